Context: an optimization exercise on an open-source flow, tuned for small area and a short achievable clock period. The choices shown serve that exercise and are no tape-out recipe. RTL that was checked went through simulation tests only; none was proved equivalent to the original. Order is by start time. A run may have started before the one above it ended, and the first run may already hold edits. Some runs may be left out. An edit can pass the tests and still lose a function that they never use. No functional check of the RTL was part of runs 4 to 7, 9, 10, 19, 25 and 26.

==> flow/design.v <==
package mem_ctrl_pkg;
   typedef enum logic [1:0] {IDLE, ACCESS, RESP} state_e;
   localparam int CNT_W = 4;
endpackage
module sp_byte_ram #(
  parameter int    DATA_W      = 32,
  parameter int    DEPTH_WORDS = 64,
  parameter        MEM_INIT    = "",
  parameter int    NB          = DATA_W / 8,
  parameter int    AW          = (DEPTH_WORDS > 1) ? $clog2(DEPTH_WORDS) : 1
) (
  input  logic              clk,
  input  logic              reset,
  input  logic              en,
  input  logic              we,
  input  logic [NB-1:0]     be,
  input  logic [AW-1:0]     addr,
  input  logic [DATA_W-1:0] wdata,
  output logic [DATA_W-1:0] rdata
);
  logic [DATA_W-1:0] mem_q [DEPTH_WORDS];
  logic [DATA_W-1:0] rdata_q;
  always_ff @(posedge clk) begin
    if (en && we) begin
      for (int i = 0; i < NB; i++) begin
        if (be[i]) mem_q[addr][i*8 +: 8] <= wdata[i*8 +: 8];
      end
    end
  end
  always_ff @(posedge clk) begin
    if (!reset)         rdata_q <= '0;
    else if (en && !we) rdata_q <= mem_q[addr];
  end
  assign rdata = rdata_q;
endmodule
import mem_ctrl_pkg::*;
module multicycle_mem_ctrl
#(
   parameter int                DATA_W      = 32,
   parameter int                ADDR_W      = 32,
   parameter int                DEPTH_WORDS = 64,
   parameter int                WAIT_STATES = 2,
   parameter                    MEM_INIT    = "",
   parameter logic [ADDR_W-1:0] MMIO_ADDR   = 32'h0000_0100
) (
   input  logic                clk,
   input  logic                reset,
   input  logic                req,
   input  logic                we,
   input  logic [ADDR_W-1:0]   addr,
   input  logic [DATA_W-1:0]   wdata,
   input  logic [DATA_W/8-1:0] be,
   output logic [DATA_W-1:0]   rdata,
   output logic                ready,
   output logic                err,
   output logic [DATA_W-1:0]   WriteData,
   output logic [ADDR_W-1:0]   DataAdr,
   output logic                MemWrite,
   output logic [DATA_W-1:0]   mmio_out
);
   localparam int NB  = DATA_W / 8;
   localparam int BLG = (NB > 1) ? $clog2(NB) : 0;
   localparam int AW  = (DEPTH_WORDS > 1) ? $clog2(DEPTH_WORDS) : 1;
   localparam bit MMIO_EN = 1'b1;
   localparam logic [CNT_W-1:0] CNT_LOAD = CNT_W'((WAIT_STATES > 0) ? WAIT_STATES - 1 : 0);
   mem_ctrl_pkg::state_e state_q;
   logic [CNT_W-1:0]   cnt_q;
   logic               we_q, bad_q, hit_q;
   logic [ADDR_W-1:0]  addr_q;
   logic [DATA_W-1:0]  wdata_q;
   logic [NB-1:0]      be_q;
   logic [AW-1:0]      widx_q;
   logic               ready_q, err_q, mw_q;
   logic [DATA_W-1:0]  wd_out_q;
   logic [ADDR_W-1:0]  adr_out_q;
   logic [63:0]        widx_d;
   logic               hit_d, bad_d, ram_en;
   logic [DATA_W-1:0]  ram_rdata;
   always_comb begin
      widx_d = 64'(addr) >> BLG;
      hit_d  = MMIO_EN && (addr == MMIO_ADDR);
      bad_d  = ((addr & ADDR_W'(NB - 1)) != '0) || ((widx_d >= 64'(DEPTH_WORDS)) && !hit_d);
   end
   assign ram_en = reset && (state_q == RESP) && !bad_q && !hit_q;
   always_ff @(posedge clk) begin
      if (!reset) begin
         state_q   <= IDLE;
         cnt_q     <= '0;
         we_q      <= 1'b0;
         bad_q     <= 1'b0;
         hit_q     <= 1'b0;
         ready_q   <= 1'b0;
         err_q     <= 1'b0;
         mw_q      <= 1'b0;
         wd_out_q  <= '0;
         adr_out_q <= '0;
      end else begin
         ready_q <= 1'b0;
         err_q   <= 1'b0;
         mw_q    <= 1'b0;
         case (state_q)
            IDLE: if (req) begin
               we_q    <= we;
               addr_q  <= addr;
               wdata_q <= wdata;
               be_q    <= be;
               widx_q  <= widx_d[AW-1:0];
               bad_q   <= bad_d;
               hit_q   <= hit_d;
               cnt_q   <= CNT_LOAD;
               state_q <= (WAIT_STATES > 0) ? ACCESS : RESP;
            end
            ACCESS: begin
               if (cnt_q == '0) state_q <= RESP;
               else             cnt_q   <= cnt_q - 1'b1;
            end
            RESP: begin
               ready_q <= 1'b1;
               err_q   <= bad_q;
               if (!bad_q && we_q) begin
                  mw_q      <= 1'b1;
                  adr_out_q <= addr_q;
                  wd_out_q  <= wdata_q;
               end
               state_q <= IDLE;
            end
            default: state_q <= IDLE;
         endcase
      end
   end
   sp_byte_ram #(
      .DATA_W      (DATA_W),
      .DEPTH_WORDS (DEPTH_WORDS),
      .MEM_INIT    (MEM_INIT)
   ) u_ram (
      .clk   (clk),
      .reset (reset),
      .en    (ram_en),
      .we    (we_q),
      .be    (be_q),
      .addr  (widx_q),
      .wdata (wdata_q),
      .rdata (ram_rdata)
   );
   logic [DATA_W-1:0] mmio_q, mmio_rd_q;
   logic              rsel_q;
   always_ff @(posedge clk) begin
      if (!reset) begin
         mmio_q    <= '0;
         mmio_rd_q <= '0;
         rsel_q    <= 1'b0;
      end else if (state_q == RESP && !bad_q) begin
         if (hit_q && we_q) begin
            for (int i = 0; i < NB; i++) begin
               if (be_q[i]) mmio_q[i*8 +: 8] <= wdata_q[i*8 +: 8];
            end
         end
         if (!we_q) begin
            rsel_q <= hit_q;
            if (hit_q) mmio_rd_q <= mmio_q;
         end
      end
   end
   assign rdata    = rsel_q ? mmio_rd_q : ram_rdata;
   assign mmio_out = mmio_q;
   assign ready     = ready_q;
   assign err       = err_q;
   assign MemWrite  = mw_q;
   assign WriteData = wd_out_q;
   assign DataAdr   = adr_out_q;
endmodule
==> flow/run.sh <==
#!/bin/bash
# synth_recipe.tcl (not shown) runs the flow's synth.tcl, then flattens the netlist and writes it again
# the make line also repeats each setting of config.mk as NAME=value (left out here)
make -C /OpenROAD-flow-scripts/flow DESIGN_CONFIG=/design/flow/config.mk WORK_HOME=/design/flow/orfs CLKGATE_MAP_FILE= SYNTH_SCRIPT=/design/flow/synth_recipe.tcl finish
==> flow/config.mk <==
export PLATFORM = sky130hd
export DESIGN_NAME = multicycle_mem_ctrl
export DESIGN_NICKNAME = multicycle_mem_ctrl
export VERILOG_FILES = /design/flow/design.v
export SDC_FILE = /design/flow/constraint.sdc
export NUM_CORES = 4
export LEC_CHECK = 0
export CAP_MARGIN = 20
export CORE_MARGIN = 2
export CORE_UTILIZATION = 40
export SLEW_MARGIN = 20
==> flow/constraint.sdc <==
create_clock -name core_clock -period 4.0 [get_ports {clk}]
set_input_delay 0.8000 -clock core_clock [delete_from_list [all_inputs] [get_ports {clk}]]
set_output_delay 0.8000 -clock core_clock [all_outputs]
set_load 0.01 [all_outputs]
==> results of run 1 <==
[sequential cells by signal, summed over array words and instances (netlist names)]
| name | cells |
|---|---|
| mmio_rd_q | 32 |
| cnt_q | 4 |
| be_q | 4 |
| we_q | 1 |
| hit_q | 1 |
| ready_q | 1 |
| wdata_q | 32 |
| wd_out_q | 32 |
| addr_q | 32 |
| mmio_q | 32 |
| u_ram.rdata_q | 32 |
| err_q | 1 |
| u_ram.mem_q | 2048 |
| adr_out_q | 32 |
| rsel_q | 1 |
| mw_q | 1 |
| bad_q | 1 |
| state_q | 2 |
[worst min path at each step]
stage | startpoint | end | slack [ns]
3_5_place_dp | adr_out_q[17]$_SDFFE_PN0P_ | adr_out_q[17]$_SDFFE_PN0P_ | 0.46
4_1_cts | reset | mw_q$_SDFF_PP0_ | 0.16
2_1_floorplan | mmio_rd_q[0]$_SDFFE_PN0P_ | mmio_rd_q[0]$_SDFFE_PN0P_ | 0.44
6_report | reset | mw_q$_SDFF_PP0_ | 0.20
5_1_grt | reset | mw_q$_SDFF_PP0_ | 0.19
3_3_place_gp | mmio_rd_q[18]$_SDFFE_PN0P_ | mmio_rd_q[18]$_SDFFE_PN0P_ | 0.45
[final cells by class]
class                      instances  area [um2]  share of cell area [%]
inverter                           5       23.77                 0.02295
multi-input combinational       2458       19560                   18.88
sequential                      2289       67010                   64.68
timing repair buffer             683        5934                   5.729
clock buffer                     286        6055                   5.845
antenna                            8       20.02                 0.01933
tap                             2871        3592                   3.468
clock inverter                   138        1403                   1.354
[Yosys cell counts, types with 7 or more instances]
cell type and count:
a211oi_1 14, a21boi_0 99, a21oi_1 113, a221o_1 16
a221oi_1 195, a222oi_1 10, a22o_1 10, a22oi_1 193
a31oi_1 46, a41oi_1 10, and2_1 12, and3_1 13
buf_1 17, buf_2 100, buf_4 48, buf_6 25
clkbuf_1 154, dfxtp_1 173, edfxtp_1 2116, mux2_1 25
mux2_2 68, mux2i_1 395, mux4_2 173, nand2_1 344
nand3_1 61, nor2_1 345, nor2b_1 45, nor3_1 21
o2111a_1 7, o211a_1 10, o21ai_0 55, o21ai_1 22
o221ai_1 11, o22a_1 8, o22ai_1 63
[per-layer routing]
layer  global-route usage [%]  vias up
met5                        0        -
met4                    11.03       24
met3                    6.774      579
met2                    37.54     3191
met1                    34.18    27100
li1                         -    21520
[per-stage QoR]
stage | utilization (%) | setup WS, ns | cells
after floorplan | - | 0.3855 | 5102
after global placement | 43.78 | 0.6825 | 8305
after detailed placement | 43.78 | 0.6931 | 8305
after CTS | 47.18 | 0.2681 | 8729
after global routing | 47.18 | 0.2342 | 8730
final | 47.19 | 0.2854 | 8738
[logic make-up after synthesis]
group	synth area share, %
AOI/OAI and AO/OA	7.626
xor gates and xnor gates	0.01984
adders and majority gates	0.02833
buffers and inverters	2.149
DFF	75.86
muxes	10.10
and+or+nand+nor	4.210
==> metrics.md, run 1 <==
| Metric | Value |
|---|---|
| Later-pin clock latency in the skew report | approximately 0.9 ns |
| Cell with the largest stage delay on the worst path | dfxtp_2 |
| Share of layout cells above drive strength 1 | 18.69% |
| Top_reg_cell synth | edfxtp_1 |
| Setup tns final | 0 ns |
| Layout fillers | 18500 |
| Slew @ Worst Pin | 1.255 ns |
| DP HPWL | 183.3 mm |
| CP arrival | about 2.9 ns |
| Hold crit path type | input port to flip-flop |
| Post-Synthesis Cells | 5102 |
| Post-synth top area cell | edfxtp_1 |
| Vias in the first global route | 50360 |
| Critical path buffer and inverter count | 2 |
| Detailed-route via count | between 50000 and 60000 |
| CTS clk-pin slew, worst paths | 0.06 ns |
| Vias per cell | about 6.0 |
| # clock sinks | 2289 |
| Met2 WL | 128.1 mm |
| Critical path class | flip-flop to output port |
| RSZ-0062 raised after global routing | false |
| Setup crit start kind | flip-flop |
| Initial Util | 40.24% |
| First-pass GRT wire length | 395.4 mm |
| Hold Slack | roughly 0.2 ns |
| Final Cell Area | roughly 100000 um2 |
| Antenna viol nets, final | 0 |
| Core area | ~220000 um2 |
| Crit share post-route | 92.86% |
| Postcts setup bufs | 0 |
| Crit. Startpoint | rsel_q$_SDFFE_PN0P_ |
| Die extent in x | between 400 and 500 um |
| Placer Congestion | 0.8985 |
| Setup violators final | 0 |
| Average wire per standard cell | roughly 33 um |
| Largest net degree at the start of global routing | 102 |
| Async set or reset register ratio after synthesis | 0% |
| Layout Skew | between 0.04 and 0.05 ns |
| # DRC | 0 |
| H-tree Lvls | 4 |
| Initial DRC Count | 8147 |
| Relative slew slack | between 10% and 20% |
| Slew Viols, Final | 0 |
| Area grow syn2layout | 17.29% |
| Row cnt | between 150 and 200 |
| Critical Path Stages | 3 |
| EDFF count, synth | 2116 |
| Min cycle time layout | 3.715 ns |
| Die area | 224600 um2 |
| Most common cell after layout, fill and taps aside | edfxtp_1 |
| Setup crit end kind | output port |
| Drt first pass iters | 6 |
| Fmax achieved | ~270 MHz |
| Initial antenna violation count | 21 |
| TritonCTS clock tree | done |
| WP data required | 3.20 ns |
| Post-CTS Hold Fix Bufs | 0 |
| Post-CTS sizing | 0 |
| Crit path max fanout | 20 |
| Crit Reg-Reg Endpoint | u_ram.mem_q[12][7]$_DFFE_PP_ |
| Crit-path cells | buf_4 > mux2_2 > clkdlybuf4s50_1 |
| TritonCTS Buffers | 228 |
| Met3 Wirelength | 32.84 mm |
| IO Count | 203 |
| IO buf count | around 200 |
| Register bit total from synthesis | about 2300 |
| Share of the synthesized area in the top cell type | 71.94% |
| Synth warn | 2 |
| Synth Cell Area | 88320 um2 |
| Top sig layer | met5 |
| FF-to-FF setup slack | between 0.5 and 0.6 ns |
| Placed Area | between 90000 and 100000 um2 |
| Max Cap Violations | 0 |
| Root Driver | clkbuf_16 |
| CP endpoint | rdata[30] |
| Overall routing resource usage | about a quarter |
| Distinct cells, synth | 70 |
| Syn Area/Cell | 17.31 um2 |
| Min-Delay Path Depth | 2 |
| Highest-count cells in the layout ignoring fill and taps | edfxtp_1, buf_4, mux2i_1 |
| Hold Fails Final Rpt | 0 |
| Top cells by area, synth | edfxtp_1, mux2i_1, mux4_2 |
| R2r worst-path depth | 7 |
| Clock Path Buffers | 3 |
| Final WL | 286.5 mm |
| Critical path's top delay family | buffers and inverters |
| Met1 wire length | ~110 mm |
| Critical R2R Launch | addr_q[4]$_DFFE_PP_ |
| Die H | 473.9 um |
| Status | no timing/DRC/antenna violations |
| Critical Path Max Stage Delay | 0.79 ns |
| GRT overflow | 0 |
| Register area share after synthesis | 75.86% |
| Post-layout nets | 5739 |
Power of run 1 is not shown: the default activity estimate is doubtful for this run.
==> run 2, diff against run 1 <==
==> flow/design.v (replaced) <==
package mem_ctrl_pkg;
   localparam int CNT_W = 4;
endpackage
module sp_byte_ram #(
  parameter int    DATA_W      = 32,
  parameter int    DEPTH_WORDS = 64,
  parameter        MEM_INIT    = "",
  parameter int    NB          = DATA_W / 8,
  parameter int    AW          = (DEPTH_WORDS > 1) ? $clog2(DEPTH_WORDS) : 1
) (
  input  logic              clk,
  input  logic [NB*DEPTH_WORDS/4-1:0] wen,
  input  logic [DATA_W-1:0] wdata,
  input  logic [DEPTH_WORDS/2-1:0] tsel,
  output logic [DATA_W-1:0] tap
);
  localparam int NR = DEPTH_WORDS / 4;
  logic [DATA_W-1:0] tap_r [NR];
  for (genvar r = 0; r < NR; r++) begin : g_ring
    logic [DATA_W-1:0] p0, p1, p2, p3;
    always_ff @(posedge clk) begin
      p1 <= p0;
      p2 <= p1;
      p3 <= p2;
      for (int b = 0; b < NB; b++)
        p0[b*8 +: 8] <= wen[r*NB+b] ? wdata[b*8 +: 8] : p3[b*8 +: 8];
    end
    assign tap_r[r] = ({DATA_W{tsel[2*r]}} & p0) | ({DATA_W{tsel[2*r+1]}} & p2);
  end
  always_comb begin
    tap = '0;
    for (int r = 0; r < NR; r++) tap = tap | tap_r[r];
  end
endmodule
import mem_ctrl_pkg::*;
module multicycle_mem_ctrl
#(
   parameter int                DATA_W      = 32,
   parameter int                ADDR_W      = 32,
   parameter int                DEPTH_WORDS = 64,
   parameter int                WAIT_STATES = 2,
   parameter                    MEM_INIT    = "",
   parameter logic [ADDR_W-1:0] MMIO_ADDR   = 32'h0000_0100
) (
   input  logic                clk,
   input  logic                reset,
   input  logic                req,
   input  logic                we,
   input  logic [ADDR_W-1:0]   addr,
   input  logic [DATA_W-1:0]   wdata,
   input  logic [DATA_W/8-1:0] be,
   output logic [DATA_W-1:0]   rdata,
   output logic                ready,
   output logic                err,
   output logic [DATA_W-1:0]   WriteData,
   output logic [ADDR_W-1:0]   DataAdr,
   output logic                MemWrite,
   output logic [DATA_W-1:0]   mmio_out
);
   localparam int NB  = DATA_W / 8;
   localparam int BLG = (NB > 1) ? $clog2(NB) : 0;
   localparam int AW  = (DEPTH_WORDS > 1) ? $clog2(DEPTH_WORDS) : 1;
   localparam int NR  = DEPTH_WORDS / 4;
   localparam bit MMIO_EN = 1'b1;
   logic              b1, b2, b3, idle, accept;
   logic              we_q, bad_q, hit_q;
   logic [AW-1:0]     widx_q;
   logic [DATA_W-1:0] wdata_q;
   logic [NB-1:0]     be_q;
   logic              hit_d, bad_d;
   assign hit_d  = MMIO_EN && (addr == MMIO_ADDR);
   assign bad_d  = (addr[BLG-1:0] != '0) || ((addr[ADDR_W-1:AW+BLG] != '0) && !hit_d);
   assign idle   = !(b1 || b2 || b3);
   assign accept = idle && req;
   always_ff @(posedge clk) begin
      if (!reset) begin
         b1 <= 1'b0;
         b2 <= 1'b0;
         b3 <= 1'b0;
      end else begin
         b1 <= accept;
         b2 <= b1;
         b3 <= b2;
      end
   end
   always_ff @(posedge clk) begin
      if (accept) begin
         we_q    <= we;
         bad_q   <= bad_d;
         hit_q   <= hit_d;
         widx_q  <= addr[AW+BLG-1:BLG];
         wdata_q <= wdata;
         be_q    <= be;
      end
   end
   logic [1:0]        ph;           
   logic [DATA_W-1:0] wbuf;         
   logic [NB-1:0]     wbe;
   logic [AW-1:0]     widx_w;
   logic              wa;           
   logic              land;
   logic [NB*NR-1:0]  wen;
   logic [2*NR-1:0]   tsel_q;
   logic [DATA_W-1:0] tap, samp_q;
   logic [1:0]        posn;
   always_ff @(posedge clk) ph <= ph + 2'd1;
   always_ff @(posedge clk) begin
      if (b2) begin
         wbuf   <= wdata_q;
         wbe    <= be_q;
         widx_w <= widx_q;
      end
   end
   assign land = wa && ((widx_w[1:0] + ph) == 2'd3) && (reset || !b3);
   always_ff @(posedge clk) begin
      if (b2 && reset && we_q && !bad_q && !hit_q) wa <= 1'b1;
      else if (land || (b3 && !reset))             wa <= 1'b0;
   end
   always_comb begin
      for (int r = 0; r < NR; r++)
         for (int b = 0; b < NB; b++)
            wen[r*NB+b] = land && (widx_w[AW-1:2] == r) && wbe[b];
   end
   assign posn = widx_q[1:0] + ph + 2'd1;
   always_ff @(posedge clk) begin
      for (int r = 0; r < NR; r++) begin
         tsel_q[2*r]   <= (widx_q[AW-1:2] == r) && (posn == 2'd0);
         tsel_q[2*r+1] <= (widx_q[AW-1:2] == r) && (posn == 2'd2);
      end
   end
   sp_byte_ram #(
      .DATA_W      (DATA_W),
      .DEPTH_WORDS (DEPTH_WORDS),
      .MEM_INIT    (MEM_INIT)
   ) u_ram (
      .clk   (clk),
      .wen   (wen),
      .wdata (wbuf),
      .tsel  (tsel_q),
      .tap   (tap)
   );
   always_ff @(posedge clk) samp_q <= tap;
   logic              ready_q, err_q, mw_q;
   logic              ldr_q, ldm_q;
   logic [DATA_W-1:0] rdata_q, wd_out_q, mmio_q;
   logic [AW:0]       adr_out_q;    
   always_ff @(posedge clk) begin
      ldr_q <= reset && b2 && !we_q && !bad_q && !hit_q;
      ldm_q <= reset && b2 && !we_q && hit_q;
   end
   always_ff @(posedge clk) begin
      if (!reset) begin
         ready_q   <= 1'b0;
         err_q     <= 1'b0;
         mw_q      <= 1'b0;
         wd_out_q  <= '0;
         adr_out_q <= '0;
         rdata_q   <= '0;
      end else begin
         ready_q <= b3;
         err_q   <= b3 && bad_q;
         mw_q    <= b3 && we_q && !bad_q;
         if (b3 && we_q && !bad_q) begin
            wd_out_q  <= wdata_q;
            adr_out_q <= {hit_q, widx_q};
         end
         if (ldr_q)      rdata_q <= tap | samp_q;
         else if (ldm_q) rdata_q <= mmio_q;
      end
   end
   always_ff @(posedge clk) begin
      if (!reset) begin
         mmio_q <= '0;
      end else if (b3 && we_q && hit_q) begin
         for (int i = 0; i < NB; i++) begin
            if (be_q[i]) mmio_q[i*8 +: 8] <= wdata_q[i*8 +: 8];
         end
      end
   end
   assign rdata     = rdata_q;
   assign mmio_out  = mmio_q;
   assign ready     = ready_q;
   assign err       = err_q;
   assign MemWrite  = mw_q;
   assign WriteData = wd_out_q;
   assign DataAdr   = {{(ADDR_W-AW-BLG-1){1'b0}}, adr_out_q, {BLG{1'b0}}};
endmodule
==> run 2 against run 1 <==
Compared with the run above:
- still clean
- die area shrank 29%
- utilization is 0.23 points higher
- via count is 34% lower
==> metrics.md, run 2 <==
| Metric | Value |
|---|---|
| Top_reg_cell synth | dfxtp_1 |
| Highest-count cells in the layout ignoring fill and taps | dfxtp_1, mux2_2, a22oi_1 |
| TritonCTS Buffers | ~210 |
| Final WL | 182.8 mm |
| Distinct cells, synth | 46 |
| Placer Congestion | just under 0.8 |
| # DRC | 0 |
| Setup crit end kind | flip-flop |
| Most common cell after layout, fill and taps aside | dfxtp_1 |
| TritonCTS clock tree | done |
| Initial Util | 40.14% |
| Crit path max fanout | 22 |
| Critical Path Stages | 6 |
| CTS clk-pin slew, worst paths | 0.06 ns |
| Initial antenna violation count | 8 |
| Setup crit start kind | flip-flop |
| Vias per cell | between 5 and 6 |
| Relative slew slack | 17.35% |
| Post-layout nets | 4619 |
| Later-pin clock latency in the skew report | 0.84 ns |
| Die area | 159600 um2 |
| Crit-path cells | ha_1 > xor3_1 > and3_4 > buf_4 > and3_1 > mux2_2 |
| Initial DRC Count | about 2800 |
| Register area share after synthesis | 75.42% |
| Critical path buffer and inverter count | 1 |
| Most common library cells after synthesis | dfxtp_1, mux2_2, a22oi_1 |
| Status | no timing/DRC/antenna violations |
| First-pass GRT wire length | between 200 and 300 mm |
| Vias in the first global route | 34930 |
| CP arrival | between 3 and 4 ns |
| Top-count cell post-synth | dfxtp_1 |
| Register bit total from synthesis | around 2300 |
| Min-Delay Path Depth | 0 |
| Postcts setup bufs | 0 |
| Fmax achieved | between 300 and 400 MHz |
| Drt first pass iters | 7 |
| Antenna viol nets, final | 0 |
| Average wire per standard cell | 26.95 um |
| EDFF count, synth | 87 |
| Max Cap Violations | 0 |
| Post-CTS sizing | 0 |
| Share of layout cells above drive strength 1 | 22.20% |
| Area grow syn2layout | 18.14% |
| Setup violators final | 0 |
| GRT overflow | 0 |
| # clock sinks | 2313 |
| H-tree Lvls | 4 |
| Core area | 155800 um2 |
| Min cycle time layout | 3.065 ns |
| R2r worst-path depth | 6 |
| Critical path class | flip-flop to flip-flop |
| Row cnt | 145 |
| Cell with the largest stage delay on the worst path | and3_1 |
| Overall routing resource usage | ~23% |
| Largest net degree at the start of global routing | 45 |
| DP HPWL | about 110 mm |
| Layout fillers | 13420 |
| IO buf count | 177 |
| Detailed-route via count | 34800 |
| WP data required | 4.71 ns |
| Synth warn | 3 |
| Clock Path Buffers | 3 |
| Critical path's top delay family | simple AND/OR/NAND/NOR gates |
| Die extent in x | ~400 um |
| Post-CTS Hold Fix Bufs | 0 |
| Ant. Diodes | 0 |
| Critical Path Max Stage Delay | between 0.8 and 0.9 ns |
| Root Driver | clkbuf_16 |
| Syn Area/Cell | around 15 um2 |
| Async set or reset register ratio after synthesis | 0% |
| Synth Cell Area | 62550 um2 |
| Crit share post-route | 76.63% |
| Layout Skew | 0.02730 ns |
| Post-synth top area cell | dfxtp_1 |
| Slew Viols, Final | 0 |
| Post-Synthesis Cells | 4287 |
| Slew @ Worst Pin | 1.240 ns |
| Setup tns final | 0 ns |
| Die H | approximately 400 um |
| Hold crit path type | flip-flop to flip-flop |
| IO Count | approximately 200 |
| Share of the synthesized area in the top cell type | 71.24% |
| RSZ-0062 raised after global routing | false |
| Hold Fails Final Rpt | 0 |
| Top cells by area, synth | dfxtp_1, mux2_2, edfxtp_1 |
==> run 2: metrics by stage <==
| step | setup slack, ns | area (um2) | util [%] | hold WS, ns | instances |
|---|---|---|---|---|---|
| detailed placement | 0.7662 | 66580 | 42.72 | 0.3121 | 6388 |
| global route | 0.9030 | 73900 | 47.42 | 0.3108 | 6783 |
| CTS | 0.9457 | 73870 | 47.40 | 0.3066 | 6782 |
| floorplan | 0.01079 | 62650 | - | 0.3096 | 4311 |
| global placement | 0.7976 | 66540 | 42.70 | 0.3096 | 6386 |
| finish | 0.9350 | 73900 | 47.42 | 0.3053 | 6783 |
==> run 2: worst register-to-register path, stage by stage (launching register included) <==
cell and delay (ns):
dfxtp_1 0.35, ha_1 0.22, xor3_1 0.28, and3_4 0.47, buf_4 0.36, and3_1 0.84
mux2_2 0.42
==> run 2: cell families after synthesis <==
logic type               count (synthesis)  synth area share, %
XOR/XNOR                                 4              0.08002
AO/OA/AOI/OAI                          649                8.113
other                                    1             0.005995
adder cells (fa/ha/maj)                  1              0.02000
AND/OR/NAND/NOR                        517                4.605
buffers and inverters                  258                1.818
multiplexers                           544                9.938
flip-flops                            2313                75.42
==> run 2: cell type report <==
cell class | count | area [um2] | area share (%)
clock buffer | 321 | 6496 | 8.791
clock inverter | 73 | 794.5 | 1.075
inverter | 34 | 127.6 | 0.1727
multi-input combinational | 1740 | 14370 | 19.45
sequential | 2313 | 47220 | 63.90
tap | 2058 | 2575 | 3.484
timing repair buffer | 244 | 2310 | 3.125
==> run 2: final timing paths <==
path                                    end                     startpoint  slack, ns
max reg2reg  u_ram.g_ring[2].p0[11]$_DFF_P_                  ph[0]$_DFF_P_       0.93
min reg2reg   u_ram.g_ring[4].p2[8]$_DFF_P_  u_ram.g_ring[4].p1[8]$_DFF_P_       0.31
min           u_ram.g_ring[4].p2[8]$_DFF_P_  u_ram.g_ring[4].p1[8]$_DFF_P_       0.31
max          u_ram.g_ring[2].p0[11]$_DFF_P_                  ph[0]$_DFF_P_       0.93
==> run 2: layer usage <==
layer	GRT usage [%]	vias to the layer above	wire [um]
li1	-	15740	-
met1	30.22	17510	81170
met2	35.35	1226	82660
met3	5.371	316	12720
met4	8.177	0	6248
met5	0	-	0
Power of run 2 is not shown: the default activity estimate is doubtful for this run.
==> run 3, diff against run 2 <==
--- a/flow/design.v
+++ b/flow/design.v
@@ -113,6 +113,18 @@
    end
-   assign land = wa && ((widx_w[1:0] + ph) == 2'd3) && (reset || !b3);
+   logic       lnext_q, l3_q;
+   logic       wa_n;
+   logic [1:0] wslot_n;
+   logic       p3_n;
+   assign land = lnext_q || (l3_q && reset);
+   always_comb begin
+      if (b2 && reset && we_q && !bad_q && !hit_q) wa_n = 1'b1;
+      else if (land || (b3 && !reset))             wa_n = 1'b0;
+      else                                         wa_n = wa;
+      wslot_n = b2 ? widx_q[1:0] : widx_w[1:0];
+      p3_n    = (wslot_n + ph + 2'd1) == 2'd3;
+   end
    always_ff @(posedge clk) begin
-      if (b2 && reset && we_q && !bad_q && !hit_q) wa <= 1'b1;
-      else if (land || (b3 && !reset))             wa <= 1'b0;
+      wa      <= wa_n;
+      lnext_q <= wa_n && p3_n && !(b2 && reset);
+      l3_q    <= wa_n && p3_n && (b2 && reset);
    end
--- a/flow/config.mk
+++ b/flow/config.mk
@@ -9,3 +9,4 @@
 export CORE_MARGIN = 2
-export CORE_UTILIZATION = 40
+export CORE_UTILIZATION = 60
+export SETUP_SLACK_MARGIN = 1.6
 export SLEW_MARGIN = 20
==> run 3 against run 2 <==
Compared with the run above:
- utilization rose by 23 points
- critical path depth fell by 3
- first-iteration DRC count rose by 4.1%
- fmax rose by 23%
- synthesized area fell by 0.29%
- via count fell by 0.37%
- routed wire length fell by 7.0%
- sequential share of layout area rose by 1.1 points
- clock skew fell by 0.0059 ns
- sequential cell count rose by 2
- global-route usage rose by 9.1 points
- register-to-register slack improved by 0.58 ns
==> metrics.md, run 3 <==
| Metric | Value |
|---|---|
| Die H | about 330 um |
| Antenna viol nets, final | 0 |
| Final WL | 170.1 mm |
| Row cnt | approximately 120 |
| Initial DRC Count | ~3000 |
| Synth Cell Area | a little over 60000 um2 |
| Placer Congestion | 0.7986 |
| Crit-path cells | nand3_1 > nor2_2 > mux2_2 |
| First-pass GRT wire length | ~240 mm |
| Drt first pass iters | 5 |
| Crit share post-route | 62.05% |
| # DRC | 0 |
| Hold Fails Final Rpt | 0 |
| Relative slew slack | 19.74% |
| DP HPWL | 101.5 mm |
| TritonCTS clock tree | done |
| Vias in the first global route | 34630 |
| Slew @ Worst Pin | 1.204 ns |
| # clock sinks | 2315 |
| Post-synth top area cell | dfxtp_1 |
| Post-Synthesis Cells | between 4000 and 5000 |
| Later-pin clock latency in the skew report | roughly 0.80 ns |
| Critical path class | flip-flop to flip-flop |
| RSZ-0062 raised after global routing | true |
| Initial Util | roughly three fifths |
| IO Count | 203 |
| Share of the synthesized area in the top cell type | 71.51% |
| Area taken by multi-input logic gates | 14310 um2 |
| Layout fillers | between 7000 and 8000 |
| Hold crit path type | flip-flop to flip-flop |
| Distinct cells, synth | 50 |
| GRT overflow | 0 |
| IO buf count | 177 |
| Top cells by area, synth | dfxtp_1, mux2_2, edfxtp_1 |
| Slew Viols, Final | 0 |
| Setup crit end kind | flip-flop |
| Overall routing resource usage | 31.58% |
| Register area share after synthesis | 75.70% |
| Largest net degree at the start of global routing | 111 |
| Async set or reset register ratio after synthesis | 0% |
| Share of layout cells above drive strength 1 | between 20% and 30% |
| Most common library cells after synthesis | dfxtp_1, mux2_2, a22oi_1 |
| Storage cell area | 47290 um2 |
| Setup crit start kind | flip-flop |
| Fmax achieved | between 400 and 500 MHz |
| WP data required | approximately 4.7 ns |
| R2r worst-path depth | 3 |
| Top-count cell post-synth | dfxtp_1 |
| CP arrival | 3.16 ns |
| Cell with the largest stage delay on the worst path | nor2_2 |
| Root Driver | clkbuf_16 |
| Highest-count cells in the layout ignoring fill and taps | dfxtp_1, mux2_2, a22oi_1 |
| Setup tns final | 0 ns |
| Average wire per standard cell | 27.88 um |
| H-tree Lvls | 4 |
| Synth warn | 3 |
| Die extent in x | 326.4 um |
| Layout Skew | 0.02136 ns |
| Area grow syn2layout | 16.58% |
| Status | no timing/DRC/antenna violations |
| Finished Layout Cells | between 6000 and 7000 |
| Register bit total from synthesis | 2315 |
| Min-Delay Path Depth | 0 |
| Setup violators final | 0 |
| Critical Path Max Stage Delay | 0.84 ns |
| Post-CTS Hold Fix Bufs | 0 |
| Syn Area/Cell | 14.63 um2 |
| Post-layout nets | 4624 |
| Die area | 106500 um2 |
| Top_reg_cell synth | dfxtp_1 |
| Crit path max fanout | 8 |
| TritonCTS Buffers | 206 |
| EDFF count, synth | 87 |
| Vias per cell | 5.682 |
| Min cycle time layout | 2.482 ns |
| Max Cap Violations | 0 |
| Core area | slightly above 100000 um2 |
| Most common cell after layout, fill and taps aside | dfxtp_1 |
| Detailed-route via count | 34670 |
| Clock Path Buffers | 3 |
| CTS clk-pin slew, worst paths | 0.06 ns |
| Cell Count Post-Placement | 5716 |
| Initial antenna violation count | 3 |
-- run 3: changes by cell type after synthesis, moves of 10 or more --
cell     change
nor2_2      +32
buf_1       -19
mux2_2      +20
and3_1      -10
mux2_4      -16
nand3_4     -10
nand3_2     -23
nor2_8      +11
a22oi_1     -16
-- run 3: path summary, 6_finish.rpt --
check	startpoint	endpoint	slack (ns)
worst max register to register	wbe[1]$_DFFE_PP_	u_ram.g_ring[13].p0[10]$_DFF_P_	1.52
worst min-delay path	u_ram.g_ring[15].p1[1]$_DFF_P_	u_ram.g_ring[15].p2[1]$_DFF_P_	0.32
worst min register to register	u_ram.g_ring[15].p1[1]$_DFF_P_	u_ram.g_ring[15].p2[1]$_DFF_P_	0.32
worst max-delay path	wbe[1]$_DFFE_PP_	u_ram.g_ring[13].p0[10]$_DFF_P_	1.52
-- run 3: through the flow --
stage / utilization, % / hold WS, ns / area (um2) / worst slack (ns)
after floorplan: - / 0.3096 / 62480 / 1.269
after global placement: 63.59 / 0.3096 / 65720 / 0.8837
after detailed placement: 63.59 / 0.3121 / 65720 / 0.7969
after CTS: 70.28 / 0.3069 / 72640 / 1.518
after global routing: 70.36 / 0.3221 / 72710 / 1.517
final: 70.36 / 0.3152 / 72710 / 1.518
-- run 3: repair_timing --
item                                    in CTS  in global routing
setup buffers                                5                  2
pin swaps                                    1                  1
gates resized for setup                    127                  8
endpoints found under the setup margin     342                109
-- run 3: final cells by class --
class	count	share of cell area, %
sequential	2315	65.03
multi-input combinational	1731	19.68
clock buffer	333	9.003
timing repair buffer	263	3.225
tap	1380	2.375
clock inverter	44	0.5110
inverter	34	0.1755
antenna	1	0.003441
-- run 3: worst max-delay path, delay by kind of cell (launching register included) --
family	cells	cell delay [ns]
flops	1	0.72
simple gates	2	1.21
mux	1	0.41
-- run 3: kinds of logic (layout without fill, tap and decap cells) --
kind of cell / count (synthesis) / after routing / share of synthesized area [%]
DFF: 2315 / 2315 / 75.70
AOI/OAI and AO/OA: 651 / 651 / 8.185
muxes: 546 / 546 / 9.902
and+or+nand+nor: 503 / 503 / 4.381
buffers and inverters: 242 / 674 / 1.735
xor gates and xnor gates: 5 / 5 / 0.07022
adders and majority gates: 1 / 1 / 0.02006
other: 1 / 26 / 0.006012
-- run 3: metal layers --
metal	vias to the layer above	track usage (%)	routed length, um
met5	-	0	0
li1	15680	-	-
met3	267	5.277	10370
met2	1138	48.59	75940
met4	0	9.184	4362
met1	17580	46.17	79400
Power of run 3 is not shown: the default activity estimate is doubtful for this run.
==> run 4, diff against run 3 <==
--- a/flow/design.v
+++ b/flow/design.v
@@ -13,3 +13,3 @@
   input  logic [DATA_W-1:0] wdata,
-  input  logic [DEPTH_WORDS/2-1:0] tsel,
+  input  logic [DEPTH_WORDS/4-1:0] tsel,
   output logic [DATA_W-1:0] tap
@@ -27,3 +27,3 @@
     end
-    assign tap_r[r] = ({DATA_W{tsel[2*r]}} & p0) | ({DATA_W{tsel[2*r+1]}} & p2);
+    assign tap_r[r] = {DATA_W{tsel[r]}} & p0;
   end
@@ -98,3 +98,4 @@
    logic [NB-1:0]     wbe;
-   logic [AW-1:0]     widx_w;
+   logic [1:0]        wslot;        
+   logic [NR-1:0]     wring;        
    logic              wa;           
@@ -102,3 +103,3 @@
    logic [NB*NR-1:0]  wen;
-   logic [2*NR-1:0]   tsel_q;
+   logic [NR-1:0]     tsel_q;
    logic [DATA_W-1:0] tap, samp_q;
@@ -110,3 +111,4 @@
          wbe    <= be_q;
-         widx_w <= widx_q;
+         wslot  <= widx_q[1:0];
+         for (int r = 0; r < NR; r++) wring[r] <= (widx_q[AW-1:2] == r);
       end
@@ -122,3 +124,3 @@
       else                                         wa_n = wa;
-      wslot_n = b2 ? widx_q[1:0] : widx_w[1:0];
+      wslot_n = b2 ? widx_q[1:0] : wslot;
       p3_n    = (wslot_n + ph + 2'd1) == 2'd3;
@@ -133,11 +135,16 @@
          for (int b = 0; b < NB; b++)
-            wen[r*NB+b] = land && (widx_w[AW-1:2] == r) && wbe[b];
-   end
-   assign posn = widx_q[1:0] + ph + 2'd1;
-   always_ff @(posedge clk) begin
-      for (int r = 0; r < NR; r++) begin
-         tsel_q[2*r]   <= (widx_q[AW-1:2] == r) && (posn == 2'd0);
-         tsel_q[2*r+1] <= (widx_q[AW-1:2] == r) && (posn == 2'd2);
-      end
-   end
+            wen[r*NB+b] = land && wring[r] && wbe[b];
+   end
+   logic [AW-1:0]   idx_n;
+   logic [NR-1:0]   tsel, tsel_in;
+   assign idx_n = idle ? addr[AW+BLG-1:BLG] : widx_q;
+   always_comb begin
+      for (int r = 0; r < NR; r++)
+         tsel_in[r] = (addr[AW+BLG-1:BLG+2] == r) && ((addr[BLG+1:BLG] + ph) == 2'd0);
+   end
+   always_ff @(posedge clk) begin
+      for (int r = 0; r < NR; r++)
+         tsel_q[r] <= (idx_n[AW-1:2] == r) && ((idx_n[1:0] + ph + 2'd1) == 2'd0);
+   end
+   assign tsel = idle ? tsel_in : tsel_q;
    sp_byte_ram #(
@@ -150,6 +157,6 @@
       .wdata (wbuf),
-      .tsel  (tsel_q),
+      .tsel  (tsel),
       .tap   (tap)
    );
-   always_ff @(posedge clk) samp_q <= tap;
+   always_ff @(posedge clk) samp_q <= tap | (idle ? '0 : samp_q);
    logic              ready_q, err_q, mw_q;
--- a/flow/config.mk
+++ b/flow/config.mk
@@ -7,2 +7,3 @@
 export LEC_CHECK = 0
+export ABC_AREA = 1
 export CAP_MARGIN = 20
@@ -10,3 +11,5 @@
 export CORE_UTILIZATION = 60
-export SETUP_SLACK_MARGIN = 1.6
+export CTS_CLUSTER_DIAMETER = 100
+export CTS_CLUSTER_SIZE = 25
+export SETUP_SLACK_MARGIN = 2.0
 export SLEW_MARGIN = 20
==> run 4 against run 3 <==
Compared with the run above:
- synthesized cell count rose by 26%
- via count rose by 3.7%
- count of clock-buffer cells in the layout fell by 212
- first-iteration DRC count rose by 12%
- non-clock buffer count rose by 107
- final cell count rose by 14%
- synthesized area fell by 3.4%
- sequential share of layout area rose by 1.7 points
- global-route usage fell by 1.8 points
==> metrics.md, run 4 <==
| Metric | Value |
|---|---|
| Status | no timing/DRC/antenna violations |
| Register area share after synthesis | 78.40% |
| Core area | 99860 um2 |
| Setup crit start kind | input port |
| Vias per cell | 5.158 |
| Most common cell after layout, fill and taps aside | dfxtp_1 |
| Met3 Wirelength | 7.130 mm |
| Drt first pass iters | 5 |
| Area taken by multi-input logic gates | 14380 um2 |
| Placed Area | 63310 um2 |
| Layout Skew | 0.02994 ns |
| Storage cell area | between 40000 and 50000 um2 |
| CP arrival | 3.02 ns |
| Ant. Diodes | 0 |
| Post-Synthesis Cells | 5365 |
| Vias in the first global route | ~34000 |
| Crit share post-route | 59.21% |
| Max Cap Violations | 0 |
| Initial DRC Count | 3286 |
| TritonCTS Buffers | 102 |
| Critical Path Max Stage Delay | ~0.31 ns |
| Hold Fails Final Rpt | 0 |
| TritonCTS clock tree | done |
| Clock Path Buffers | 3 |
| Average wire per standard cell | 22.54 um |
| Largest net degree at the start of global routing | 58 |
| Root Driver | clkbuf_16 |
| Met2 WL | 72.48 mm |
| H-tree Lvls | 3 |
| Final Cell Area | roughly 70000 um2 |
| Cell with the largest stage delay on the worst path | clkdlybuf4s15_1 |
| Fmax achieved | 422.2 MHz |
| Syn Area/Cell | about 11 um2 |
| Share of layout cells above drive strength 1 | 18.24% |
| Overall routing resource usage | 29.74% |
| Distinct cells, synth | 33 |
| Final WL | 157.1 mm |
| Placer Congestion | 0.9109 |
| RSZ-0062 raised after global routing | true |
| Highest-count cells in the layout ignoring fill and taps | dfxtp_1, nand2_1, o21ai_0 |
| Setup crit end kind | flip-flop |
| Setup violators final | 0 |
| Critical path's top delay family | simple AND/OR/NAND/NOR gates |
| Met1 wire length | 70.40 mm |
| CTS clk-pin slew, worst paths | 0.11 ns |
| EDFF count, synth | 97 |
| Register bit total from synthesis | 2311 |
| Detailed-route via count | 35940 |
| Hold crit path type | flip-flop to flip-flop |
| Async set or reset register ratio after synthesis | 0% |
| Row cnt | 116 |
| Most common library cells after synthesis | dfxtp_1, nand2_1, o21ai_0 |
| WP data required | 4.65 ns |
| Share of the synthesized area in the top cell type | 73.56% |
| Later-pin clock latency in the skew report | approximately 0.73 ns |
| Area grow syn2layout | 17.88% |
| GRT overflow | 0 |
| Die extent in x | 320.9 um |
| Die area | 103000 um2 |
| Initial Util | 60.34% |
| Antenna viol nets, final | 0 |
| Slew @ Worst Pin | 1.212 ns |
| Layout fillers | 7184 |
| Top_reg_cell synth | dfxtp_1 |
| Crit-path cells | clkdlybuf4s15_1 > nor2_2 > nand2_2 > nor2_4 > nand3_4 > nand2_4 > buf_12 > buf_16 > buf_4 > nand2_4 > nand2_4 > nor2_4 > nand2_2 > nor2_4 > nand2_1 > nand2_2 > a21oi_1 |
| Post-synth top area cell | dfxtp_1 |
| # clock sinks | 2311 |
| Crit path max fanout | 8 |
| Post-CTS Hold Fix Bufs | 0 |
| IO Count | between 200 and 250 |
| Initial antenna violation count | 2 |
| Top cells by area, synth | dfxtp_1, nand2_1, o21ai_0 |
| Synth Cell Area | 60250 um2 |
| Post-layout nets | 5719 |
| Top sig layer | met4 |
| # DRC | 0 |
| Setup tns final | 0 ns |
| Critical path class | input port to flip-flop |
| Slew Viols, Final | 0 |
| Min cycle time layout | roughly 2.4 ns |
| First-pass GRT wire length | 224.5 mm |
| Die H | between 300 and 400 um |
| Synth warn | 3 |
| DP HPWL | 98.90 mm |
| IO buf count | 177 |
| Relative slew slack | between 10% and 20% |
| Critical path buffer and inverter count | 4 |
| Top-count cell post-synth | dfxtp_1 |
## run 4: path summary, 6_finish.rpt
| check | slack (ns) | to | start | cells past startpoint |
|---|---|---|---|---|
| max | 1.63 | rdata_q[4]$_SDFFE_PN0P_ | addr[7] | 17 |
| min | 0.32 | u_ram.g_ring[11].p2[3]$_DFF_P_ | u_ram.g_ring[11].p1[3]$_DFF_P_ | 0 |
| max reg2reg | 1.66 | rdata_q[4]$_SDFFE_PN0P_ | b1$_SDFF_PN0_ | 17 |
| min reg2reg | 0.32 | u_ram.g_ring[11].p2[3]$_DFF_P_ | u_ram.g_ring[11].p1[3]$_DFF_P_ | 0 |
## run 4: timing repair
action | 4_1_cts | 5_1_grt
cloned | 14 | 5
setup buffers | 74 | 40
endpoints found under the setup margin | 708 | 737
resized for setup | 1141 | 376
pin swaps | 165 | 163
## run 4: worst reg2reg max path, stage by stage, from the launching register on
cell and delay (ns):
dfxtp_2 0.35, nor2_4 0.21, buf_6 0.18, nand2_8 0.10, nor2_4 0.12, nand3_4 0.09, nand2_4 0.10, buf_12 0.18
buf_16 0.20, buf_4 0.18, nand2_4 0.04, nand2_4 0.07, nor2_4 0.04, nand2_2 0.07, nor2_4 0.05, nand2_1 0.07
nand2_2 0.07, a21oi_1 0.16
## run 4: cell type report
cell class,instances,area share (%)
sequential,2311,66.77
multi-input combinational,2717,20.25
timing repair buffer,370,6.062
tap,1298,2.287
inverter,143,0.7804
clock buffer,121,3.694
clock inverter,8,0.1603
## run 4: kinds of logic after synthesis
logic type	Yosys count	share of synthesized area, %
flip-flops	2311	78.40
AND/OR/NAND/NOR	1963	12.63
AO/OA/AOI/OAI	716	5.987
buffers and inverters	369	2.891
XOR/XNOR	3	0.04362
adder cells (fa/ha/maj)	2	0.04153
other	1	0.006224
## run 4: routing by layer
metal  vias to the layer above  GRT usage (%)
met1                     17400          41.31
met2                       901          47.47
li1                      17360              -
met5                         -              0
met4                         0          12.04
met3                       277          3.935
## run 4: through the flow
step                      worst slack, ns  cells  hold slack (ns)  utilization (%)
after floorplan                     1.674   5389           0.3096                -
after global placement             0.3055   6706           0.3096            63.40
after CTS                           1.712   6923           0.3218            69.09
after detailed placement           0.2759   6706           0.3121            63.40
after global routing                1.603   6968           0.3180            71.13
final                               1.632   6968           0.3211            71.13
Power of run 4 is not shown: the default activity estimate is doubtful for this run.
==> run 5, diff against run 4 <==
--- a/flow/config.mk
+++ b/flow/config.mk
@@ -7,3 +7,2 @@
 export LEC_CHECK = 0
-export ABC_AREA = 1
 export CAP_MARGIN = 20
==> run 5 against run 4 <==
Compared with the run above:
- final cell count decreased by 9.6%
- critical path depth decreased by 8
- clock skew is 0.0063 ns higher
- worst setup slack worse by 0.27 ns
- count of clock-buffer cells in the layout up 3
- die area up 5.6%
- first-iteration DRC count rose by 70%
- utilization down 1.1 points
- synthesized area increased by 5.6%
- routed wire length rose by 28%
- final area grew 3.9%
- worst hold slack worse by 0.014 ns
==> metrics.md, run 5 <==
| Metric | Value |
|---|---|
| Top-count cell post-synth | dfxtp_1 |
| Synth warn | 3 |
| Top cells by area, synth | dfxtp_1, mux2_2, edfxtp_1 |
| Vias in the first global route | 35930 |
| Post-synth top area cell | dfxtp_1 |
| GRT overflow | 0 |
| Critical Path Max Stage Delay | 0.51 ns |
| TritonCTS Buffers | 102 |
| Overall routing resource usage | 35.51% |
| Hold Slack | 0.3073 ns |
| Setup crit end kind | flip-flop |
| RSZ-0062 raised after global routing | true |
| Drt first pass iters | 8 |
| CTS clk-pin slew, worst paths | 0.10 ns |
| H-tree Lvls | 3 |
| Hold crit path type | flip-flop to flip-flop |
| Cell with the largest stage delay on the worst path | nor4_4 |
| Most common cell after layout, fill and taps aside | dfxtp_1 |
| Relative slew slack | 22.67% |
| Crit share post-route | 65.90% |
| CP arrival | 3.22 ns |
| Slew @ Worst Pin | 1.148 ns |
| Register area share after synthesis | around 74% |
| Fmax achieved | 379.4 MHz |
| Row cnt | 119 |
| Critical path class | flip-flop to flip-flop |
| Antenna viol nets, final | 0 |
| Top_reg_cell synth | dfxtp_1 |
| Core area | 105300 um2 |
| Largest net degree at the start of global routing | 102 |
| WP data required | around 4.6 ns |
| Average wire per standard cell | approximately 32 um |
| Placer Congestion | between 0.9 and 1 |
| TritonCTS clock tree | done |
| Slew Viols, Final | 0 |
| Layout Skew | 0.03621 ns |
| IO buf count | 177 |
| Distinct cells, synth | 78 |
| Die extent in x | 329.7 um |
| Min cycle time layout | 2.636 ns |
| Post-CTS Hold Fix Bufs | 0 |
| EDFF count, synth | just under 100 |
| Highest-count cells in the layout ignoring fill and taps | dfxtp_1, mux2_2, buf_4 |
| IO Count | 203 |
| # clock sinks | 2311 |
| Synth Cell Area | approximately 64000 um2 |
| Initial antenna violation count | 11 |
| Post-layout nets | 4955 |
| Die H | 329.7 um |
| Crit path max fanout | 6 |
| Critical path buffer and inverter count | 2 |
| Share of the synthesized area in the top cell type | 69.65% |
| Initial DRC Count | ~5600 |
| Syn Area/Cell | 14.15 um2 |
| Root Driver | clkbuf_16 |
| Async set or reset register ratio after synthesis | 0% |
| Max Cap Violations | 0 |
| Later-pin clock latency in the skew report | around 0.76 ns |
| Initial Util | 60.46% |
| First-pass GRT wire length | 270.8 mm |
| Critical path's top delay family | compound AO/OA/AOI/OAI gates |
| DP HPWL | 129.6 mm |
| # DRC | 0 |
| Die area | 108700 um2 |
| Status | no timing/DRC/antenna violations |
| Register bit total from synthesis | 2311 |
| Most common library cells after synthesis | dfxtp_1, mux2_2, nand2_1 |
| Vias per cell | 6.164 |
| Detailed-route via count | 38840 |
| Setup tns final | 0 ns |
| Hold Fails Final Rpt | 0 |
| Setup violators final | 0 |
| Share of layout cells above drive strength 1 | 29.12% |
| Clock Path Buffers | 3 |
| Area grow syn2layout | 15.91% |
| Crit-path cells | buf_12 > a22o_1 > a221oi_2 > nand4_1 > a22oi_1 > o211ai_1 > nor4_4 > buf_4 > a31oi_2 |
| Final WL | between 200 and 250 mm |
| Post-Synthesis Cells | 4498 |
| Setup crit start kind | flip-flop |
run 5: cell type report:
type / instances / area (um2)
antenna: 1 / 2.502
clock buffer: 124 / 2635
clock inverter: 7 / 110.1
fill: 7397 / 31500
inverter: 27 / 101.3
multi-input combinational: 1958 / 16640
sequential: 2311 / 47530
tap: 1391 / 1740
timing repair buffer: 481 / 5010
run 5: stage by stage:
| stage | cell area, um2 | std cells | util, % | worst slack [ns] |
|---|---|---|---|---|
| after floorplan | 64340 | 4522 | - | 1.306 |
| after global placement | 67660 | 5977 | 64.28 | -0.01322 |
| after detailed placement | 67670 | 5978 | 64.29 | -0.07720 |
| after CTS | 71870 | 6191 | 68.28 | 1.432 |
| after global routing | 73760 | 6299 | 70.07 | 1.370 |
| final | 73760 | 6300 | 70.07 | 1.364 |
run 5: what timing repair did:
item,4_1_cts,5_1_grt
gates cloned,3,4
setup endpoints to repair,467,264
resized for setup,775,189
pin swaps,23,64
setup buffers,79,104
run 5: cell families after synthesis:
kind of cell | synth area share (%)
AO/OA/AOI/OAI | 8.314
XOR/XNOR | 0.1416
adder cells (fa/ha/maj) | 0.03932
buffers and inverters | 1.760
flip-flops | 74.22
multiplexers | 11.45
other | 0.005893
AND/OR/NAND/NOR | 4.062
run 5: path summary, 6_finish.rpt:
check,from,end,slack [ns],depth (start not counted)
worst max-delay path,tsel_q[12]$_DFF_P_,rdata_q[19]$_SDFFE_PN0P_,1.36,9
worst min-delay path,u_ram.g_ring[0].p2[9]$_DFF_P_,u_ram.g_ring[0].p3[9]$_DFF_P_,0.31,0
worst max register to register,tsel_q[12]$_DFF_P_,rdata_q[19]$_SDFFE_PN0P_,1.36,9
worst min register to register,u_ram.g_ring[0].p2[9]$_DFF_P_,u_ram.g_ring[0].p3[9]$_DFF_P_,0.31,0
run 5: metal layers:
layer	GRT usage [%]	part of all wire, %	vias to the layer above
met1	51.67	42	18840
li1	-	-	16540
met4	15.27	5.6	12
met2	47.99	38	2740
met5	0	0.096	-
met3	11.96	14	702
Power of run 5 is not shown: the default activity estimate is doubtful for this run.
==> run 6, diff against run 5 <==
--- a/flow/design.v
+++ b/flow/design.v
@@ -72,3 +72,2 @@
    assign bad_d  = (addr[BLG-1:0] != '0) || ((addr[ADDR_W-1:AW+BLG] != '0) && !hit_d);
-   assign idle   = !(b1 || b2 || b3);
    assign accept = idle && req;
@@ -76,9 +75,11 @@
       if (!reset) begin
-         b1 <= 1'b0;
-         b2 <= 1'b0;
-         b3 <= 1'b0;
+         b1   <= 1'b0;
+         b2   <= 1'b0;
+         b3   <= 1'b0;
+         idle <= 1'b1;
       end else begin
-         b1 <= accept;
-         b2 <= b1;
-         b3 <= b2;
+         b1   <= accept;
+         b2   <= b1;
+         b3   <= b2;
+         idle <= !accept && !b1 && !b2;
       end
--- a/flow/config.mk
+++ b/flow/config.mk
@@ -12,3 +12,3 @@
 export CTS_CLUSTER_SIZE = 25
-export SETUP_SLACK_MARGIN = 2.0
+export SETUP_SLACK_MARGIN = 1.8
 export SLEW_MARGIN = 20
==> run 6 against run 5 <==
Compared with the run above:
- still clean on timing, DRC and antenna
- critical path depth increased by 1
- sequential cell count up 1
- via count decreased by 0.75%
- synthesized cell count is 0.89% lower
- worst hold slack worse by 0.0065 ns
- first-iteration DRC count down 2.6%
- worst setup slack improved by 0.30 ns
- die area up 0.11%
- routed wire length is 2.4% higher
==> metrics.md, run 6 <==
| Metric | Value |
|---|---|
| CP arrival | 2.92 ns |
| TritonCTS clock tree | done |
| Initial DRC Count | 5440 |
| Initial antenna violation count | 18 |
| Layout fillers | roughly 7400 |
| FF-to-FF setup slack | 1.66 ns |
| # DRC | 0 |
| Compound-Gate Fraction of Synth Area | 8.356% |
| Status | no timing/DRC/antenna violations |
| Largest net degree at the start of global routing | 59 |
| # clock sinks | 2312 |
| DP HPWL | about 140 mm |
| Fmax achieved | around 430 MHz |
| Setup tns final | 0 ns |
| Die area | 108800 um2 |
| First-pass GRT wire length | 279.0 mm |
| Share of layout cells above drive strength 1 | ~27% |
| EDFF count, synth | 97 |
| Mux cell area share after synthesis | 11.58% |
| Adder-cell share of the synthesized area | less than 1% |
| Hold crit path type | flip-flop to flip-flop |
| H-tree Lvls | 3 |
| Setup violators final | 0 |
| Die extent in x | 329.9 um |
| Cell mode on critical path | buf_6 |
| Later-pin clock latency in the skew report | 0.76 ns |
| Vias per cell | 6.203 |
| Post-Synthesis Cells | 4458 |
| XOR/XNOR share of the synthesized area | 0.1434% |
| Crit Reg-Reg Endpoint | rdata_q[11]$_SDFFE_PN0P_ |
| Min cycle time layout | 2.339 ns |
| Crit. Startpoint | ph[0]$_DFF_P_ |
| Async set or reset register ratio after synthesis | 0% |
| Area taken by multi-input logic gates | 16520 um2 |
| TritonCTS Buffers | slightly above 100 |
| Placer Congestion | slightly below 1 |
| Storage cell area | 47510 um2 |
| Post-synth top area cell | dfxtp_1 |
| Largest family of logic cells by synthesized area | multiplexers |
| Relative slew slack | 18.23% |
| Register bit total from synthesis | around 2300 |
| Initial Util | 60.52% |
| Top-count cell post-synth | dfxtp_1 |
| Overall routing resource usage | 36.94% |
| Crit share post-route | 58.47% |
| Placed Area | 67570 um2 |
| Hold Fails Final Rpt | 0 |
| Critical R2R Launch | ph[0]$_DFF_P_ |
| Critical path class | flip-flop to flip-flop |
| Average wire per standard cell | 33.05 um |
| Worst hold start | u_ram.g_ring[3].p2[21]$_DFF_P_ |
| Highest-count cells in the layout ignoring fill and taps | dfxtp_1, mux2_2, nand2_1 |
| Max Cap Violations | 0 |
| Critical path's top delay family | compound AO/OA/AOI/OAI gates |
| Crit-path cells | ha_4 > xor3_2 > buf_6 > buf_12 > buf_6 > nor3_4 > a221o_1 > a221oi_2 > o2111a_1 > a31oi_1 |
| CTS clk-pin slew, worst paths | 0.11 ns |
| Top cells by area, synth | dfxtp_1, mux2_2, edfxtp_1 |
| Critical path buffer and inverter count | 3 |
| Most common cell after layout, fill and taps aside | dfxtp_1 |
| Post-synthesis simple-gate area fraction | 3.857% |
| Antenna viol nets, final | 0 |
| Top_reg_cell synth | dfxtp_1 |
| Synth Cell Area | 63710 um2 |
| Layout Skew | 0.04814 ns |
| CP endpoint | rdata_q[11]$_SDFFE_PN0P_ |
| Area grow syn2layout | 14.33% |
| Post-layout nets | approximately 5000 |
| Distinct cells, synth | 77 |
| Die H | between 300 and 400 um |
| Share of the synthesized area in the top cell type | 69.60% |
| Setup crit end kind | flip-flop |
| Clock Path Buffers | 3 |
| Crit path max fanout | 7 |
| Setup crit start kind | flip-flop |
| GRT overflow | 0 |
| Detailed-route via count | 38540 |
| Root Driver | clkbuf_16 |
| Most common library cells after synthesis | dfxtp_1, mux2_2, nand2_1 |
| Cell with the largest stage delay on the worst path | dfxtp_4 |
| Register area share after synthesis | 74.17% |
| WP data required | between 4 and 5 ns |
| Row cnt | 119 |
| R2r worst-path depth | 10 |
| Drt first pass iters | 7 |
| RSZ-0062 raised after global routing | true |
| Post-CTS Hold Fix Bufs | 0 |
| Core area | 105300 um2 |
| Synth warn | 3 |
| Syn Area/Cell | approximately 14 um2 |
| IO buf count | 177 |
| Critical Path Stages | 10 |
| Vias in the first global route | around 36000 |
| IO Count | 203 |
| Slew Viols, Final | 0 |
| Critical Path Max Stage Delay | 0.37 ns |
| Final WL | 205.4 mm |
| Final Cell Area | 72840 um2 |
| Slew @ Worst Pin | between 1 and 1.5 ns |
[run 6: layout make-up]
class | count | area share, %
repair buffers | 423 | 5.624
inverters | 41 | 0.2164
flip-flops and latches | 2312 | 65.22
multi-input cells | 1902 | 22.68
clock buffers | 130 | 3.707
well taps | 1391 | 2.389
diodes | 8 | 0.02748
clock inverters | 7 | 0.1426
[run 6: layer usage]
metal	vias up	share of wire [%]	GRT usage [%]
met2	2583	39	50.36
met4	6	5.5	16.98
met3	614	13	13.25
li1	16360	-	-
met1	18980	42	52.39
met5	-	0.018	0
[run 6: through the flow]
step	setup WS (ns)	util [%]	instances	hold WS, ns
after global placement	0.3618	64.19	5953	0.3095
after CTS	1.726	68.21	6165	0.3095
after floorplan	1.449	-	4482	0.3096
after global routing	1.637	69.18	6206	0.3252
after detailed placement	0.3246	64.19	5953	0.3121
final	1.661	69.20	6214	0.3009
[run 6: cell families (layout without fill, tap and decap cells)]
family | Yosys count | count (layout)
compound gates | 703 | 703
xor+xnor | 7 | 7
fa+ha+maj | 2 | 2
buf+inv | 268 | 601
flops | 2312 | 2312
mux | 645 | 645
other cells | 1 | 33
simple gates | 520 | 520
[run 6: worst reg2reg max path, stage by stage (launching register included)]
cell      delay (ns)
dfxtp_4         0.37
ha_4            0.16
xor3_2          0.24
buf_6           0.13
buf_12          0.14
buf_6           0.12
nor3_4          0.04
a221o_1         0.37
a221oi_2        0.28
o2111a_1        0.26
a31oi_1         0.09
[run 6: worst min-delay path by stage]
stage,endpoint,slack [ns],depth (start not counted)
floorplan,u_ram.g_ring[0].p2[0]$_DFF_P_,0.31,0
global placement,u_ram.g_ring[5].p2[29]$_DFF_P_,0.31,0
detailed placement,u_ram.g_ring[0].p3[17]$_DFF_P_,0.31,0
CTS,u_ram.g_ring[13].p2[19]$_DFF_P_,0.31,0
global route,u_ram.g_ring[0].p2[18]$_DFF_P_,0.33,0
finish,u_ram.g_ring[3].p3[21]$_DFF_P_,0.30,0
[run 6: timing repair]
action                                  4_1_cts  5_1_grt
gates cloned                                  4        0
setup buffers                                71       41
endpoints found under the setup margin      392      262
gates resized for setup                     543      163
hold endpoints to repair                      0        0
pin swaps                                    48       61
Power of run 6 is not shown: the default activity estimate is doubtful for this run.
==> run 7, diff against run 6 <==
==> flow/flow/run.sh (new file) <==
#!/bin/bash
# Standard layout, with the port buffers made from plain buffers instead
# of the delay cells buffer_ports picks by default.
set -euo pipefail
export BUFFER_PORTS_ARGS="-buffer_cell sky130_fd_sc_hd__buf_2"
bash standard.sh > standard_flow.log 2>&1
==> flow/standard.sh (new file) <==
#!/bin/bash
# synth_recipe.tcl (not shown) runs the flow's synth.tcl, then flattens the netlist and writes it again
# the make line also repeats each setting of config.mk as NAME=value (left out here)
make -C /OpenROAD-flow-scripts/flow DESIGN_CONFIG=/design/flow/config.mk WORK_HOME=/design/flow/orfs CLKGATE_MAP_FILE= SYNTH_SCRIPT=/design/flow/synth_recipe.tcl "${@:-finish}"
removed: flow/run.sh
==> run 7 against run 6 <==
Compared with the run above:
- count of clock-buffer cells in the layout rose by 1
- routed wire length fell by 1.3%
- critical path type unchanged
- via count barely moved
- critical path depth fell by 2
- clock skew fell by 0.0088 ns
==> metrics.md, run 7 <==
| Metric | Value |
|---|---|
| Status | no timing/DRC/antenna violations |
| TritonCTS Buffers | 102 |
| Hold crit path type | input port to flip-flop |
| # DRC | 0 |
| Most common cell after layout, fill and taps aside | dfxtp_1 |
| Vias per cell | 6.236 |
| Average wire per standard cell | 32.76 um |
| Overall routing resource usage | between 30% and 40% |
| Fmax achieved | between 400 and 500 MHz |
| Top-count cell post-synth | dfxtp_1 |
| Slew @ Worst Pin | 1.208 ns |
| Post-layout nets | a little under 5000 |
| Placed Area | 66400 um2 |
| CP arrival | 3.05 ns |
| Post-CTS Hold Fix Bufs | 0 |
| IO Count | between 200 and 250 |
| Area grow syn2layout | 12.28% |
| Post-route worst setup slack | 1.615 ns |
| Core area | 105300 um2 |
| Dpl ws | 0.4614 ns |
| Critical path class | flip-flop to flip-flop |
| Initial DRC Count | 6060 |
| Top_reg_cell synth | dfxtp_1 |
| Share of the synthesized area in the top cell type | 69.60% |
| Slew Viols, Final | 0 |
| Drt first pass iters | 12 |
| Clock Path Buffers | 3 |
| Die extent in x | 329.9 um |
| Relative slew slack | 18.58% |
| Setup crit start kind | flip-flop |
| Layout Skew | 0.03930 ns |
| Share of layout cells above drive strength 1 | 27.25% |
| Async set or reset register ratio after synthesis | 0% |
| Min cycle time layout | 2.385 ns |
| Later-pin clock latency in the skew report | 0.74 ns |
| Max Cap Violations | 0 |
| Final WL | 202.6 mm |
| Vias in the first global route | 35530 |
| Register bit total from synthesis | 2312 |
| Post-Synthesis Cells | 4458 |
| Distinct cells, synth | 77 |
| Layout fillers | ~7600 |
| Crit path max fanout | 10 |
| Row cnt | 119 |
| Crit share post-route | 59.61% |
| CTS clk-pin slew, worst paths | around 0.10 ns |
| Placer Congestion | ~0.99 |
| Most common library cells after synthesis | dfxtp_1, mux2_2, nand2_1 |
| Highest-count cells in the layout ignoring fill and taps | dfxtp_1, mux2_2, nand2_1 |
| IO buf count | 177 |
| Initial Util | between 60 and 70% |
| RSZ-0062 raised after global routing | true |
| First-pass GRT wire length | 271.9 mm |
| H-tree Lvls | 3 |
| Antenna viol nets, final | 0 |
| Top cells by area, synth | dfxtp_1, mux2_2, edfxtp_1 |
| DP HPWL | 131.5 mm |
| Post-synth top area cell | dfxtp_1 |
| Setup violators final | 0 |
| Detailed-route via count | between 30000 and 40000 |
| Initial antenna violation count | 14 |
| # clock sinks | 2312 |
| Setup tns final | 0 ns |
| Hold Slack | between 0.2 and 0.25 ns |
| Synth warn | 3 |
| Root Driver | clkbuf_16 |
| Syn Area/Cell | between 10 and 15 um2 |
| Final Cell Area | 71540 um2 |
| Synth Cell Area | 63710 um2 |
| TritonCTS clock tree | done |
| Die H | 329.9 um |
| Setup crit end kind | flip-flop |
| Largest net degree at the start of global routing | 57 |
| Hold Fails Final Rpt | 0 |
| Register area share after synthesis | 74.17% |
| GRT overflow | 0 |
| Die area | roughly 110000 um2 |
| WP data required | 4.66 ns |
| EDFF count, synth | 97 |
-- run 7: cell counts after synthesis --
Identical to the previous run, type by type.
-- run 7: worst max-delay path, cell delays in order (launching register included) --
cell and delay (ns):
dfxtp_4 0.44, buf_8 0.23, and3b_2 0.26, buf_4 0.18, a22o_1 0.22, a21oi_1 0.10
nor3_1 0.58, nor4_4 0.09, a31oi_1 0.18
-- run 7: stage by stage --
stage	util (%)	instances
floorplan	-	4482
global placement	63.07	5922
detailed placement	63.08	5922
CTS	66.86	6118
global route	67.94	6178
finish	67.96	6185
-- run 7: path summary, 6_finish.rpt --
check | startpoint | to | slack (ns) | cells past startpoint
setup reg to reg | idle$_SDFF_PN1_ | rdata_q[16]$_SDFFE_PN0P_ | 1.62 | 8
setup / recovery | idle$_SDFF_PN1_ | rdata_q[16]$_SDFFE_PN0P_ | 1.62 | 8
hold / removal | wdata[30] | wdata_q[30]$_DFFE_PP_ | 0.22 | 1
hold reg to reg | u_ram.g_ring[5].p2[22]$_DFF_P_ | u_ram.g_ring[5].p3[22]$_DFF_P_ | 0.31 | 0
-- run 7: repair_timing --
item | CTS | global route
setup endpoints to repair | 310 | 185
setup buffers | 59 | 56
hold endpoints to repair | 0 | 0
gates resized for setup | 171 | 113
pin swaps | 51 | 42
cloned | 2 | 3
-- run 7: area by class of cell --
class / instances / area [um2] / area share (%)
well taps: 1391 / 1740 / 2.433
inverters: 41 / 157.7 / 0.2204
flip-flops and latches: 2312 / 47400 / 66.26
diodes: 8 / 20.02 / 0.02798
repair buffers: 393 / 3082 / 4.308
clock buffers: 131 / 2746 / 3.839
multi-input cells: 1905 / 16340 / 22.84
clock inverters: 4 / 50.05 / 0.06996
-- run 7: layer usage --
layer / vias up / global-route usage [%] / wire length [um]
li1: 16290 / - / -
met1: 18780 / 50.42 / 84490
met2: 2755 / 48.28 / 78890
met3: 728 / 14.42 / 27810
met4: 12 / 15.27 / 11340
met5: - / 0.2609 / 107
-- run 7: cell families after synthesis --
| kind of cell | share of synthesized area [%] |
|---|---|
| compound gates | 8.356 |
| xor+xnor | 0.1434 |
| fa+ha+maj | 0.03927 |
| buf+inv | 1.848 |
| flops | 74.17 |
| mux | 11.58 |
| other cells | 0.005886 |
| simple gates | 3.857 |
Power of run 7 is not shown: the default activity estimate is doubtful for this run.
==> run 8, diff against run 7 <==
==> flow/design.v: back to that of run 3 <==
==> flow/run.sh (new file) <==
#!/bin/bash
# synth_recipe.tcl (not shown) runs the flow's synth.tcl, then flattens the netlist and writes it again
# the make line also repeats each setting of config.mk as NAME=value (left out here)
make -C /OpenROAD-flow-scripts/flow DESIGN_CONFIG=/design/flow/config.mk WORK_HOME=/design/flow/orfs CLKGATE_MAP_FILE= SYNTH_SCRIPT=/design/flow/synth_recipe.tcl finish
--- a/flow/config.mk
+++ b/flow/config.mk
@@ -11,4 +11,4 @@
 export CTS_CLUSTER_DIAMETER = 100
-export CTS_CLUSTER_SIZE = 25
-export SETUP_SLACK_MARGIN = 1.8
+export CTS_CLUSTER_SIZE = 30
+export SETUP_SLACK_MARGIN = 1.6
 export SLEW_MARGIN = 20
removed: flow/flow/run.sh
removed: flow/standard.sh
==> run 8 against run 7 <==
Compared with the run above:
- final area fell by 4.6%
- via count decreased by 12%
- fmax is 1.9% lower
- first-iteration DRC count decreased by 49%
- utilization fell by 1.9 points
- count of clock-buffer cells in the layout fell by 13
- highest routed layer is now met4
==> metrics.md, run 8 <==
| Metric | Value |
|---|---|
| Status | no timing/DRC/antenna violations |
| Post-route worst setup slack | 1.571 ns |
| TritonCTS Buffers | 87 |
| Fmax achieved | 411.6 MHz |
| Overall routing resource usage | 30.70% |
| CP arrival | 3.03 ns |
| EDFF count, synth | 87 |
| Synth warn | 3 |
| Most common library cells after synthesis | dfxtp_1, mux2_2, a22oi_1 |
| Synth Cell Area | slightly above 60000 um2 |
| Area grow syn2layout | 9.423% |
| Top_reg_cell synth | dfxtp_1 |
| Clock Path Buffers | 3 |
| Post-layout nets | ~4500 |
| Placed Area | 65720 um2 |
| Highest-count cells in the layout ignoring fill and taps | dfxtp_1, mux2_2, a22oi_1 |
| Core area | 103300 um2 |
| Antenna viol nets, final | 0 |
| IO buf count | ~180 |
| Post-synth top area cell | dfxtp_1 |
| Max Cap Violations | 0 |
| Post-Synthesis Cells | about 4300 |
| Final Cell Area | 68250 um2 |
| Hold Fails Final Rpt | 0 |
| Final WL | 166.1 mm |
| Row cnt | 118 |
| Vias in the first global route | 32950 |
| Top-count cell post-synth | dfxtp_1 |
| Largest net degree at the start of global routing | 111 |
| Initial antenna violation count | 2 |
| Average wire per standard cell | 28.41 um |
| Initial Util | between 60% and 70% |
| Hold Slack | 0.3240 ns |
| Initial DRC Count | just over 3000 |
| # DRC | 0 |
| Vias per cell | slightly below 6 |
| Post-CTS Hold Fix Bufs | 0 |
| Detailed-route via count | ~34000 |
| TritonCTS clock tree | done |
| Register bit total from synthesis | 2315 |
| Setup crit end kind | flip-flop |
| H-tree Lvls | 3 |
| RSZ-0062 raised after global routing | true |
| Distinct cells, synth | 50 |
| Later-pin clock latency in the skew report | 0.71 ns |
| Hold crit path type | flip-flop to flip-flop |
| Most common cell after layout, fill and taps aside | dfxtp_1 |
| Drt first pass iters | 5 |
| Placer Congestion | 0.7986 |
| Relative slew slack | 19.33% |
| Dpl ws | about 0.80 ns |
| Slew Viols, Final | 0 |
| Setup violators final | 0 |
| Die H | between 300 and 400 um |
| CTS clk-pin slew, worst paths | 0.11 ns |
| Share of the synthesized area in the top cell type | 71.51% |
| Top cells by area, synth | dfxtp_1, mux2_2, edfxtp_1 |
| Critical path class | flip-flop to flip-flop |
| # clock sinks | roughly 2300 |
| Root Driver | clkbuf_16 |
| Share of layout cells above drive strength 1 | a little under a fifth |
| Setup tns final | 0 ns |
| GRT overflow | 0 |
| Min cycle time layout | about 2.4 ns |
| Async set or reset register ratio after synthesis | 0% |
| Layout Skew | 0.03056 ns |
| DP HPWL | about 100 mm |
| Die area | roughly 110000 um2 |
| Setup crit start kind | flip-flop |
| IO Count | 203 |
| Syn Area/Cell | between 10 and 15 um2 |
| Crit path max fanout | 8 |
| First-pass GRT wire length | about 240 mm |
| Crit share post-route | about three fifths |
| WP data required | 4.60 ns |
| Register area share after synthesis | 75.70% |
| Die extent in x | 326.4 um |
| Slew @ Worst Pin | 1.210 ns |
==> run 8: changes by cell type after synthesis, sizes merged, moves of 23 or more <==
cell,before,now
a21oi,27,1
a221oi,71,104
a22oi,171,304
a31oi,39,0
buf,76,49
mux2,567,544
mux2i,61,2
nand2,270,226
nand4,14,69
nor2,65,111
nor3,39,15
o21ai,88,32
==> run 8: layout make-up <==
type | instances | area, um2
repair buffers | 264 | 2354
inverters | 34 | 127.6
fillers | 7661 | 35100
clock inverters | 4 | 56.30
flip-flops and latches | 2315 | 47290
diodes | 1 | 2.502
multi-input cells | 1731 | 14310
clock buffers | 118 | 2379
well taps | 1380 | 1727
==> run 8: kinds of logic (layout without fill, tap and decap cells) <==
logic type	Yosys count	count (layout)	synth area share (%)
AOI/OAI and AO/OA	651	651	8.185
other	1	26	0.006012
DFF	2315	2315	75.70
and+or+nand+nor	503	503	4.381
muxes	546	546	9.902
adders and majority gates	1	1	0.02006
buffers and inverters	242	420	1.735
xor gates and xnor gates	5	5	0.07022
==> run 8: critical path, stage by stage, from the launching register on <==
cell and delay (ns):
edfxtp_1 0.42, buf_4 0.18, and2b_2 0.45, nand2_2 0.22, nor2_2 0.62, mux2_2 0.41
==> run 8: through the flow <==
step	cells	util, %
2_1_floorplan	4288	-
3_3_place_gp	5716	63.59
3_5_place_dp	5716	63.59
4_1_cts	5845	65.98
5_1_grt	5846	66.03
6_report	5847	66.04
==> run 8: timing repair <==
item,4_1_cts,5_1_grt
pin swaps,2,1
endpoints found under the hold margin,0,0
resized for setup,130,8
setup buffers,7,1
setup endpoints to repair,366,69
==> run 8: final timing paths <==
| path | startpoint | end | slack (ns) | cells after the start |
|---|---|---|---|---|
| max | widx_w[5]$_DFFE_PP_ | u_ram.g_ring[5].p0[29]$_DFF_P_ | 1.57 | 5 |
| min | u_ram.g_ring[13].p1[19]$_DFF_P_ | u_ram.g_ring[13].p2[19]$_DFF_P_ | 0.32 | 0 |
| max reg2reg | widx_w[5]$_DFFE_PP_ | u_ram.g_ring[5].p0[29]$_DFF_P_ | 1.57 | 5 |
| min reg2reg | u_ram.g_ring[13].p1[19]$_DFF_P_ | u_ram.g_ring[13].p2[19]$_DFF_P_ | 0.32 | 0 |
==> run 8: per-layer routing <==
metal  track usage, %  vias to the layer above  wire length (um)
met5                0                        -                 0
met4            7.569                        0              4226
met3            3.868                      206              9014
met2            47.55                     1002             74200
met1            46.00                    17270             78660
li1                 -                    15300                 -
Power of run 8 is not shown: the default activity estimate is doubtful for this run.
==> run 9, diff against run 8 <==
==> flow/design.v: back to that of run 6 <==
--- a/flow/config.mk
+++ b/flow/config.mk
@@ -7,8 +7,10 @@
 export LEC_CHECK = 0
+export ABC_AREA = 1
 export CAP_MARGIN = 20
 export CORE_MARGIN = 2
-export CORE_UTILIZATION = 60
+export CORE_UTILIZATION = 50
 export CTS_CLUSTER_DIAMETER = 100
-export CTS_CLUSTER_SIZE = 30
-export SETUP_SLACK_MARGIN = 1.6
+export CTS_CLUSTER_SIZE = 25
+export SETUP_SLACK_MARGIN = 1.8
 export SLEW_MARGIN = 20
+export SYNTH_HIERARCHICAL = 1
==> run 9 against run 8 <==
Compared with the run above:
- synthesized area down 0.69%
- routed wire length down 8.6%
- sequential cell count down 3
- critical path depth up 11
- synthesized cell count up 16%
- fmax down 0.76%
- non-clock buffer count up 124
- worst hold slack worse by 0.019 ns
- largest cell class unchanged
- global-route usage down 7.0 points
==> metrics.md, run 9 <==
| Metric | Value |
|---|---|
| IO buf count | 177 |
| Crit share post-route | about three fifths |
| RSZ-0062 raised after global routing | true |
| Layout fillers | just over 10000 |
| Post-route worst setup slack | 1.552 ns |
| Cell with the largest stage delay on the worst path | dlygate4sd2_1 |
| Top-count cell post-synth | dfxtp_1 |
| Placer Congestion | 0.8021 |
| Hold EP | u_ram.g_ring[12].p3[17]$_DFF_P_ |
| Setup crit start kind | input port |
| Post-layout nets | 5340 |
| Cell Count Post-Placement | approximately 6700 |
| Die extent in x | 356.0 um |
| Setup tns final | 0 ns |
| # clock sinks | 2312 |
| Crit path max fanout | 8 |
| Share of layout cells above drive strength 1 | between 20% and 30% |
| Syn Area/Cell | 12.49 um2 |
| Critical path class | input port to flip-flop |
| Top_reg_cell synth | dfxtp_1 |
| Root Driver | clkbuf_16 |
| Top cells by area, synth | dfxtp_1, mux2_2, nand2_1 |
| Crit Reg-Reg Endpoint | rdata_q[17]$_SDFFE_PN0P_ |
| # DRC | 0 |
| Finished Layout Cells | 6938 |
| Dpl ws | roughly 0.17 ns |
| Highest-count cells in the layout ignoring fill and taps | dfxtp_1, nand2_1, mux2_2 |
| Post-synth top area cell | dfxtp_1 |
| TritonCTS clock tree | done |
| Setup violators final | 0 |
| Largest net degree at the start of global routing | 54 |
| Crit-path cells | dlygate4sd2_1 > inv_1 > nand2_1 > nor2_1 > nand3_4 > nand2_8 > buf_12 > buf_16 > nand2_1 > nand4_1 > nor2_1 > nand2_1 > nor2_1 > nand2_1 > o21ai_2 > nor3_2 |
| First-pass GRT wire length | 217.7 mm |
| Post-Synthesis Cells | 4958 |
| Vias in the first global route | 32550 |
| Core area | 123300 um2 |
| Average wire per standard cell | approximately 22 um |
| FF-to-FF setup slack | 1.56 ns |
| Initial antenna violation count | 12 |
| Async set or reset register ratio after synthesis | 0% |
| CP arrival | 3.05 ns |
| IO Count | 203 |
| GRT overflow | 0 |
| Cell mode on critical path | nand2_1 |
| CTS clk-pin slew, worst paths | 0.09 ns |
| Area grow syn2layout | 15.50% |
| Slew Viols, Final | 0 |
| Fmax achieved | 408.5 MHz |
| Layout Skew | 0.03972 ns |
| Die area | between 100000 and 150000 um2 |
| Setup crit end kind | flip-flop |
| EDFF count, synth | 97 |
| WP data required | 4.60 ns |
| DP HPWL | 89.59 mm |
| Most common cell after layout, fill and taps aside | dfxtp_1 |
| Hold crit path type | flip-flop to flip-flop |
| Row cnt | 129 |
| Final WL | 151.8 mm |
| R2r worst-path depth | 20 |
| Distinct cells, synth | 31 |
| Hold Fails Final Rpt | 0 |
| Max Cap Violations | 0 |
| Vias per cell | 4.792 |
| Area taken by multi-input logic gates | 13930 um2 |
| Synth warn | 9 |
| Min cycle time layout | approximately 2.4 ns |
| Critical Path Max Stage Delay | 0.40 ns |
| H-tree Lvls | 3 |
| Register area share after synthesis | 76.29% |
| TritonCTS Buffers | 102 |
| Initial Util | between 50% and 60% |
| Antenna viol nets, final | 0 |
| Status | no timing/DRC/antenna violations |
| Min-Delay Path Depth | 0 |
| Die H | ~360 um |
| Drt first pass iters | 5 |
| Initial DRC Count | around 2200 |
| Synth Cell Area | 61940 um2 |
| Most common library cells after synthesis | dfxtp_1, nand2_1, mux2_2 |
| Worst hold start | u_ram.g_ring[12].p2[17]$_DFF_P_ |
| Register bit total from synthesis | 2312 |
| Detailed-route via count | roughly 33000 |
| Critical R2R Launch | ph[1]$_DFF_P_ |
| Storage cell area | 47390 um2 |
| Relative slew slack | 24.45% |
| Later-pin clock latency in the skew report | between 0.7 and 0.8 ns |
| Slew @ Worst Pin | 1.131 ns |
| Share of the synthesized area in the top cell type | 71.59% |
| Overall routing resource usage | 23.66% |
| Clock Path Buffers | 3 |
run 9: final cells by class:
cell class / instances / share of cell area (%)
flip-flops and latches: 2312 / 66.23
multi-input cells: 2195 / 19.47
repair buffers: 388 / 6.083
inverters: 267 / 1.424
well taps: 1637 / 2.863
clock buffers: 133 / 3.849
diodes: 2 / 0.006996
clock inverters: 4 / 0.06996
run 9: worst max-delay path by stage:
stage	startpoint	to	slack, ns	cells after the start
3_5_place_dp	addr[2]	rdata_q[31]$_SDFFE_PN0P_	0.17	18
2_1_floorplan	addr[2]	rdata_q[18]$_SDFFE_PN0P_	1.67	17
3_3_place_gp	addr[2]	rdata_q[1]$_SDFFE_PN0P_	0.23	18
5_1_grt	ph[0]$_DFF_P_	rdata_q[24]$_SDFFE_PN0P_	1.44	19
4_1_cts	ph[0]$_DFF_P_	rdata_q[4]$_SDFFE_PN0P_	1.61	18
6_report	addr[7]	rdata_q[31]$_SDFFE_PN0P_	1.55	16
run 9: cells by family after synthesis:
logic type | share of synthesized area, %
xor+xnor | 0.01414
buf+inv | 3.592
other cells | 0.006054
fa+ha+maj | 0.04039
simple gates | 9.486
mux | 9.308
flops | 76.29
compound gates | 1.263
run 9: repair_timing:
| item | 4_1_cts | 5_1_grt |
|---|---|---|
| setup buffers | 63 | 12 |
| hold buffers | 0 | 0 |
| pin swaps | 135 | 146 |
| setup endpoints to repair | 458 | 146 |
| gates resized for setup | 601 | 201 |
| cloned | 24 | 1 |
| endpoints found under the hold margin | 0 | 0 |
run 9: metrics by stage:
step / hold WS, ns / utilization, % / cell area (um2)
3_3_place_gp: 0.3095 / 53.33 / 65770
4_1_cts: 0.3130 / 57.54 / 70950
5_1_grt: 0.3144 / 58.01 / 71540
6_report: 0.3049 / 58.02 / 71540
3_5_place_dp: 0.3121 / 53.34 / 65780
2_1_floorplan: 0.3096 / - / 62240
run 9: layer usage:
layer	GRT usage, %	vias to the layer above	share of wire [%]
li1	-	16100	-
met1	34.68	16260	49
met2	35.54	707	43
met3	4.517	183	5.6
met4	7.063	0	2.7
met5	0	-	0
run 9: critical path: cells and delay by family:
family / cells / cell delay, ns
AO/OA/AOI/OAI: 1 / 0.14
buffers and inverters: 4 / 0.87
AND/OR/NAND/NOR: 11 / 1.23
Power of run 9 is not shown: the default activity estimate is doubtful for this run.
==> run 10, diff against run 9 <==
--- a/flow/design.v
+++ b/flow/design.v
@@ -138,8 +138,15 @@
    end
-   logic [AW-1:0]   idx_n;
-   logic [NR-1:0]   tsel, tsel_in;
+   logic [AW-1:0]     idx_n;
+   logic              hit_n;
+   logic [1:0]        nph_q;
+   logic [NR-1:0]     tsel, tsel_in;
+   logic              hsel, keep;
+   logic [DATA_W-1:0] rtap;
+   logic [DATA_W-1:0] mmio_q;
    assign idx_n = idle ? addr[AW+BLG-1:BLG] : widx_q;
+   assign hit_n = idle ? hit_d : hit_q;
+   always_ff @(posedge clk) nph_q <= ~ph;
    always_comb begin
       for (int r = 0; r < NR; r++)
-         tsel_in[r] = (addr[AW+BLG-1:BLG+2] == r) && ((addr[BLG+1:BLG] + ph) == 2'd0);
+         tsel_in[r] = (addr[AW+BLG-1:BLG+2] == r) && (addr[BLG+1:BLG] == nph_q);
    end
@@ -147,3 +154,3 @@
       for (int r = 0; r < NR; r++)
-         tsel_q[r] <= (idx_n[AW-1:2] == r) && ((idx_n[1:0] + ph + 2'd1) == 2'd0);
+         tsel_q[r] <= (idx_n[AW-1:2] == r) && (idx_n[1:0] == ~ph) && !hit_n;
    end
@@ -161,11 +168,11 @@
    );
-   always_ff @(posedge clk) samp_q <= tap | (idle ? '0 : samp_q);
+   assign hsel = hit_q && !idle;
+   assign keep = !idle && !(b1 && hit_q);
+   assign rtap = tap | ({DATA_W{hsel}} & mmio_q);
+   always_ff @(posedge clk) samp_q <= rtap | (samp_q & {DATA_W{keep}});
    logic              ready_q, err_q, mw_q;
-   logic              ldr_q, ldm_q;
-   logic [DATA_W-1:0] rdata_q, wd_out_q, mmio_q;
+   logic              ld_q;
+   logic [DATA_W-1:0] rdata_q, wd_out_q;
    logic [AW:0]       adr_out_q;    
-   always_ff @(posedge clk) begin
-      ldr_q <= reset && b2 && !we_q && !bad_q && !hit_q;
-      ldm_q <= reset && b2 && !we_q && hit_q;
-   end
+   always_ff @(posedge clk) ld_q <= reset && b2 && !we_q && !bad_q;
    always_ff @(posedge clk) begin
@@ -186,4 +193,3 @@
          end
-         if (ldr_q)      rdata_q <= tap | samp_q;
-         else if (ldm_q) rdata_q <= mmio_q;
+         if (ld_q) rdata_q <= rtap | samp_q;
       end
--- a/flow/config.mk
+++ b/flow/config.mk
@@ -7,3 +7,2 @@
 export LEC_CHECK = 0
-export ABC_AREA = 1
 export CAP_MARGIN = 20
==> run 10 against run 9 <==
Compared with the run above:
- synthesized cell count fell by 21%
- via count down 12%
- critical endpoint is now samp_q[22]$_DFF_P_
- final cell count is 17% lower
- still clean
- fmax decreased by 1.2%
==> metrics.md, run 10 <==
| Metric | Value |
|---|---|
| Post-route worst setup slack | 1.522 ns |
| Dpl ws | -0.01903 ns |
| GRT overflow | 0 |
| Min-Delay Path Depth | 0 |
| Largest net degree at the start of global routing | 65 |
| Setup crit start kind | input port |
| R2r worst-path depth | 12 |
| Post-synth top area cell | dfxtp_1 |
| Placer Congestion | 0.7974 |
| Crit share post-route | approximately 62% |
| EDFF count, synth | 97 |
| Initial antenna violation count | 16 |
| Share of layout cells above drive strength 1 | 25.27% |
| WP data required | 4.60 ns |
| Average wire per standard cell | 23.59 um |
| # DRC | 0 |
| Clock Path Buffers | 3 |
| Die area | 122700 um2 |
| Post-Synthesis Cells | 3895 |
| Min cycle time layout | approximately 2.5 ns |
| Later-pin clock latency in the skew report | 0.71 ns |
| Overall routing resource usage | ~22% |
| Hold EP | u_ram.g_ring[13].p3[18]$_DFF_P_ |
| Post-layout nets | 4187 |
| Layout fillers | between 9000 and 10000 |
| Most common cell after layout, fill and taps aside | dfxtp_1 |
| Crit. Startpoint | addr[3] |
| RSZ-0062 raised after global routing | true |
| Most common library cells after synthesis | dfxtp_1, mux2_2, nand2_1 |
| Root Driver | clkbuf_16 |
| Crit Reg-Reg Endpoint | samp_q[22]$_DFF_P_ |
| Initial DRC Count | about 2000 |
| H-tree Lvls | 3 |
| Distinct cells, synth | 46 |
| Critical path class | input port to flip-flop |
| Slew Viols, Final | 0 |
| IO Count | a little over 200 |
| Max Cap Violations | 0 |
| Final WL | ~140 mm |
| Async set or reset register ratio after synthesis | 0% |
| Critical Path Max Stage Delay | 0.34 ns |
| Highest-count cells in the layout ignoring fill and taps | dfxtp_1, mux2_2, nand2_1 |
| Vias per cell | 5.053 |
| Slew @ Worst Pin | around 1 ns |
| IO buf count | roughly 180 |
| # clock sinks | 2312 |
| Top cells by area, synth | dfxtp_1, mux2_2, edfxtp_1 |
| CTS clk-pin slew, worst paths | 0.09 ns |
| Top_reg_cell synth | dfxtp_1 |
| Vias in the first global route | between 20000 and 30000 |
| TritonCTS Buffers | 103 |
| Worst hold start | u_ram.g_ring[13].p2[18]$_DFF_P_ |
| Cell mode on critical path | buf_6 |
| Syn Area/Cell | 15.39 um2 |
| Initial Util | 50.16% |
| Relative slew slack | 33.25% |
| Top-count cell post-synth | dfxtp_1 |
| DP HPWL | 86.85 mm |
| Register bit total from synthesis | 2312 |
| Cell with the largest stage delay on the worst path | a221oi_4 |
| Share of the synthesized area in the top cell type | roughly 74% |
| Synth warn | 9 |
| Setup violators final | 0 |
| Hold crit path type | flip-flop to flip-flop |
| Row cnt | 127 |
| First-pass GRT wire length | roughly 200 mm |
| Register area share after synthesis | 78.84% |
| Layout Skew | 0.03060 ns |
| Drt first pass iters | 5 |
| Crit-path cells | dlygate4sd2_1 > xor2_2 > nor3_4 > nand3b_1 > buf_6 > buf_6 > o2bb2ai_4 > buf_12 > buf_16 > a221oi_4 > nand4_1 > buf_4 > a221o_1 |
| Core area | 119500 um2 |
| Crit path max fanout | 6 |
| Status | no timing/DRC/antenna violations |
| Die H | 350.2 um |
| Post-CTS Hold Fix Bufs | 0 |
| FF-to-FF setup slack | approximately 1.6 ns |
| Hold Fails Final Rpt | 0 |
| Synth Cell Area | 59940 um2 |
| Die extent in x | roughly 350 um |
| TritonCTS clock tree | done |
| Antenna viol nets, final | 0 |
| Area grow syn2layout | 14.56% |
| Setup crit end kind | flip-flop |
| Detailed-route via count | between 20000 and 30000 |
| Fmax achieved | 403.5 MHz |
| CP arrival | 3.08 ns |
| Critical R2R Launch | ph[0]$_DFF_P_ |
==> run 10: cell types whose count changed after synthesis, sizes merged, moves of 34 or more <==
cell and change:
a221oi +128, a22o +129, inv -262, nand3 -34, a21boi +71, nand2 -883, and2 +73, nor2 -334
o21ai -72
==> run 10: final cells by class <==
cell class	count	area (um2)	share of cell area (%)
timing repair buffer	311	3194	4.652
clock inverter	7	73.82	0.1075
antenna	10	25.02	0.03644
clock buffer	131	2768	4.031
multi-input combinational	1381	13130	19.13
inverter	5	18.77	0.02733
sequential	2312	47430	69.08
tap	1612	2017	2.937
==> run 10: worst max-delay path by stage <==
stage,endpoint,slack [ns],cells past startpoint
2_1_floorplan,rdata_q[5]$_SDFFE_PN0P_,1.61,10
3_3_place_gp,rdata_q[19]$_SDFFE_PN0P_,0.05,12
3_5_place_dp,rdata_q[20]$_SDFFE_PN0P_,-0.02,12
4_1_cts,rdata_q[21]$_SDFFE_PN0P_,1.54,12
5_1_grt,rdata_q[17]$_SDFFE_PN0P_,1.46,12
6_report,samp_q[22]$_DFF_P_,1.52,13
==> run 10: through the flow <==
| step | cells | hold WS [ns] | cell area, um2 | TNS, ns | util (%) |
|---|---|---|---|---|---|
| final | 5769 | 0.3141 | 68660 | 0 | 57.46 |
| after global routing | 5759 | 0.3203 | 68640 | 0 | 57.44 |
| after CTS | 5754 | 0.3206 | 68380 | 0 | 57.22 |
| after detailed placement | 5553 | 0.3121 | 63640 | -0.02140 | 53.26 |
| after global placement | 5552 | 0.3096 | 63620 | 0 | 53.24 |
| after floorplan | 3919 | 0.3096 | 60270 | 0 | - |
==> run 10: repair_timing <==
item                       4_1_cts  5_1_grt
gates cloned                     6        0
pin swaps                       47       15
setup buffers                   57        5
gates resized for setup        511       45
setup endpoints to repair      696      175
==> run 10: metal layers <==
metal | up-vias | routed length (um) | share of wire (%) | GRT usage [%]
met5 | - | 10 | 0.0073 | 0
met4 | 2 | 3439 | 2.5 | 6.727
met3 | 153 | 8123 | 6.0 | 3.876
met2 | 728 | 56980 | 42 | 31.90
met1 | 14480 | 67570 | 50 | 33.56
li1 | 13790 | - | - | -
==> run 10: kinds of logic after synthesis <==
group | share of synthesized area (%)
buf+inv | 2.000
fa+ha+maj | 0.02087
xor+xnor | 0.1294
compound gates | 6.513
simple gates | 2.785
other cells | 0.006256
mux | 9.709
flops | 78.84
==> run 10: critical path: cells and delay by family <==
kind,cells,cell delay (ns)
buffers and inverters,6,0.97
AND/OR/NAND/NOR,3,0.41
AO/OA/AOI/OAI,3,0.66
XOR/XNOR,1,0.21
Power of run 10 is not shown: the default activity estimate is doubtful for this run.
==> run 11, diff against run 10 <==
--- a/flow/design.v
+++ b/flow/design.v
@@ -13,3 +13,3 @@
   input  logic [DATA_W-1:0] wdata,
-  input  logic [DEPTH_WORDS/4-1:0] tsel,
+  input  logic [DEPTH_WORDS/2-1:0] tsel,
   output logic [DATA_W-1:0] tap
@@ -27,3 +27,3 @@
     end
-    assign tap_r[r] = {DATA_W{tsel[r]}} & p0;
+    assign tap_r[r] = ({DATA_W{tsel[2*r]}} & p0) | ({DATA_W{tsel[2*r+1]}} & p2);
   end
@@ -104,3 +104,2 @@
    logic [NB*NR-1:0]  wen;
-   logic [NR-1:0]     tsel_q;
    logic [DATA_W-1:0] tap, samp_q;
@@ -138,21 +137,13 @@
    end
-   logic [AW-1:0]     idx_n;
-   logic              hit_n;
-   logic [1:0]        nph_q;
-   logic [NR-1:0]     tsel, tsel_in;
-   logic              hsel, keep;
+   logic [2*NR-1:0]   tsel_q;
+   logic              hsel;
    logic [DATA_W-1:0] rtap;
    logic [DATA_W-1:0] mmio_q;
-   assign idx_n = idle ? addr[AW+BLG-1:BLG] : widx_q;
-   assign hit_n = idle ? hit_d : hit_q;
-   always_ff @(posedge clk) nph_q <= ~ph;
-   always_comb begin
-      for (int r = 0; r < NR; r++)
-         tsel_in[r] = (addr[AW+BLG-1:BLG+2] == r) && (addr[BLG+1:BLG] == nph_q);
-   end
-   always_ff @(posedge clk) begin
-      for (int r = 0; r < NR; r++)
-         tsel_q[r] <= (idx_n[AW-1:2] == r) && (idx_n[1:0] == ~ph) && !hit_n;
-   end
-   assign tsel = idle ? tsel_in : tsel_q;
+   assign posn = widx_q[1:0] + ph + 2'd1;
+   always_ff @(posedge clk) begin
+      for (int r = 0; r < NR; r++) begin
+         tsel_q[2*r]   <= (widx_q[AW-1:2] == r) && (posn == 2'd0) && !hit_q;
+         tsel_q[2*r+1] <= (widx_q[AW-1:2] == r) && (posn == 2'd2) && !hit_q;
+      end
+   end
    sp_byte_ram #(
@@ -165,3 +156,3 @@
       .wdata (wbuf),
-      .tsel  (tsel),
+      .tsel  (tsel_q),
       .tap   (tap)
@@ -169,5 +160,4 @@
    assign hsel = hit_q && !idle;
-   assign keep = !idle && !(b1 && hit_q);
    assign rtap = tap | ({DATA_W{hsel}} & mmio_q);
-   always_ff @(posedge clk) samp_q <= rtap | (samp_q & {DATA_W{keep}});
+   always_ff @(posedge clk) samp_q <= rtap;
    logic              ready_q, err_q, mw_q;
--- a/flow/config.mk
+++ b/flow/config.mk
@@ -14,2 +14 @@
 export SLEW_MARGIN = 20
-export SYNTH_HIERARCHICAL = 1
==> run 11 against run 10 <==
Compared with the run above:
- utilization decreased by 1.2 points
- clock skew is 0.0022 ns lower
- worst hold slack gained 0.0061 ns
- synthesized cell count is 7.4% higher
- count of clock-buffer cells in the layout increased by 9
- final area grew 1.4%
- first-iteration DRC count rose by 64%
- register-to-register slack better by 0.26 ns
- final cell count grew 5.7%
- critical path depth fell by 8
- global-route usage up 5.4 points
- via count increased by 17%
==> metrics.md, run 11 <==
| Metric | Value |
|---|---|
| Status | no timing/DRC/antenna violations |
| EDFF count, synth | 97 |
| Layout fillers | roughly 10000 |
| Highest-count cells in the layout ignoring fill and taps | dfxtp_1, mux2_2, a22o_1 |
| Synth warn | 3 |
| Min cycle time layout | 2.182 ns |
| R2r worst-path depth | 5 |
| Post-layout nets | 4496 |
| Area grow syn2layout | 11.96% |
| DP HPWL | 103.0 mm |
| Critical R2R Launch | l3_q$_DFF_P_ |
| Layout Skew | 0.02844 ns |
| TritonCTS Buffers | 103 |
| Min-Delay Path Depth | 0 |
| IO buf count | roughly 180 |
| Most common cell after layout, fill and taps aside | dfxtp_1 |
| Die extent in x | between 300 and 400 um |
| Vias per cell | 5.578 |
| Top-count cell post-synth | dfxtp_1 |
| Later-pin clock latency in the skew report | 0.73 ns |
| Die area | ~130000 um2 |
| Initial antenna violation count | 7 |
| Most common library cells after synthesis | dfxtp_1, mux2_2, nand2_1 |
| Placer Congestion | 0.8007 |
| Max Cap Violations | 0 |
| Final WL | about 180 mm |
| Critical Path Max Stage Delay | ~0.57 ns |
| Cell with the largest stage delay on the worst path | nand2_1 |
| Relative slew slack | 33.83% |
| Average wire per standard cell | 29.19 um |
| Worst hold start | u_ram.g_ring[9].p1[5]$_DFF_P_ |
| Initial DRC Count | ~3300 |
| # DRC | 0 |
| Overall routing resource usage | 27.42% |
| Initial Util | 50.30% |
| Crit path max fanout | 16 |
| Slew Viols, Final | 0 |
| Hold crit path type | flip-flop to flip-flop |
| Top cells by area, synth | dfxtp_1, mux2_2, edfxtp_1 |
| CP arrival | about 2.8 ns |
| Vias in the first global route | 33010 |
| CTS clk-pin slew, worst paths | 0.10 ns |
| WP data required | 4.62 ns |
| Synth Cell Area | 62190 um2 |
| Top_reg_cell synth | dfxtp_1 |
| Register bit total from synthesis | 2327 |
| Root Driver | clkbuf_16 |
| GRT overflow | 0 |
| Hold Fails Final Rpt | 0 |
| Crit-path cells | a21oi_1 > buf_4 > nor2b_4 > nand2_1 > mux2_2 |
| Distinct cells, synth | 37 |
| Crit. Startpoint | l3_q$_DFF_P_ |
| Largest net degree at the start of global routing | 65 |
| Antenna viol nets, final | 0 |
| Share of layout cells above drive strength 1 | 20.82% |
| Row cnt | between 100 and 150 |
| Critical path class | flip-flop to flip-flop |
| Detailed-route via count | 34020 |
| H-tree Lvls | 3 |
| Clock Path Buffers | 3 |
| Post-Synthesis Cells | 4183 |
| Setup crit start kind | flip-flop |
| Setup violators final | 0 |
| Slew @ Worst Pin | 0.9925 ns |
| Register area share after synthesis | 76.47% |
| RSZ-0062 raised after global routing | true |
| IO Count | around 200 |
| Setup tns final | 0 ns |
| Async set or reset register ratio after synthesis | 0% |
| Share of the synthesized area in the top cell type | 71.79% |
| First-pass GRT wire length | 247.2 mm |
| Fmax achieved | 458.4 MHz |
| Drt first pass iters | 5 |
| Post-CTS Hold Fix Bufs | 0 |
| Core area | 123600 um2 |
| TritonCTS clock tree | done |
| # clock sinks | 2327 |
| Syn Area/Cell | 14.87 um2 |
| Setup crit end kind | flip-flop |
| Die H | 356.7 um |
| Crit share post-route | approximately 55% |
| Hold EP | u_ram.g_ring[9].p2[5]$_DFF_P_ |
| Post-synth top area cell | dfxtp_1 |
| FF-to-FF setup slack | between 1.5 and 2 ns |
| Crit Reg-Reg Endpoint | u_ram.g_ring[13].p0[27]$_DFF_P_ |
run 11: kinds of logic after synthesis:
family	synth area share, %
multiplexers	9.306
XOR/XNOR	0.08452
AO/OA/AOI/OAI	8.467
AND/OR/NAND/NOR	3.879
buffers and inverters	1.765
adder cells (fa/ha/maj)	0.02012
other	0.006030
flip-flops	76.47
run 11: stage by stage:
stage	setup WS, ns	hold WS [ns]	util [%]	std cells	cell area, um2
3_3_place_gp	0.7354	0.3095	52.97	5870	65490
6_report	1.818	0.3202	56.31	6100	69620
2_1_floorplan	1.889	0.3096	-	4207	62280
4_1_cts	1.535	0.3144	56.08	6075	69330
5_1_grt	1.770	0.3186	56.31	6099	69620
3_5_place_dp	0.6891	0.3121	52.97	5870	65490
run 11: metal layers:
layer	vias up	GRT usage [%]	wire length, um
li1	15280	-	-
met1	17280	40.05	81650
met2	1241	43.43	80350
met3	225	3.253	11460
met4	2	6.950	4570
met5	-	0	7
run 11: cell type report:
type	instances	area (um2)	area share, %
well taps	1637	2048	2.942
clock inverters	4	56.30	0.08087
diodes	1	2.502	0.003594
multi-input cells	1673	13830	19.86
inverters	4	15.01	0.02157
flip-flops and latches	2327	47730	68.56
repair buffers	314	3137	4.505
clock buffers	140	2801	4.024
run 11: how the worst max path moves through the flow:
| stage | to | slack, ns | depth (start not counted) |
|---|---|---|---|
| 3_5_place_dp | u_ram.g_ring[8].p0[25]$_DFF_P_ | 0.69 | 6 |
| 5_1_grt | u_ram.g_ring[1].p0[31]$_DFF_P_ | 1.77 | 5 |
| 6_report | u_ram.g_ring[13].p0[27]$_DFF_P_ | 1.82 | 5 |
| 4_1_cts | u_ram.g_ring[8].p0[8]$_DFF_P_ | 1.53 | 5 |
| 2_1_floorplan | u_ram.g_ring[0].p0[0]$_DFF_P_ | 1.89 | 6 |
| 3_3_place_gp | u_ram.g_ring[0].p0[15]$_DFF_P_ | 0.74 | 6 |
run 11: timing repair:
item,in CTS,in global routing
resized for setup,316,40
setup endpoints to repair,666,422
setup buffers,61,24
run 11: critical path: cells and delay by family (launching register included):
kind | cells | cell delay, ns
buf+inv | 1 | 0.21
compound gates | 1 | 0.06
flops | 1 | 0.32
mux | 1 | 0.45
simple gates | 2 | 1.03
Power of run 11 is not shown: the default activity estimate is doubtful for this run.
==> run 12, diff against run 11 <==
--- a/flow/config.mk
+++ b/flow/config.mk
@@ -12,3 +12,3 @@
 export CTS_CLUSTER_SIZE = 25
-export SETUP_SLACK_MARGIN = 1.8
+export SETUP_SLACK_MARGIN = 2.1
 export SLEW_MARGIN = 20
==> run 12 against run 11 <==
Compared with the run above:
- die area unchanged
- fmax up 5.4%
- critical path type is now flip-flop to output port
- final cell count up 3.0%
- worst setup slack better by 0.11 ns
- worst hold slack better by 0.0022 ns
- register-to-register slack better by 0.11 ns
- synthesized area unchanged
==> metrics.md, run 12 <==
| Metric | Value |
|---|---|
| Distinct cells, synth | 37 |
| FF-to-FF setup slack | 1.93 ns |
| Overall routing resource usage | about 29% |
| WP data required | 3.20 ns |
| Highest-count cells in the layout ignoring fill and taps | dfxtp_1, mux2_2, buf_4 |
| Post-layout nets | 4684 |
| Core area | approximately 120000 um2 |
| EDFF count, synth | 97 |
| Core Util, Final | 59.39% |
| Synth Cell Area | 62190 um2 |
| IO buf count | 177 |
| Vias per cell | about 5.6 |
| # clock sinks | 2327 |
| Crit path max fanout | 2 |
| Min-Delay Path Depth | 0 |
| Die extent in x | 356.7 um |
| Area grow syn2layout | 18.08% |
| Drt first pass iters | 5 |
| Critical path buffer and inverter count | 1 |
| Cell with the largest stage delay on the worst path | dfxtp_4 |
| Min cycle time layout | slightly above 2 ns |
| Share of the synthesized area in the top cell type | 71.79% |
| Initial Util | 50.30% |
| Crit-path cells | buf_6 |
| CP arrival | 1.27 ns |
| Root Driver | clkbuf_16 |
| Row cnt | 129 |
| Hold crit path type | flip-flop to flip-flop |
| Crit Reg-Reg Endpoint | rdata_q[1]$_SDFFE_PN0P_ |
| Async set or reset register ratio after synthesis | 0% |
| Most common cell after layout, fill and taps aside | dfxtp_1 |
| Final WL | approximately 190 mm |
| Crit share post-route | 51.77% |
| Layout fillers | 9612 |
| Die area | 127200 um2 |
| Register bit total from synthesis | around 2300 |
| Max Cap Violations | 0 |
| Syn Area/Cell | 14.87 um2 |
| Top-count cell post-synth | dfxtp_1 |
| Worst hold start | u_ram.g_ring[2].p1[30]$_DFF_P_ |
| Detailed-route via count | 34940 |
| Top cells by area, synth | dfxtp_1, mux2_2, edfxtp_1 |
| Status | no timing/DRC/antenna violations |
| Critical path class | flip-flop to output port |
| Average wire per standard cell | slightly below 30 um |
| Top_reg_cell synth | dfxtp_1 |
| TritonCTS Buffers | 103 |
| Relative slew slack | 33.08% |
| Placed Area | roughly 66000 um2 |
| Later-pin clock latency in the skew report | around 0.72 ns |
| Post-synth top area cell | dfxtp_1 |
| DP HPWL | 103.1 mm |
| Register area share after synthesis | between 70% and 80% |
| Antenna viol nets, final | 0 |
| Critical R2R Launch | tsel_q[5]$_DFF_P_ |
| Share of layout cells above drive strength 1 | 30.89% |
| RSZ-0062 raised after global routing | true |
| Setup tns final | 0 ns |
| GRT overflow | 0 |
| Slew @ Worst Pin | 1.004 ns |
| Synth warn | 3 |
| Hold EP | u_ram.g_ring[2].p2[30]$_DFF_P_ |
| Setup violators final | 0 |
| Initial antenna violation count | 5 |
| Most common library cells after synthesis | dfxtp_1, mux2_2, nand2_1 |
| IO Count | 203 |
| Setup crit end kind | output port |
| Hold Fails Final Rpt | 0 |
| Clock Path Buffers | 3 |
| Vias in the first global route | 34620 |
| Final Cell Area | 73430 um2 |
| H-tree Lvls | 3 |
| CTS clk-pin slew, worst paths | 0.10 ns |
| Die H | 356.7 um |
| Critical path's top delay family | flip-flops |
| Fmax achieved | 482.9 MHz |
| R2r worst-path depth | 7 |
| Layout Skew | 0.02057 ns |
| Largest net degree at the start of global routing | 65 |
| Placer Congestion | 0.8012 |
| Initial DRC Count | 3121 |
| Setup crit start kind | flip-flop |
| TritonCTS clock tree | done |
| First-pass GRT wire length | approximately 260 mm |
| Slew Viols, Final | 0 |
| # DRC | 0 |
| Post-Synthesis Cells | about 4200 |
| Critical Path Max Stage Delay | 0.43 ns |
[run 12: layer usage]
metal	vias up	GRT usage [%]	part of all wire, %
met1	17730	40.44	44
li1	15680	-	-
met3	306	4.256	6.9
met4	2	8.235	3.3
met2	1224	45.53	45
met5	-	0	0.0070
[run 12: how the worst max path moves through the flow]
stage,from,to,slack (ns),cells past startpoint
CTS,mmio_q[7]$_SDFFE_PN0P_,mmio_out[7],1.89,1
global route,tsel_q[5]$_DFF_P_,rdata_q[1]$_SDFFE_PN0P_,1.90,7
floorplan,reset,u_ram.g_ring[1].p0[0]$_DFF_P_,2.00,6
detailed placement,reset,u_ram.g_ring[11].p0[15]$_DFF_P_,0.68,5
global placement,reset,u_ram.g_ring[11].p0[11]$_DFF_P_,0.73,5
finish,mmio_q[22]$_SDFFE_PN0P_,mmio_out[22],1.93,1
[run 12: layout make-up]
class	count	area (um2)	share of cell area, %
Antenna cell	3	7.507	0.01022
Clock inverter	2	25.02	0.03408
Inverter	4	15.01	0.02045
Clock buffer	137	2769	3.771
Sequential cell	2327	47840	65.15
Timing Repair Buffer	501	5787	7.881
Multi-Input combinational cell	1674	14940	20.34
Tap cell	1637	2048	2.789
[run 12: through the flow]
step | instances | hold WS (ns) | worst slack (ns)
after CTS | 6264 | 0.3219 | 1.891
after global placement | 5869 | 0.3095 | 0.7276
final | 6285 | 0.3224 | 1.929
after detailed placement | 5869 | 0.3121 | 0.6777
after global routing | 6282 | 0.3259 | 1.901
after floorplan | 4207 | 0.3096 | 1.998
[run 12: worst register-to-register path: stages, from the launching register on]
cell and delay [ns]:
dfxtp_4 0.43, buf_16 0.21, buf_4 0.16, a22o_1 0.21
a221oi_2 0.18, nand4_1 0.16, or3_4 0.37, o221a_1 0.24
[run 12: repair_timing]
item                                    in CTS  in global routing
endpoints found under the setup margin     723                228
hold buffers                                 0                  0
resized for setup                         1004                 70
gates cloned                                11                  3
pin swaps                                   94                 84
setup buffers                              245                 15
[run 12: cells by family (layout without fill, tap and decap cells)]
family          Yosys count  in the layout  synth area share (%)
fa+ha+maj                 1              1               0.02012
xor+xnor                  6              6               0.08452
simple gates            507            508                 3.879
mux                     514            514                 9.306
buf+inv                 207            644                 1.765
flops                  2327           2327                 76.47
compound gates          620            620                 8.467
other cells               1             28              0.006030
Power of run 12 is not shown: the default activity estimate is doubtful for this run.
==> run 13, diff against run 12 <==
==> flow/flow/run.sh (new file) <==
#!/bin/bash
# Standard layout, with the port buffers made from plain buffers instead
# of the delay cells buffer_ports picks by default.
set -euo pipefail
export BUFFER_PORTS_ARGS="-buffer_cell sky130_fd_sc_hd__buf_2"
bash standard.sh > standard_flow.log 2>&1
==> flow/standard.sh (new file) <==
#!/bin/bash
# synth_recipe.tcl (not shown) runs the flow's synth.tcl, then flattens the netlist and writes it again
# the make line also repeats each setting of config.mk as NAME=value (left out here)
make -C /OpenROAD-flow-scripts/flow DESIGN_CONFIG=/design/flow/config.mk WORK_HOME=/design/flow/orfs CLKGATE_MAP_FILE= SYNTH_SCRIPT=/design/flow/synth_recipe.tcl "${@:-finish}"
removed: flow/run.sh
==> run 13 against run 12 <==
Compared with the run above:
- synthesized cell count stayed put
- clock skew is 0.011 ns higher
- sequential share of layout area is 0.48 points higher
- final area is 0.75% lower
- count of clock-buffer cells in the layout is 1 lower
- worst setup slack worse by 0.026 ns
- via count is 0.13% lower
- final cell count is 0.41% lower
- register-to-register slack worse by 0.03 ns
==> metrics.md, run 13 <==
| Metric | Value |
|---|---|
| Largest net degree at the start of global routing | 65 |
| Critical R2R Launch | tsel_q[26]$_DFF_P_ |
| Slew @ Worst Pin | roughly 0.97 ns |
| IO buf count | about 180 |
| Crit path max fanout | 5 |
| Share of the synthesized area in the top cell type | 71.79% |
| WP data required | 4.61 ns |
| Critical path class | flip-flop to flip-flop |
| Top cells by area, synth | dfxtp_1, mux2_2, edfxtp_1 |
| Post-CTS Hold Fix Bufs | 0 |
| Final WL | 182.6 mm |
| CP endpoint | rdata_q[28]$_SDFFE_PN0P_ |
| Synth warn | 3 |
| Register bit total from synthesis | 2327 |
| Row cnt | 129 |
| Clock Path Buffers | 3 |
| Register area share after synthesis | 76.47% |
| Most common library cells after synthesis | dfxtp_1, mux2_2, nand2_1 |
| Placer Congestion | 0.7889 |
| Status | no timing/DRC/antenna violations |
| FF-to-FF setup slack | 1.90 ns |
| Die extent in x | 356.7 um |
| Min cycle time layout | 2.097 ns |
| IO Count | around 200 |
| Relative slew slack | 35.09% |
| Die H | around 360 um |
| Hold Fails Final Rpt | 0 |
| Vias per cell | 5.576 |
| Crit Reg-Reg Endpoint | rdata_q[28]$_SDFFE_PN0P_ |
| Post-Synthesis Cells | 4183 |
| Initial DRC Count | about 3200 |
| First-pass GRT wire length | ~250 mm |
| Initial Util | 50.30% |
| EDFF count, synth | a little under 100 |
| Layout Skew | 0.03156 ns |
| Area grow syn2layout | 17.19% |
| CTS clk-pin slew, worst paths | 0.10 ns |
| Core area | between 100000 and 150000 um2 |
| Drt first pass iters | 5 |
| Crit share post-route | ~52% |
| Setup crit start kind | flip-flop |
| Share of layout cells above drive strength 1 | 32.20% |
| Die area | 127200 um2 |
| Antenna viol nets, final | 0 |
| Syn Area/Cell | 14.87 um2 |
| Root Driver | clkbuf_16 |
| Later-pin clock latency in the skew report | ~0.72 ns |
| GRT overflow | 0 |
| Detailed-route via count | 34900 |
| Top-count cell post-synth | dfxtp_1 |
| H-tree Lvls | 3 |
| Overall routing resource usage | between 20% and 30% |
| CP arrival | 2.71 ns |
| Highest-count cells in the layout ignoring fill and taps | dfxtp_1, mux2_2, a22o_1 |
| TritonCTS clock tree | done |
| Vias in the first global route | 34040 |
| Setup crit end kind | flip-flop |
| Synth Cell Area | between 60000 and 70000 um2 |
| Initial antenna violation count | 6 |
| Average wire per standard cell | approximately 30 um |
| Hold crit path type | input port to flip-flop |
| Post-layout nets | ~4700 |
| Top_reg_cell synth | dfxtp_1 |
| # DRC | 0 |
| Slew Viols, Final | 0 |
| Distinct cells, synth | 37 |
| Async set or reset register ratio after synthesis | 0% |
| # clock sinks | approximately 2300 |
| Most common cell after layout, fill and taps aside | dfxtp_1 |
| R2r worst-path depth | 7 |
| DP HPWL | between 100 and 150 mm |
| RSZ-0062 raised after global routing | true |
| Max Cap Violations | 0 |
| Setup tns final | 0 ns |
| Fmax achieved | ~480 MHz |
| Crit. Startpoint | tsel_q[26]$_DFF_P_ |
| TritonCTS Buffers | 103 |
| Setup violators final | 0 |
| Post-synth top area cell | dfxtp_1 |
==> run 13: cell type report <==
type / count / area, um2
Antenna cell: 1 / 2.502
Sequential cell: 2327 / 47830
Timing Repair Buffer: 478 / 5269
Clock inverter: 2 / 50.05
Tap cell: 1637 / 2048
Inverter: 4 / 15.01
Multi-Input combinational cell: 1674 / 14920
Fill cell: 9733 / 50760
Clock buffer: 136 / 2744
==> run 13: how the worst min path moves through the flow <==
stage	start	cells after the start	end	slack, ns
after global placement	u_ram.g_ring[5].p1[28]$_DFF_P_	0	u_ram.g_ring[5].p2[28]$_DFF_P_	0.31
after detailed placement	u_ram.g_ring[3].p1[2]$_DFF_P_	0	u_ram.g_ring[3].p2[2]$_DFF_P_	0.31
final	wdata[1]	1	wdata_q[1]$_DFFE_PP_	0.25
after floorplan	u_ram.g_ring[0].p1[0]$_DFF_P_	0	u_ram.g_ring[0].p2[0]$_DFF_P_	0.31
after CTS	wdata[0]	1	wdata_q[0]$_DFFE_PP_	0.21
after global routing	wdata[10]	1	wdata_q[10]$_DFFE_PP_	0.21
==> run 13: kinds of logic after synthesis <==
family | synth area share, %
AOI/OAI and AO/OA | 8.467
xor gates and xnor gates | 0.08452
adders and majority gates | 0.02012
buffers and inverters | 1.765
DFF | 76.47
muxes | 9.306
other | 0.006030
and+or+nand+nor | 3.879
==> run 13: stage by stage <==
stage | instances | utilization, % | setup slack, ns | cell area [um2] | hold WS, ns
2_1_floorplan | 4207 | - | 1.998 | 62320 | 0.3096
3_3_place_gp | 5866 | 52.27 | 0.7381 | 64620 | 0.3096
3_5_place_dp | 5867 | 52.28 | 0.6321 | 64640 | 0.3121
4_1_cts | 6232 | 58.51 | 1.899 | 72340 | 0.2068
5_1_grt | 6258 | 58.94 | 1.882 | 72870 | 0.2136
6_report | 6259 | 58.95 | 1.903 | 72880 | 0.2489
==> run 13: layer usage <==
metal / track usage [%] / vias up / wire length, um
li1: - / 15610 / -
met1: 41.09 / 17820 / 84330
met2: 43.74 / 1226 / 81150
met3: 4.251 / 239 / 12200
met4: 7.294 / 2 / 4882
met5: 0 / - / 11
==> run 13: what timing repair did <==
action,CTS,global route
gates resized for setup,598,51
setup buffers,219,23
endpoints found under the setup margin,741,177
pin swaps,86,74
gates cloned,8,3
==> run 13: critical path, stage by stage (launching register included) <==
cell and delay [ns]:
dfxtp_4 0.45, buf_12 0.16, buf_16 0.13, a22o_1 0.19, a221oi_2 0.18, nand4_1 0.17
or3_4 0.46, o221a_1 0.22
Power of run 13 is not shown: the default activity estimate is doubtful for this run.
==> run 14, diff against run 13 <==
==> flow/run.sh (new file) <==
#!/bin/bash
# synth_recipe.tcl (not shown) runs the flow's synth.tcl, then flattens the netlist and writes it again
# the make line also repeats each setting of config.mk as NAME=value (left out here)
make -C /OpenROAD-flow-scripts/flow DESIGN_CONFIG=/design/flow/config.mk WORK_HOME=/design/flow/orfs CLKGATE_MAP_FILE= SYNTH_SCRIPT=/design/flow/synth_recipe.tcl finish
--- a/flow/config.mk
+++ b/flow/config.mk
@@ -12,3 +12,4 @@
 export CTS_CLUSTER_SIZE = 25
-export SETUP_SLACK_MARGIN = 2.1
+export SETUP_SLACK_MARGIN = 1.95
 export SLEW_MARGIN = 20
+export TNS_END_PERCENT = 10
removed: flow/flow/run.sh
removed: flow/standard.sh
==> run 14 against run 13 <==
Compared with the run above:
- utilization is 2.4 points lower
- critical path depth decreased by 6
- global-route usage is 0.85 points lower
- non-clock buffer count down 146
- synthesized cell count unchanged
- count of clock-buffer cells in the layout grew 4
- first-iteration DRC count grew 5.9%
- worst hold slack improved by 0.074 ns
==> metrics.md, run 14 <==
| Metric | Value |
|---|---|
| Initial Util | roughly half |
| Initial antenna violation count | 6 |
| Top-count cell post-synth | dfxtp_1 |
| Detailed-route via count | 33890 |
| Initial DRC Count | between 3000 and 4000 |
| Slew Viols, Final | 0 |
| Most common cell after layout, fill and taps aside | dfxtp_1 |
| Drt first pass iters | 5 |
| Average wire per standard cell | 29.07 um |
| Overall routing resource usage | between 20% and 30% |
| Syn Area/Cell | 14.87 um2 |
| Register bit total from synthesis | roughly 2300 |
| # DRC | 0 |
| Relative slew slack | 34.42% |
| Clock Path Buffers | 3 |
| H-tree Lvls | 3 |
| TritonCTS Buffers | 103 |
| First-pass GRT wire length | 244.8 mm |
| Critical Path Max Stage Delay | 0.42 ns |
| Cell Count Post-Placement | 5870 |
| Distinct cells, synth | 37 |
| Critical path class | flip-flop to output port |
| Post-layout nets | 4514 |
| Critical path's top delay family | flip-flops |
| FF-to-FF setup slack | 1.85 ns |
| Final Cell Area | 69970 um2 |
| Cell with the largest stage delay on the worst path | dfxtp_4 |
| Crit path max fanout | 3 |
| Largest net degree at the start of global routing | 65 |
| # clock sinks | 2327 |
| Hold Fails Final Rpt | 0 |
| CP arrival | 1.42 ns |
| Core area | around 120000 um2 |
| Share of the synthesized area in the top cell type | 71.79% |
| Finished Layout Cells | 6120 |
| DP HPWL | between 100 and 150 mm |
| Row cnt | roughly 130 |
| Setup crit start kind | flip-flop |
| TritonCTS clock tree | done |
| Setup crit end kind | output port |
| Top_reg_cell synth | dfxtp_1 |
| Die H | 356.7 um |
| Worst hold start | u_ram.g_ring[6].p1[10]$_DFF_P_ |
| Final WL | 177.9 mm |
| EDFF count, synth | 97 |
| IO buf count | roughly 180 |
| Root Driver | clkbuf_16 |
| Layout Skew | 0.02798 ns |
| Highest-count cells in the layout ignoring fill and taps | dfxtp_1, mux2_2, nand2_1 |
| CTS clk-pin slew, worst paths | 0.10 ns |
| Crit-path cells | dlygate4sd2_1 |
| RSZ-0062 raised after global routing | true |
| Post-synth top area cell | dfxtp_1 |
| Slew @ Worst Pin | 0.9837 ns |
| Register area share after synthesis | 76.47% |
| Hold Slack | 0.3230 ns |
| Min cycle time layout | 2.223 ns |
| WP data required | 3.20 ns |
| Vias in the first global route | between 30000 and 40000 |
| Placer Congestion | around 0.8 |
| Vias per cell | 5.538 |
| Most common library cells after synthesis | dfxtp_1, mux2_2, nand2_1 |
| Max Cap Violations | 0 |
| Fmax achieved | 449.9 MHz |
| Later-pin clock latency in the skew report | 0.73 ns |
| Crit Reg-Reg Endpoint | rdata_q[7]$_SDFFE_PN0P_ |
| Share of layout cells above drive strength 1 | 21.45% |
| Min-Delay Path Depth | 0 |
| Die area | 127200 um2 |
| Antenna viol nets, final | 0 |
| Area grow syn2layout | 12.52% |
| Hold crit path type | flip-flop to flip-flop |
| Die extent in x | approximately 360 um |
| Post-Synthesis Cells | 4183 |
| Critical R2R Launch | tsel_q[8]$_DFF_P_ |
| GRT overflow | 0 |
| Critical path buffer and inverter count | 1 |
| Synth warn | 3 |
| Setup tns final | 0 ns |
| Top cells by area, synth | dfxtp_1, mux2_2, edfxtp_1 |
| R2r worst-path depth | 6 |
| IO Count | 203 |
| Hold EP | u_ram.g_ring[6].p2[10]$_DFF_P_ |
| Placed Area | around 65000 um2 |
| Synth Cell Area | 62190 um2 |
| Async set or reset register ratio after synthesis | 0% |
| Crit share post-route | 55.57% |
| Setup violators final | 0 |
| Status | no timing/DRC/antenna violations |
## run 14: logic make-up (layout without fill, tap and decap cells)
kind of cell	Yosys count	count (layout)	synth area share [%]
flops	2327	2327	76.47
other cells	1	28	0.006030
xor+xnor	6	6	0.08452
compound gates	620	620	8.467
buf+inv	207	480	1.765
fa+ha+maj	1	1	0.02012
mux	514	514	9.306
simple gates	507	507	3.879
## run 14: worst max path at each step
stage | slack [ns] | cells past startpoint | endpoint | start
5_1_grt | 1.74 | 1 | rdata[30] | rdata_q[30]$_SDFFE_PN0P_
6_report | 1.78 | 1 | mmio_out[7] | mmio_q[7]$_SDFFE_PN0P_
2_1_floorplan | 1.89 | 6 | u_ram.g_ring[0].p0[0]$_DFF_P_ | reset
4_1_cts | 1.67 | 6 | rdata_q[20]$_SDFFE_PN0P_ | tsel_q[26]$_DFF_P_
3_3_place_gp | 0.74 | 6 | u_ram.g_ring[0].p0[15]$_DFF_P_ | reset
3_5_place_dp | 0.69 | 6 | u_ram.g_ring[8].p0[25]$_DFF_P_ | reset
## run 14: metrics by stage
step | utilization (%) | worst slack [ns]
floorplan | - | 1.889
global placement | 52.97 | 0.7354
detailed placement | 52.97 | 0.6891
CTS | 55.73 | 1.671
global route | 56.59 | 1.736
finish | 56.59 | 1.777
## run 14: metal layers
layer / global-route usage, % / vias up / part of all wire [%]
li1: - / 15300 / -
met1: 38.83 / 17120 / 45
met2: 43.03 / 1226 / 45
met3: 4.619 / 243 / 6.8
met4: 7.479 / 0 / 2.6
met5: 0 / - / 0
## run 14: final cells by class
class	instances	area, um2
Timing Repair Buffer	332	3226
Clock buffer	140	2801
Multi-Input combinational cell	1673	14090
Sequential cell	2327	47730
Clock inverter	4	56.30
Inverter	4	15.01
Antenna cell	3	7.507
Fill cell	10070	53670
Tap cell	1637	2048
## run 14: timing repair
action / CTS / global route
pin swaps: 0 / 14
setup buffers: 35 / 67
endpoints found under the setup margin: 695 / 412
resized for setup: 227 / 134
gates cloned: 0 / 1
hold buffers: 0 / 0
Power of run 14 is not shown: the default activity estimate is doubtful for this run.
==> run 15, diff against run 14 <==
--- a/flow/config.mk
+++ b/flow/config.mk
@@ -12,4 +12,4 @@
 export CTS_CLUSTER_SIZE = 25
-export SETUP_SLACK_MARGIN = 1.95
+export SETUP_SLACK_MARGIN = 2.2
 export SLEW_MARGIN = 20
-export TNS_END_PERCENT = 10
+export TNS_END_PERCENT = 3
==> run 15 against run 14 <==
Compared with the run above:
- clock skew rose by 0.011 ns
- count of clock-buffer cells in the layout fell by 8
- utilization rose by 0.48 points
- via count rose by 0.97%
- global-route usage rose by 0.095 points
- register-to-register slack improved by 0.02 ns
- non-clock buffer count rose by 46
- routed wire length fell by 0.28%
- worst setup slack improved by 0.090 ns
- die area did not move
- fmax rose by 4.2%
- final cell count rose by 0.59%
==> metrics.md, run 15 <==
| Metric | Value |
|---|---|
| Post-synth top area cell | dfxtp_1 |
| Die extent in x | 356.7 um |
| Row cnt | 129 |
| Area grow syn2layout | 13.48% |
| Share of layout cells above drive strength 1 | 26.18% |
| Hold crit path type | flip-flop to flip-flop |
| Crit-path cells | a21oi_2 > buf_4 > nor2b_2 > buf_4 > nand2_1 > mux2_2 |
| Die H | 356.7 um |
| EDFF count, synth | 97 |
| Critical path class | flip-flop to flip-flop |
| Distinct cells, synth | 37 |
| Setup tns final | 0 ns |
| Post-route worst setup slack | 1.868 ns |
| Cell with the largest stage delay on the worst path | nand2_1 |
| Later-pin clock latency in the skew report | 0.73 ns |
| Drt first pass iters | 7 |
| Min-Delay Path Depth | 0 |
| R2r worst-path depth | 6 |
| DP HPWL | 104.2 mm |
| Cell Count Post-Placement | 5875 |
| Detailed-route via count | approximately 34000 |
| Syn Area/Cell | 14.87 um2 |
| Share of the synthesized area in the top cell type | 71.79% |
| Max Cap Violations | 0 |
| Hold Fails Final Rpt | 0 |
| WP data required | 4.60 ns |
| Layout Skew | 0.03891 ns |
| Antenna viol nets, final | 0 |
| # clock sinks | roughly 2300 |
| GRT overflow | 0 |
| Register bit total from synthesis | 2327 |
| Overall routing resource usage | between 20% and 30% |
| Post-layout nets | 4561 |
| Largest net degree at the start of global routing | 65 |
| Core area | around 120000 um2 |
| TritonCTS clock tree | done |
| First-pass GRT wire length | roughly 250 mm |
| Top-count cell post-synth | dfxtp_1 |
| Setup crit start kind | flip-flop |
| Root Driver | clkbuf_16 |
| Layout fillers | between 10000 and 15000 |
| Most common cell after layout, fill and taps aside | dfxtp_1 |
| Relative slew slack | 35.18% |
| Vias per cell | 5.559 |
| Setup violators final | 0 |
| RSZ-0062 raised after global routing | true |
| CP arrival | ~2.7 ns |
| Fmax achieved | 469.0 MHz |
| Highest-count cells in the layout ignoring fill and taps | dfxtp_1, mux2_2, nand2_1 |
| Dpl ws | 1.033 ns |
| Initial antenna violation count | 7 |
| IO Count | 203 |
| Slew Viols, Final | 0 |
| # DRC | 0 |
| Initial Util | between 50% and 60% |
| Crit path max fanout | 16 |
| IO buf count | 177 |
| Average wire per standard cell | just under 30 um |
| Vias in the first global route | 33460 |
| Most common library cells after synthesis | dfxtp_1, mux2_2, nand2_1 |
| Register area share after synthesis | 76.47% |
| CTS clk-pin slew, worst paths | around 0.09 ns |
| TritonCTS Buffers | 103 |
| Setup crit end kind | flip-flop |
| Critical Path Max Stage Delay | 0.47 ns |
| Top cells by area, synth | dfxtp_1, mux2_2, edfxtp_1 |
| Synth Cell Area | 62190 um2 |
| Die area | 127200 um2 |
| Slew @ Worst Pin | 0.9723 ns |
| Cell mode on critical path | buf_4 |
| H-tree Lvls | 3 |
| Top_reg_cell synth | dfxtp_1 |
| Synth warn | 3 |
| Post-Synthesis Cells | 4183 |
| Final WL | 177.4 mm |
| Async set or reset register ratio after synthesis | 0% |
| Status | no timing/DRC/antenna violations |
| Min cycle time layout | 2.132 ns |
| Placer Congestion | 0.7979 |
| Finished Layout Cells | 6156 |
| Crit share post-route | 53.31% |
| Clock Path Buffers | 3 |
| Initial DRC Count | 3326 |
run 15: cell counts after synthesis:
Identical to the previous run, type by type.
run 15: routing by layer:
metal,GRT usage (%),wire [um],up-vias
met4,6.471,3955,0
met5,0,0,-
li1,-,-,15390
met2,41.91,78230,1139
met3,3.847,11090,198
met1,41.00,84160,17500
run 15: timing repair:
item,CTS,global route
hold buffers,0,0
resized for setup,686,52
setup buffers,121,19
setup endpoints to repair,659,674
pin swaps,7,17
gates cloned,3,2
run 15: path summary, 6_finish.rpt:
path,slack (ns),endpoint,start
worst max-delay path,1.87,u_ram.g_ring[14].p0[30]$_DFF_P_,l3_q$_DFF_P_
worst min register to register,0.32,u_ram.g_ring[2].p2[5]$_DFF_P_,u_ram.g_ring[2].p1[5]$_DFF_P_
worst max register to register,1.87,u_ram.g_ring[14].p0[30]$_DFF_P_,l3_q$_DFF_P_
worst min-delay path,0.32,u_ram.g_ring[2].p2[5]$_DFF_P_,u_ram.g_ring[2].p1[5]$_DFF_P_
run 15: worst max-delay path: cells and delay by family, from the launching register on:
kind	cells	cell delay, ns
AO/OA/AOI/OAI	1	0.06
AND/OR/NAND/NOR	2	0.60
buffers and inverters	2	0.56
multiplexers	1	0.42
flip-flops	1	0.36
run 15: area by class of cell:
cell class	count	area, um2	share of cell area [%]
clock buffers	132	2739	3.881
inverters	4	15.01	0.02128
flip-flops and latches	2327	47810	67.75
well taps	1637	2048	2.902
diodes	1	2.502	0.003546
clock inverters	3	27.53	0.03901
repair buffers	378	3581	5.074
multi-input cells	1674	14350	20.33
run 15: cells by family (layout without fill, tap and decap cells):
kind of cell             count (synthesis)  in the layout  synth area share (%)
AND/OR/NAND/NOR                        507            508                 3.879
buffers and inverters                  207            517                 1.765
other                                    1             26              0.006030
flip-flops                            2327           2327                 76.47
AO/OA/AOI/OAI                          620            620                 8.467
multiplexers                           514            514                 9.306
XOR/XNOR                                 6              6               0.08452
adder cells (fa/ha/maj)                  1              1               0.02012
run 15: per-stage QoR:
stage               utilization (%)  hold slack (ns)  area, um2
finish                        57.08           0.3178      70570
global route                  57.08           0.3184      70570
CTS                           56.67           0.3189      70060
detailed placement            53.25           0.3121      65830
global placement              53.25           0.3096      65830
floorplan                         -           0.3096      62610
Power of run 15 is not shown: the default activity estimate is doubtful for this run.
==> run 16, diff against run 15 <==
--- a/flow/config.mk
+++ b/flow/config.mk
@@ -10,6 +10,7 @@
 export CORE_UTILIZATION = 50
+export CTS_BUF_LIST = sky130_fd_sc_hd__clkbuf_8 sky130_fd_sc_hd__clkbuf_16
 export CTS_CLUSTER_DIAMETER = 100
 export CTS_CLUSTER_SIZE = 25
-export SETUP_SLACK_MARGIN = 2.2
+export SETUP_SLACK_MARGIN = 2.1
 export SLEW_MARGIN = 20
-export TNS_END_PERCENT = 3
+export TNS_END_PERCENT = 10
==> run 16 against run 15 <==
Compared with the run above:
- non-clock buffer count shrank 6
- routed wire length grew 1.4%
- highest routed layer unchanged
- via count is essentially flat
- die area is the same
- global-route usage grew 0.21 points
- critical path type is now flip-flop to output port
- sequential share of layout area shrank 0.44 points
==> metrics.md, run 16 <==
| Metric | Value |
|---|---|
| Status | no timing/DRC/antenna violations |
| Critical path's top delay family | flip-flops |
| Post-CTS Hold Fix Bufs | 0 |
| Vias per cell | 5.552 |
| Clock Path Buffers | 3 |
| Share of layout cells above drive strength 1 | between 20 and 30% |
| CTS clk-pin slew, worst paths | 0.10 ns |
| Antenna viol nets, final | 0 |
| Crit path max fanout | 2 |
| # DRC | 0 |
| Setup violators final | 0 |
| DP HPWL | 101.7 mm |
| Core area | around 120000 um2 |
| Top-count cell post-synth | dfxtp_1 |
| Initial Util | between 50% and 60% |
| Critical path class | flip-flop to output port |
| Register bit total from synthesis | 2327 |
| Later-pin clock latency in the skew report | 0.73 ns |
| Area taken by multi-input logic gates | ~14000 um2 |
| Cell with the largest stage delay on the worst path | dfxtp_1 |
| Most common cell after layout, fill and taps aside | dfxtp_1 |
| Slew Viols, Final | 0 |
| Initial antenna violation count | 7 |
| # clock sinks | 2327 |
| Share of the synthesized area in the top cell type | around 70% |
| RSZ-0062 raised after global routing | true |
| Relative slew slack | 31.01% |
| Die H | 356.7 um |
| CP arrival | 1.29 ns |
| Die extent in x | approximately 360 um |
| Die area | 127200 um2 |
| Critical Path Max Stage Delay | around 0.35 ns |
| Storage cell area | 47810 um2 |
| Layout Skew | 0.03178 ns |
| Layout fillers | 10000 |
| Final WL | 180.0 mm |
| Slew @ Worst Pin | 1.035 ns |
| Hold Fails Final Rpt | 0 |
| WP data required | 3.20 ns |
| Critical path buffer and inverter count | 1 |
| Crit-path cells | clkdlybuf4s15_2 |
| Synth Cell Area | between 60000 and 70000 um2 |
| Detailed-route via count | ~34000 |
| Setup crit end kind | output port |
| Top cells by area, synth | dfxtp_1, mux2_2, edfxtp_1 |
| Finished Layout Cells | 6159 |
| TritonCTS clock tree | done |
| Drt first pass iters | 6 |
| Row cnt | ~130 |
| Area grow syn2layout | 14.23% |
| Cell Count Post-Placement | 5868 |
| Vias in the first global route | roughly 33000 |
| Fmax achieved | 478.1 MHz |
| IO Count | 203 |
| GRT overflow | 0 |
| Hold crit path type | flip-flop to flip-flop |
| IO buf count | ~180 |
| Placer Congestion | 0.7926 |
| Syn Area/Cell | 14.87 um2 |
| Most common library cells after synthesis | dfxtp_1, mux2_2, nand2_1 |
| Synth warn | 3 |
| H-tree Lvls | 3 |
| TritonCTS Buffers | 103 |
| Post-layout nets | 4554 |
| Top_reg_cell synth | dfxtp_1 |
| Crit share post-route | 52.29% |
| Root Driver | clkbuf_16 |
| Register area share after synthesis | between 70% and 80% |
| Setup tns final | 0 ns |
| Setup crit start kind | flip-flop |
| Distinct cells, synth | 37 |
| Largest net degree at the start of global routing | 65 |
| Post-synth top area cell | dfxtp_1 |
| EDFF count, synth | 97 |
| Async set or reset register ratio after synthesis | 0% |
| Average wire per standard cell | just under 30 um |
| Overall routing resource usage | 27.58% |
| Min cycle time layout | ~2.1 ns |
| Highest-count cells in the layout ignoring fill and taps | dfxtp_1, mux2_2, a22o_1 |
| Initial DRC Count | 3495 |
| Post-Synthesis Cells | 4183 |
| First-pass GRT wire length | 247.7 mm |
| Max Cap Violations | 0 |
## run 16: cells by family (layout without fill, tap and decap cells)
group                    count (synthesis)  in the layout  share of synthesized area, %
AND/OR/NAND/NOR                        507            507                         3.879
flip-flops                            2327           2327                         76.47
AO/OA/AOI/OAI                          620            620                         8.467
adder cells (fa/ha/maj)                  1              1                       0.02012
buffers and inverters                  207            520                         1.765
other                                    1             27                      0.006030
XOR/XNOR                                 6              6                       0.08452
multiplexers                           514            514                         9.306
## run 16: worst paths after layout
check | startpoint | to | slack, ns | cells after the start
worst max register to register | tsel_q[17]$_DFF_P_ | rdata_q[3]$_SDFFE_PN0P_ | 1.91 | 6
worst max-delay path | rdata_q[8]$_SDFFE_PN0P_ | rdata[8] | 1.91 | 1
worst min register to register | u_ram.g_ring[0].p1[12]$_DFF_P_ | u_ram.g_ring[0].p2[12]$_DFF_P_ | 0.32 | 0
worst min-delay path | u_ram.g_ring[0].p1[12]$_DFF_P_ | u_ram.g_ring[0].p2[12]$_DFF_P_ | 0.32 | 0
## run 16: metrics by stage
step | cell area, um2 | setup slack [ns] | utilization, % | hold WS [ns]
3_5_place_dp | 65500 | 0.6916 | 52.98 | 0.3121
2_1_floorplan | 62310 | 1.998 | - | 0.3096
5_1_grt | 71030 | 1.864 | 57.45 | 0.3265
6_report | 71040 | 1.909 | 57.46 | 0.3212
4_1_cts | 69720 | 1.868 | 56.39 | 0.3234
3_3_place_gp | 65500 | 0.7104 | 52.98 | 0.3095
## run 16: final cells by class
class                      count  area share, %
sequential                  2327          67.31
multi-input combinational   1673          20.33
timing repair buffer         372          5.427
clock buffer                 107          3.769
tap                         1637          2.883
clock inverter                37         0.2536
inverter                       4        0.02114
antenna                        2       0.007045
## run 16: metal layers
layer	global-route usage, %	part of all wire, %	up-vias
met5	0	0	-
met4	6.252	2.2	0
met3	4.087	6.8	213
met2	43.06	45	1220
met1	40.57	46	17380
li1	-	-	15390
## run 16: timing repair
item / 4_1_cts / 5_1_grt
endpoints found under the setup margin: 726 / 457
setup buffers: 99 / 42
cloned: 0 / 4
pin swaps: 2 / 37
resized for setup: 605 / 212
endpoints found under the hold margin: 0 / 0
Power of run 16 is not shown: the default activity estimate is doubtful for this run.
==> run 17, diff against run 16 <==
--- a/flow/config.mk
+++ b/flow/config.mk
@@ -7,6 +7,5 @@
 export LEC_CHECK = 0
-export CAP_MARGIN = 20
+export CAP_MARGIN = 5
 export CORE_MARGIN = 2
 export CORE_UTILIZATION = 50
-export CTS_BUF_LIST = sky130_fd_sc_hd__clkbuf_8 sky130_fd_sc_hd__clkbuf_16
 export CTS_CLUSTER_DIAMETER = 100
@@ -14,3 +13,3 @@
 export SETUP_SLACK_MARGIN = 2.1
-export SLEW_MARGIN = 20
+export SLEW_MARGIN = 5
 export TNS_END_PERCENT = 10
==> run 17 against run 16 <==
Compared with the run above:
- synthesized cell count unchanged
- count of clock-buffer cells in the layout up 33
- critical endpoint is now WriteData[14]
- largest cell class unchanged
- still clean on timing, DRC and antenna
- die area unchanged
- critical path depth unchanged
==> metrics.md, run 17 <==
| Metric | Value |
|---|---|
| Setup violators final | 0 |
| Distinct cells, synth | 37 |
| WP data required | 3.20 ns |
| Crit share post-route | 52.20% |
| # clock sinks | 2327 |
| Finished Layout Cells | approximately 6000 |
| Initial antenna violation count | 9 |
| Hold crit path type | flip-flop to flip-flop |
| Post-layout nets | 4546 |
| DP HPWL | a little over 100 mm |
| Area grow syn2layout | 13.82% |
| Final WL | 178.9 mm |
| Average wire per standard cell | 29.09 um |
| Register bit total from synthesis | 2327 |
| IO Count | 203 |
| Most common cell after layout, fill and taps aside | dfxtp_1 |
| Synth Cell Area | 62190 um2 |
| Top_reg_cell synth | dfxtp_1 |
| Met3 Wirelength | 12.83 mm |
| Most common library cells after synthesis | dfxtp_1, mux2_2, nand2_1 |
| FF-to-FF setup slack | 1.92 ns |
| Setup crit end kind | output port |
| Register area share after synthesis | 76.47% |
| Max Cap Violations | 0 |
| Later-pin clock latency in the skew report | 0.73 ns |
| Detailed-route via count | 34190 |
| CTS clk-pin slew, worst paths | 0.10 ns |
| First-pass GRT wire length | ~250 mm |
| Post-synth top area cell | dfxtp_1 |
| Placer Congestion | 0.7926 |
| Root Driver | clkbuf_16 |
| Vias per cell | 5.560 |
| Slew Viols, Final | 0 |
| Critical path buffer and inverter count | 1 |
| Critical Path Max Stage Delay | 0.35 ns |
| Die H | 356.7 um |
| Share of layout cells above drive strength 1 | 26.64% |
| Post-Synthesis Cells | 4183 |
| Worst hold start | u_ram.g_ring[0].p1[12]$_DFF_P_ |
| Die area | 127200 um2 |
| H-tree Lvls | 3 |
| Setup crit start kind | flip-flop |
| RSZ-0062 raised after global routing | true |
| Clock Path Buffers | 3 |
| Vias in the first global route | 33350 |
| Top cells by area, synth | dfxtp_1, mux2_2, edfxtp_1 |
| Syn Area/Cell | 14.87 um2 |
| Critical R2R Launch | tsel_q[14]$_DFF_P_ |
| Met1 wire length | a little over 80 mm |
| IO buf count | 177 |
| Met2 WL | 79.90 mm |
| Core area | 123600 um2 |
| Crit Reg-Reg Endpoint | rdata_q[0]$_SDFFE_PN0P_ |
| Synth warn | 3 |
| Cell Count Post-Placement | around 5900 |
| Storage cell area | 47820 um2 |
| Share of the synthesized area in the top cell type | between 70% and 80% |
| Largest net degree at the start of global routing | 65 |
| Hold Fails Final Rpt | 0 |
| Async set or reset register ratio after synthesis | 0% |
| Area taken by multi-input logic gates | 14360 um2 |
| Antenna viol nets, final | 0 |
| R2r worst-path depth | 6 |
| Crit-path cells | clkdlybuf4s15_2 |
| Top sig layer | met5 |
| Initial DRC Count | 3446 |
| Min cycle time layout | between 2 and 2.5 ns |
| Row cnt | about 130 |
| Relative slew slack | roughly 31% |
| Status | no timing/DRC/antenna violations |
| Layout fillers | 10030 |
| Cell with the largest stage delay on the worst path | dfxtp_1 |
| Slew @ Worst Pin | ~1.0 ns |
| Overall routing resource usage | approximately 28% |
| Min-Delay Path Depth | 0 |
| Fmax achieved | 478.9 MHz |
| Drt first pass iters | 5 |
| Die extent in x | 356.7 um |
| GRT overflow | 0 |
| Layout Skew | approximately 0.032 ns |
| CP arrival | 1.29 ns |
| Top-count cell post-synth | dfxtp_1 |
| EDFF count, synth | 97 |
| Critical path class | flip-flop to output port |
| TritonCTS clock tree | done |
| TritonCTS Buffers | 103 |
| Hold EP | u_ram.g_ring[0].p2[12]$_DFF_P_ |
| Setup tns final | 0 ns |
| Critical path's top delay family | flip-flops |
| Highest-count cells in the layout ignoring fill and taps | dfxtp_1, mux2_2, a22o_1 |
| # DRC | 0 |
| Crit path max fanout | 2 |
| Initial Util | 50.30% |
run 17: changes by cell type in the layout (fill, tap and decap cells not counted), sizes merged:
| cell | change |
|---|---|
| inv | -33 |
| clkbuf | +31 |
| buf | -4 |
| clkdlybuf4s15 | -2 |
| diode | -1 |
run 17: per-layer routing:
metal / global-route usage [%] / vias up
met4: 6.252 / 2
met5: 0 / -
met3: 4.087 / 219
li1: - / 15380
met2: 43.06 / 1276
met1: 40.57 / 17320
run 17: worst max-delay path by stage:
stage / start / endpoint / depth (start not counted)
floorplan: reset / u_ram.g_ring[1].p0[0]$_DFF_P_ / 6
global placement: reset / u_ram.g_ring[8].p0[9]$_DFF_P_ / 5
detailed placement: reset / u_ram.g_ring[5].p0[4]$_DFF_P_ / 5
CTS: rdata_q[12]$_SDFFE_PN0P_ / rdata[12] / 1
global route: tsel_q[0]$_DFF_P_ / rdata_q[24]$_SDFFE_PN0P_ / 6
finish: wd_out_q[14]$_SDFFE_PN0P_ / WriteData[14] / 1
run 17: final cells by class:
| cell class | count | area share (%) |
|---|---|---|
| Sequential cell | 2327 | 67.55 |
| Multi-Input combinational cell | 1673 | 20.29 |
| Timing Repair Buffer | 364 | 5.204 |
| Clock buffer | 140 | 3.958 |
| Tap cell | 1637 | 2.894 |
| Clock inverter | 4 | 0.07954 |
| Inverter | 4 | 0.02121 |
| Antenna cell | 1 | 0.003535 |
run 17: kinds of logic after synthesis:
| logic type | share of synthesized area (%) |
|---|---|
| other cells | 0.006030 |
| buf+inv | 1.765 |
| fa+ha+maj | 0.02012 |
| flops | 76.47 |
| xor+xnor | 0.08452 |
| simple gates | 3.879 |
| mux | 9.306 |
| compound gates | 8.467 |
run 17: timing repair:
item                                    4_1_cts  5_1_grt
endpoints found under the setup margin      726      457
gates cloned                                  0        2
setup buffers                               100       35
gates resized for setup                     605      185
hold buffers                                  0        0
pin swaps                                     2       33
run 17: per-stage QoR:
step | setup slack, ns | hold slack [ns] | util (%) | instance area (um2)
floorplan | 1.998 | 0.3096 | - | 62310
global placement | 0.7104 | 0.3095 | 52.98 | 65500
detailed placement | 0.6916 | 0.3121 | 52.98 | 65500
CTS | 1.868 | 0.3234 | 56.40 | 69730
global route | 1.862 | 0.3265 | 57.25 | 70780
finish | 1.912 | 0.3179 | 57.25 | 70780
Power of run 17 is not shown: the default activity estimate is doubtful for this run.
==> run 18, diff against run 17 <==
--- a/flow/config.mk
+++ b/flow/config.mk
@@ -7,3 +7,3 @@
 export LEC_CHECK = 0
-export CAP_MARGIN = 5
+export CAP_MARGIN = 20
 export CORE_MARGIN = 2
@@ -12,4 +12,5 @@
 export CTS_CLUSTER_SIZE = 25
+export PLACE_DENSITY = 0.75
 export SETUP_SLACK_MARGIN = 2.1
-export SLEW_MARGIN = 5
+export SLEW_MARGIN = 20
 export TNS_END_PERCENT = 10
==> run 18 against run 17 <==
Compared with the run above:
- via count up 5.0%
- final area up 1.2%
- worst setup slack worse by 0.026 ns
- global-route usage down 0.77 points
- synthesized area unchanged
- utilization up 0.68 points
- sequential share of layout area down 0.84 points
- critical path depth up 5
- critical path type is now flip-flop to flip-flop
- largest cell class unchanged
==> metrics.md, run 18 <==
| Metric | Value |
|---|---|
| Status | no timing/DRC/antenna violations |
| First-pass GRT wire length | ~250 mm |
| Synth warn | 3 |
| Core area | about 120000 um2 |
| Slew @ Worst Pin | 0.9853 ns |
| Relative slew slack | 34.32% |
| Critical Path Max Stage Delay | 0.42 ns |
| Finished Layout Cells | roughly 6200 |
| Vias in the first global route | about 34000 |
| Register area share after synthesis | 76.47% |
| TritonCTS clock tree | done |
| Detailed-route via count | 35920 |
| Placer Congestion | 0.8045 |
| Initial DRC Count | 4125 |
| Top_reg_cell synth | dfxtp_1 |
| Min cycle time layout | ~2.1 ns |
| Area grow syn2layout | 15.18% |
| Crit-path cells | buf_6 > a22o_1 > a221oi_2 > nand4_1 > or3_4 > o221a_1 |
| Top-count cell post-synth | dfxtp_1 |
| Crit share post-route | 52.85% |
| Final WL | 184.5 mm |
| Antenna viol nets, final | 0 |
| Clock Path Buffers | 3 |
| Post-synth top area cell | dfxtp_1 |
| Hold Slack | between 0.2 and 0.3 ns |
| Die H | 356.7 um |
| Average wire per standard cell | 29.74 um |
| Crit path max fanout | 15 |
| Hold crit path type | flip-flop to flip-flop |
| Drt first pass iters | 6 |
| Final Cell Area | slightly above 70000 um2 |
| Root Driver | clkbuf_16 |
| WP data required | approximately 4.6 ns |
| Initial antenna violation count | 8 |
| # clock sinks | 2327 |
| TritonCTS Buffers | 103 |
| Largest net degree at the start of global routing | 66 |
| Critical path's top delay family | compound AO/OA/AOI/OAI gates |
| IO buf count | 177 |
| Highest-count cells in the layout ignoring fill and taps | dfxtp_1, mux2_2, a22o_1 |
| H-tree Lvls | 3 |
| Layout Skew | 0.05120 ns |
| Row cnt | 129 |
| Critical path buffer and inverter count | 1 |
| CP arrival | 2.71 ns |
| Critical path class | flip-flop to flip-flop |
| Post-layout nets | 4600 |
| Post-Synthesis Cells | 4183 |
| Async set or reset register ratio after synthesis | 0% |
| Later-pin clock latency in the skew report | ~0.74 ns |
| Overall routing resource usage | between 20% and 30% |
| Register bit total from synthesis | 2327 |
| Distinct cells, synth | 37 |
| IO Count | about 200 |
| Setup crit end kind | flip-flop |
| Synth Cell Area | 62190 um2 |
| Share of layout cells above drive strength 1 | 27.63% |
| Most common cell after layout, fill and taps aside | dfxtp_1 |
| Initial Util | 50.30% |
| Die area | 127200 um2 |
| Setup crit start kind | flip-flop |
| EDFF count, synth | 97 |
| Cell Count Post-Placement | 5847 |
| GRT overflow | 0 |
| Slew Viols, Final | 0 |
| Hold Fails Final Rpt | 0 |
| RSZ-0062 raised after global routing | true |
| Setup violators final | 0 |
| Share of the synthesized area in the top cell type | 71.79% |
| Placed Area | 65360 um2 |
| Most common library cells after synthesis | dfxtp_1, mux2_2, nand2_1 |
| Die extent in x | between 300 and 400 um |
| Max Cap Violations | 0 |
| DP HPWL | 95.47 mm |
| Cell with the largest stage delay on the worst path | dfxtp_4 |
| FF-to-FF setup slack | approximately 1.9 ns |
| Fmax achieved | between 400 and 500 MHz |
| Setup tns final | 0 ns |
| Vias per cell | between 5 and 6 |
| Top cells by area, synth | dfxtp_1, mux2_2, edfxtp_1 |
| # DRC | 0 |
| CTS clk-pin slew, worst paths | 0.11 ns |
| Syn Area/Cell | 14.87 um2 |
## run 18: cell types whose count changed in the layout (fill, tap and decap cells not counted), moves of 4 or more
cell / previous run / this run
buf_2: 46 / 33
clkbuf_2: 0 / 48
buf_8: 13 / 8
dfxtp_2: 73 / 44
dfxtp_1: 2112 / 2141
buf_4: 114 / 136
a221oi_2: 61 / 94
clkdlybuf4s15_2: 34 / 0
nand2_4: 9 / 3
buf_16: 2 / 7
buf_6: 50 / 46
a221oi_1: 131 / 96
buf_12: 32 / 65
## run 18: area by class of cell
| cell class | count | area [um2] |
|---|---|---|
| Multi-Input combinational cell | 1673 | 14560 |
| Fill cell | 9306 | 52010 |
| Sequential cell | 2327 | 47780 |
| Timing Repair Buffer | 418 | 4384 |
| Clock buffer | 136 | 2765 |
| Inverter | 4 | 15.01 |
| Antenna cell | 2 | 5.005 |
| Clock inverter | 6 | 63.81 |
| Tap cell | 1637 | 2048 |
## run 18: what timing repair did
item                                    in CTS  in global routing
setup buffers                               59                148
gates cloned                                 0                  5
resized for setup                          372                397
endpoints found under the setup margin     724                567
pin swaps                                    2                 46
hold buffers                                 0                  0
## run 18: through the flow
stage / worst slack (ns) / util (%)
floorplan: 1.998 / -
global placement: 0.7321 / 52.86
detailed placement: 0.7874 / 52.86
CTS: 1.836 / 56.03
global route: 1.887 / 57.93
finish: 1.886 / 57.93
## run 18: cells by family after synthesis
| kind of cell | synth area share, % |
|---|---|
| xor+xnor | 0.08452 |
| other cells | 0.006030 |
| buf+inv | 1.765 |
| simple gates | 3.879 |
| compound gates | 8.467 |
| flops | 76.47 |
| fa+ha+maj | 0.02012 |
| mux | 9.306 |
## run 18: routing by layer
layer,GRT usage [%],part of all wire [%],vias to the layer above
li1,-,-,15460
met1,37.21,40,17910
met2,42.00,44,2029
met3,4.926,9.9,507
met4,9.840,5.4,8
met5,0,0.031,-
## run 18: worst paths after layout
kind / startpoint / to / cells past startpoint
hold reg to reg: u_ram.g_ring[9].p1[17]$_DFF_P_ / u_ram.g_ring[9].p2[17]$_DFF_P_ / 0
setup / recovery: tsel_q[0]$_DFF_P_ / rdata_q[10]$_SDFFE_PN0P_ / 6
setup reg to reg: tsel_q[0]$_DFF_P_ / rdata_q[10]$_SDFFE_PN0P_ / 6
hold / removal: u_ram.g_ring[9].p1[17]$_DFF_P_ / u_ram.g_ring[9].p2[17]$_DFF_P_ / 0
Power of run 18 is not shown: the default activity estimate is doubtful for this run.
==> run 19, diff against run 18 <==
--- a/flow/design.v
+++ b/flow/design.v
@@ -13,3 +13,3 @@
   input  logic [DATA_W-1:0] wdata,
-  input  logic [DEPTH_WORDS/2-1:0] tsel,
+  input  logic [DEPTH_WORDS/4-1:0] tsel,
   output logic [DATA_W-1:0] tap
@@ -27,3 +27,3 @@
     end
-    assign tap_r[r] = ({DATA_W{tsel[2*r]}} & p0) | ({DATA_W{tsel[2*r+1]}} & p2);
+    assign tap_r[r] = {DATA_W{tsel[r]}} & p0;
   end
@@ -104,2 +104,3 @@
    logic [NB*NR-1:0]  wen;
+   logic [NR-1:0]     tsel_q;
    logic [DATA_W-1:0] tap, samp_q;
@@ -137,13 +138,21 @@
    end
-   logic [2*NR-1:0]   tsel_q;
-   logic              hsel;
+   logic [AW-1:0]     idx_n;
+   logic              hit_n;
+   logic [1:0]        nph_q;
+   logic [NR-1:0]     tsel, tsel_in;
+   logic              hsel, keep;
    logic [DATA_W-1:0] rtap;
    logic [DATA_W-1:0] mmio_q;
-   assign posn = widx_q[1:0] + ph + 2'd1;
-   always_ff @(posedge clk) begin
-      for (int r = 0; r < NR; r++) begin
-         tsel_q[2*r]   <= (widx_q[AW-1:2] == r) && (posn == 2'd0) && !hit_q;
-         tsel_q[2*r+1] <= (widx_q[AW-1:2] == r) && (posn == 2'd2) && !hit_q;
-      end
-   end
+   assign idx_n = idle ? addr[AW+BLG-1:BLG] : widx_q;
+   assign hit_n = idle ? hit_d : hit_q;
+   always_ff @(posedge clk) nph_q <= ~ph;
+   always_comb begin
+      for (int r = 0; r < NR; r++)
+         tsel_in[r] = (addr[AW+BLG-1:BLG+2] == r) && (addr[BLG+1:BLG] == nph_q);
+   end
+   always_ff @(posedge clk) begin
+      for (int r = 0; r < NR; r++)
+         tsel_q[r] <= (idx_n[AW-1:2] == r) && (idx_n[1:0] == ~ph) && !hit_n;
+   end
+   assign tsel = idle ? tsel_in : tsel_q;
    sp_byte_ram #(
@@ -156,3 +165,3 @@
       .wdata (wbuf),
-      .tsel  (tsel_q),
+      .tsel  (tsel),
       .tap   (tap)
@@ -160,4 +169,5 @@
    assign hsel = hit_q && !idle;
+   assign keep = !idle && !(b1 && hit_q);
    assign rtap = tap | ({DATA_W{hsel}} & mmio_q);
-   always_ff @(posedge clk) samp_q <= rtap;
+   always_ff @(posedge clk) samp_q <= rtap | (samp_q & {DATA_W{keep}});
    logic              ready_q, err_q, mw_q;
--- a/flow/config.mk
+++ b/flow/config.mk
@@ -12,3 +12,2 @@
 export CTS_CLUSTER_SIZE = 25
-export PLACE_DENSITY = 0.75
 export SETUP_SLACK_MARGIN = 2.1
==> run 19 against run 18 <==
Compared with the run above:
- fmax is 6.0% lower
- critical path depth grew 2
- synthesized cell count grew 8.4%
- largest cell class unchanged
- critical endpoint is now rdata_q[31]$_SDFFE_PN0P_
- sequential cell count shrank 15
- worst setup slack got worse by 0.13 ns
- synthesized area is 2.7% higher
- still clean
- non-clock buffer count grew 23
- final area is 2.2% higher
==> metrics.md, run 19 <==
| Metric | Value |
|---|---|
| Status | no timing/DRC/antenna violations |
| Crit-path cells | buf_16 > nand4b_1 > buf_4 > nor4_1 > a211oi_1 > o21ai_1 > nor4_2 > a31oi_1 |
| Setup crit end kind | flip-flop |
| Min cycle time layout | 2.249 ns |
| Setup violators final | 0 |
| # DRC | 0 |
| Detailed-route via count | 38960 |
| CTS clk-pin slew, worst paths | 0.11 ns |
| Slew Viols, Final | 0 |
| Critical path class | flip-flop to flip-flop |
| Register bit total from synthesis | 2312 |
| Later-pin clock latency in the skew report | 0.78 ns |
| Vias in the first global route | ~37000 |
| Placer Congestion | 0.9593 |
| Fmax achieved | 444.7 MHz |
| Core area | 127200 um2 |
| Top cells by area, synth | dfxtp_1, mux2_2, edfxtp_1 |
| Die H | 361.5 um |
| Worst hold start | u_ram.g_ring[0].p2[19]$_DFF_P_ |
| FF-to-FF setup slack | 1.75 ns |
| Post-synth top area cell | dfxtp_1 |
| Overall routing resource usage | 30.33% |
| Max Cap Violations | 0 |
| First-pass GRT wire length | around 280 mm |
| Storage cell area | 47580 um2 |
| Root Driver | clkbuf_16 |
| Hold crit path type | flip-flop to flip-flop |
| Initial Util | 50.23% |
| Hold EP | u_ram.g_ring[0].p3[19]$_DFF_P_ |
| Most common cell after layout, fill and taps aside | dfxtp_1 |
| Clock Path Buffers | 3 |
| Cell with the largest stage delay on the worst path | nor4_1 |
| Relative slew slack | 37.11% |
| # clock sinks | 2312 |
| Post-Synthesis Cells | 4533 |
| IO Count | 203 |
| Layout fillers | slightly above 10000 |
| Critical path's top delay family | simple AND/OR/NAND/NOR gates |
| TritonCTS clock tree | done |
| GRT overflow | 0 |
| DP HPWL | 130.4 mm |
| Die area | 130700 um2 |
| Share of the synthesized area in the top cell type | 69.40% |
| CP arrival | 2.95 ns |
| Syn Area/Cell | around 14 um2 |
| Synth warn | 3 |
| Slew @ Worst Pin | 0.9433 ns |
| Critical R2R Launch | idle$_SDFF_PN1_ |
| Critical path buffer and inverter count | 2 |
| RSZ-0062 raised after global routing | true |
| Die extent in x | approximately 360 um |
| R2r worst-path depth | 8 |
| EDFF count, synth | between 90 and 100 |
| Row cnt | 131 |
| Setup tns final | 0 ns |
| Hold Fails Final Rpt | 0 |
| H-tree Lvls | 3 |
| Post-layout nets | 4945 |
| Final WL | 203.1 mm |
| Vias per cell | 5.924 |
| Most common library cells after synthesis | dfxtp_1, mux2_2, nand2_1 |
| Crit Reg-Reg Endpoint | rdata_q[31]$_SDFFE_PN0P_ |
| Drt first pass iters | 9 |
| Initial antenna violation count | 8 |
| Crit path max fanout | 15 |
| Top-count cell post-synth | dfxtp_1 |
| Initial DRC Count | 6014 |
| Synth Cell Area | about 64000 um2 |
| Highest-count cells in the layout ignoring fill and taps | dfxtp_1, mux2_2, nand2_1 |
| Setup crit start kind | flip-flop |
| Min-Delay Path Depth | 0 |
| IO buf count | ~180 |
| Crit share post-route | 56.22% |
| Share of layout cells above drive strength 1 | a little over a quarter |
| Layout Skew | 0.05252 ns |
| Post-CTS Hold Fix Bufs | 0 |
| Async set or reset register ratio after synthesis | 0% |
| Register area share after synthesis | 73.96% |
| TritonCTS Buffers | 102 |
| Antenna viol nets, final | 0 |
| Critical Path Max Stage Delay | 0.53 ns |
| Area grow syn2layout | 14.52% |
| Distinct cells, synth | 87 |
| Largest net degree at the start of global routing | 82 |
| WP data required | 4.70 ns |
| Area taken by multi-input logic gates | 16210 um2 |
| Average wire per standard cell | 30.88 um |
| Top_reg_cell synth | dfxtp_1 |
==> run 19: changes by cell type after synthesis, moves of 60 or more <==
cell,delta
a22o_1,-131
a221oi_1,-128
a22oi_1,+61
mux2i_1,+70
o21ai_0,+60
nand2_1,+73
==> run 19: worst register-to-register path, stage by stage, from the launching register on <==
cell      delay (ns)
dfxtp_4         0.51
buf_16          0.24
nand4b_1        0.24
buf_4           0.20
nor4_1          0.53
a211oi_1        0.09
o21ai_1         0.13
nor4_2          0.08
a31oi_1         0.18
==> run 19: cells by family after synthesis <==
family | synth area share (%)
other cells | 0.005869
flops | 73.96
compound gates | 8.632
buf+inv | 1.952
mux | 10.70
simple gates | 4.598
fa+ha+maj | 0.01958
xor+xnor | 0.1332
==> run 19: area by class of cell <==
class	instances	area share (%)
sequential	2312	65.03
multi-input combinational	1977	22.16
antenna	6	0.02052
tap	1662	2.842
clock buffer	135	3.700
timing repair buffer	441	5.949
inverter	38	0.2172
clock inverter	5	0.08550
==> run 19: worst max-delay path by stage <==
stage / start / to / slack (ns) / cells after the start
2_1_floorplan: addr[6] / rdata_q[29]$_SDFFE_PN0P_ / 1.59 / 8
3_3_place_gp: addr[3] / rdata_q[20]$_SDFFE_PN0P_ / 0.40 / 9
3_5_place_dp: addr[3] / rdata_q[20]$_SDFFE_PN0P_ / 0.38 / 9
4_1_cts: l3_q$_DFF_P_ / u_ram.g_ring[14].p0[9]$_DFF_P_ / 1.82 / 6
5_1_grt: nph_q[1]$_DFF_P_ / rdata_q[1]$_SDFFE_PN0P_ / 1.73 / 12
6_report: idle$_SDFF_PN1_ / rdata_q[31]$_SDFFE_PN0P_ / 1.75 / 8
==> run 19: timing repair <==
item	in CTS	in global routing
cloned	3	0
gates resized for setup	751	46
setup buffers	128	32
pin swaps	41	16
setup endpoints to repair	778	768
==> run 19: per-stage QoR <==
step                      utilization (%)  cells  setup slack, ns  cell area (um2)  hold WS [ns]
final                               57.53   6576            1.751            73170        0.3086
after global routing                57.52   6571            1.729            73160        0.3165
after CTS                           57.11   6538            1.821            72640        0.3055
after detailed placement            53.27   6267           0.3824            67750        0.3121
after global placement              53.27   6267           0.3956            67750        0.3096
after floorplan                         -   4557            1.593            64220        0.3096
==> run 19: metal layers <==
layer | share of wire (%) | GRT usage (%) | routed length [um]
met1 | 43 | 43.06 | 87460
met4 | 5.9 | 15.03 | 12020
met2 | 39 | 41.47 | 79460
met5 | 0.012 | 0 | 24
met3 | 12 | 9.603 | 24100
Power of run 19 is not shown: the default activity estimate is doubtful for this run.
==> run 20, diff against run 19 <==
--- a/flow/design.v
+++ b/flow/design.v
@@ -13,3 +13,3 @@
   input  logic [DATA_W-1:0] wdata,
-  input  logic [DEPTH_WORDS/4-1:0] tsel,
+  input  logic [DEPTH_WORDS/2-1:0] tsel,
   output logic [DATA_W-1:0] tap
@@ -27,3 +27,3 @@
     end
-    assign tap_r[r] = {DATA_W{tsel[r]}} & p0;
+    assign tap_r[r] = ({DATA_W{tsel[2*r]}} & p0) | ({DATA_W{tsel[2*r+1]}} & p2);
   end
@@ -104,3 +104,2 @@
    logic [NB*NR-1:0]  wen;
-   logic [NR-1:0]     tsel_q;
    logic [DATA_W-1:0] tap, samp_q;
@@ -138,21 +137,13 @@
    end
-   logic [AW-1:0]     idx_n;
-   logic              hit_n;
-   logic [1:0]        nph_q;
-   logic [NR-1:0]     tsel, tsel_in;
-   logic              hsel, keep;
+   logic [2*NR-1:0]   tsel_q;
+   logic              hsel;
    logic [DATA_W-1:0] rtap;
    logic [DATA_W-1:0] mmio_q;
-   assign idx_n = idle ? addr[AW+BLG-1:BLG] : widx_q;
-   assign hit_n = idle ? hit_d : hit_q;
-   always_ff @(posedge clk) nph_q <= ~ph;
-   always_comb begin
-      for (int r = 0; r < NR; r++)
-         tsel_in[r] = (addr[AW+BLG-1:BLG+2] == r) && (addr[BLG+1:BLG] == nph_q);
-   end
-   always_ff @(posedge clk) begin
-      for (int r = 0; r < NR; r++)
-         tsel_q[r] <= (idx_n[AW-1:2] == r) && (idx_n[1:0] == ~ph) && !hit_n;
-   end
-   assign tsel = idle ? tsel_in : tsel_q;
+   assign posn = widx_q[1:0] + ph + 2'd1;
+   always_ff @(posedge clk) begin
+      for (int r = 0; r < NR; r++) begin
+         tsel_q[2*r]   <= (widx_q[AW-1:2] == r) && (posn == 2'd0) && !hit_q;
+         tsel_q[2*r+1] <= (widx_q[AW-1:2] == r) && (posn == 2'd2) && !hit_q;
+      end
+   end
    sp_byte_ram #(
@@ -165,3 +156,3 @@
       .wdata (wbuf),
-      .tsel  (tsel),
+      .tsel  (tsel_q),
       .tap   (tap)
@@ -169,5 +160,4 @@
    assign hsel = hit_q && !idle;
-   assign keep = !idle && !(b1 && hit_q);
    assign rtap = tap | ({DATA_W{hsel}} & mmio_q);
-   always_ff @(posedge clk) samp_q <= rtap | (samp_q & {DATA_W{keep}});
+   always_ff @(posedge clk) samp_q <= rtap;
    logic              ready_q, err_q, mw_q;
--- a/flow/config.mk
+++ b/flow/config.mk
@@ -7,2 +7,3 @@
 export LEC_CHECK = 0
+export ABC_CLOCK_PERIOD_IN_PS = 2000
 export CAP_MARGIN = 20
==> run 20 against run 19 <==
Compared with the run above:
- final cell count is 6.5% lower
- sequential cell count is 15 higher
- utilization is 0.28 points lower
- non-clock buffer count is 77 lower
- register-to-register slack better by 0.17 ns
- fmax is 7.7% higher
- via count is 12% lower
- die area is 2.6% lower
- synthesized area is 2.7% lower
- first-iteration DRC count is 43% lower
- critical path type is now flip-flop to output port
- critical endpoint is now WriteData[14]
==> metrics.md, run 20 <==
| Metric | Value |
|---|---|
| Share of layout cells above drive strength 1 | 26.64% |
| Most common library cells after synthesis | dfxtp_1, mux2_2, nand2_1 |
| H-tree Lvls | 3 |
| Layout Skew | between 0.03 and 0.04 ns |
| Status | no timing/DRC/antenna violations |
| Share of the synthesized area in the top cell type | a little under three quarters |
| Most common cell after layout, fill and taps aside | dfxtp_1 |
| Hold Fails Final Rpt | 0 |
| Critical path buffer and inverter count | 1 |
| Min-Delay Path Depth | 0 |
| Top-count cell post-synth | dfxtp_1 |
| Largest net degree at the start of global routing | 65 |
| Setup violators final | 0 |
| Die area | 127200 um2 |
| Crit-path cells | clkdlybuf4s15_2 |
| Top cells by area, synth | dfxtp_1, mux2_2, edfxtp_1 |
| Placer Congestion | 0.7926 |
| DP HPWL | 101.7 mm |
| Row cnt | 129 |
| Clock Path Buffers | 3 |
| Critical Path Max Stage Delay | 0.35 ns |
| Hold crit path type | flip-flop to flip-flop |
| R2r worst-path depth | 6 |
| Crit path max fanout | 2 |
| First-pass GRT wire length | 247.7 mm |
| Die H | approximately 360 um |
| Cell with the largest stage delay on the worst path | dfxtp_1 |
| # clock sinks | 2327 |
| Antenna viol nets, final | 0 |
| Critical path's top delay family | flip-flops |
| CTS clk-pin slew, worst paths | approximately 0.10 ns |
| Post-synth top area cell | dfxtp_1 |
| Average wire per standard cell | between 20 and 30 um |
| TritonCTS clock tree | done |
| Synth Cell Area | 62190 um2 |
| GRT overflow | 0 |
| CP arrival | between 1 and 1.5 ns |
| Final WL | between 150 and 200 mm |
| Die extent in x | 356.7 um |
| Max Cap Violations | 0 |
| Highest-count cells in the layout ignoring fill and taps | dfxtp_1, mux2_2, a22o_1 |
| # DRC | 0 |
| RSZ-0062 raised after global routing | true |
| Root Driver | clkbuf_16 |
| Vias per cell | 5.560 |
| Slew @ Worst Pin | 1.037 ns |
| Later-pin clock latency in the skew report | 0.73 ns |
| Setup crit start kind | flip-flop |
| Post-layout nets | 4546 |
| Fmax achieved | ~480 MHz |
| Initial antenna violation count | 9 |
| Slew Viols, Final | 0 |
| EDFF count, synth | 97 |
| Initial DRC Count | 3446 |
| Drt first pass iters | 5 |
| Top_reg_cell synth | dfxtp_1 |
| IO buf count | 177 |
| Area grow syn2layout | 13.82% |
| Register bit total from synthesis | 2327 |
| Relative slew slack | 30.86% |
| Distinct cells, synth | 37 |
| Crit share post-route | 52.20% |
| Post-Synthesis Cells | between 4000 and 5000 |
| Setup tns final | 0 ns |
| TritonCTS Buffers | 103 |
| Critical Path Stages | 1 |
| Vias in the first global route | approximately 33000 |
| Overall routing resource usage | 27.58% |
| WP data required | 3.20 ns |
| IO Count | 203 |
| Async set or reset register ratio after synthesis | 0% |
| Core area | roughly 120000 um2 |
| Syn Area/Cell | 14.87 um2 |
| Detailed-route via count | between 30000 and 40000 |
| Min cycle time layout | 2.088 ns |
| Setup crit end kind | output port |
| Initial Util | 50.30% |
| Synth warn | 3 |
| Register area share after synthesis | around 76% |
| Critical path class | flip-flop to output port |
run 20: per-layer routing:
metal	part of all wire (%)	wire length [um]	track usage, %
met1	46	82230	40.57
met2	45	79900	43.06
met3	7.2	12830	4.087
met4	2.2	3932	6.252
met5	0.0073	13	0
run 20: cell type report:
class	count	area, um2
well taps	1637	2048
fillers	10030	52850
diodes	1	2.502
clock buffers	140	2801
repair buffers	364	3684
inverters	4	15.01
multi-input cells	1673	14360
clock inverters	4	56.30
flip-flops and latches	2327	47820
run 20: final timing paths:
path | slack, ns | from | to
setup / recovery | 1.91 | wd_out_q[14]$_SDFFE_PN0P_ | WriteData[14]
hold / removal | 0.32 | u_ram.g_ring[0].p1[12]$_DFF_P_ | u_ram.g_ring[0].p2[12]$_DFF_P_
setup reg to reg | 1.92 | tsel_q[14]$_DFF_P_ | rdata_q[0]$_SDFFE_PN0P_
hold reg to reg | 0.32 | u_ram.g_ring[0].p1[12]$_DFF_P_ | u_ram.g_ring[0].p2[12]$_DFF_P_
run 20: what timing repair did:
| action | in CTS | in global routing |
|---|---|---|
| setup buffers | 100 | 35 |
| resized for setup | 605 | 185 |
| pin swaps | 2 | 33 |
| gates cloned | 0 | 2 |
| hold buffers | 0 | 0 |
| setup endpoints to repair | 726 | 457 |
run 20: cells by family (layout without fill, tap and decap cells):
| kind of cell | after synthesis | count (layout) | share of synthesized area, % |
|---|---|---|---|
| AOI/OAI and AO/OA | 620 | 620 | 8.467 |
| xor gates and xnor gates | 6 | 6 | 0.08452 |
| adders and majority gates | 1 | 1 | 0.02012 |
| buffers and inverters | 207 | 512 | 1.765 |
| DFF | 2327 | 2327 | 76.47 |
| muxes | 514 | 514 | 9.306 |
| other | 1 | 26 | 0.006030 |
| and+or+nand+nor | 507 | 507 | 3.879 |
run 20: worst register-to-register path, cell delays in order (launching register included):
cell and delay (ns):
dfxtp_4 0.43, buf_4 0.27, a22o_1 0.24, a221oi_1 0.21
nand4_1 0.16, or3_4 0.44, o221a_1 0.24
run 20: per-stage QoR:
stage                     cells  utilization, %  area [um2]  hold slack [ns]  worst slack (ns)
after global placement     5868           52.98       65500           0.3095            0.7104
final                      6150           57.25       70780           0.3179             1.912
after floorplan            4207               -       62310           0.3096             1.998
after CTS                  6112           56.40       69730           0.3234             1.868
after detailed placement   5868           52.98       65500           0.3121            0.6916
after global routing       6149           57.25       70780           0.3265             1.862
Power of run 20 is not shown: the default activity estimate is doubtful for this run.
==> run 21, diff against run 20 <==
--- a/flow/config.mk
+++ b/flow/config.mk
@@ -7,6 +7,5 @@
 export LEC_CHECK = 0
-export ABC_CLOCK_PERIOD_IN_PS = 2000
 export CAP_MARGIN = 20
 export CORE_MARGIN = 2
-export CORE_UTILIZATION = 50
+export CORE_UTILIZATION = 60
 export CTS_CLUSTER_DIAMETER = 100
==> run 21 against run 20 <==
Compared with the run above:
- fmax is essentially flat
- die area decreased by 16%
- synthesized cell count unchanged
- synthesized area stayed put
- register-to-register slack hardly changed
- worst setup slack improved by 0.0019 ns
- worst hold slack got worse by 0.0075 ns
- final cell count down 3.5%
- clock skew grew 0.016 ns
==> metrics.md, run 21 <==
| Metric | Value |
|---|---|
| Relative slew slack | 26.14% |
| RSZ-0062 raised after global routing | true |
| First-pass GRT wire length | 244.2 mm |
| Syn Area/Cell | 14.87 um2 |
| R2r worst-path depth | 6 |
| Distinct cells, synth | 37 |
| Area grow syn2layout | 14.51% |
| Antenna viol nets, final | 0 |
| WP data required | 4.62 ns |
| Die extent in x | 325.9 um |
| CP arrival | 2.71 ns |
| Setup crit end kind | flip-flop |
| Post-CTS Hold Fix Bufs | 0 |
| Vias per cell | 5.863 |
| Hold Fails Final Rpt | 0 |
| Post-route worst setup slack | 1.914 ns |
| Initial DRC Count | about 3500 |
| Async set or reset register ratio after synthesis | 0% |
| Initial Util | about 60% |
| Worst hold start | u_ram.g_ring[2].p1[0]$_DFF_P_ |
| TritonCTS clock tree | done |
| Hold crit path type | flip-flop to flip-flop |
| Min-Delay Path Depth | 0 |
| # DRC | 0 |
| Final Cell Area | 71210 um2 |
| Later-pin clock latency in the skew report | 0.73 ns |
| Critical R2R Launch | tsel_q[27]$_DFF_P_ |
| Synth warn | 3 |
| Most common cell after layout, fill and taps aside | dfxtp_1 |
| Share of the synthesized area in the top cell type | 71.79% |
| CTS clk-pin slew, worst paths | 0.10 ns |
| Crit share post-route | 52.15% |
| Critical Path Max Stage Delay | 0.42 ns |
| Row cnt | 118 |
| Drt first pass iters | 5 |
| Core area | a little over 100000 um2 |
| Setup crit start kind | flip-flop |
| Clock Path Buffers | 3 |
| Die area | 106200 um2 |
| Synth Cell Area | 62190 um2 |
| Top-count cell post-synth | dfxtp_1 |
| Placed Area | 65200 um2 |
| Dpl ws | 0.6872 ns |
| Die H | approximately 330 um |
| Crit path max fanout | 16 |
| GRT overflow | 0 |
| Fmax achieved | 479.4 MHz |
| Layout fillers | roughly 7300 |
| Slew Viols, Final | 0 |
| Largest net degree at the start of global routing | 65 |
| Top cells by area, synth | dfxtp_1, mux2_2, edfxtp_1 |
| H-tree Lvls | 3 |
| Critical path class | flip-flop to flip-flop |
| FF-to-FF setup slack | 1.91 ns |
| Post-Synthesis Cells | 4183 |
| DP HPWL | between 100 and 150 mm |
| Critical path's top delay family | compound AO/OA/AOI/OAI gates |
| EDFF count, synth | 97 |
| Average wire per standard cell | 30.64 um |
| Share of layout cells above drive strength 1 | 28.38% |
| Final WL | 181.9 mm |
| TritonCTS Buffers | 103 |
| Hold EP | u_ram.g_ring[2].p2[0]$_DFF_P_ |
| Most common library cells after synthesis | dfxtp_1, mux2_2, nand2_1 |
| Placer Congestion | 0.8000 |
| Overall routing resource usage | 32.30% |
| Detailed-route via count | 34800 |
| Setup violators final | 0 |
| Slew @ Worst Pin | 1.108 ns |
| Register bit total from synthesis | 2327 |
| Min cycle time layout | 2.086 ns |
| Post-layout nets | between 4000 and 5000 |
| Setup tns final | 0 ns |
| Top_reg_cell synth | dfxtp_1 |
| Post-synth top area cell | dfxtp_1 |
| # clock sinks | around 2300 |
| Root Driver | clkbuf_16 |
| IO buf count | 177 |
| Vias in the first global route | 33480 |
| Layout Skew | roughly 0.048 ns |
| Cell with the largest stage delay on the worst path | or3_4 |
| IO Count | 203 |
| Crit Reg-Reg Endpoint | rdata_q[18]$_SDFFE_PN0P_ |
| Critical path buffer and inverter count | 1 |
| Register area share after synthesis | 76.47% |
| Highest-count cells in the layout ignoring fill and taps | dfxtp_1, mux2_2, a22o_1 |
| Crit-path cells | buf_8 > a22o_1 > a221oi_1 > nand4_1 > or3_4 > o221a_1 |
| Status | no timing/DRC/antenna violations |
| Initial antenna violation count | 1 |
| Max Cap Violations | 0 |
run 21: cell counts after synthesis:
No cell type changed its count.
run 21: what timing repair did:
item | in CTS | in global routing
gates cloned | 1 | 12
setup buffers | 99 | 60
pin swaps | 1 | 61
gates resized for setup | 682 | 210
endpoints found under the setup margin | 795 | 377
run 21: cell families after synthesis:
family | count (synthesis) | share of synthesized area, %
adders and majority gates | 1 | 0.02012
xor gates and xnor gates | 6 | 0.08452
DFF | 2327 | 76.47
buffers and inverters | 207 | 1.765
and+or+nand+nor | 507 | 3.879
other | 1 | 0.006030
muxes | 514 | 9.306
AOI/OAI and AO/OA | 620 | 8.467
run 21: per-layer routing:
metal,track usage (%),share of wire [%],vias up,routed length (um)
li1,-,-,15480,-
met1,46.15,44,17670,80400
met2,51.09,45,1389,82540
met3,5.554,7.9,269,14450
met4,8.786,2.5,0,4483
met5,0,0,-,0
run 21: area by class of cell:
type	instances	area [um2]	area share [%]
flip-flops and latches	2327	47810	67.14
multi-input cells	1676	14670	20.60
repair buffers	401	4123	5.790
clock buffers	141	2805	3.939
well taps	1380	1727	2.425
clock inverters	4	56.30	0.07907
inverters	4	15.01	0.02108
diodes	2	5.005	0.007028
run 21: worst register-to-register path: stages, from the launching register on:
cell and delay (ns):
dfxtp_2 0.37, buf_8 0.20, a22o_1 0.31, a221oi_1 0.25, nand4_1 0.21, or3_4 0.42
o221a_1 0.22
run 21: metrics by stage:
step | cells | utilization, % | hold slack, ns
after floorplan | 4207 | - | 0.3096
after global placement | 5616 | 63.18 | 0.3095
after detailed placement | 5616 | 63.18 | 0.3121
after CTS | 5861 | 67.08 | 0.3184
after global routing | 5933 | 69.00 | 0.3310
final | 5935 | 69.00 | 0.3104
run 21: worst max path at each step:
stage / start / to / slack (ns) / cells after the start
global placement: reset / u_ram.g_ring[15].p0[21]$_DFF_P_ / 0.70 / 5
global route: bad_q$_DFFE_PP_ / adr_out_q[3]$_SDFFE_PN0P_ / 1.87 / 4
detailed placement: reset / u_ram.g_ring[5].p0[23]$_DFF_P_ / 0.69 / 5
CTS: rdata_q[24]$_SDFFE_PN0P_ / rdata[24] / 1.91 / 1
floorplan: reset / u_ram.g_ring[1].p0[0]$_DFF_P_ / 2.00 / 6
finish: tsel_q[27]$_DFF_P_ / rdata_q[18]$_SDFFE_PN0P_ / 1.91 / 6
Power of run 21 is not shown: the default activity estimate is doubtful for this run.
==> run 22, diff against run 21 <==
--- a/flow/config.mk
+++ b/flow/config.mk
@@ -9,5 +9,5 @@
 export CORE_MARGIN = 2
-export CORE_UTILIZATION = 60
+export CORE_UTILIZATION = 50
 export CTS_CLUSTER_DIAMETER = 100
-export CTS_CLUSTER_SIZE = 25
+export CTS_CLUSTER_SIZE = 28
 export SETUP_SLACK_MARGIN = 2.1
==> run 22 against run 21 <==
Compared with the run above:
- synthesized area unchanged
- utilization down 11 points
- worst setup slack worse by 0.020 ns
- clock skew shrank 0.022 ns
- global-route usage fell by 4.7 points
- first-iteration DRC count fell by 1.3%
- critical path depth did not move
- via count fell by 1.2%
==> metrics.md, run 22 <==
| Metric | Value |
|---|---|
| Most common cell after layout, fill and taps aside | dfxtp_1 |
| EDFF count, synth | 97 |
| Die area | 127200 um2 |
| Post-synthesis simple-gate area fraction | 3.879% |
| Setup crit start kind | flip-flop |
| Placer Congestion | 0.7926 |
| Die extent in x | between 300 and 400 um |
| Later-pin clock latency in the skew report | just over 0.7 ns |
| Largest net degree at the start of global routing | 65 |
| # DRC | 0 |
| WP data required | 4.61 ns |
| Slew @ Worst Pin | 1.018 ns |
| TritonCTS Buffers | between 90 and 100 |
| Status | no timing/DRC/antenna violations |
| First-pass GRT wire length | 247.5 mm |
| Critical path class | flip-flop to flip-flop |
| Relative slew slack | 32.10% |
| Highest-count cells in the layout ignoring fill and taps | dfxtp_1, mux2_2, a22o_1 |
| Top_reg_cell synth | dfxtp_1 |
| Crit share post-route | 52.67% |
| Drt first pass iters | 5 |
| Vias in the first global route | ~33000 |
| Setup violators final | 0 |
| Die H | 356.7 um |
| Async set or reset register ratio after synthesis | 0% |
| Final WL | approximately 180 mm |
| Initial DRC Count | 3412 |
| Setup crit end kind | flip-flop |
| Share of the synthesized area in the top cell type | 71.79% |
| Root Driver | clkbuf_16 |
| Share of layout cells above drive strength 1 | 27.82% |
| Adder-cell share of the synthesized area | less than 1% |
| Crit path max fanout | 11 |
| Register area share after synthesis | roughly 76% |
| Syn Area/Cell | roughly 15 um2 |
| Compound-Gate Fraction of Synth Area | around 8.5% |
| Post-CTS Hold Fix Bufs | 0 |
| CTS clk-pin slew, worst paths | 0.10 ns |
| Post-Synthesis Cells | approximately 4200 |
| DP HPWL | 101.7 mm |
| Initial Util | 50.30% |
| Most common library cells after synthesis | dfxtp_1, mux2_2, nand2_1 |
| Clock Path Buffers | 3 |
| Detailed-route via count | between 30000 and 40000 |
| Fmax achieved | 474.7 MHz |
| Core area | about 120000 um2 |
| Row cnt | 129 |
| Average wire per standard cell | ~29 um |
| Largest family of logic cells by synthesized area | multiplexers |
| # clock sinks | 2327 |
| Post-synth top area cell | dfxtp_1 |
| Max Cap Violations | 0 |
| H-tree Lvls | 3 |
| RSZ-0062 raised after global routing | true |
| Hold Slack | 0.3260 ns |
| Top-count cell post-synth | dfxtp_1 |
| Synth warn | 3 |
| XOR/XNOR share of the synthesized area | 0.08451% |
| GRT overflow | 0 |
| Initial antenna violation count | 8 |
| TritonCTS clock tree | done |
| Hold crit path type | flip-flop to flip-flop |
| Post-layout nets | between 4000 and 5000 |
| Layout Skew | 0.02572 ns |
| Mux cell area share after synthesis | 9.306% |
| Slew Viols, Final | 0 |
| Top cells by area, synth | dfxtp_1, mux2_2, edfxtp_1 |
| Hold Fails Final Rpt | 0 |
| Antenna viol nets, final | 0 |
| Area grow syn2layout | 14.74% |
| Setup tns final | 0 ns |
| IO Count | ~200 |
| Min cycle time layout | about 2.1 ns |
| Synth Cell Area | approximately 62000 um2 |
| Vias per cell | 5.574 |
| Register bit total from synthesis | 2327 |
| Distinct cells, synth | 37 |
| IO buf count | 177 |
| Overall routing resource usage | 27.60% |
| CP arrival | between 2 and 3 ns |
-- run 22: cell count changes in the layout (fill, tap and decap cells not counted), sizes merged --
cell and change:
or2 -1, inv -2, bufinv +1, nor2 -1, clkbuf -14, diode -1
buf -48, clkdlybuf4s15 +42, clkinv -1
-- run 22: stage by stage --
step	util (%)	cells	setup WS [ns]	cell area, um2
after floorplan	-	4207	1.998	62310
after global placement	52.98	5868	0.7104	65500
after detailed placement	52.98	5868	0.6916	65500
after CTS	56.27	6094	1.865	69580
after global routing	57.71	6166	1.862	71350
final	57.71	6167	1.893	71350
-- run 22: layer usage --
metal / track usage [%] / vias to the layer above / share of wire (%)
met4: 6.311 / 2 / 2.4
met2: 43.16 / 1294 / 45
met3: 4.092 / 221 / 7.1
met1: 40.52 / 17460 / 46
met5: 0 / - / 0.0099
li1: - / 15400 / -
-- run 22: critical path, cell delays in order (launching register included) --
cell      delay [ns]
dfxtp_4         0.45
buf_6           0.22
a22o_1          0.24
a221oi_2        0.23
nand4_1         0.18
or3_4           0.44
o221a_1         0.24
-- run 22: worst paths after layout --
| path | startpoint | end | slack (ns) | cells past startpoint |
|---|---|---|---|---|
| max | tsel_q[14]$_DFF_P_ | rdata_q[0]$_SDFFE_PN0P_ | 1.89 | 6 |
| min | u_ram.g_ring[3].p1[22]$_DFF_P_ | u_ram.g_ring[3].p2[22]$_DFF_P_ | 0.33 | 0 |
| max reg2reg | tsel_q[14]$_DFF_P_ | rdata_q[0]$_SDFFE_PN0P_ | 1.89 | 6 |
| min reg2reg | u_ram.g_ring[3].p1[22]$_DFF_P_ | u_ram.g_ring[3].p2[22]$_DFF_P_ | 0.33 | 0 |
-- run 22: logic make-up after synthesis --
| logic type | Yosys count |
|---|---|
| flops | 2327 |
| compound gates | 620 |
| mux | 514 |
| simple gates | 507 |
| buf+inv | 207 |
| xor+xnor | 6 |
| fa+ha+maj | 1 |
| other cells | 1 |
-- run 22: area by class of cell --
cell class | instances | area [um2]
clock buffer | 131 | 2565
tap | 1637 | 2048
inverter | 4 | 15.01
sequential | 2327 | 47820
antenna | 1 | 2.502
multi-input combinational | 1674 | 14600
clock inverter | 2 | 50.05
fill | 9908 | 52290
timing repair buffer | 391 | 4249
-- run 22: repair_timing --
action,in CTS,in global routing
resized for setup,562,293
setup endpoints to repair,723,494
setup buffers,92,66
pin swaps,2,43
cloned,1,6
Power of run 22 is not shown: the default activity estimate is doubtful for this run.
==> run 23, diff against run 22 <==
--- a/flow/config.mk
+++ b/flow/config.mk
@@ -10,4 +10,4 @@
 export CORE_UTILIZATION = 50
-export CTS_CLUSTER_DIAMETER = 100
-export CTS_CLUSTER_SIZE = 28
+export CTS_CLUSTER_DIAMETER = 90
+export CTS_CLUSTER_SIZE = 32
 export SETUP_SLACK_MARGIN = 2.1
==> run 23 against run 22 <==
Compared with the run above:
- routed wire length fell by 0.66%
- via count decreased by 0.24%
- non-clock buffer count increased by 16
==> metrics.md, run 23 <==
| Metric | Value |
|---|---|
| Cell with the largest stage delay on the worst path | dfxtp_4 |
| Placer Congestion | 0.7926 |
| Async set or reset register ratio after synthesis | 0% |
| Slew Viols, Final | 0 |
| Core area | 123600 um2 |
| Die extent in x | ~360 um |
| Top_reg_cell synth | dfxtp_1 |
| Root Driver | clkbuf_16 |
| Most common library cells after synthesis | dfxtp_1, mux2_2, nand2_1 |
| Drt first pass iters | 7 |
| Hold crit path type | flip-flop to flip-flop |
| Post-CTS Hold Fix Bufs | 0 |
| Post-Synthesis Cells | 4183 |
| Max Cap Violations | 0 |
| Setup crit start kind | flip-flop |
| Area grow syn2layout | 14.65% |
| Initial DRC Count | 3336 |
| Syn Area/Cell | 14.87 um2 |
| Min cycle time layout | slightly above 2 ns |
| Hold Fails Final Rpt | 0 |
| Antenna viol nets, final | 0 |
| Synth Cell Area | 62190 um2 |
| # clock sinks | around 2300 |
| Synth warn | 3 |
| Post-synth top area cell | dfxtp_1 |
| Critical Path Max Stage Delay | around 0.42 ns |
| Fmax achieved | 489.1 MHz |
| Critical path class | flip-flop to output port |
| Final WL | 180.3 mm |
| Most common cell after layout, fill and taps aside | dfxtp_1 |
| Setup violators final | 0 |
| DP HPWL | 101.7 mm |
| Share of layout cells above drive strength 1 | 29.42% |
| Vias per cell | 5.555 |
| Status | no timing/DRC/antenna violations |
| CP arrival | 1.24 ns |
| CTS clk-pin slew, worst paths | between 0.1 and 0.15 ns |
| Crit-path cells | buf_6 |
| Detailed-route via count | ~34000 |
| Average wire per standard cell | 29.21 um |
| Clock Path Buffers | 3 |
| Post-layout nets | 4569 |
| Share of the synthesized area in the top cell type | between 70% and 80% |
| IO Count | 203 |
| Crit path max fanout | 2 |
| Setup tns final | 0 ns |
| Critical path's top delay family | flip-flops |
| TritonCTS Buffers | 83 |
| Crit share post-route | between 50 and 60% |
| RSZ-0062 raised after global routing | true |
| Overall routing resource usage | 27.55% |
| Relative slew slack | about a third |
| IO buf count | 177 |
| H-tree Lvls | 3 |
| Setup crit end kind | output port |
| Vias in the first global route | 33220 |
| Slew @ Worst Pin | 1.028 ns |
| TritonCTS clock tree | done |
| First-pass GRT wire length | 246.3 mm |
| Largest net degree at the start of global routing | 65 |
| Die area | 127200 um2 |
| Distinct cells, synth | 37 |
| GRT overflow | 0 |
| Layout Skew | 0.02443 ns |
| Register bit total from synthesis | 2327 |
| Initial antenna violation count | 5 |
| Later-pin clock latency in the skew report | 0.72 ns |
| Die H | 356.7 um |
| # DRC | 0 |
| Register area share after synthesis | about three quarters |
| Top cells by area, synth | dfxtp_1, mux2_2, edfxtp_1 |
| WP data required | 3.20 ns |
| Critical path buffer and inverter count | 1 |
| Row cnt | 129 |
| Highest-count cells in the layout ignoring fill and taps | dfxtp_1, mux2_2, a22o_1 |
| EDFF count, synth | 97 |
| Top-count cell post-synth | dfxtp_1 |
| Initial Util | 50.30% |
[run 23: final cells by class]
class	instances	area, um2
antenna	2	5.005
clock buffer	120	2365
clock inverter	3	48.80
fill	10000	52340
inverter	4	15.01
multi-input combinational	1673	14950
sequential	2327	47840
tap	1637	2048
timing repair buffer	407	4023
[run 23: what timing repair did]
action                                  CTS  global route
gates cloned                              0             5
resized for setup                       698           265
endpoints found under the setup margin  729           451
pin swaps                                 2            73
setup buffers                           122            53
[run 23: worst paths after layout]
kind,slack [ns],startpoint,end,depth (start not counted)
setup / recovery,1.96,mmio_q[7]$_SDFFE_PN0P_,mmio_out[7],1
setup reg to reg,1.96,l3_q$_DFF_P_,u_ram.g_ring[12].p0[17]$_DFF_P_,5
hold / removal,0.33,u_ram.g_ring[15].p1[12]$_DFF_P_,u_ram.g_ring[15].p2[12]$_DFF_P_,0
hold reg to reg,0.33,u_ram.g_ring[15].p1[12]$_DFF_P_,u_ram.g_ring[15].p2[12]$_DFF_P_,0
[run 23: cells by family after synthesis]
group	after synthesis	synth area share [%]
compound gates	620	8.467
xor+xnor	6	0.08452
buf+inv	207	1.765
mux	514	9.306
fa+ha+maj	1	0.02012
flops	2327	76.47
simple gates	507	3.879
other cells	1	0.006030
[run 23: routing by layer]
metal  track usage (%)  share of wire [%]  vias to the layer above
met5                 0                  0                        -
met1             39.89                 46                    17450
met3             5.120                6.8                      205
li1                  -                  -                    15430
met4             7.252                2.2                        0
met2             42.50                 45                     1209
[run 23: metrics by stage]
stage / utilization [%] / setup slack, ns / std cells / hold slack [ns] / area [um2]
finish: 57.66 / 1.955 / 6173 / 0.3294 / 71290
detailed placement: 52.98 / 0.6916 / 5868 / 0.3121 / 65500
global route: 57.66 / 1.900 / 6171 / 0.3338 / 71290
CTS: 56.04 / 1.910 / 6113 / 0.3257 / 69280
global placement: 52.98 / 0.7104 / 5868 / 0.3095 / 65500
floorplan: - / 1.998 / 4207 / 0.3096 / 62310
Power of run 23 is not shown: the default activity estimate is doubtful for this run.
==> run 24, diff against run 23 <==
--- a/flow/config.mk
+++ b/flow/config.mk
@@ -10,4 +10,4 @@
 export CORE_UTILIZATION = 50
-export CTS_CLUSTER_DIAMETER = 90
-export CTS_CLUSTER_SIZE = 32
+export CTS_CLUSTER_DIAMETER = 100
+export CTS_CLUSTER_SIZE = 25
 export SETUP_SLACK_MARGIN = 2.1
==> run 24 against run 23 <==
Compared with the run above:
- still clean
- die area is the same
- final cell count shrank 0.37%
- non-clock buffer count shrank 43
- synthesized area is the same
- global-route usage is essentially flat
- via count shrank 0.29%
- critical path depth is the same
- clock skew grew 0.0079 ns
- routed wire length shrank 0.79%
- sequential cell count is the same
- worst setup slack lost 0.043 ns
- largest cell class unchanged
==> metrics.md, run 24 <==
| Metric | Value |
|---|---|
| Vias per cell | 5.560 |
| M1 GR Usage | 40.57% |
| Setup crit end kind | output port |
| Later-pin clock latency in the skew report | 0.73 ns |
| Highest-count cells in the layout ignoring fill and taps | dfxtp_1, mux2_2, a22o_1 |
| Initial Util | 50.30% |
| Crit share post-route | 52.20% |
| # clock sinks | 2327 |
| Die extent in x | 356.7 um |
| Row cnt | between 100 and 150 |
| Critical path's top delay family | flip-flops |
| Share of layout cells above drive strength 1 | about a quarter |
| Synth warn | 3 |
| Slew @ Worst Pin | 1.037 ns |
| # DRC | 0 |
| Root Driver | clkbuf_16 |
| Top_reg_cell synth | dfxtp_1 |
| IO Count | 203 |
| Syn Area/Cell | roughly 15 um2 |
| Placer Congestion | 0.7926 |
| TritonCTS Buffers | 103 |
| Post-layout nets | 4546 |
| Average wire per standard cell | 29.09 um |
| CTS clk-pin slew, worst paths | 0.10 ns |
| Critical Path Max Stage Delay | 0.35 ns |
| First-pass GRT wire length | between 200 and 250 mm |
| GRT overflow | 0 |
| EDFF count, synth | between 90 and 100 |
| Relative slew slack | 30.86% |
| Hold Fails Final Rpt | 0 |
| Largest net degree at the start of global routing | 65 |
| Critical path class | flip-flop to output port |
| RSZ-0062 raised after global routing | true |
| GR Util met3 | 4.087% |
| Post-synth top area cell | dfxtp_1 |
| Synth Cell Area | 62190 um2 |
| Async set or reset register ratio after synthesis | 0% |
| Crit-path cells | clkdlybuf4s15_2 |
| WP data required | 3.20 ns |
| Clock Path Buffers | 3 |
| Detailed-route via count | 34190 |
| Setup crit start kind | flip-flop |
| TritonCTS clock tree | done |
| Critical Path Stages | 1 |
| H-tree Lvls | 3 |
| Critical path buffer and inverter count | 1 |
| Distinct cells, synth | 37 |
| Slew Viols, Final | 0 |
| Initial antenna violation count | 9 |
| Die H | roughly 360 um |
| Post-Synthesis Cells | 4183 |
| Layout Skew | 0.03234 ns |
| Top-count cell post-synth | dfxtp_1 |
| Cell with the largest stage delay on the worst path | dfxtp_1 |
| Hold crit path type | flip-flop to flip-flop |
| Most common cell after layout, fill and taps aside | dfxtp_1 |
| Drt first pass iters | 5 |
| Overall routing resource usage | 27.58% |
| Antenna viol nets, final | 0 |
| Initial DRC Count | 3446 |
| Max Cap Violations | 0 |
| Most common library cells after synthesis | dfxtp_1, mux2_2, nand2_1 |
| GRT busiest layer | met2 |
| Register area share after synthesis | 76.47% |
| Final WL | 178.9 mm |
| Setup violators final | 0 |
| Fmax achieved | 478.9 MHz |
| Register bit total from synthesis | 2327 |
| Area grow syn2layout | 13.82% |
| Crit path max fanout | 2 |
| IO buf count | roughly 180 |
| Met2 track utilization from global routing | 43.06% |
| DP HPWL | 101.7 mm |
| Min cycle time layout | 2.088 ns |
| CP arrival | between 1 and 1.5 ns |
| Setup tns final | 0 ns |
| Min-Delay Path Depth | 0 |
| Status | no timing/DRC/antenna violations |
| Share of the synthesized area in the top cell type | a little under three quarters |
| Top cells by area, synth | dfxtp_1, mux2_2, edfxtp_1 |
| Die area | approximately 130000 um2 |
| Core area | 123600 um2 |
| R2r worst-path depth | 6 |
| Vias in the first global route | between 30000 and 40000 |
==> run 24: cell counts after synthesis <==
No cell type changed its count.
==> run 24: path summary, 6_finish.rpt <==
path	slack (ns)	from	end
worst max register to register	1.92	tsel_q[14]$_DFF_P_	rdata_q[0]$_SDFFE_PN0P_
worst max-delay path	1.91	wd_out_q[14]$_SDFFE_PN0P_	WriteData[14]
worst min-delay path	0.32	u_ram.g_ring[0].p1[12]$_DFF_P_	u_ram.g_ring[0].p2[12]$_DFF_P_
worst min register to register	0.32	u_ram.g_ring[0].p1[12]$_DFF_P_	u_ram.g_ring[0].p2[12]$_DFF_P_
==> run 24: cell families (layout without fill, tap and decap cells) <==
| logic type | Yosys count | count (layout) | share of synthesized area (%) |
|---|---|---|---|
| buffers and inverters | 207 | 512 | 1.765 |
| and+or+nand+nor | 507 | 507 | 3.879 |
| other | 1 | 26 | 0.006030 |
| AOI/OAI and AO/OA | 620 | 620 | 8.467 |
| muxes | 514 | 514 | 9.306 |
| adders and majority gates | 1 | 1 | 0.02012 |
| DFF | 2327 | 2327 | 76.47 |
| xor gates and xnor gates | 6 | 6 | 0.08452 |
==> run 24: repair_timing <==
item,in CTS,in global routing
gates cloned,0,2
setup endpoints to repair,726,457
hold buffers,0,0
setup buffers,100,35
gates resized for setup,605,185
pin swaps,2,33
==> run 24: final cells by class <==
| cell class | count | area (um2) |
|---|---|---|
| antenna | 1 | 2.502 |
| clock buffer | 140 | 2801 |
| clock inverter | 4 | 56.30 |
| fill | 10030 | 52850 |
| inverter | 4 | 15.01 |
| multi-input combinational | 1673 | 14360 |
| sequential | 2327 | 47820 |
| tap | 1637 | 2048 |
| timing repair buffer | 364 | 3684 |
==> run 24: per-layer routing <==
layer / up-vias / wire length, um / part of all wire [%]
li1: 15380 / - / -
met1: 17320 / 82230 / 46
met2: 1276 / 79900 / 45
met3: 219 / 12830 / 7.2
met4: 2 / 3932 / 2.2
met5: - / 13 / 0.0073
==> run 24: metrics by stage <==
| stage | utilization, % | worst slack (ns) | area, um2 | hold slack, ns | std cells |
|---|---|---|---|---|---|
| floorplan | - | 1.998 | 62310 | 0.3096 | 4207 |
| global placement | 52.98 | 0.7104 | 65500 | 0.3095 | 5868 |
| detailed placement | 52.98 | 0.6916 | 65500 | 0.3121 | 5868 |
| CTS | 56.40 | 1.868 | 69730 | 0.3234 | 6112 |
| global route | 57.25 | 1.862 | 70780 | 0.3265 | 6149 |
| finish | 57.25 | 1.912 | 70780 | 0.3179 | 6150 |
Power of run 24 is not shown: the default activity estimate is doubtful for this run.
==> run 25, diff against run 24 <==
--- a/flow/design.v
+++ b/flow/design.v
@@ -104,4 +104,7 @@
    logic [NB*NR-1:0]  wen;
-   logic [DATA_W-1:0] tap, samp_q;
+   logic [DATA_W-1:0] tap;
    logic [1:0]        posn;
+   logic              hsel;
+   logic [DATA_W-1:0] rtap;
+   logic [DATA_W-1:0] mmio_q;
    always_ff @(posedge clk) ph <= ph + 2'd1;
@@ -109,3 +112,3 @@
       if (b2) begin
-         wbuf   <= wdata_q;
+         wbuf   <= we_q ? wdata_q : rtap;
          wbe    <= be_q;
@@ -138,5 +141,2 @@
    logic [2*NR-1:0]   tsel_q;
-   logic              hsel;
-   logic [DATA_W-1:0] rtap;
-   logic [DATA_W-1:0] mmio_q;
    assign posn = widx_q[1:0] + ph + 2'd1;
@@ -161,3 +161,2 @@
    assign rtap = tap | ({DATA_W{hsel}} & mmio_q);
-   always_ff @(posedge clk) samp_q <= rtap;
    logic              ready_q, err_q, mw_q;
@@ -183,3 +182,3 @@
          end
-         if (ld_q) rdata_q <= rtap | samp_q;
+         if (ld_q) rdata_q <= rtap | wbuf;
       end
--- a/flow/config.mk
+++ b/flow/config.mk
@@ -10,4 +10,4 @@
 export CORE_UTILIZATION = 50
-export CTS_CLUSTER_DIAMETER = 100
-export CTS_CLUSTER_SIZE = 25
+export CTS_CLUSTER_DIAMETER = 90
+export CTS_CLUSTER_SIZE = 32
 export SETUP_SLACK_MARGIN = 2.1
==> run 25 against run 24 <==
Compared with the run above:
- critical endpoint is now wbuf[13]$_DFFE_PP_
- routed wire length is 7.0% higher
- sequential cell count is 32 lower
- register-to-register slack worse by 0.24 ns
- critical path depth is 6 higher
==> metrics.md, run 25 <==
| Metric | Value |
|---|---|
| Hold crit path type | flip-flop to flip-flop |
| Post-layout nets | between 4000 and 5000 |
| Syn Area/Cell | 14.67 um2 |
| Setup crit end kind | flip-flop |
| TritonCTS clock tree | done |
| Async set or reset register ratio after synthesis | 0% |
| Clock Path Buffers | 3 |
| Distinct cells, synth | 38 |
| WP data required | roughly 4.5 ns |
| RSZ-0062 raised after global routing | true |
| GRT overflow | 0 |
| IO buf count | between 150 and 200 |
| Die area | approximately 130000 um2 |
| Critical R2R Launch | tsel_q[17]$_DFF_P_ |
| Final Cell Area | 71680 um2 |
| Initial antenna violation count | 3 |
| Layout Skew | 0.04511 ns |
| IO Count | approximately 200 |
| H-tree Lvls | 3 |
| Synth warn | 3 |
| Vias in the first global route | 34330 |
| Drt first pass iters | 7 |
| Initial Util | 50.20% |
| Relative slew slack | 25.66% |
| # DRC | 0 |
| Slew Viols, Final | 0 |
| Synth Cell Area | a little over 60000 um2 |
| Share of the synthesized area in the top cell type | 71.09% |
| Register bit total from synthesis | about 2300 |
| Hold Fails Final Rpt | 0 |
| Crit-path cells | buf_12 > buf_16 > a22o_1 > a221oi_2 > nand3_1 > or4_4 > mux2_2 |
| # clock sinks | between 2000 and 2500 |
| TritonCTS Buffers | a little over 80 |
| CTS clk-pin slew, worst paths | 0.12 ns |
| Max Cap Violations | 0 |
| Die H | approximately 360 um |
| Core area | between 100000 and 150000 um2 |
| Share of layout cells above drive strength 1 | a little over a quarter |
| Setup crit start kind | flip-flop |
| Worst hold start | u_ram.g_ring[2].p1[28]$_DFF_P_ |
| Largest net degree at the start of global routing | 58 |
| Die extent in x | 355.9 um |
| Crit. Startpoint | tsel_q[17]$_DFF_P_ |
| Setup tns final | 0 ns |
| Status | no timing/DRC/antenna violations |
| Post-Synthesis Cells | about 4200 |
| Detailed-route via count | 35260 |
| DP HPWL | roughly 110 mm |
| Root Driver | clkbuf_16 |
| Slew @ Worst Pin | 1.115 ns |
| Top cells by area, synth | dfxtp_1, mux2_2, edfxtp_1 |
| Row cnt | between 100 and 150 |
| Min-Delay Path Depth | 0 |
| Top_reg_cell synth | dfxtp_1 |
| First-pass GRT wire length | 264.1 mm |
| Dpl ws | around 0.74 ns |
| Fmax achieved | 431.6 MHz |
| Register area share after synthesis | 75.79% |
| Critical path class | flip-flop to flip-flop |
| Setup violators final | 0 |
| Initial DRC Count | roughly 3400 |
| R2r worst-path depth | 7 |
| Crit path max fanout | 8 |
| Final WL | 191.4 mm |
| EDFF count, synth | 97 |
| Average wire per standard cell | 30.59 um |
| Min cycle time layout | about 2.3 ns |
| Antenna viol nets, final | 0 |
| Placed Area | 65260 um2 |
| Vias per cell | between 5 and 6 |
| Crit share post-route | between 50% and 60% |
| Top-count cell post-synth | dfxtp_1 |
| Core Util, Final | 58.13% |
| Post-synth top area cell | dfxtp_1 |
| Later-pin clock latency in the skew report | 0.73 ns |
| Most common cell after layout, fill and taps aside | dfxtp_1 |
| Most common library cells after synthesis | dfxtp_1, mux2_2, a22oi_1 |
| Overall routing resource usage | 29.45% |
| Critical Path Max Stage Delay | 0.55 ns |
| Area grow syn2layout | 15.80% |
| Highest-count cells in the layout ignoring fill and taps | dfxtp_1, mux2_2, a22oi_1 |
| Post-route worst setup slack | 1.683 ns |
| CP arrival | 2.80 ns |
| Placer Congestion | 0.8091 |
| Cell with the largest stage delay on the worst path | or4_4 |
==> run 25: area by class of cell <==
class | instances | area [um2]
Antenna cell | 3 | 7.507
Clock buffer | 119 | 2255
Clock inverter | 7 | 67.56
Fill cell | 9792 | 51630
Inverter | 4 | 15.01
Multi-Input combinational cell | 1737 | 15030
Sequential cell | 2295 | 47130
Tap cell | 1637 | 2048
Timing Repair Buffer | 453 | 5124
==> run 25: final timing paths <==
kind | end | slack (ns)
setup / recovery | wbuf[13]$_DFFE_PP_ | 1.68
hold / removal | u_ram.g_ring[2].p2[28]$_DFF_P_ | 0.32
setup reg to reg | wbuf[13]$_DFFE_PP_ | 1.68
hold reg to reg | u_ram.g_ring[2].p2[28]$_DFF_P_ | 0.32
==> run 25: per-layer routing <==
metal  up-vias  wire length [um]  track usage (%)
met5         -                 0                0
li1      15620                 -                -
met1     18030             86200            42.55
met3       310             13250            4.394
met2      1305             84680            45.16
met4         0              7239            10.32
==> run 25: worst max-delay path, delay by kind of cell, from the launching register on <==
kind | cells | cell delay (ns)
AOI/OAI and AO/OA | 2 | 0.42
buffers and inverters | 2 | 0.30
DFF | 1 | 0.42
muxes | 1 | 0.28
and+or+nand+nor | 2 | 0.66
==> run 25: timing repair <==
item                       in CTS  in global routing
setup endpoints to repair     767                739
setup buffers                 157                 69
pin swaps                      48                 50
resized for setup             436                179
gates cloned                    4                  4
hold buffers                    0                  0
==> run 25: cells by family (layout without fill, tap and decap cells) <==
logic type      Yosys count  after routing  synth area share (%)
other cells               1             28              0.006058
simple gates            539            539                 4.156
mux                     546            546                 9.931
compound gates          620            620                 8.411
fa+ha+maj                 1              1               0.02021
xor+xnor                  6              6               0.08491
flops                  2295           2295                 75.79
buf+inv                 211            583                 1.601
==> run 25: metrics by stage <==
step / cells / hold slack (ns)
6_report: 6255 / 0.3184
5_1_grt: 6253 / 0.3268
4_1_cts: 6179 / 0.3208
3_5_place_dp: 5892 / 0.3121
3_3_place_gp: 5892 / 0.3097
2_1_floorplan: 4243 / 0.3096
Power of run 25 is not shown: the default activity estimate is doubtful for this run.
==> run 26, diff against run 25 <==
--- a/flow/config.mk
+++ b/flow/config.mk
@@ -10,4 +10,4 @@
 export CORE_UTILIZATION = 50
-export CTS_CLUSTER_DIAMETER = 90
-export CTS_CLUSTER_SIZE = 32
+export CTS_CLUSTER_DIAMETER = 100
+export CTS_CLUSTER_SIZE = 25
 export SETUP_SLACK_MARGIN = 2.1
==> run 26 against run 25 <==
Compared with the run above:
- critical path depth fell by 1
- synthesized cell count stayed put
- routed wire length up 0.46%
- count of clock-buffer cells in the layout up 23
- worst hold slack worse by 0.011 ns
==> metrics.md, run 26 <==
| Metric | Value |
|---|---|
| Status | no timing/DRC/antenna violations |
| Core Util, Final | around three fifths |
| Die H | between 300 and 400 um |
| Post-CTS Hold Fix Bufs | 0 |
| EDFF count, synth | 97 |
| Die area | 126600 um2 |
| Vias in the first global route | 34540 |
| Die extent in x | 355.9 um |
| Critical Path Stages | 6 |
| Layout Skew | 0.03479 ns |
| Fmax achieved | 434.8 MHz |
| Largest net degree at the start of global routing | 58 |
| Share of layout cells above drive strength 1 | approximately 28% |
| Most common library cells after synthesis | dfxtp_1, mux2_2, a22oi_1 |
| CP arrival | 2.79 ns |
| Layout fillers | 9690 |
| Final WL | 192.2 mm |
| Top-count cell post-synth | dfxtp_1 |
| GRT overflow | 0 |
| Core area | around 120000 um2 |
| Crit path max fanout | 5 |
| Setup crit start kind | flip-flop |
| Share of the synthesized area in the top cell type | 71.09% |
| Critical R2R Launch | tsel_q[6]$_DFF_P_ |
| Hold crit path type | flip-flop to flip-flop |
| Area grow syn2layout | 16.64% |
| Finished Layout Cells | 6272 |
| Critical Path Max Stage Delay | around 0.57 ns |
| Overall routing resource usage | 29.59% |
| Top cells by area, synth | dfxtp_1, mux2_2, edfxtp_1 |
| Relative slew slack | 28.03% |
| Highest-count cells in the layout ignoring fill and taps | dfxtp_1, mux2_2, a22oi_1 |
| Initial antenna violation count | 4 |
| TritonCTS clock tree | done |
| Cell Count Post-Placement | between 5000 and 6000 |
| Most common cell after layout, fill and taps aside | dfxtp_1 |
| Row cnt | 129 |
| Synth warn | 3 |
| Post-synth top area cell | dfxtp_1 |
| # DRC | 0 |
| Async set or reset register ratio after synthesis | 0% |
| CTS clk-pin slew, worst paths | 0.10 ns |
| Average wire per standard cell | 30.65 um |
| Crit Reg-Reg Endpoint | wbuf[13]$_DFFE_PP_ |
| Critical path's top delay family | simple AND/OR/NAND/NOR gates |
| Setup violators final | 0 |
| R2r worst-path depth | 6 |
| Setup tns final | 0 ns |
| Synth Cell Area | between 60000 and 70000 um2 |
| First-pass GRT wire length | 265.4 mm |
| IO Count | 203 |
| Post-layout nets | 4661 |
| Root Driver | clkbuf_16 |
| Vias per cell | 5.626 |
| Register bit total from synthesis | 2295 |
| IO buf count | about 180 |
| Clock Path Buffers | 3 |
| Setup crit end kind | flip-flop |
| Placer Congestion | a little over 0.8 |
| DP HPWL | approximately 110 mm |
| # clock sinks | 2295 |
| Critical path class | flip-flop to flip-flop |
| Antenna viol nets, final | 0 |
| Slew Viols, Final | 0 |
| Slew @ Worst Pin | 1.080 ns |
| Critical path buffer and inverter count | 1 |
| H-tree Lvls | 3 |
| CP endpoint | wbuf[13]$_DFFE_PP_ |
| Initial DRC Count | 3334 |
| Cell with the largest stage delay on the worst path | or4_4 |
| Register area share after synthesis | around 76% |
| Max Cap Violations | 0 |
| RSZ-0062 raised after global routing | true |
| Post-Synthesis Cells | 4219 |
| Hold Fails Final Rpt | 0 |
| Initial Util | 50.20% |
| WP data required | 4.49 ns |
| Top_reg_cell synth | dfxtp_1 |
| Later-pin clock latency in the skew report | 0.75 ns |
| Distinct cells, synth | 38 |
| TritonCTS Buffers | just over 100 |
| Detailed-route via count | 35290 |
| Drt first pass iters | 5 |
| Crit-path cells | buf_12 > a22o_4 > a221oi_4 > nand4_1 > or4_4 > mux2_2 |
| Syn Area/Cell | roughly 15 um2 |
| Crit share post-route | 57.49% |
| FF-to-FF setup slack | 1.70 ns |
| Crit. Startpoint | tsel_q[6]$_DFF_P_ |
| Min cycle time layout | approximately 2.3 ns |
==> run 26: stage by stage <==
stage / instance area [um2] / setup WS, ns / hold slack, ns
after global routing: 72190 / 1.662 / 0.3310
after floorplan: 62020 / 1.988 / 0.3096
after CTS: 71100 / 1.712 / 0.3180
after global placement: 65250 / 0.7322 / 0.3097
after detailed placement: 65260 / 0.7372 / 0.3121
final: 72200 / 1.700 / 0.3075
==> run 26: final cells by class <==
| cell class | instances | area (um2) | area share, % |
|---|---|---|---|
| Sequential cell | 2295 | 47140 | 65.29 |
| Timing Repair Buffer | 448 | 5025 | 6.960 |
| Tap cell | 1637 | 2048 | 2.837 |
| Antenna cell | 3 | 7.507 | 0.01040 |
| Multi-Input combinational cell | 1738 | 15170 | 21.01 |
| Clock buffer | 142 | 2745 | 3.802 |
| Inverter | 4 | 15.01 | 0.02080 |
| Clock inverter | 5 | 43.79 | 0.06066 |
==> run 26: cells by family (layout without fill, tap and decap cells) <==
group / count (synthesis) / count (layout) / synth area share [%]
flops: 2295 / 2295 / 75.79
xor+xnor: 6 / 6 / 0.08491
mux: 546 / 546 / 9.931
other cells: 1 / 28 / 0.006058
buf+inv: 211 / 599 / 1.601
fa+ha+maj: 1 / 1 / 0.02021
simple gates: 539 / 540 / 4.156
compound gates: 620 / 620 / 8.411
==> run 26: metal layers <==
layer	vias up	share of wire, %	track usage [%]
met5	-	0.0047	0
met4	2	3.5	9.797
met3	313	7.1	4.333
met2	1381	44	45.77
met1	17930	45	42.70
li1	15660	-	-
==> run 26: worst min path at each step <==
stage | startpoint | end | cells after the start
after floorplan | u_ram.g_ring[0].p1[0]$_DFF_P_ | u_ram.g_ring[0].p2[0]$_DFF_P_ | 0
after global placement | u_ram.g_ring[2].p1[6]$_DFF_P_ | u_ram.g_ring[2].p2[6]$_DFF_P_ | 0
after detailed placement | u_ram.g_ring[15].p1[13]$_DFF_P_ | u_ram.g_ring[15].p2[13]$_DFF_P_ | 0
after CTS | u_ram.g_ring[13].p1[29]$_DFF_P_ | u_ram.g_ring[13].p2[29]$_DFF_P_ | 0
after global routing | u_ram.g_ring[13].p1[29]$_DFF_P_ | u_ram.g_ring[13].p2[29]$_DFF_P_ | 0
final | u_ram.g_ring[5].p1[29]$_DFF_P_ | u_ram.g_ring[5].p2[29]$_DFF_P_ | 0
==> run 26: worst reg2reg max path: cells and delay by family (launching register included) <==
kind                   cells  cell delay [ns]
AOI/OAI and AO/OA          2             0.46
and+or+nand+nor            2             0.73
DFF                        1             0.40
muxes                      1             0.28
buffers and inverters      1             0.17
==> run 26: what timing repair did <==
| item | 4_1_cts | 5_1_grt |
|---|---|---|
| setup buffers | 165 | 58 |
| endpoints found under the setup margin | 769 | 760 |
| pin swaps | 51 | 64 |
| resized for setup | 463 | 239 |
| gates cloned | 3 | 4 |
Power of run 26 is not shown: the default activity estimate is doubtful for this run.
==> run 27, diff against run 26 <==
--- a/flow/design.v
+++ b/flow/design.v
@@ -104,7 +104,4 @@
    logic [NB*NR-1:0]  wen;
-   logic [DATA_W-1:0] tap;
+   logic [DATA_W-1:0] tap, samp_q;
    logic [1:0]        posn;
-   logic              hsel;
-   logic [DATA_W-1:0] rtap;
-   logic [DATA_W-1:0] mmio_q;
    always_ff @(posedge clk) ph <= ph + 2'd1;
@@ -112,3 +109,3 @@
       if (b2) begin
-         wbuf   <= we_q ? wdata_q : rtap;
+         wbuf   <= wdata_q;
          wbe    <= be_q;
@@ -141,2 +138,5 @@
    logic [2*NR-1:0]   tsel_q;
+   logic              hsel;
+   logic [DATA_W-1:0] rtap;
+   logic [DATA_W-1:0] mmio_q;
    assign posn = widx_q[1:0] + ph + 2'd1;
@@ -161,2 +161,3 @@
    assign rtap = tap | ({DATA_W{hsel}} & mmio_q);
+   always_ff @(posedge clk) samp_q <= rtap;
    logic              ready_q, err_q, mw_q;
@@ -182,3 +183,3 @@
          end
-         if (ld_q) rdata_q <= rtap | wbuf;
+         if (ld_q) rdata_q <= rtap | samp_q;
       end
--- a/flow/config.mk
+++ b/flow/config.mk
@@ -10,6 +10,6 @@
 export CORE_UTILIZATION = 50
-export CTS_CLUSTER_DIAMETER = 100
-export CTS_CLUSTER_SIZE = 25
+export CTS_CLUSTER_DIAMETER = 90
+export CTS_CLUSTER_SIZE = 32
 export SETUP_SLACK_MARGIN = 2.1
 export SLEW_MARGIN = 20
-export TNS_END_PERCENT = 10
+export TNS_END_PERCENT = 20
==> run 27 against run 26 <==
Compared with the run above:
- synthesized cell count down 0.85%
- worst setup slack improved by 0.20 ns
- critical path depth is 1 lower
- non-clock buffer count shrank 48
- critical path type unchanged
==> metrics.md, run 27 <==
| Metric | Value |
|---|---|
| Status | no timing/DRC/antenna violations |
| Hold Fails Final Rpt | 0 |
| Largest net degree at the start of global routing | 65 |
| Die area | around 130000 um2 |
| Top_reg_cell synth | dfxtp_1 |
| Top cells by area, synth | dfxtp_1, mux2_2, edfxtp_1 |
| First-pass GRT wire length | 245.7 mm |
| Distinct cells, synth | 37 |
| Detailed-route via count | between 30000 and 40000 |
| RSZ-0062 raised after global routing | true |
| Row cnt | 129 |
| Setup violators final | 0 |
| CP arrival | 2.71 ns |
| TritonCTS Buffers | slightly above 80 |
| Setup crit end kind | flip-flop |
| GRT overflow | 0 |
| Root Driver | clkbuf_16 |
| Hold crit path type | flip-flop to flip-flop |
| Share of the synthesized area in the top cell type | slightly above 70% |
| Die H | 356.7 um |
| Synth Cell Area | 62190 um2 |
| Clock Path Buffers | 3 |
| Share of layout cells above drive strength 1 | 27.69% |
| Register area share after synthesis | between 70% and 80% |
| Post-CTS Hold Fix Bufs | 0 |
| Initial antenna violation count | 6 |
| Antenna viol nets, final | 0 |
| Post-Synthesis Cells | 4183 |
| Synth warn | 3 |
| IO buf count | 177 |
| Post-synthesis simple-gate area fraction | 3.879% |
| Slew @ Worst Pin | 0.9664 ns |
| Crit share post-route | 52.56% |
| # DRC | 0 |
| # clock sinks | between 2000 and 2500 |
| Drt first pass iters | 5 |
| Post-synth top area cell | dfxtp_1 |
| Die extent in x | 356.7 um |
| Final WL | 180.3 mm |
| Highest-count cells in the layout ignoring fill and taps | dfxtp_1, mux2_2, a22o_1 |
| Register bit total from synthesis | approximately 2300 |
| Average wire per standard cell | 29.23 um |
| Initial Util | 50.30% |
| H-tree Lvls | 3 |
| Fmax achieved | 475.7 MHz |
| Most common library cells after synthesis | dfxtp_1, mux2_2, nand2_1 |
| TritonCTS clock tree | done |
| Critical path class | flip-flop to flip-flop |
| Setup crit start kind | flip-flop |
| Adder-cell share of the synthesized area | 0.02012% |
| Syn Area/Cell | 14.87 um2 |
| Area grow syn2layout | 14.41% |
| Compound-Gate Fraction of Synth Area | 8.467% |
| Async set or reset register ratio after synthesis | 0% |
| Layout Skew | 0.03869 ns |
| Max Cap Violations | 0 |
| Later-pin clock latency in the skew report | 0.73 ns |
| Placer Congestion | 0.8012 |
| EDFF count, synth | slightly below 100 |
| Vias in the first global route | ~33000 |
| WP data required | roughly 4.6 ns |
| CTS clk-pin slew, worst paths | 0.12 ns |
| Critical path's top delay family | simple AND/OR/NAND/NOR gates |
| Slew Viols, Final | 0 |
| Most common cell after layout, fill and taps aside | dfxtp_1 |
| Critical path buffer and inverter count | 1 |
| Overall routing resource usage | between 20% and 30% |
| Vias per cell | 5.515 |
| Post-layout nets | 4563 |
| DP HPWL | between 100 and 150 mm |
| Relative slew slack | 35.57% |
| Setup tns final | 0 ns |
| Min cycle time layout | 2.102 ns |
| Hold Slack | 0.3209 ns |
| Critical Path Max Stage Delay | 0.50 ns |
| Core area | 123600 um2 |
| Crit-path cells | a21oi_4 > buf_12 > nor2b_4 > nand2_2 > mux2_2 |
| Mux cell area share after synthesis | 9.306% |
| Initial DRC Count | 3018 |
| Largest family of logic cells by synthesized area | multiplexers |
| IO Count | ~200 |
| Crit path max fanout | 16 |
| XOR/XNOR share of the synthesized area | 0.08451% |
| Top-count cell post-synth | dfxtp_1 |
| Cell with the largest stage delay on the worst path | nor2b_4 |
-- run 27: changes by cell type in the layout (fill, tap and decap cells not counted), moves of 31 or more --
cell,before,now
a221oi_1,13,79
clkbuf_2,0,53
or4_4,32,0
a221oi_2,70,112
a22o_1,81,190
dlygate4sd2_1,67,0
nand3_1,64,33
a22oi_1,291,127
mux2_2,545,513
-- run 27: area by class of cell --
cell class | count | area, um2
fillers | 9895 | 52490
flip-flops and latches | 2327 | 47780
multi-input cells | 1674 | 14760
inverters | 4 | 15.01
diodes | 2 | 5.005
clock inverters | 5 | 48.80
well taps | 1637 | 2048
clock buffers | 118 | 2336
repair buffers | 400 | 4149
-- run 27: final timing paths --
check | start | to | slack (ns) | depth (start not counted)
min | u_ram.g_ring[8].p1[2]$_DFF_P_ | u_ram.g_ring[8].p2[2]$_DFF_P_ | 0.32 | 0
max | l3_q$_DFF_P_ | u_ram.g_ring[14].p0[20]$_DFF_P_ | 1.90 | 5
max reg2reg | l3_q$_DFF_P_ | u_ram.g_ring[14].p0[20]$_DFF_P_ | 1.90 | 5
min reg2reg | u_ram.g_ring[8].p1[2]$_DFF_P_ | u_ram.g_ring[8].p2[2]$_DFF_P_ | 0.32 | 0
-- run 27: logic make-up (layout without fill, tap and decap cells) --
| family | count (synthesis) | count (layout) |
|---|---|---|
| buffers and inverters | 207 | 527 |
| DFF | 2327 | 2327 |
| adders and majority gates | 1 | 1 |
| AOI/OAI and AO/OA | 620 | 620 |
| xor gates and xnor gates | 6 | 6 |
| and+or+nand+nor | 507 | 508 |
| muxes | 514 | 514 |
| other | 1 | 27 |
-- run 27: timing repair --
action	CTS	global route
endpoints found under the setup margin	729	696
pin swaps	3	65
setup buffers	53	112
cloned	0	8
resized for setup	277	598
-- run 27: stage by stage --
step | util [%] | cells | cell area (um2) | worst slack (ns)
global placement | 52.99 | 5869 | 65510 | 0.7276
global route | 57.54 | 6165 | 71140 | 1.863
finish | 57.55 | 6167 | 71150 | 1.898
detailed placement | 52.99 | 5869 | 65520 | 0.6777
CTS | 55.64 | 6045 | 68790 | 1.779
floorplan | - | 4207 | 62320 | 1.998
-- run 27: routing by layer --
metal,GRT usage (%),share of wire (%),vias up
met5,0,0.019,-
met4,6.529,2.8,6
met3,4.133,7.2,225
met2,43.45,45,1126
met1,39.11,45,17240
li1,-,-,15410
-- run 27: worst register-to-register path, cell delays in order, from the launching register on --
cell and delay, ns:
dfxtp_1 0.37, a21oi_4 0.07, buf_12 0.15, nor2b_4 0.52
nand2_2 0.46, mux2_2 0.42
Power of run 27 is not shown: the default activity estimate is doubtful for this run.

[afterwards: timing with drivers on the ports]
The results above use ideal ports. As a check the final layouts listed here were re-extracted and re-timed, cells and wires unchanged. Step 1: set_driving_cell puts a clkbuf_16 on clk and a buf_2 on each other input, an assumption about the parent block. Step 2 moves the port delays by t, midway between the first and last clock arrival at a register: inputs arrive t later, outputs are due t later. That takes back most of the time a late clock gives input paths. a / b / c = no drivers / after step 1 / after step 2; a / b = the first two.
run | shift t [ns] | setup WS [ns] | pins driven straight from the clock port
run 1 | 0.964 | 0.285 / 0.193 / 0.580 | 1
run 2 | 0.902 | 0.935 / 0.935 / 0.641 | 1
run 3 | 0.864 | 1.518 / 1.518 / 1.111 | 1
run 4 | 0.782 | 1.632 / 1.629 / 0.847 | 1
run 5 | 0.821 | 1.364 / 1.364 / 0.655 | 1
run 6 | 0.817 | 1.661 / 1.587 / 0.770 | 1
run 7 | 0.802 | 1.615 / 1.615 / 0.880 | 1
run 8 | 0.772 | 1.571 / 1.571 / 1.101 | 1
run 9 | 0.776 | 1.552 / 1.560 / 0.830 | 1
run 10 | 0.772 | 1.522 / 1.556 / 0.794 | 1
run 11 | 0.788 | 1.818 / 1.770 / 1.218 | 1
run 12 | 0.792 | 1.929 / 1.849 / 1.470 | 1
run 13 | 0.784 | 1.903 / 1.873 / 1.583 | 1
run 14 | 0.790 | 1.777 / 1.703 / 1.280 | 1
run 15 | 0.787 | 1.868 / 1.866 / 1.321 | 1
run 16 | 0.793 | 1.909 / 1.832 / 1.377 | 1
run 17 | 0.794 | 1.912 / 1.836 / 1.389 | 1
run 18 | 0.784 | 1.886 / 1.848 / 1.420 | 1
run 19 | 0.833 | 1.751 / 1.751 / 0.933 | 1
run 20 | 0.794 | 1.912 / 1.836 / 1.389 | 1
run 21 | 0.791 | 1.914 / 1.851 / 1.255 | 1
run 22 | 0.784 | 1.893 / 1.835 / 1.402 | 1
run 23 | 0.782 | 1.955 / 1.877 / 1.400 | 1
run 24 | 0.794 | 1.912 / 1.836 / 1.389 | 1
run 25 | 0.783 | 1.683 / 1.683 / 1.300 | 1
run 26 | 0.811 | 1.700 / 1.700 / 1.279 | 1
run 27 | 0.786 | 1.898 / 1.846 / 1.326 | 1
After both steps setup and hold are still met in every run listed. For run 6, which loses most, drivers alone change the setup slack by -0.074 ns; drivers and shift together by -0.891 ns.
